Background: an optimization exercise with open tools, aiming at small area, a short achievable clock period and few clock cycles per item. Do not read the settings as production practice.
Where RTL was checked, it was by simulation tests only, not by an equivalence proof against the original.
The runs stand in the order in which they began. Some may have run side by side, so a run need not build on the results above it, and the first need not be the original design.
Not every run is shown, and edits may drop behaviour that the tests do not exercise.
No functional check of the RTL was part of runs 2 to 13, 15 to 17, 19, 22 and 26 to 29.

==> design.v <==
package apm_pkg;
  localparam int unsigned DataBits   = 32;
  localparam int unsigned RpmBits    = 30;
  localparam int unsigned CfgIdxBits = 2;
  localparam logic [CfgIdxBits-1:0] CfgDebounce    = 2'd0;
  localparam logic [CfgIdxBits-1:0] CfgStopTimeout = 2'd1;
  localparam logic [CfgIdxBits-1:0] CfgSpeedScale  = 2'd2;
  localparam logic OpPulse = 1'b0;
  localparam logic OpPoll  = 1'b1;
  localparam logic [DataBits-1:0] DebounceReset = 32'd40000;
  localparam logic [DataBits-1:0] StopReset     = 32'd3000000;
  localparam logic [DataBits-1:0] ScaleReset    = 32'd558584000;
  localparam logic [DataBits-1:0] RpmQ4Num = 32'd960000000;
  localparam int unsigned     MphNumBits = 18;
  localparam int unsigned     MphDenBits = 17;
  localparam logic [MphNumBits-1:0] MphNum = 18'd223694;
  localparam logic [MphDenBits-1:0] MphDen = 17'd100000;
  localparam int unsigned     ProdBits     = DataBits + MphNumBits;
  localparam int unsigned     MphDigitBits = 4;
  localparam int unsigned     MphSteps     = (ProdBits + MphDigitBits - 1) / MphDigitBits;
  localparam int unsigned     MphQuotBits  = MphSteps * MphDigitBits;
  localparam int unsigned DivSteps = DataBits;
  localparam int unsigned CntBits  = $clog2(DivSteps);
  localparam int unsigned QueueDepth     = 2;
  localparam int unsigned QueuePtrBits   = $clog2(QueueDepth);
  localparam int unsigned QueueCountBits = $clog2(QueueDepth + 1);
  typedef struct packed {
    logic                operation;
    logic [DataBits-1:0] now_us;
  } in_word_t;
  typedef struct packed {
    logic                pulse_accepted;
    logic [DataBits-1:0] revolutions;
    logic [DataBits-1:0] period_us;
    logic [RpmBits-1:0]  rpm_q4;
    logic [DataBits-1:0] speed_mm_per_s;
    logic [DataBits-1:0] speed_milli_mph;
  } out_word_t;
  typedef struct packed {
    logic                pulse_accepted;
    logic [DataBits-1:0] revolutions;
    logic [DataBits-1:0] period_us;
  } job_t;
endpackage
module apm_front (
  input  logic                         clk_i,
  input  logic                         rst_ni,
  input  logic                         in_valid_i,
  output logic                         in_ready_o,
  input  apm_pkg::in_word_t            in_word_i,
  input  logic [apm_pkg::DataBits-1:0] debounce_i,
  input  logic [apm_pkg::DataBits-1:0] stop_timeout_i,
  output logic                         job_valid_o,
  input  logic                         job_ready_i,
  output apm_pkg::job_t                job_o
);
  logic [apm_pkg::DataBits-1:0] last_q, last_d;
  logic [apm_pkg::DataBits-1:0] period_q, period_d;
  logic [apm_pkg::DataBits-1:0] rev_q, rev_d;
  logic [apm_pkg::DataBits-1:0] elapsed;
  logic                         pulse_ok;
  logic                         accept;
  assign in_ready_o  = job_ready_i;
  assign job_valid_o = in_valid_i;
  assign accept      = in_valid_i & job_ready_i;
  assign elapsed     = in_word_i.now_us - last_q;
  always_comb begin
    last_d   = last_q;
    period_d = period_q;
    rev_d    = rev_q;
    pulse_ok = 1'b0;
    case (in_word_i.operation)
      apm_pkg::OpPulse: begin
        if (elapsed >= debounce_i) begin
          pulse_ok = 1'b1;
          if (last_q != '0) begin
            period_d = elapsed;
          end
          last_d = in_word_i.now_us;
          rev_d  = rev_q + 1'b1;
        end
      end
      default: begin
        if ((last_q != '0) && (elapsed > stop_timeout_i)) begin
          period_d = '0;
        end
      end
    endcase
  end
  assign job_o = {pulse_ok, rev_d, period_d};
  always_ff @(posedge clk_i or negedge rst_ni) begin
    if (!rst_ni) begin
      last_q   <= '0;
      period_q <= '0;
      rev_q    <= '0;
    end else if (accept) begin
      last_q   <= last_d;
      period_q <= period_d;
      rev_q    <= rev_d;
    end
  end
endmodule
module apm_queue (
  input  logic          clk_i,
  input  logic          rst_ni,
  input  logic          push_valid_i,
  output logic          push_ready_o,
  input  apm_pkg::job_t push_job_i,
  output logic          pop_valid_o,
  input  logic          pop_ready_i,
  output apm_pkg::job_t pop_job_o
);
  logic [2*apm_pkg::DataBits:0]          mem_q [apm_pkg::QueueDepth];
  logic [apm_pkg::QueuePtrBits-1:0]      wr_ptr_q, rd_ptr_q;
  logic [apm_pkg::QueueCountBits-1:0]    count_q;
  logic                                  push, pop;
  assign push_ready_o = count_q != apm_pkg::QueueCountBits'(apm_pkg::QueueDepth);
  assign pop_valid_o  = count_q != '0;
  assign push         = push_valid_i & push_ready_o;
  assign pop          = pop_valid_o & pop_ready_i;
  assign pop_job_o    = mem_q[rd_ptr_q];
  function automatic logic [apm_pkg::QueuePtrBits-1:0] next_ptr(
    input logic [apm_pkg::QueuePtrBits-1:0] ptr
  );
    next_ptr = (ptr == apm_pkg::QueuePtrBits'(apm_pkg::QueueDepth - 1)) ?
               {apm_pkg::QueuePtrBits{1'b0}} : ptr + 1'b1;
  endfunction
  always_ff @(posedge clk_i) begin
    if (push) begin
      mem_q[wr_ptr_q] <= push_job_i;
    end
  end
  always_ff @(posedge clk_i or negedge rst_ni) begin
    if (!rst_ni) begin
      wr_ptr_q <= '0;
      rd_ptr_q <= '0;
      count_q  <= '0;
    end else begin
      if (push) begin
        wr_ptr_q <= next_ptr(wr_ptr_q);
      end
      if (pop) begin
        rd_ptr_q <= next_ptr(rd_ptr_q);
      end
      if (push && !pop) begin
        count_q <= count_q + 1'b1;
      end else if (pop && !push) begin
        count_q <= count_q - 1'b1;
      end
    end
  end
endmodule
module apm_back (
  input  logic                         clk_i,
  input  logic                         rst_ni,
  input  logic                         job_valid_i,
  output logic                         job_ready_o,
  input  apm_pkg::job_t                job_i,
  input  logic [apm_pkg::DataBits-1:0] speed_scale_i,
  output logic                         out_valid_o,
  input  logic                         out_ready_i,
  output apm_pkg::out_word_t           out_word_o
);
  typedef enum logic [2:0] {
    StIdle,
    StDiv,
    StMul,
    StMph,
    StLoad
  } state_e;
  state_e                              state_q;
  logic [apm_pkg::CntBits-1:0]         cnt_q;
  apm_pkg::job_t                       job_q;
  logic [apm_pkg::DataBits-1:0]        rem_r_q, rem_s_q, quo_r_q, quo_s_q;
  logic [apm_pkg::DataBits-1:0]        mms_q;
  logic [apm_pkg::MphDenBits-1:0]      rem_m_q;
  logic [apm_pkg::MphQuotBits-1:0]     mph_q;
  logic                                out_valid_q;
  apm_pkg::out_word_t                  out_q;
  logic [apm_pkg::DataBits-1:0]        rem_r_d, rem_s_d, quo_r_d, quo_s_d;
  logic [apm_pkg::DataBits:0]          tr_r, tr_s;
  logic [apm_pkg::DataBits:0]          per_ext;
  logic [apm_pkg::DataBits-1:0]        mms;
  logic [apm_pkg::ProdBits-1:0]        prod;
  logic [apm_pkg::MphDenBits-1:0]      rem_m_d;
  logic [apm_pkg::MphQuotBits-1:0]     mph_d;
  logic                                per_zero;
  assign per_zero = job_q.period_us == '0;
  assign per_ext  = {1'b0, job_q.period_us};
  always_comb begin
    tr_r    = {rem_r_q, quo_r_q[apm_pkg::DataBits-1]};
    tr_s    = {rem_s_q, quo_s_q[apm_pkg::DataBits-1]};
    quo_r_d = {quo_r_q[apm_pkg::DataBits-2:0], 1'b0};
    quo_s_d = {quo_s_q[apm_pkg::DataBits-2:0], 1'b0};
    rem_r_d = tr_r[apm_pkg::DataBits-1:0];
    rem_s_d = tr_s[apm_pkg::DataBits-1:0];
    if (tr_r >= per_ext) begin
      rem_r_d    = apm_pkg::DataBits'(tr_r - per_ext);
      quo_r_d[0] = 1'b1;
    end
    if (tr_s >= per_ext) begin
      rem_s_d    = apm_pkg::DataBits'(tr_s - per_ext);
      quo_s_d[0] = 1'b1;
    end
  end
  assign mms  = per_zero ? '0 : quo_s_q;
  assign prod = apm_pkg::ProdBits'(mms) * apm_pkg::ProdBits'(apm_pkg::MphNum);
  always_comb begin
    logic [apm_pkg::MphDenBits:0] t;
    t       = '0;
    rem_m_d = rem_m_q;
    mph_d   = mph_q;
    for (int i = 0; i < apm_pkg::MphDigitBits; i++) begin
      t     = {rem_m_d, mph_d[apm_pkg::MphQuotBits-1]};
      mph_d = {mph_d[apm_pkg::MphQuotBits-2:0], 1'b0};
      if (t >= {1'b0, apm_pkg::MphDen}) begin
        t        = t - {1'b0, apm_pkg::MphDen};
        mph_d[0] = 1'b1;
      end
      rem_m_d = t[apm_pkg::MphDenBits-1:0];
    end
  end
  assign job_ready_o = state_q == StIdle;
  assign out_valid_o = out_valid_q;
  assign out_word_o  = out_q;
  always_ff @(posedge clk_i or negedge rst_ni) begin
    if (!rst_ni) begin
      state_q     <= StIdle;
      cnt_q       <= '0;
      job_q       <= '0;
      rem_r_q     <= '0;
      rem_s_q     <= '0;
      quo_r_q     <= '0;
      quo_s_q     <= '0;
      mms_q       <= '0;
      rem_m_q     <= '0;
      mph_q       <= '0;
      out_valid_q <= 1'b0;
      out_q       <= '0;
    end else begin
      if (out_valid_q && out_ready_i && (state_q != StLoad)) begin
        out_valid_q <= 1'b0;
      end
      unique case (state_q)
        StIdle: begin
          if (job_valid_i) begin
            job_q   <= job_i;
            rem_r_q <= '0;
            rem_s_q <= '0;
            quo_r_q <= apm_pkg::RpmQ4Num;
            quo_s_q <= speed_scale_i;
            cnt_q   <= '0;
            state_q <= StDiv;
          end
        end
        StDiv: begin
          rem_r_q <= rem_r_d;
          rem_s_q <= rem_s_d;
          quo_r_q <= quo_r_d;
          quo_s_q <= quo_s_d;
          cnt_q   <= cnt_q + 1'b1;
          if (cnt_q == apm_pkg::CntBits'(apm_pkg::DivSteps - 1)) begin
            state_q <= StMul;
          end
        end
        StMul: begin
          mms_q   <= mms;
          mph_q   <= apm_pkg::MphQuotBits'(prod);
          rem_m_q <= '0;
          cnt_q   <= '0;
          state_q <= StMph;
        end
        StMph: begin
          rem_m_q <= rem_m_d;
          mph_q   <= mph_d;
          cnt_q   <= cnt_q + 1'b1;
          if (cnt_q == apm_pkg::CntBits'(apm_pkg::MphSteps - 1)) begin
            state_q <= StLoad;
          end
        end
        StLoad: begin
          if (!out_valid_q || out_ready_i) begin
            out_valid_q            <= 1'b1;
            out_q.pulse_accepted   <= job_q.pulse_accepted;
            out_q.revolutions      <= job_q.revolutions;
            out_q.period_us        <= job_q.period_us;
            out_q.rpm_q4           <= per_zero ? '0 : quo_r_q[apm_pkg::RpmBits-1:0];
            out_q.speed_mm_per_s   <= mms_q;
            out_q.speed_milli_mph  <= (|mph_q[apm_pkg::MphQuotBits-1:apm_pkg::DataBits]) ?
                                      '1 : mph_q[apm_pkg::DataBits-1:0];
            state_q                <= StIdle;
          end
        end
        default: state_q <= StIdle;
      endcase
    end
  end
endmodule
module anemometer_period_speed_meter_top (
  input  logic                           clk_i,
  input  logic                           rst_ni,
  input  logic                           in_valid_i,
  output logic                           in_ready_o,
  input  apm_pkg::in_word_t              in_word_i,
  output logic                           out_valid_o,
  input  logic                           out_ready_i,
  output apm_pkg::out_word_t             out_word_o,
  input  logic                           cfg_we_i,
  input  logic [apm_pkg::CfgIdxBits-1:0] cfg_index_i,
  input  logic [apm_pkg::DataBits-1:0]   cfg_data_i
);
  logic [apm_pkg::DataBits-1:0] debounce_q, stop_timeout_q, speed_scale_q;
  logic                         push_valid, push_ready, pop_valid, pop_ready;
  apm_pkg::job_t                push_job, pop_job;
  always_ff @(posedge clk_i or negedge rst_ni) begin
    if (!rst_ni) begin
      debounce_q     <= apm_pkg::DebounceReset;
      stop_timeout_q <= apm_pkg::StopReset;
      speed_scale_q  <= apm_pkg::ScaleReset;
    end else if (cfg_we_i) begin
      unique case (cfg_index_i)
        apm_pkg::CfgDebounce:    debounce_q     <= cfg_data_i;
        apm_pkg::CfgStopTimeout: stop_timeout_q <= cfg_data_i;
        apm_pkg::CfgSpeedScale:  speed_scale_q  <= cfg_data_i;
        default: ;
      endcase
    end
  end
  apm_front u_front (
    .clk_i          (clk_i),
    .rst_ni         (rst_ni),
    .in_valid_i     (in_valid_i),
    .in_ready_o     (in_ready_o),
    .in_word_i      (in_word_i),
    .debounce_i     (debounce_q),
    .stop_timeout_i (stop_timeout_q),
    .job_valid_o    (push_valid),
    .job_ready_i    (push_ready),
    .job_o          (push_job)
  );
  apm_queue u_queue (
    .clk_i        (clk_i),
    .rst_ni       (rst_ni),
    .push_valid_i (push_valid),
    .push_ready_o (push_ready),
    .push_job_i   (push_job),
    .pop_valid_o  (pop_valid),
    .pop_ready_i  (pop_ready),
    .pop_job_o    (pop_job)
  );
  apm_back u_back (
    .clk_i         (clk_i),
    .rst_ni        (rst_ni),
    .job_valid_i   (pop_valid),
    .job_ready_o   (pop_ready),
    .job_i         (pop_job),
    .speed_scale_i (speed_scale_q),
    .out_valid_o   (out_valid_o),
    .out_ready_i   (out_ready_i),
    .out_word_o    (out_word_o)
  );
endmodule
==> run.sh <==
#!/bin/bash
# synth_recipe.tcl (not shown) runs the flow's synth.tcl, then flattens the netlist and writes it again
# the make line also repeats each setting of config.mk as NAME=value (left out here)
make -C /OpenROAD-flow-scripts/flow DESIGN_CONFIG=/design/flow/config.mk WORK_HOME=/design/flow/orfs CLKGATE_MAP_FILE= SYNTH_SCRIPT=/design/flow/synth_recipe.tcl finish
==> config.mk <==
export PLATFORM = sky130hd
export DESIGN_NAME = anemometer_period_speed_meter_top
export DESIGN_NICKNAME = anemometer_period_speed_meter_top
export VERILOG_FILES = /design/flow/design.v
export SDC_FILE = /design/flow/constraint.sdc
export NUM_CORES = 4
export LEC_CHECK = 0
export CAP_MARGIN = 20
export CORE_MARGIN = 2
export CORE_UTILIZATION = 40
export SLEW_MARGIN = 20
==> constraint.sdc <==
create_clock -name core_clock -period 9.0 [get_ports {clk_i}]
set_input_delay 1.8000 -clock core_clock [delete_from_list [all_inputs] [get_ports {clk_i}]]
set_output_delay 1.8000 -clock core_clock [all_outputs]
set_load 0.01 [all_outputs]
==> impl_metrics.ini, run 1 <==
[run_status]
status = no timing/DRC/antenna violations

[worst_setup_path]
slowest_stage = a2111oi_1
timing.rr.start = u_back.job_q[5]
path_common_cell = ha_1
crit_path_start_kind = register
worstSetupEndpointType = register
crit_type = reg2reg
startpoint = u_back.job_q[5]
worstPathRequired_ns = 9.56
cp.arrival_ns = 8.88
cpPeakStageDelay_ns = 0.56
path_buf_inv = 3
crit_family = compound AO/OA/AOI/OAI gates
cp_max_fo = 32

[yosys]
ys_types = 102
yosys-top-cells-area = dfrtp_1, fa_1, ha_1, edfxtp_1, nand2_1
synth_nets = 5830
syn-instance-count = 5224
synth_flop_cell = dfrtp_1
yosysTopAreaCell = dfrtp_1
syn_area_mm2 = 0.0504
ys_seq_area_frac = 0.405
synth-edff-count = 130
synth-seq-cells = 788
synth_top_cell_area_share = 0.314
yosysWarnings = 4
post_synth.cell_area_avg_um2 = 9.65
async_reset_ff_frac = 0.835

[cts]
clk_pin_slew_ns = 0.06
cts_root_buffer = clkbuf_16
cts_buffers = 89
clock_sinks = 788
cts_tree = built
htree_levels = 3
clock_path_buffers = 3
worstSkewPairLatency_ns = 0.72
cts_hold_buf = 0
post-cts-setup-buffers = 0
post_cts_resized = 0

[floorplanning]
dieArea_mm2 = 0.129
fp.dieH_um = 359
start_util = 0.402
rows = 130
ios = 233
core-area_mm2 = 0.125
die_x_um = 359

[timing]
hold_violations = 0
setup_tns_ns = 0
worst_pin_slew_ns = 1.11
setup_viol = 0
skew_ns = 0.0535
slew_headroom = 0.259
post-route-period-util = 0.925
fin_crit_ns = 8.32
grt_setup_unrepaired = no
drv_slew = 0
hold_slack_ns = 0.463
fmax_mhz = 120

[routing]
drtIter0Drc = 2877
num_vias = 37900
routed_wl_um = 138000
ant_nets = 0
dr.pass1.iters = 6
wire_per_inst_um = 19.4
vias_per_cell = 5.33
drc_errors = 0

[cells_and_area]
synthToLayoutAreaGrowth_pct = 14.5
final-seq-area_mm2 = 0.0204
finalNetCount = 5988
fill_cells = 11800
multiInputGateArea_mm2 = 0.0273
drive_above_1_share = 0.0741
final_common_cell = nand2_1
final_cell_mix = nand2_1, dfrtp_1, inv_1, o21ai_0, ha_1
fin_area_mm2 = 0.0577

[global_routing]
grt_max_degree = 155
overflow = 0
track_usage = 0.212
grt_pass1_wl_um = 217000
first_global_vias = 37000
grt_antenna_before_repair = 5

[placement]
postPlaceCellArea_mm2 = 0.0546
portBuffers = 232
place_congestion = 0.926
dp_hpwl_um = 104000

[min_path]
hold_start = u_back.mms_q[6]
hold_class = reg2reg

[job]
cap_violations = 0
-- per-stage QoR --
step	utilization	instances	setup WS, ns
global route	0.460	7105	0.0401
detailed placement	0.435	6941	-0.0982
floorplan	-	5224	0.980
global placement	0.435	6941	0.0505
CTS	0.460	7104	0.272
finish	0.460	7105	0.676
-- synthesized netlist by cell type, types with 22 or more instances --
library cell	number
o211ai_1	28
xor2_1	114
mux2i_1	139
xnor2_1	171
nand4_1	48
buf_1	22
o21ai_0	456
a22oi_1	32
nand3_1	78
ha_1	320
a21oi_1	146
o21a_1	25
inv_1	508
nand2_1	834
fa_1	214
dfstp_2	25
edfxtp_1	130
o22a_1	32
nand2b_1	44
o31ai_1	23
clkbuf_1	201
a22o_1	45
dfrtp_1	633
nor2_1	255
nor4_1	30
a31oi_1	52
and3_1	29
and2_1	24
mux2_2	98
nor3_1	75
a211oi_1	26
a21o_1	64
nor2b_1	39
-- state kept, by name, summed over array words and instances, names as in the netlist, 2 cells and up --
| signal | count |
|---|---|
| debounce_q | 32 |
| u_back.out_q | 159 |
| u_front.rev_q | 32 |
| u_back.quo_s_q | 32 |
| speed_scale_q | 32 |
| u_front.last_q | 32 |
| stop_timeout_q | 32 |
| u_back.cnt_q | 5 |
| u_back.rem_m_q | 17 |
| u_back.mph_q | 52 |
| u_front.period_q | 32 |
| u_back.mms_q | 32 |
| u_queue.count_q | 2 |
| u_back.job_q | 65 |
| u_back.rem_s_q | 32 |
| u_back.state_q | 3 |
| u_back.rem_r_q | 32 |
| u_queue.mem_q | 130 |
| u_back.quo_r_q | 32 |
-- path summary, 6_finish.rpt --
path                                endpoint  slack [ns]  depth (start not counted)
setup / recovery            u_back.mph_q[48]        0.68                         30
hold / removal              u_back.out_q[38]        0.46                          2
setup reg to reg            u_back.mph_q[48]        0.68                         30
hold reg to reg             u_back.out_q[38]        0.46                          2
max in group asynchronous  speed_scale_q[26]        6.01                          3
min in group asynchronous  u_back.out_q[112]        1.00                          1
-- kinds of logic (layout without fill, tap and decap cells) --
family,after synthesis,after routing,synth area share
adders and majority gates,534,534,0.164
muxes,237,237,0.0495
other,0,1,0
xor gates and xnor gates,286,286,0.0498
and+or+nand+nor,1530,1530,0.134
AOI/OAI and AO/OA,1103,1103,0.142
DFF,788,788,0.405
buffers and inverters,746,976,0.0562
-- worst register-to-register path: cells and delay by family (launching register included) --
kind	cells	cell delay, ns
fa+ha+maj	6	2.09
xor+xnor	1	0.14
buf+inv	3	0.21
compound gates	13	3.23
simple gates	7	2.08
flops	1	0.41
-- area by class of cell --
cell class	count	area share
Inverter	512	0.0334
Multi-Input combinational cell	3690	0.473
Antenna cell	1	0.0000433
Timing Repair Buffer	301	0.0497
Clock inverter	51	0.0131
Clock buffer	112	0.0415
Tap cell	1650	0.0358
Sequential cell	788	0.353
-- routing by layer --
metal  GRT usage  share of wire
met2       0.330           0.45
met4      0.0461          0.016
met5           0       0.000094
met3      0.0302          0.052
met1       0.313           0.48
Testbench counts, summed over its fixed seeds: cycles 92,176, items 1,920.
Power of run 1 is not shown: default switching activity piles up to over one toggle a cycle in this logic, so the estimate is an artifact.
==> run 2: changes to the inputs <==
==> design.v (replaced) <==
package apm_pkg;
  localparam int unsigned DataBits   = 32;
  localparam int unsigned RpmBits    = 30;
  localparam int unsigned CfgIdxBits = 2;
  localparam logic [CfgIdxBits-1:0] CfgDebounce    = 2'd0;
  localparam logic [CfgIdxBits-1:0] CfgStopTimeout = 2'd1;
  localparam logic [CfgIdxBits-1:0] CfgSpeedScale  = 2'd2;
  localparam logic OpPulse = 1'b0;
  localparam logic OpPoll  = 1'b1;
  localparam logic [DataBits-1:0] DebounceReset = 32'd40000;
  localparam logic [DataBits-1:0] StopReset     = 32'd3000000;
  localparam logic [DataBits-1:0] ScaleReset    = 32'd558584000;
  localparam logic [DataBits-1:0] RpmQ4Num = 32'd960000000;
  localparam int unsigned     MphNumBits = 18;
  localparam int unsigned     MphDenBits = 17;
  localparam logic [MphNumBits-1:0] MphNum = 18'd223694;
  localparam logic [MphDenBits-1:0] MphDen = 17'd100000;
  localparam int unsigned     ProdBits     = DataBits + MphNumBits;
  localparam int unsigned     MphDigitBits = 4;
  localparam int unsigned     MphSteps     = (ProdBits + MphDigitBits - 1) / MphDigitBits;
  localparam int unsigned     MphQuotBits  = MphSteps * MphDigitBits;
  localparam int unsigned DivSteps = DataBits;
  localparam int unsigned CntBits  = $clog2(DivSteps);
  localparam int unsigned QueueDepth     = 2;
  localparam int unsigned QueuePtrBits   = $clog2(QueueDepth);
  localparam int unsigned QueueCountBits = $clog2(QueueDepth + 1);
  typedef struct packed {
    logic                operation;
    logic [DataBits-1:0] now_us;
  } in_word_t;
  typedef struct packed {
    logic                pulse_accepted;
    logic [DataBits-1:0] revolutions;
    logic [DataBits-1:0] period_us;
    logic [RpmBits-1:0]  rpm_q4;
    logic [DataBits-1:0] speed_mm_per_s;
    logic [DataBits-1:0] speed_milli_mph;
  } out_word_t;
  typedef struct packed {
    logic                pulse_accepted;
    logic [DataBits-1:0] revolutions;
    logic [DataBits-1:0] period_us;
  } job_t;
endpackage
module anemometer_period_speed_meter_top (
  input  logic                           clk_i,
  input  logic                           rst_ni,
  input  logic                           in_valid_i,
  output logic                           in_ready_o,
  input  apm_pkg::in_word_t              in_word_i,
  output logic                           out_valid_o,
  input  logic                           out_ready_i,
  output apm_pkg::out_word_t             out_word_o,
  input  logic                           cfg_we_i,
  input  logic [apm_pkg::CfgIdxBits-1:0] cfg_index_i,
  input  logic [apm_pkg::DataBits-1:0]   cfg_data_i
);
  localparam logic [31:0] RpmNum = apm_pkg::RpmQ4Num;
  logic [31:0] deb_q, stop_q, scale_q;
  always_ff @(posedge clk_i or negedge rst_ni) begin
    if (!rst_ni) begin
      deb_q   <= apm_pkg::DebounceReset;
      stop_q  <= apm_pkg::StopReset;
      scale_q <= apm_pkg::ScaleReset;
    end else if (cfg_we_i) begin
      case (cfg_index_i)
        apm_pkg::CfgDebounce:    deb_q   <= cfg_data_i;
        apm_pkg::CfgStopTimeout: stop_q  <= cfg_data_i;
        apm_pkg::CfgSpeedScale:  scale_q <= cfg_data_i;
        default: ;
      endcase
    end
  end
  logic        in_v_q;
  logic        in_op_q;
  logic [31:0] in_now_q, in_deb_q, in_stop_q;
  assign in_ready_o = ~in_v_q;
  always_ff @(posedge clk_i) begin
    if (!in_v_q) begin
      in_op_q   <= in_word_i.operation;
      in_now_q  <= in_word_i.now_us;
      in_deb_q  <= deb_q;
      in_stop_q <= stop_q;
    end
  end
  typedef enum logic [1:0] {
    StIdle,
    StInit,
    StDiv
  } state_e;
  state_e      state_q;
  logic        out_valid_q;
  logic        cache_q;            
  logic [31:0] last_q;
  logic        pulse_q;
  logic [31:0] rev_q, per_q;
  logic [31:0] quo_r_q, quo_s_q;   
  logic [31:0] mph_q;
  logic [29:0] rem_r_q;
  logic [31:0] rem_s_q;
  logic [16:0] rem_m_q;            
  logic        sat_q;
  logic [4:0]  cnt_q;
  assign out_valid_o = out_valid_q;
  assign out_word_o  = {pulse_q, rev_q, per_q, quo_r_q[29:0], quo_s_q, mph_q};
  logic [31:0] elapsed;
  logic        pulse_ok, set_per, clr_per, fire;
  assign elapsed  = in_now_q - last_q;
  assign pulse_ok = (in_op_q == apm_pkg::OpPulse) && (elapsed >= in_deb_q);
  assign set_per  = pulse_ok && (last_q != '0);
  assign clr_per  = (in_op_q == apm_pkg::OpPoll) && (last_q != '0) && (elapsed > in_stop_q);
  assign fire     = in_v_q && (state_q == StIdle) && (!out_valid_q || out_ready_i);
  logic [32:0] tr_r, tr_s, dr, ds;
  logic        qr, qs;
  logic [29:0] rem_r_d;
  logic [31:0] rem_s_d;
  assign tr_r = {2'b0, rem_r_q, quo_r_q[31]};
  assign tr_s = {rem_s_q, quo_s_q[31]};
  assign dr   = tr_r - {1'b0, per_q};
  assign ds   = tr_s - {1'b0, per_q};
  assign qr   = ~dr[32];
  assign qs   = ~ds[32];
  assign rem_r_d = qr ? dr[29:0] : tr_r[29:0];
  assign rem_s_d = qs ? ds[31:0] : tr_s[31:0];
  logic [18:0] m0, m1, m2, m3;
  logic [16:0] rem_m_d;
  logic [2:0]  mv;
  logic [33:0] mph_sum;
  logic        sat_d;
  assign m0 = {1'b0, rem_m_q, 1'b0};
  assign m1 = m0 - 19'd100000;
  assign m2 = m0 - 19'd76306;
  assign m3 = m0 - 19'd176306;
  always_comb begin
    if (!qs) begin
      if (m1[18]) begin rem_m_d = m0[16:0]; mv = 3'd0; end
      else        begin rem_m_d = m1[16:0]; mv = 3'd1; end
    end else begin
      if (m2[18])      begin rem_m_d = m0[16:0] + 17'd23694; mv = 3'd2; end
      else if (m3[18]) begin rem_m_d = m2[16:0]; mv = 3'd3; end
      else             begin rem_m_d = m3[16:0]; mv = 3'd4; end
    end
  end
  assign mph_sum = {1'b0, mph_q, 1'b0} + {31'b0, mv};
  assign sat_d   = sat_q | (|mph_sum[33:32]);
  logic [1:0]  skip;
  logic [63:0] num_s, num_r;
  always_comb begin
    if      (per_q[31:24] != '0) skip = 2'd3;
    else if (per_q[23:16] != '0) skip = 2'd2;
    else if (per_q[15:8]  != '0) skip = 2'd1;
    else                         skip = 2'd0;
  end
  assign num_s = {32'b0, scale_q} << {skip, 3'b0};
  assign num_r = {32'b0, RpmNum} << {skip, 3'b0};
  always_ff @(posedge clk_i or negedge rst_ni) begin
    if (!rst_ni) begin
      in_v_q      <= 1'b0;
      state_q     <= StIdle;
      out_valid_q <= 1'b0;
      cache_q     <= 1'b0;
      last_q      <= '0;
      rev_q       <= '0;
      per_q       <= '0;
    end else begin
      if (!in_v_q && in_valid_i) in_v_q <= 1'b1;
      if (out_ready_i) out_valid_q <= 1'b0;
      if (cfg_we_i && cfg_index_i == apm_pkg::CfgSpeedScale) cache_q <= 1'b0;
      unique case (state_q)
        StIdle: begin
          if (fire) begin
            in_v_q <= 1'b0;
            if (pulse_ok) begin
              last_q <= in_now_q;
              rev_q  <= rev_q + 1'b1;
            end
            if (set_per)      per_q <= elapsed;
            else if (clr_per) per_q <= '0;
            if (set_per || (!clr_per && per_q != '0 && !cache_q)) begin
              out_valid_q <= 1'b0;
              state_q     <= StInit;
            end else begin
              out_valid_q <= 1'b1;
              if (clr_per || per_q == '0) cache_q <= 1'b1;
            end
          end
        end
        StInit: begin
          if (per_q == '0) begin
            out_valid_q <= 1'b1;
            cache_q     <= 1'b1;
            state_q     <= StIdle;
          end else begin
            state_q <= StDiv;
          end
        end
        StDiv: begin
          if (cnt_q == '0) begin
            out_valid_q <= 1'b1;
            cache_q     <= 1'b1;
            state_q     <= StIdle;
          end
        end
        default: state_q <= StIdle;
      endcase
    end
  end
  always_ff @(posedge clk_i) begin
    unique case (state_q)
      StIdle: begin
        if (fire) begin
          pulse_q <= pulse_ok;
          if (!set_per && (clr_per || per_q == '0)) begin
            quo_r_q <= '0;
            quo_s_q <= '0;
            mph_q   <= '0;
          end
        end
      end
      StInit: begin
        rem_r_q <= num_r[61:32];
        quo_r_q <= (per_q == '0) ? '0 : num_r[31:0];
        rem_s_q <= num_s[63:32];
        quo_s_q <= (per_q == '0) ? '0 : num_s[31:0];
        rem_m_q <= '0;
        mph_q   <= '0;
        sat_q   <= 1'b0;
        cnt_q   <= {~skip, 3'b111};
      end
      StDiv: begin
        rem_r_q <= rem_r_d;
        quo_r_q <= {quo_r_q[30:0], qr};
        rem_s_q <= rem_s_d;
        quo_s_q <= {quo_s_q[30:0], qs};
        rem_m_q <= rem_m_d;
        sat_q   <= sat_d;
        mph_q   <= sat_d ? '1 : mph_sum[31:0];
        cnt_q   <= cnt_q - 1'b1;
      end
      default: ;
    endcase
  end
endmodule
==> run 2 against run 1 <==
Compared with the run above:
- register-to-register slack better by 1.6 ns
- clock-buffer cell count down 33
- wire length down 47%
- area after synthesis is 46% lower
==> impl_metrics.ini, run 2 <==
[run_status]
status = no timing/DRC/antenna violations

[timing]
fin_crit_ns = 6.73
fmax_mhz = 149
drv_slew = 0
setup_tns_ns = 0
setup_viol = 0
hold_violations = 0
skew_ns = 0.0164
post-route-period-util = 0.748
worst_pin_slew_ns = 1.07
grt_setup_unrepaired = no
setup_ws_ns = 2.27
slew_headroom = 0.276

[cts]
clock_path_buffers = 3
post-cts-setup-buffers = 0
clock_sinks = 475
clk_pin_slew_ns = 0.06
htree_levels = 2
post_cts_resized = 0
cts_tree = built
cts_root_buffer = clkbuf_16
cts_hold_buf = 0
worstSkewPairLatency_ns = 0.61
cts_buffers = 53

[cells_and_area]
final_common_cell = edfxtp_1
finalNetCount = 3018
final_cell_mix = edfxtp_1, nand2_1, clkdlybuf4s50_1, a21oi_1, inv_1
synthToLayoutAreaGrowth_pct = 17.6
antenna-diode-count = 0
drive_above_1_share = 0.104

[placement]
dp_hpwl_um = 53300
post-place-ws_ns = 2.35
place_congestion = 0.915
portBuffers = 232

[yosys]
synth_top_cell_area_share = 0.306
post_synth.cell_area_avg_um2 = 10.6
synth-seq-cells = 475
ys_types = 86
synth-edff-count = 278
ys_seq_area_frac = 0.487
syn-instance-count = 2587
yosysWarnings = 1
async_reset_ff_frac = 0.415
netlist_top_cells_count = edfxtp_1, nand2_1, a21oi_1
synth_nets = 2839
yosysMostFrequentCell = edfxtp_1
yosysTopAreaCell = edfxtp_1
synth_flop_cell = edfxtp_1
syn_area_mm2 = 0.0273
yosys-top-cells-area = edfxtp_1, dfrtp_1, ha_1, mux2_2, a21oi_1

[min_path]
hold_class = reg2reg
hold-path-cell-count = 0

[worst_setup_path]
ff2ff_path_depth = 22
crit_type = reg2reg
path_cells = ha_1 > or4_1 > o21a_1 > o211a_1 > a21oi_2 > o221ai_2 > o31a_1 > a221o_1 > a21oi_1 > xnor2_1 > ha_1 > a21o_1 > a21o_1 > a21oi_1 > o21ai_0 > a221oi_1 > o21ai_1 > or3b_2 > o211ai_1 > a21oi_4 > buf_4 > buf_4
cp_num_cells = 22
crit_path_start_kind = register
cp_max_fo = 63
worstPathRequired_ns = 9.26
worstSetupEndpointType = register
crit_family = compound AO/OA/AOI/OAI gates
cp.arrival_ns = 6.98
cpPeakStageDelay_ns = 0.65
slowest_stage = buf_4
path_buf_inv = 2

[floorplanning]
rows = 95
fp.dieH_um = 265
core-area_mm2 = 0.0674
start_util = 0.405
ios = 233
dieArea_mm2 = 0.0704
die_x_um = 265

[routing]
num_vias = 20300
dr.pass1.iters = 6
drtIter0Drc = 1513
drc_errors = 0
vias_per_cell = 5.53
routed_wl_um = 72400
ant_nets = 0
wire_per_inst_um = 19.7

[global_routing]
grt_antenna_before_repair = 0
grt_max_degree = 122
track_usage = 0.203
overflow = 0
first_global_vias = 20400
grt_pass1_wl_um = 114000

[job]
cap_violations = 0
## run 2: cell count changes after synthesis, moves of 45 or more
cell,previous run,this run
mux2i_1,139,26
fa_1,214,4
ha_1,320,176
a21oi_1,146,191
clkbuf_1,201,82
xor2_1,114,61
nor2_1,255,149
dfrtp_1,633,172
o21ai_0,456,98
inv_1,508,177
nand2_1,834,237
edfxtp_1,130,278
xnor2_1,171,75
## run 2: cell type report
class                      instances  area [µm²]
clock buffer                      79        1620
timing repair buffer             254        2510
tap                              873        1090
fill                            6076       35300
sequential                       475       13300
clock inverter                    20         140
inverter                         179         673
multi-input combinational       1803       12800
## run 2: path summary, 6_finish.rpt
kind	startpoint	endpoint	slack (ns)
max	in_now_q[4]	mph_q[29]	2.27
min	stop_q[27]	in_stop_q[27]	0.44
max reg2reg	in_now_q[4]	mph_q[29]	2.27
min reg2reg	stop_q[27]	in_stop_q[27]	0.44
max in group asynchronous	rst_ni	stop_q[15]	6.29
min in group asynchronous	rst_ni	rev_q[7]	1.32
## run 2: layer usage
metal / up-vias / routed length [µm] / GRT usage
met5: - / 0 / 0
met4: 0 / 2150 / 0.0620
met3: 121 / 2960 / 0.0286
met2: 476 / 35800 / 0.355
met1: 9977 / 31500 / 0.261
li1: 9775 / - / -
## run 2: cells by family after synthesis
family / Yosys count / share of synthesized area
compound gates: 607 / 0.147
xor+xnor: 136 / 0.0436
fa+ha+maj: 181 / 0.0839
buf+inv: 309 / 0.0475
flops: 475 / 0.487
mux: 155 / 0.0627
simple gates: 724 / 0.129
## run 2: through the flow
stage / instances / instance area (µm²) / utilization / hold slack, ns
4_1_cts: 3682 / 32100 / 0.476 / 0.442
3_3_place_gp: 3583 / 30300 / 0.450 / 0.426
6_report: 3683 / 32100 / 0.477 / 0.437
2_1_floorplan: 2587 / 27300 / - / 0.419
5_1_grt: 3683 / 32100 / 0.477 / 0.450
3_5_place_dp: 3583 / 30300 / 0.450 / 0.429
Power of run 2 is not shown: the default activity estimate is doubtful for this run.
==> run 3: changes to the inputs <==
--- a/design.v
+++ b/design.v
@@ -71,24 +71,12 @@
       endcase
     end
   end
-  logic        in_v_q;
-  logic        in_op_q;
-  logic [31:0] in_now_q, in_deb_q, in_stop_q;
-  assign in_ready_o = ~in_v_q;
-  always_ff @(posedge clk_i) begin
-    if (!in_v_q) begin
-      in_op_q   <= in_word_i.operation;
-      in_now_q  <= in_word_i.now_us;
-      in_deb_q  <= deb_q;
-      in_stop_q <= stop_q;
-    end
-  end
-  typedef enum logic [1:0] {
+  typedef enum logic [0:0] {
     StIdle,
-    StInit,
     StDiv
   } state_e;
   state_e      state_q;
+  logic        in_v_q;
   logic        out_valid_q;
   logic        cache_q;            
   logic [31:0] last_q;
@@ -101,15 +89,68 @@
   logic [16:0] rem_m_q;            
   logic        sat_q;
   logic [4:0]  cnt_q;
+  assign in_ready_o  = ~in_v_q;
   assign out_valid_o = out_valid_q;
   assign out_word_o  = {pulse_q, rev_q, per_q, quo_r_q[29:0], quo_s_q, mph_q};
+  logic        in_op_q;
+  logic [31:0] in_now_q;
+  logic        in_deb_ok_q, in_stop_q, in_elz_q;
+  logic [1:0]  in_skip_q;
+  logic [31:0] a_now, a_el;
+  logic        a_wrap, a_deb_ok, a_stop;
+  logic [33:0] a_x, a_y;
+  logic [1:0]  a_skip;
+  assign a_now  = in_word_i.now_us;
+  assign a_el   = a_now - last_q;
+  assign a_wrap = a_now < last_q;
+  logic [33:0] x_s, x_c, y_s, y_c, x_a, x_b, x_d, y_d;
+  assign x_a = {2'b00, a_now};
+  assign x_b = {2'b11, ~last_q};
+  assign x_d = {2'b11, ~deb_q};
+  assign y_d = {2'b11, ~stop_q};
+  assign x_s = x_a ^ x_b ^ x_d;
+  assign x_c = {(x_a[32:0] & x_b[32:0]) | (x_a[32:0] & x_d[32:0]) | (x_b[32:0] & x_d[32:0]), 1'b1};
+  assign y_s = x_a ^ x_b ^ y_d;
+  assign y_c = {(x_a[32:0] & x_b[32:0]) | (x_a[32:0] & y_d[32:0]) | (x_b[32:0] & y_d[32:0]), 1'b0};
+  assign a_x = x_s + x_c + 34'd1;
+  assign a_y = y_s + y_c + 34'd1;
+  assign a_deb_ok = a_wrap ? !(a_x[33] && !a_x[32]) : !a_x[33];
+  assign a_stop   = a_wrap ? !(a_y[33] && !a_y[32]) : !a_y[33];
+  always_comb begin
+    if      (a_el[31:24] != '0) a_skip = 2'd3;
+    else if (a_el[23:16] != '0) a_skip = 2'd2;
+    else if (a_el[15:8]  != '0) a_skip = 2'd1;
+    else                        a_skip = 2'd0;
+  end
+  always_ff @(posedge clk_i) begin
+    if (!in_v_q) begin
+      in_op_q     <= in_word_i.operation;
+      in_now_q    <= a_now;
+      in_deb_ok_q <= a_deb_ok;
+      in_stop_q   <= a_stop;
+      in_elz_q    <= a_now == last_q;
+      in_skip_q   <= a_skip;
+    end
+  end
   logic [31:0] elapsed;
-  logic        pulse_ok, set_per, clr_per, fire;
+  logic        last_nz, per_nz, pulse_ok, set_per, clr_per, fire, go_div, go_zero;
+  logic [1:0]  per_skip, skip;
   assign elapsed  = in_now_q - last_q;
-  assign pulse_ok = (in_op_q == apm_pkg::OpPulse) && (elapsed >= in_deb_q);
-  assign set_per  = pulse_ok && (last_q != '0);
-  assign clr_per  = (in_op_q == apm_pkg::OpPoll) && (last_q != '0) && (elapsed > in_stop_q);
+  assign last_nz  = last_q != '0;
+  assign per_nz   = per_q != '0;
+  assign pulse_ok = (in_op_q == apm_pkg::OpPulse) && in_deb_ok_q;
+  assign set_per  = pulse_ok && last_nz;
+  assign clr_per  = (in_op_q == apm_pkg::OpPoll) && last_nz && in_stop_q;
   assign fire     = in_v_q && (state_q == StIdle) && (!out_valid_q || out_ready_i);
+  assign go_div   = set_per ? !in_elz_q : (!clr_per && per_nz && !cache_q);
+  assign go_zero  = set_per ? in_elz_q : (clr_per || !per_nz);
+  always_comb begin
+    if      (per_q[31:24] != '0) per_skip = 2'd3;
+    else if (per_q[23:16] != '0) per_skip = 2'd2;
+    else if (per_q[15:8]  != '0) per_skip = 2'd1;
+    else                         per_skip = 2'd0;
+  end
+  assign skip = set_per ? in_skip_q : per_skip;
   logic [32:0] tr_r, tr_s, dr, ds;
   logic        qr, qs;
   logic [29:0] rem_r_d;
@@ -143,14 +184,7 @@
   end
   assign mph_sum = {1'b0, mph_q, 1'b0} + {31'b0, mv};
   assign sat_d   = sat_q | (|mph_sum[33:32]);
-  logic [1:0]  skip;
   logic [63:0] num_s, num_r;
-  always_comb begin
-    if      (per_q[31:24] != '0) skip = 2'd3;
-    else if (per_q[23:16] != '0) skip = 2'd2;
-    else if (per_q[15:8]  != '0) skip = 2'd1;
-    else                         skip = 2'd0;
-  end
   assign num_s = {32'b0, scale_q} << {skip, 3'b0};
   assign num_r = {32'b0, RpmNum} << {skip, 3'b0};
   always_ff @(posedge clk_i or negedge rst_ni) begin
@@ -176,22 +210,13 @@
             end
             if (set_per)      per_q <= elapsed;
             else if (clr_per) per_q <= '0;
-            if (set_per || (!clr_per && per_q != '0 && !cache_q)) begin
+            if (go_div) begin
               out_valid_q <= 1'b0;
-              state_q     <= StInit;
+              state_q     <= StDiv;
             end else begin
               out_valid_q <= 1'b1;
-              if (clr_per || per_q == '0) cache_q <= 1'b1;
+              if (go_zero) cache_q <= 1'b1;
             end
-          end
-        end
-        StInit: begin
-          if (per_q == '0) begin
-            out_valid_q <= 1'b1;
-            cache_q     <= 1'b1;
-            state_q     <= StIdle;
-          end else begin
-            state_q <= StDiv;
           end
         end
         StDiv: begin
@@ -210,22 +235,21 @@
       StIdle: begin
         if (fire) begin
           pulse_q <= pulse_ok;
-          if (!set_per && (clr_per || per_q == '0)) begin
+          rem_r_q <= num_r[61:32];
+          rem_s_q <= num_s[63:32];
+          rem_m_q <= '0;
+          sat_q   <= 1'b0;
+          cnt_q   <= {~skip, 3'b111};
+          if (go_div) begin
+            quo_r_q <= num_r[31:0];
+            quo_s_q <= num_s[31:0];
+            mph_q   <= '0;
+          end else if (go_zero) begin
             quo_r_q <= '0;
             quo_s_q <= '0;
             mph_q   <= '0;
           end
         end
-      end
-      StInit: begin
-        rem_r_q <= num_r[61:32];
-        quo_r_q <= (per_q == '0) ? '0 : num_r[31:0];
-        rem_s_q <= num_s[63:32];
-        quo_s_q <= (per_q == '0) ? '0 : num_s[31:0];
-        rem_m_q <= '0;
-        mph_q   <= '0;
-        sat_q   <= 1'b0;
-        cnt_q   <= {~skip, 3'b111};
       end
       StDiv: begin
         rem_r_q <= rem_r_d;
==> run 3 against run 2 <==
Compared with the run above:
- highest routed layer is now met5
- design area grew 1.5%
- area after synthesis grew 2.0%
- final cell count grew 6.5%
- via count grew 6.7%
- fmax grew 8.3%
- sequential share of layout area shrank 6.1 points
- die area grew 2.0%
==> impl_metrics.ini, run 3 <==
[global_routing]
overflow = 0
grt_max_degree = 93
track_usage = 0.233
grt_antenna_before_repair = 3
grt_pass1_wl_um = 129000
first_global_vias = 21700

[placement]
postPlaceCellArea_mm2 = 0.0310
dp.cells = 3829
portBuffers = 232
dp_hpwl_um = 64700
place_congestion = 0.920

[timing]
hold_slack_ns = 0.487
skew_ns = 0.0252
setup_viol = 0
worst_pin_slew_ns = 0.986
fmax_mhz = 161
fin_crit_ns = 6.21
post-route-period-util = 0.690
drv_slew = 0
setup_tns_ns = 0
slew_headroom = 0.343
grt_setup_unrepaired = no
hold_violations = 0

[worst_setup_path]
worstPathRequired_ns = 9.44
crit_path_start_kind = register
path_common_cell = and2_1
worstSetupEndpointType = register
crit_family = simple AND/OR/NAND/NOR gates
path_buf_inv = 3
crit_type = reg2reg
cp_max_fo = 33
slowest_stage = xor2_4
path_cells = inv_1 > ha_1 > a21o_1 > nor3_1 > a211oi_2 > or4b_4 > a41oi_2 > a211oi_4 > xor2_4 > and2_1 > ha_1 > inv_1 > fa_1 > nor2_1 > and2_1 > nor2b_1 > and2_1 > nor2b_1 > nand2_1 > nand3_1 > a21oi_2 > buf_4 > a21oi_1
cp.arrival_ns = 6.65
cpPeakStageDelay_ns = 0.78

[yosys]
syn_area_mm2 = 0.0279
synthAdderAreaFrac = 0.140
yosysTopAreaCell = edfxtp_1
synth_comb_area_leader = compound AO/OA/AOI/OAI gates
yosys-top-cells-area = edfxtp_1, dfrtp_1, ha_1, fa_1, a21oi_1
async_reset_ff_frac = 0.472
syn-instance-count = 2781
synth-xor-area-share = 0.0538
ys_seq_area_frac = 0.413
synth_flop_cell = edfxtp_1
yosysMostFrequentCell = nand2_1
ys_types = 85
netlist_top_cells_count = nand2_1, edfxtp_1, a21oi_1
post_synth.cell_area_avg_um2 = 10.0
synth_top_cell_area_share = 0.236
synth_compound_area_frac = 0.164
synth.area.mux_share = 0.0566
yosys.area_share.simple = 0.123
synth_nets = 3123
synth-seq-cells = 415
synth-edff-count = 219
yosysWarnings = 1

[routing]
routed_wl_um = 84300
dr.pass1.iters = 8
ant_nets = 0
drtIter0Drc = 1592
drc_errors = 0
vias_per_cell = 5.53
wire_per_inst_um = 21.5
num_vias = 21700

[floorplanning]
start_util = 0.405
core-area_mm2 = 0.0688
ios = 233
fp.dieH_um = 268
dieArea_mm2 = 0.0718
die_x_um = 268
rows = 96

[cts]
cts_tree = built
cts_buffers = 50
cts_hold_buf = 0
worstSkewPairLatency_ns = 0.62
post-cts-setup-buffers = 0
clock_sinks = 415
htree_levels = 2
clk_pin_slew_ns = 0.06
post_cts_resized = 0
cts_root_buffer = clkbuf_16
clock_path_buffers = 3

[job]
cap_violations = 0

[run_status]
status = no timing/DRC/antenna violations

[cells_and_area]
fin_area_mm2 = 0.0326
instances_no_fill = 3924
synthToLayoutAreaGrowth_pct = 17.0
final_cell_mix = nand2_1, clkdlybuf4s50_1, edfxtp_1, a21oi_1, ha_1
drive_above_1_share = 0.0772
finalNetCount = 3292
final_common_cell = nand2_1

[min_path]
hold_class = reg2reg
## run 3: cell count changes in the layout (fill, tap and decap cells not counted), sizes merged, moves of 25 or more
cell / previous run / this run
a22o: 42 / 17
edfxtp: 278 / 219
fa: 4 / 67
ha: 176 / 203
mux2: 129 / 70
mux2i: 26 / 79
nand2: 237 / 265
o21ai: 101 / 204
## run 3: logic make-up after synthesis
logic type	after synthesis
flip-flops	415
multiplexers	149
AO/OA/AOI/OAI	724
AND/OR/NAND/NOR	725
adder cells (fa/ha/maj)	273
XOR/XNOR	169
buffers and inverters	326
## run 3: cell type report
class                      instances  area (µm²)
fill                            6390       36200
multi-input combinational       2040       15100
sequential                       415       11500
timing repair buffer             255        2500
clock buffer                      75        1470
tap                              931        1160
inverter                         188         706
clock inverter                    19         190
antenna                            1        2.50
## run 3: final timing paths
| kind | start | to | slack, ns | cells after the start |
|---|---|---|---|---|
| worst max-delay path | per_q[5] | mph_q[22] | 2.79 | 23 |
| worst min-delay path | in_now_q[0] | last_q[0] | 0.49 | 2 |
| worst max register to register | per_q[5] | mph_q[22] | 2.79 | 23 |
| worst min register to register | in_now_q[0] | last_q[0] | 0.49 | 2 |
| max in group asynchronous | rst_ni | state_q | 6.42 | 2 |
| min in group asynchronous | rst_ni | stop_q[26] | 1.19 | 1 |
## run 3: metrics by stage
step / util / worst slack [ns]
after floorplan: - / 2.10
after global placement: 0.450 / 3.03
after detailed placement: 0.450 / 2.86
after CTS: 0.474 / 2.81
after global routing: 0.474 / 2.26
final: 0.474 / 2.79
## run 3: worst min-delay path: cells and delay by family (launching register included)
| family | cells | cell delay (ns) |
|---|---|---|
| DFF | 1 | 0.34 |
| AOI/OAI and AO/OA | 1 | 0.06 |
| and+or+nand+nor | 1 | 0.05 |
## run 3: metal layers
metal | vias up | track usage | part of all wire
met5 | - | 0 | 0.00015
met1 | 10700 | 0.314 | 0.44
met4 | 2 | 0.0817 | 0.034
li1 | 10300 | - | -
met2 | 525 | 0.387 | 0.48
met3 | 132 | 0.0293 | 0.048
Power of run 3 is not shown: the default activity estimate is doubtful for this run.
==> run 4: changes to the inputs <==
--- a/config.mk
+++ b/config.mk
@@ -5,6 +5,7 @@
 export SDC_FILE = /design/flow/constraint.sdc
 export NUM_CORES = 4
 export LEC_CHECK = 0
+export ABC_CLOCK_PERIOD_IN_PS = 3500
 export CAP_MARGIN = 20
 export CORE_MARGIN = 2
 export CORE_UTILIZATION = 40
==> run 4 against run 3 <==
Compared with the run above:
- wire length unchanged
- still clean on timing, DRC and antenna
- critical endpoint unchanged
- hold slack unchanged
- largest cell class unchanged
- worst setup slack unchanged
==> impl_metrics.ini, run 4 <==
[run_status]
status = no timing/DRC/antenna violations

[cts]
post-cts-setup-buffers = 0
cts_tree = built
cts_hold_buf = 0
htree_levels = 2
cts_buffers = 50
post_cts_resized = 0
clk_pin_slew_ns = 0.06
worstSkewPairLatency_ns = 0.62
clock_sinks = 415
clock_path_buffers = 3
cts_root_buffer = clkbuf_16

[timing]
fin_crit_ns = 6.21
hold_violations = 0
setup_tns_ns = 0
fmax_mhz = 161
grt_setup_unrepaired = no
slew_headroom = 0.343
post-route-period-util = 0.690
setup_viol = 0
worst_pin_slew_ns = 0.986
skew_ns = 0.0252
drv_slew = 0

[routing]
drtIter0Drc = 1592
drc_errors = 0
ant_nets = 0
highest_layer = met5
wl_met1_um = 37100
dr.pass1.iters = 8
routed_wl_um = 84300
num_vias = 21700
wl_met2_um = 40200
wl_met3_um = 4050
wire_per_inst_um = 21.5
vias_per_cell = 5.53

[floorplanning]
fp.dieH_um = 268
start_util = 0.405
dieArea_mm2 = 0.0718
die_x_um = 268
core-area_mm2 = 0.0688
rows = 96
ios = 233

[yosys]
synth-seq-cells = 415
async_reset_ff_frac = 0.472
yosys-top-cells-area = edfxtp_1, dfrtp_1, ha_1, fa_1, a21oi_1
yosysWarnings = 1
syn-instance-count = 2781
syn_area_mm2 = 0.0279
netlist_top_cells_count = nand2_1, edfxtp_1, a21oi_1
synth-edff-count = 219
ys_types = 85
post_synth.cell_area_avg_um2 = 10.0
synth_top_cell_area_share = 0.236
ys_seq_area_frac = 0.413
yosysMostFrequentCell = nand2_1
yosysTopAreaCell = edfxtp_1
synth_flop_cell = edfxtp_1
synth_nets = 3123

[worst_setup_path]
cp.arrival_ns = 6.65
ff2ff_path_depth = 23
crit_type = reg2reg
cp_max_fo = 33
worstSetupEndpointType = register
worstPathRequired_ns = 9.44
slowest_stage = xor2_4
path_cells = inv_1 > ha_1 > a21o_1 > nor3_1 > a211oi_2 > or4b_4 > a41oi_2 > a211oi_4 > xor2_4 > and2_1 > ha_1 > inv_1 > fa_1 > nor2_1 > and2_1 > nor2b_1 > and2_1 > nor2b_1 > nand2_1 > nand3_1 > a21oi_2 > buf_4 > a21oi_1
path_common_cell = and2_1
reg2reg_setup_slack_ns = 2.79
crit_path_start_kind = register
cpPeakStageDelay_ns = 0.78

[cells_and_area]
final_common_cell = nand2_1
synthToLayoutAreaGrowth_pct = 17.0
final_cell_mix = nand2_1, clkdlybuf4s50_1, edfxtp_1, a21oi_1, ha_1
finalNetCount = 3292
drive_above_1_share = 0.0772
fill_cells = 6390

[global_routing]
grt_antenna_before_repair = 3
grt_max_degree = 93
grt_pass1_wl_um = 129000
first_global_vias = 21700
overflow = 0
track_usage = 0.233

[min_path]
hold-path-cell-count = 2
hold_class = reg2reg

[placement]
portBuffers = 232
dp_hpwl_um = 64700
place_congestion = 0.920

[job]
cap_violations = 0
[run 4: cell counts in the layout (fill, tap and decap cells not counted)]
No cell type changed its count.
[run 4: critical path, delay by kind of cell (launching register included)]
family,cells,cell delay (ns)
buffers and inverters,3,0.39
xor gates and xnor gates,1,0.78
and+or+nand+nor,10,2.60
DFF,1,0.40
adders and majority gates,3,0.91
AOI/OAI and AO/OA,6,0.94
[run 4: kinds of logic (layout without fill, tap and decap cells)]
family,Yosys count,count (layout),synth area share
buffers and inverters,326,537,0.0491
DFF,415,415,0.413
and+or+nand+nor,725,725,0.123
adders and majority gates,273,273,0.140
xor gates and xnor gates,169,169,0.0538
other,0,1,0
AOI/OAI and AO/OA,724,724,0.164
muxes,149,149,0.0566
[run 4: final timing paths]
path                              end         from
setup / recovery            mph_q[22]     per_q[5]
hold / removal              last_q[0]  in_now_q[0]
setup reg to reg            mph_q[22]     per_q[5]
hold reg to reg             last_q[0]  in_now_q[0]
max in group asynchronous     state_q       rst_ni
min in group asynchronous  stop_q[26]       rst_ni
[run 4: area by class of cell]
class,instances,area (µm²),share of cell area
diodes,1,2.50,0.0000767
clock buffers,75,1470,0.0450
clock inverters,19,190,0.00583
inverters,188,706,0.0216
multi-input cells,2040,15100,0.462
flip-flops and latches,415,11500,0.353
well taps,931,1160,0.0357
repair buffers,255,2500,0.0766
[run 4: metrics by stage]
| step | worst slack, ns | cell area (µm²) | std cells | hold WS (ns) | util |
|---|---|---|---|---|---|
| floorplan | 2.10 | 27900 | 2781 | 0.450 | - |
| global placement | 3.03 | 30900 | 3829 | 0.463 | 0.450 |
| detailed placement | 2.86 | 31000 | 3829 | 0.474 | 0.450 |
| CTS | 2.81 | 32600 | 3923 | 0.488 | 0.474 |
| global route | 2.26 | 32600 | 3923 | 0.509 | 0.474 |
| finish | 2.79 | 32600 | 3924 | 0.487 | 0.474 |
[run 4: per-layer routing]
metal  vias to the layer above  GRT usage
met5                         -          0
li1                      10300          -
met3                       132     0.0293
met4                         2     0.0817
met2                       525      0.387
met1                     10700      0.314
Power of run 4 is not shown: the default activity estimate is doubtful for this run.
==> run 5: changes to the inputs <==
==> design.v (replaced) <==
package apm_pkg;
  localparam int unsigned DataBits   = 32;
  localparam int unsigned RpmBits    = 30;
  localparam int unsigned CfgIdxBits = 2;
  localparam logic [CfgIdxBits-1:0] CfgDebounce    = 2'd0;
  localparam logic [CfgIdxBits-1:0] CfgStopTimeout = 2'd1;
  localparam logic [CfgIdxBits-1:0] CfgSpeedScale  = 2'd2;
  localparam logic OpPulse = 1'b0;
  localparam logic OpPoll  = 1'b1;
  localparam logic [DataBits-1:0] DebounceReset = 32'd40000;
  localparam logic [DataBits-1:0] StopReset     = 32'd3000000;
  localparam logic [DataBits-1:0] ScaleReset    = 32'd558584000;
  localparam logic [DataBits-1:0] RpmQ4Num = 32'd960000000;
  localparam int unsigned     MphNumBits = 18;
  localparam int unsigned     MphDenBits = 17;
  localparam logic [MphNumBits-1:0] MphNum = 18'd223694;
  localparam logic [MphDenBits-1:0] MphDen = 17'd100000;
  localparam int unsigned     ProdBits     = DataBits + MphNumBits;
  localparam int unsigned     MphDigitBits = 4;
  localparam int unsigned     MphSteps     = (ProdBits + MphDigitBits - 1) / MphDigitBits;
  localparam int unsigned     MphQuotBits  = MphSteps * MphDigitBits;
  localparam int unsigned DivSteps = DataBits;
  localparam int unsigned CntBits  = $clog2(DivSteps);
  localparam int unsigned QueueDepth     = 2;
  localparam int unsigned QueuePtrBits   = $clog2(QueueDepth);
  localparam int unsigned QueueCountBits = $clog2(QueueDepth + 1);
  typedef struct packed {
    logic                operation;
    logic [DataBits-1:0] now_us;
  } in_word_t;
  typedef struct packed {
    logic                pulse_accepted;
    logic [DataBits-1:0] revolutions;
    logic [DataBits-1:0] period_us;
    logic [RpmBits-1:0]  rpm_q4;
    logic [DataBits-1:0] speed_mm_per_s;
    logic [DataBits-1:0] speed_milli_mph;
  } out_word_t;
  typedef struct packed {
    logic                pulse_accepted;
    logic [DataBits-1:0] revolutions;
    logic [DataBits-1:0] period_us;
  } job_t;
endpackage
module anemometer_period_speed_meter_top (
  input  logic                           clk_i,
  input  logic                           rst_ni,
  input  logic                           in_valid_i,
  output logic                           in_ready_o,
  input  apm_pkg::in_word_t              in_word_i,
  output logic                           out_valid_o,
  input  logic                           out_ready_i,
  output apm_pkg::out_word_t             out_word_o,
  input  logic                           cfg_we_i,
  input  logic [apm_pkg::CfgIdxBits-1:0] cfg_index_i,
  input  logic [apm_pkg::DataBits-1:0]   cfg_data_i
);
  localparam logic [31:0] RpmNum = apm_pkg::RpmQ4Num;
  logic [31:0] deb_q, stop_q, scale_q;
  logic        stg_we_q;
  logic [1:0]  stg_idx_q;
  logic [31:0] stg_data_q;
  always_ff @(posedge clk_i or negedge rst_ni) begin
    if (!rst_ni) begin
      stg_we_q <= 1'b0;
    end else begin
      stg_we_q <= cfg_we_i;
    end
  end
  always_ff @(posedge clk_i) begin
    stg_idx_q  <= cfg_index_i;
    stg_data_q <= cfg_data_i;
  end
  always_ff @(posedge clk_i or negedge rst_ni) begin
    if (!rst_ni) begin
      deb_q   <= apm_pkg::DebounceReset;
      stop_q  <= apm_pkg::StopReset;
      scale_q <= apm_pkg::ScaleReset;
    end else if (stg_we_q) begin
      case (stg_idx_q)
        apm_pkg::CfgDebounce:    deb_q   <= stg_data_q;
        apm_pkg::CfgStopTimeout: stop_q  <= stg_data_q;
        apm_pkg::CfgSpeedScale:  scale_q <= stg_data_q;
        default: ;
      endcase
    end
  end
  typedef enum logic [1:0] {
    StIdle,
    StDiv,
    StLast
  } state_e;
  state_e      state_q;
  logic        in_v_q;             
  logic        t_v_q;              
  logic        out_valid_q;
  logic        cache_q;            
  logic [31:0] last_q;
  logic        pulse_q;
  logic [31:0] rev_q, per_q;
  logic [31:0] quo_r_q, quo_s_q;   
  logic [31:0] mph_q;
  logic [32:0] rem_r_q, rem_s_q;   
  logic        qb_q;               
  logic [16:0] rem_m_q;            
  logic        sat_q;
  logic [4:0]  cnt_q;
  assign in_ready_o  = ~(in_v_q | t_v_q);
  assign out_valid_o = out_valid_q;
  assign out_word_o  = {pulse_q, rev_q, per_q, quo_r_q[29:0], quo_s_q, mph_q};
  logic        in_op_q;
  logic [31:0] in_now_q;
  always_ff @(posedge clk_i) begin
    if (in_ready_o) begin
      in_op_q  <= in_word_i.operation;
      in_now_q <= in_word_i.now_us;
    end
  end
  logic [32:0] el_x;
  logic [31:0] elapsed;
  logic        wrap, deb_ok, stop_hit;
  logic [33:0] x_a, x_b, x_d, y_d, x_s, x_c, y_s, y_c, x, y;
  logic [1:0]  el_skip;
  logic        t_deb_q, t_stop_q, t_elz_q;
  logic [1:0]  t_skip_q;
  assign el_x    = {1'b0, in_now_q} - {1'b0, last_q};
  assign elapsed = el_x[31:0];
  assign wrap    = el_x[32];
  assign x_a = {2'b00, in_now_q};
  assign x_b = {2'b11, ~last_q};
  assign x_d = {2'b11, ~deb_q};
  assign y_d = {2'b11, ~stop_q};
  assign x_s = x_a ^ x_b ^ x_d;
  assign x_c = {(x_a[32:0] & x_b[32:0]) | (x_a[32:0] & x_d[32:0]) | (x_b[32:0] & x_d[32:0]), 1'b1};
  assign y_s = x_a ^ x_b ^ y_d;
  assign y_c = {(x_a[32:0] & x_b[32:0]) | (x_a[32:0] & y_d[32:0]) | (x_b[32:0] & y_d[32:0]), 1'b0};
  assign x   = x_s + x_c + 34'd1;
  assign y   = y_s + y_c + 34'd1;
  assign deb_ok   = wrap ? !(x[33] && !x[32]) : !x[33];
  assign stop_hit = wrap ? !(y[33] && !y[32]) : !y[33];
  always_comb begin
    if      (elapsed[31:24] != '0) el_skip = 2'd3;
    else if (elapsed[23:16] != '0) el_skip = 2'd2;
    else if (elapsed[15:8]  != '0) el_skip = 2'd1;
    else                           el_skip = 2'd0;
  end
  always_ff @(posedge clk_i) begin
    if (in_v_q) begin
      t_deb_q  <= deb_ok;
      t_stop_q <= stop_hit;
      t_elz_q  <= in_now_q == last_q;
      t_skip_q <= el_skip;
    end
  end
  logic        last_nz, per_nz, pulse_ok, set_per, clr_per, fire, go_div, go_zero;
  logic [1:0]  per_skip, skip;
  assign last_nz  = last_q != '0;
  assign per_nz   = per_q != '0;
  assign pulse_ok = (in_op_q == apm_pkg::OpPulse) && t_deb_q;
  assign set_per  = pulse_ok && last_nz;
  assign clr_per  = (in_op_q == apm_pkg::OpPoll) && last_nz && t_stop_q;
  assign fire     = t_v_q && (state_q == StIdle) && (!out_valid_q || out_ready_i);
  assign go_div   = set_per ? !t_elz_q : (!clr_per && per_nz && !cache_q);
  assign go_zero  = set_per ? t_elz_q : (clr_per || !per_nz);
  always_comb begin
    if      (per_q[31:24] != '0) per_skip = 2'd3;
    else if (per_q[23:16] != '0) per_skip = 2'd2;
    else if (per_q[15:8]  != '0) per_skip = 2'd1;
    else                         per_skip = 2'd0;
  end
  assign skip = set_per ? t_skip_q : per_skip;
  logic [63:0] num_s, num_r;
  assign num_s = {32'b0, scale_q} << {skip, 3'b0};
  assign num_r = {32'b0, RpmNum} << {skip, 3'b0};
  logic [33:0] tr_r, tr_s, dv_r, dv_s, nr_r, nr_s;
  assign tr_r = {rem_r_q, quo_r_q[31]};
  assign tr_s = {rem_s_q, quo_s_q[31]};
  assign dv_r = rem_r_q[32] ? {2'b00, per_q} : ~{2'b00, per_q};
  assign dv_s = rem_s_q[32] ? {2'b00, per_q} : ~{2'b00, per_q};
  assign nr_r = tr_r + dv_r + {33'b0, ~rem_r_q[32]};
  assign nr_s = tr_s + dv_s + {33'b0, ~rem_s_q[32]};
  logic [18:0] m0, m1, m2, m3, m4;
  logic [16:0] rem_m_d;
  logic [2:0]  mv;
  logic [33:0] mph_sum;
  logic        sat_d;
  assign m0 = {1'b0, rem_m_q, 1'b0};
  assign m1 = m0 - 19'd100000;
  assign m2 = m0 - 19'd76306;
  assign m3 = m0 - 19'd176306;
  assign m4 = m0 + 19'd23694;
  always_comb begin
    if (!qb_q) begin
      if (m1[18]) begin rem_m_d = m0[16:0]; mv = 3'd0; end
      else        begin rem_m_d = m1[16:0]; mv = 3'd1; end
    end else begin
      if (m2[18])      begin rem_m_d = m4[16:0]; mv = 3'd2; end
      else if (m3[18]) begin rem_m_d = m2[16:0]; mv = 3'd3; end
      else             begin rem_m_d = m3[16:0]; mv = 3'd4; end
    end
  end
  assign mph_sum = {1'b0, mph_q, 1'b0} + {31'b0, mv};
  assign sat_d   = sat_q | (|mph_sum[33:32]);
  always_ff @(posedge clk_i or negedge rst_ni) begin
    if (!rst_ni) begin
      in_v_q      <= 1'b0;
      t_v_q       <= 1'b0;
      state_q     <= StIdle;
      out_valid_q <= 1'b0;
      cache_q     <= 1'b0;
      last_q      <= '0;
      rev_q       <= '0;
      per_q       <= '0;
    end else begin
      in_v_q <= in_ready_o && in_valid_i;
      if (in_v_q) t_v_q <= 1'b1;
      if (out_ready_i) out_valid_q <= 1'b0;
      if (stg_we_q && stg_idx_q == apm_pkg::CfgSpeedScale) cache_q <= 1'b0;
      unique case (state_q)
        StIdle: begin
          if (fire) begin
            t_v_q <= 1'b0;
            if (pulse_ok) begin
              last_q <= in_now_q;
              rev_q  <= rev_q + 1'b1;
            end
            if (set_per)      per_q <= elapsed;
            else if (clr_per) per_q <= '0;
            if (go_div) begin
              out_valid_q <= 1'b0;
              state_q     <= StDiv;
            end else begin
              out_valid_q <= 1'b1;
              if (go_zero) cache_q <= 1'b1;
            end
          end
        end
        StDiv: begin
          if (cnt_q == '0) state_q <= StLast;
        end
        StLast: begin
          out_valid_q <= 1'b1;
          cache_q     <= 1'b1;
          state_q     <= StIdle;
        end
        default: state_q <= StIdle;
      endcase
    end
  end
  always_ff @(posedge clk_i) begin
    unique case (state_q)
      StIdle: begin
        if (fire) begin
          pulse_q <= pulse_ok;
          rem_r_q <= {1'b0, num_r[63:32]};
          rem_s_q <= {1'b0, num_s[63:32]};
          qb_q    <= 1'b0;
          rem_m_q <= '0;
          sat_q   <= 1'b0;
          cnt_q   <= {~skip, 3'b111};
          if (go_div) begin
            quo_r_q <= num_r[31:0];
            quo_s_q <= num_s[31:0];
            mph_q   <= '0;
          end else if (go_zero) begin
            quo_r_q <= '0;
            quo_s_q <= '0;
            mph_q   <= '0;
          end
        end
      end
      StDiv: begin
        rem_r_q <= nr_r[32:0];
        quo_r_q <= {quo_r_q[30:0], ~nr_r[33]};
        rem_s_q <= nr_s[32:0];
        quo_s_q <= {quo_s_q[30:0], ~nr_s[33]};
        qb_q    <= ~nr_s[33];
        rem_m_q <= rem_m_d;
        sat_q   <= sat_d;
        mph_q   <= sat_d ? '1 : mph_sum[31:0];
        cnt_q   <= cnt_q - 1'b1;
      end
      StLast: begin
        rem_m_q <= rem_m_d;
        sat_q   <= sat_d;
        mph_q   <= sat_d ? '1 : mph_sum[31:0];
      end
      default: ;
    endcase
  end
endmodule
--- a/config.mk
+++ b/config.mk
@@ -5,7 +5,7 @@
 export SDC_FILE = /design/flow/constraint.sdc
 export NUM_CORES = 4
 export LEC_CHECK = 0
-export ABC_CLOCK_PERIOD_IN_PS = 3500
+export ABC_AREA = 1
 export CAP_MARGIN = 20
 export CORE_MARGIN = 2
 export CORE_UTILIZATION = 40
==> run 5 against run 4 <==
Compared with the run above:
- synthesized cell count increased by 41%
- worst setup slack improved by 2.3 ns
- first-iteration DRC count increased by 39%
- clock-buffer cell count decreased by 1
- die area increased by 10%
- via count increased by 21%
- design area increased by 10%
- final cell count increased by 32%
- fmax increased by 59%
- global-route usage decreased by 0.17 points
- critical path type is now in2reg
- largest cell class unchanged
==> impl_metrics.ini, run 5 <==
[yosys]
ys_seq_area_frac = 0.403
synth_flop_cell = edfxtp_1
post_synth.cell_area_avg_um2 = 7.85
ys_types = 60
yosysMostFrequentCell = nand2_1
synth_top_cell_area_share = 0.218
syn_area_mm2 = 0.0308
async_reset_ff_frac = 0.435
synth-edff-count = 224
synth_nets = 4241
yosysTopAreaCell = edfxtp_1
yosysWarnings = 1
yosys-top-cells-area = edfxtp_1, dfrtp_1, nand2_1, ha_1, inv_1
syn-instance-count = 3927
netlist_top_cells_count = nand2_1, inv_1, nor2_1
synth-seq-cells = 457

[timing]
fin_crit_ns = 3.90
skew_ns = 0.0257
grt_setup_unrepaired = no
slew_headroom = 0.303
drv_slew = 0
setup_viol = 0
hold_violations = 0
hold_slack_ns = 0.479
worst_pin_slew_ns = 1.04
setup_tns_ns = 0
post-route-period-util = 0.433
fmax_mhz = 256

[floorplanning]
rows = 101
dieArea_mm2 = 0.0793
start_util = 0.405
ios = 233
core-area_mm2 = 0.0761
fp.dieH_um = 282
die_x_um = 282

[placement]
portBuffers = 232
dp_hpwl_um = 71000
place_congestion = 0.928
dp.cells = 5086

[worst_setup_path]
slowest_stage = buf_4
cp_max_fo = 72
crit_type = in2reg
path_common_cell = nand2_1
cpPeakStageDelay_ns = 0.55
path_buf_inv = 3
crit_path_start_kind = input port
path_cells = clkdlybuf4s50_1 > inv_1 > nand2_1 > nand2_2 > nor2_8 > buf_4 > nand4_2 > nor2_2 > nand3b_1 > nor3_2 > nand2_1 > xnor2_1
worstPathRequired_ns = 9.51
crit_family = simple AND/OR/NAND/NOR gates
worstSetupEndpointType = register
cp.arrival_ns = 4.41
reg2reg_setup_slack_ns = 5.11

[cells_and_area]
reg_top3 = rem_r_q x33, rem_s_q x33
final_cell_mix = nand2_1, inv_1, nor2_1, o21ai_0, clkdlybuf4s50_1
instances_no_fill = 5192
synthToLayoutAreaGrowth_pct = 16.6
fill_cells = 7657
final_common_cell = nand2_1
drive_above_1_share = 0.0550
finalNetCount = 4428
utilization = 0.473

[routing]
routed_wl_um = 91500
dr.pass1.iters = 7
vias_per_cell = 5.05
num_vias = 26200
drtIter0Drc = 2210
wire_per_inst_um = 17.6
drc_errors = 0
ant_nets = 0

[cts]
clk_pin_slew_ns = 0.05
clock_path_buffers = 3
htree_levels = 2
post-cts-setup-buffers = 0
worstSkewPairLatency_ns = 0.64
post_cts_resized = 0
cts_buffers = 56
cts_root_buffer = clkbuf_16
clock_sinks = 457
cts_tree = built
cts_hold_buf = 0

[job]
cap_violations = 0

[global_routing]
overflow = 0
track_usage = 0.231
grt_antenna_before_repair = 6
first_global_vias = 25100
grt_pass1_wl_um = 142000
grt_max_degree = 73

[min_path]
hold_class = reg2reg

[run_status]
status = no timing/DRC/antenna violations
==> run 5: cell types whose count changed in the layout (fill, tap and decap cells not counted), sizes merged, moves of 34 or more <==
cell / before / now
a21o: 81 / 9
o21ai: 204 / 290
mux2: 70 / 0
inv: 190 / 567
dfxtp: 0 / 34
nand3: 59 / 227
nand2: 265 / 1117
nor2: 157 / 322
mux2i: 79 / 0
==> run 5: area by class of cell <==
class | instances | area, µm² | share of cell area
antenna | 2 | 5.00 | 0.000139
clock buffer | 74 | 1490 | 0.0414
clock inverter | 30 | 452 | 0.0126
inverter | 565 | 2130 | 0.0592
multi-input combinational | 2786 | 15700 | 0.437
sequential | 457 | 12400 | 0.345
tap | 1030 | 1290 | 0.0358
timing repair buffer | 248 | 2470 | 0.0686
==> run 5: through the flow <==
step / cell area (µm²) / setup WS (ns)
global placement: 34000 / 4.45
global route: 35900 / 4.72
detailed placement: 34000 / 4.45
finish: 36000 / 5.10
CTS: 35900 / 5.12
floorplan: 30800 / 2.12
==> run 5: cell families after synthesis <==
kind of cell,after synthesis,synth area share
AOI/OAI and AO/OA,573,0.0989
DFF,457,0.403
adders and majority gates,242,0.115
buffers and inverters,684,0.0897
and+or+nand+nor,1832,0.255
xor gates and xnor gates,139,0.0395
==> run 5: path summary, 6_finish.rpt <==
check | from | endpoint | cells after the start
max | out_ready_i | rev_q[22] | 12
max in group asynchronous | rst_ni | per_q[29] | 2
min | rev_q[31] | rev_q[31] | 1
min in group asynchronous | rst_ni | rev_q[7] | 1
max reg2reg | rem_m_q[1] | mph_q[31] | 25
min reg2reg | rev_q[31] | rev_q[31] | 1
==> run 5: worst register-to-register path: stages (launching register included) <==
cell and delay (ns):
edfxtp_1 0.38, inv_1 0.10, ha_1 0.14, inv_1 0.05, nand2_1 0.10, inv_1 0.05
nand2_1 0.08, nand2_1 0.13, nand2_1 0.11, nand2_2 0.23, inv_2 0.27, nor2_1 0.09
ha_1 0.29, nand2_1 0.05, nand2_1 0.05, nand2_1 0.10, inv_1 0.13, nand2_2 0.12
nor2_4 0.13, nand2_1 0.07, nand2_1 0.07, nand3_2 0.09, nor2_4 0.40, nor2_4 0.07
inv_4 0.24, nand2_1 0.10
==> run 5: routing by layer <==
layer,track usage,wire length [µm],part of all wire,vias to the layer above
met5,0,0,0,-
met4,0.0756,2920,0.032,0
met3,0.0375,5770,0.063,133
met2,0.371,41700,0.46,675
met1,0.319,41100,0.45,12300
li1,-,-,-,13100
Power of run 5 is not shown: the default activity estimate is doubtful for this run.
==> run 6: changes to the inputs <==
--- a/config.mk
+++ b/config.mk
@@ -5,7 +5,6 @@
 export SDC_FILE = /design/flow/constraint.sdc
 export NUM_CORES = 4
 export LEC_CHECK = 0
-export ABC_AREA = 1
 export CAP_MARGIN = 20
 export CORE_MARGIN = 2
 export CORE_UTILIZATION = 40
==> run 6 against run 5 <==
Compared with the run above:
- sequential cell count unchanged
- wire length fell by 18%
- worst setup slack worse by 0.99 ns
- critical path type is now reg2reg
- highest routed layer unchanged
==> impl_metrics.ini, run 6 <==
[floorplanning]
start_util = 0.404
ios = 233
rows = 96
die_x_um = 267
core-area_mm2 = 0.0686
fp.dieH_um = 267
dieArea_mm2 = 0.0714

[cells_and_area]
fin_area_mm2 = 0.0326
synthToLayoutAreaGrowth_pct = 17.6
reg_top3 = rem_r_q x33, rem_s_q x33
instances_no_fill = 3804
final_cell_mix = nand2_1, clkdlybuf4s50_1, edfxtp_1, ha_1, dfrtp_1
finalNetCount = 3142
drive_above_1_share = 0.0818
antenna-diode-count = 0
final_common_cell = nand2_1

[placement]
portBuffers = 232
place_congestion = 0.890
dp.cells = 3704
postPlaceCellArea_mm2 = 0.0308
dp_hpwl_um = 56200

[yosys]
ys_types = 95
async_reset_ff_frac = 0.435
synth_nets = 2966
syn_area_mm2 = 0.0277
synth_top_cell_area_share = 0.243
yosysMostFrequentCell = nand2_1
synth-seq-cells = 457
yosysWarnings = 1
post_synth.cell_area_avg_um2 = 10.5
netlist_top_cells_count = nand2_1, edfxtp_1, ha_1
synth-edff-count = 224
synth_flop_cell = edfxtp_1
yosys-top-cells-area = edfxtp_1, dfrtp_1, ha_1, fa_1, xnor2_1
yosysTopAreaCell = edfxtp_1
syn-instance-count = 2652
ys_seq_area_frac = 0.448

[worst_setup_path]
slowest_stage = nor2_4
crit_family = simple AND/OR/NAND/NOR gates
timing.rr.start = rem_m_q[1]
path_buf_inv = 2
path_cells = inv_1 > ha_1 > and3b_1 > o21ai_1 > a21oi_1 > o21a_1 > o211ai_1 > inv_1 > ha_1 > a21oi_1 > nor2_1 > nand2_1 > or2_1 > nor4_1 > nand3_1 > o21a_1 > nor2_4 > a21oi_1
crit_type = reg2reg
reg2reg_to = mph_q[17]
path_common_cell = a21oi_1
startpoint = rem_m_q[1]
cpPeakStageDelay_ns = 0.60
ff2ff_path_depth = 18
worstSetupEndpointType = register
cp.arrival_ns = 5.21
worstPathRequired_ns = 9.32
cp_max_fo = 33
reg2reg_setup_slack_ns = 4.11
crit_path_start_kind = register

[timing]
fin_crit_ns = 4.89
post-route-period-util = 0.543
grt_setup_unrepaired = no
slew_headroom = 0.318
fmax_mhz = 204
drv_slew = 0
hold_violations = 0
skew_ns = 0.0327
setup_tns_ns = 0
setup_viol = 0
worst_pin_slew_ns = 1.02

[routing]
drtIter0Drc = 1557
dr.pass1.iters = 6
drc_errors = 0
wire_per_inst_um = 19.8
vias_per_cell = 5.41
ant_nets = 0
routed_wl_um = 75300
num_vias = 20600

[min_path]
hold_start = stg_data_q[3]
hold_path_end = deb_q[3]
hold_class = reg2reg
hold-path-cell-count = 2

[job]
cap_violations = 0

[cts]
clk_pin_slew_ns = 0.06
post_cts_resized = 0
cts_root_buffer = clkbuf_16
htree_levels = 2
worstSkewPairLatency_ns = 0.64
cts_hold_buf = 0
post-cts-setup-buffers = 0
clock_path_buffers = 3
cts_tree = built
cts_buffers = 53
clock_sinks = 457

[global_routing]
overflow = 0
grt_antenna_before_repair = 3
grt_max_degree = 89
first_global_vias = 20700
grt_pass1_wl_um = 118000
track_usage = 0.210

[run_status]
status = no timing/DRC/antenna violations
run 6: worst max-delay path by stage:
stage	to	slack, ns	cells past startpoint
2_1_floorplan	cnt_q[0]	4.73	4
3_3_place_gp	mph_q[0]	3.95	18
3_5_place_dp	rev_q[31]	4.08	11
4_1_cts	mph_q[17]	4.13	18
5_1_grt	mph_q[0]	3.75	18
6_report	mph_q[17]	4.11	18
run 6: final cells by class:
cell class	instances	area (µm²)
fillers	6294	36000
multi-input cells	1911	14100
flip-flops and latches	457	12400
repair buffers	248	2450
clock buffers	69	1490
well taps	931	1160
inverters	157	589
clock inverters	31	325
run 6: routing by layer:
metal	global-route usage	vias up	share of wire
met5	0	-	0
met3	0.0238	124	0.043
li1	-	9828	-
met2	0.346	452	0.47
met4	0.0650	0	0.028
met1	0.292	10200	0.46
run 6: tightest hold or removal path, stage by stage, from the launching register on:
cell	delay (ns)
dfxtp_1	0.32
nand2_1	0.05
o21ai_0	0.06
run 6: cell families (layout without fill, tap and decap cells):
kind of cell | count (synthesis) | in the layout | synth area share
AND/OR/NAND/NOR | 700 | 700 | 0.120
AO/OA/AOI/OAI | 639 | 639 | 0.148
flip-flops | 457 | 457 | 0.448
buffers and inverters | 284 | 505 | 0.0436
adder cells (fa/ha/maj) | 244 | 244 | 0.128
XOR/XNOR | 215 | 215 | 0.0679
multiplexers | 113 | 113 | 0.0440
run 6: per-stage QoR:
| stage | setup slack, ns | hold WS (ns) | utilization |
|---|---|---|---|
| finish | 4.11 | 0.486 | 0.475 |
| floorplan | 4.73 | 0.413 | - |
| CTS | 4.13 | 0.493 | 0.475 |
| global route | 3.75 | 0.501 | 0.475 |
| global placement | 3.95 | 0.465 | 0.449 |
| detailed placement | 4.08 | 0.485 | 0.449 |
Power of run 6 is not shown: the default activity estimate is doubtful for this run.
==> run 7: changes to the inputs <==
--- a/design.v
+++ b/design.v
@@ -105,7 +105,7 @@
   logic [16:0] rem_m_q;            
   logic        sat_q;
   logic [4:0]  cnt_q;
-  assign in_ready_o  = ~(in_v_q | t_v_q);
+  assign in_ready_o  = !in_v_q && (!t_v_q || (state_q == StIdle && !out_valid_q));
   assign out_valid_o = out_valid_q;
   assign out_word_o  = {pulse_q, rev_q, per_q, quo_r_q[29:0], quo_s_q, mph_q};
   logic        in_op_q;
@@ -179,28 +179,32 @@
   assign dv_s = rem_s_q[32] ? {2'b00, per_q} : ~{2'b00, per_q};
   assign nr_r = tr_r + dv_r + {33'b0, ~rem_r_q[32]};
   assign nr_s = tr_s + dv_s + {33'b0, ~rem_s_q[32]};
-  logic [18:0] m0, m1, m2, m3, m4;
+  logic [17:0] m0;
   logic [16:0] rem_m_d;
   logic [2:0]  mv;
-  logic [33:0] mph_sum;
+  logic        ge1, ge2, ge3;
+  logic [3:0]  mlow;
+  logic [28:0] yinc;
+  logic [31:0] mph_d;
   logic        sat_d;
-  assign m0 = {1'b0, rem_m_q, 1'b0};
-  assign m1 = m0 - 19'd100000;
-  assign m2 = m0 - 19'd76306;
-  assign m3 = m0 - 19'd176306;
-  assign m4 = m0 + 19'd23694;
+  assign m0  = {rem_m_q, 1'b0};
+  assign ge1 = m0 >= 18'd100000;
+  assign ge2 = m0 >= 18'd76306;
+  assign ge3 = m0 >= 18'd176306;
   always_comb begin
     if (!qb_q) begin
-      if (m1[18]) begin rem_m_d = m0[16:0]; mv = 3'd0; end
-      else        begin rem_m_d = m1[16:0]; mv = 3'd1; end
+      if (!ge1) begin rem_m_d = m0[16:0];                    mv = 3'd0; end
+      else      begin rem_m_d = 17'(m0 - 18'd100000);        mv = 3'd1; end
     end else begin
-      if (m2[18])      begin rem_m_d = m4[16:0]; mv = 3'd2; end
-      else if (m3[18]) begin rem_m_d = m2[16:0]; mv = 3'd3; end
-      else             begin rem_m_d = m3[16:0]; mv = 3'd4; end
-    end
-  end
-  assign mph_sum = {1'b0, mph_q, 1'b0} + {31'b0, mv};
-  assign sat_d   = sat_q | (|mph_sum[33:32]);
+      if (!ge2)      begin rem_m_d = 17'(m0 + 18'd23694);    mv = 3'd2; end
+      else if (!ge3) begin rem_m_d = 17'(m0 - 18'd76306);    mv = 3'd3; end
+      else           begin rem_m_d = 17'(m0 - 18'd176306);   mv = 3'd4; end
+    end
+  end
+  assign mlow  = {1'b0, mph_q[1:0], 1'b0} + {1'b0, mv};
+  assign yinc  = mph_q[30:2] + 1'b1;
+  assign sat_d = sat_q | mph_q[31] | (mlow[3] & (&mph_q[30:2]));
+  assign mph_d = {32{sat_d}} | {(mlow[3] ? yinc : mph_q[30:2]), mlow[2:0]};
   always_ff @(posedge clk_i or negedge rst_ni) begin
     if (!rst_ni) begin
       in_v_q      <= 1'b0;
@@ -277,13 +281,13 @@
         qb_q    <= ~nr_s[33];
         rem_m_q <= rem_m_d;
         sat_q   <= sat_d;
-        mph_q   <= sat_d ? '1 : mph_sum[31:0];
+        mph_q   <= mph_d;
         cnt_q   <= cnt_q - 1'b1;
       end
       StLast: begin
         rem_m_q <= rem_m_d;
         sat_q   <= sat_d;
-        mph_q   <= sat_d ? '1 : mph_sum[31:0];
+        mph_q   <= mph_d;
       end
       default: ;
     endcase
==> run 7 against run 6 <==
Compared with the run above:
- still clean
- sequential cell count unchanged
- die area up 0.35%
- sequential share of layout area about the same
- first-iteration DRC count down 8.9%
- critical path depth down 12
- wire length about the same
- hold slack worse by 0.0077 ns
- design area about the same
==> impl_metrics.ini, run 7 <==
[global_routing]
overflow = 0
grt_max_degree = 91
grt_antenna_before_repair = 4
first_global_vias = 20600
track_usage = 0.210
grt_pass1_wl_um = 118000

[floorplanning]
rows = 96
die_x_um = 268
ios = 233
core-area_mm2 = 0.0687
dieArea_mm2 = 0.0717
start_util = 0.405
fp.dieH_um = 268

[cells_and_area]
finalNetCount = 3133
utilization = 0.474
synthToLayoutAreaGrowth_pct = 17.2
drive_above_1_share = 0.0833
final_cell_mix = nand2_1, clkdlybuf4s50_1, edfxtp_1, o21ai_0, ha_1
final_common_cell = nand2_1
multiInputGateArea_mm2 = 0.0142
final-seq-area_mm2 = 0.0124
antenna-diode-count = 0
fill_cells = 6456
instances_no_fill = 3788
reg_top3 = rem_r_q x33, rem_s_q x33

[min_path]
hold_class = reg2reg

[yosys]
ys_types = 100
synth_top_cell_area_share = 0.242
synth_nets = 2951
synth-seq-cells = 457
synth-edff-count = 224
yosysTopAreaCell = edfxtp_1
netlist_top_cells_count = nand2_1, edfxtp_1, o21ai_0
yosysMostFrequentCell = nand2_1
async_reset_ff_frac = 0.435
ys_seq_area_frac = 0.446
yosysWarnings = 1
synth_flop_cell = edfxtp_1
syn_area_mm2 = 0.0278
post_synth.cell_area_avg_um2 = 10.6
syn-instance-count = 2631
yosys-top-cells-area = edfxtp_1, dfrtp_1, ha_1, fa_1, xnor2_1

[routing]
num_vias = 20600
ant_nets = 0
routed_wl_um = 75400
vias_per_cell = 5.44
wire_per_inst_um = 19.9
drc_errors = 0
dr.pass1.iters = 5
drtIter0Drc = 1418

[timing]
slew_headroom = 0.293
fmax_mhz = 210
post-route-period-util = 0.530
drv_slew = 0
hold_violations = 0
skew_ns = 0.0535
grt_setup_unrepaired = no
hold_slack_ns = 0.478
worst_pin_slew_ns = 1.05
fin_crit_ns = 4.77
setup_tns_ns = 0
setup_viol = 0

[cts]
cts_root_buffer = clkbuf_16
clock_sinks = 457
cts_buffers = 52
clock_path_buffers = 3
cts_tree = built
clk_pin_slew_ns = 0.06
cts_hold_buf = 0
worstSkewPairLatency_ns = 0.64
htree_levels = 2
post-cts-setup-buffers = 0
post_cts_resized = 0

[worst_setup_path]
worstPathRequired_ns = 7.20
cp.arrival_ns = 2.97
slowest_stage = clkdlybuf4s50_1
path_cells = inv_1 > ha_1 > nand2b_1 > a21oi_4 > buf_4 > clkdlybuf4s50_1
cp_max_fo = 35
crit_type = reg2out
cpPeakStageDelay_ns = 0.65
crit_path_start_kind = register
worstSetupEndpointType = primary output

[placement]
dp.cells = 3689
place_congestion = 0.902
portBuffers = 232
dp_hpwl_um = 56200

[job]
cap_violations = 0

[run_status]
status = no timing/DRC/antenna violations
==> run 7: layout make-up <==
type                            instances  share of cell area
Sequential cell                       457               0.381
Tap cell                              931              0.0357
Multi-Input combinational cell       1880               0.435
Clock inverter                         21             0.00637
Clock buffer                           77              0.0466
Timing Repair Buffer                  252              0.0762
Inverter                              170              0.0196
==> run 7: worst max-delay path: cells and delay by family, from the launching register on <==
kind / cells / cell delay, ns
flops: 1 / 0.43
compound gates: 1 / 0.15
buf+inv: 3 / 1.25
simple gates: 1 / 0.15
fa+ha+maj: 1 / 0.32
==> run 7: cell families (layout without fill, tap and decap cells) <==
family	count (synthesis)	count (layout)	share of synthesized area
fa+ha+maj	250	250	0.130
compound gates	637	637	0.150
mux	107	107	0.0417
buf+inv	294	520	0.0466
xor+xnor	204	204	0.0642
simple gates	682	682	0.120
flops	457	457	0.446
==> run 7: worst paths after layout <==
kind / from / to / slack, ns / cells past startpoint
setup reg to reg: rem_m_q[1] / mph_q[22] / 4.34 / 22
hold reg to reg: rev_q[31] / rev_q[31] / 0.48 / 1
max in group asynchronous: rst_ni / deb_q[0] / 5.79 / 3
hold / removal: rev_q[31] / rev_q[31] / 0.48 / 1
setup / recovery: state_q[0] / in_ready_o / 4.23 / 6
min in group asynchronous: rst_ni / rev_q[13] / 1.18 / 1
==> run 7: metrics by stage <==
stage	area, µm²	worst slack, ns
2_1_floorplan	27800	4.63
3_3_place_gp	30900	4.14
5_1_grt	32600	3.91
3_5_place_dp	30900	4.09
6_report	32600	4.23
4_1_cts	32600	4.22
==> run 7: routing by layer <==
metal,share of wire,GRT usage,up-vias
met5,0.00013,0,-
met4,0.030,0.0661,2
met3,0.043,0.0270,132
met2,0.48,0.358,485
met1,0.44,0.277,10200
li1,-,-,9771
Power of run 7 is not shown: the default activity estimate is doubtful for this run.
==> run 8: changes to the inputs <==
--- a/config.mk
+++ b/config.mk
@@ -5,6 +5,7 @@
 export SDC_FILE = /design/flow/constraint.sdc
 export NUM_CORES = 4
 export LEC_CHECK = 0
+export ABC_AREA = 1
 export CAP_MARGIN = 20
 export CORE_MARGIN = 2
 export CORE_UTILIZATION = 40
==> run 8 against run 7 <==
Compared with the run above:
- non-clock buffer count decreased by 6
- clock-buffer cell count shrank 3
- sequential share of layout area fell by 3.1 points
==> impl_metrics.ini, run 8 <==
[yosys]
synth_flop_cell = edfxtp_1
synth-edff-count = 224
syn-instance-count = 3856
post_synth.cell_area_avg_um2 = 7.87
netlist_top_cells_count = nand2_1, inv_1, o21ai_0
ys_types = 53
syn_area_mm2 = 0.0304
synth_nets = 4176
async_reset_ff_frac = 0.435
yosysTopAreaCell = edfxtp_1
yosysWarnings = 1
ys_seq_area_frac = 0.409
synth_top_cell_area_share = 0.222
yosys-top-cells-area = edfxtp_1, dfrtp_1, nand2_1, ha_1, inv_1
synth-seq-cells = 457
yosysMostFrequentCell = nand2_1

[cells_and_area]
instances_no_fill = 5065
finalNetCount = 4358
final_common_cell = nand2_1
synthToLayoutAreaGrowth_pct = 16.7
drive_above_1_share = 0.0441
reg_top3 = rem_r_q x33, rem_s_q x33
utilization = 0.469
fill_cells = 7604
multiInputGateArea_mm2 = 0.0154
final-seq-area_mm2 = 0.0124
final_cell_mix = nand2_1, inv_1, o21ai_0, nor2_1, nand3_1

[placement]
portBuffers = 232
place_congestion = 0.918
dp_hpwl_um = 68000
dp.cells = 4958

[min_path]
hold_class = reg2reg

[routing]
wire_per_inst_um = 17.4
drc_errors = 0
drtIter0Drc = 2207
num_vias = 25600
vias_per_cell = 5.06
routed_wl_um = 88100
dr.pass1.iters = 6
ant_nets = 0

[cts]
post_cts_resized = 0
post-cts-setup-buffers = 0
cts_root_buffer = clkbuf_16
cts_buffers = 55
worstSkewPairLatency_ns = 0.64
cts_tree = built
clock_sinks = 457
htree_levels = 2
clock_path_buffers = 3
clk_pin_slew_ns = 0.05
cts_hold_buf = 0

[timing]
setup_tns_ns = 0
post-route-period-util = 0.541
setup_viol = 0
slew_headroom = 0.294
hold_slack_ns = 0.475
fmax_mhz = 205
worst_pin_slew_ns = 1.06
hold_violations = 0
drv_slew = 0
skew_ns = 0.0381
fin_crit_ns = 4.87
grt_setup_unrepaired = no

[floorplanning]
core-area_mm2 = 0.0756
dieArea_mm2 = 0.0781
ios = 233
die_x_um = 279
start_util = 0.402
fp.dieH_um = 279
rows = 101

[global_routing]
grt_max_degree = 81
track_usage = 0.225
grt_antenna_before_repair = 2
overflow = 0
grt_pass1_wl_um = 139000
first_global_vias = 24700

[worst_setup_path]
crit_type = reg2out
crit_path_start_kind = register
worstSetupEndpointType = primary output
cp.arrival_ns = 3.07
worstPathRequired_ns = 7.20
cp_max_fo = 35
reg2reg_setup_slack_ns = 4.80

[run_status]
status = no timing/DRC/antenna violations

[job]
cap_violations = 0
==> run 8: cell count changes after synthesis, sizes merged, moves of 37 or more <==
| cell | previous run | this run |
|---|---|---|
| nor2 | 124 | 296 |
| xnor2 | 145 | 94 |
| inv | 170 | 540 |
| mux2i | 37 | 0 |
| nand2 | 248 | 1076 |
| a21o | 59 | 8 |
| mux2 | 70 | 0 |
| a21oi | 141 | 202 |
| o21ai | 190 | 317 |
| nand3 | 59 | 236 |
==> run 8: cells by family (layout without fill, tap and decap cells) <==
group / count (synthesis) / after routing / share of synthesized area
compound gates: 601 / 601 / 0.105
xor+xnor: 132 / 132 / 0.0381
fa+ha+maj: 248 / 248 / 0.119
buf+inv: 662 / 891 / 0.0873
flops: 457 / 457 / 0.409
other cells: 0 / 2 / 0
simple gates: 1756 / 1756 / 0.241
==> run 8: path summary, 6_finish.rpt <==
| check | start | endpoint | depth (start not counted) |
|---|---|---|---|
| setup / recovery | state_q[0] | in_ready_o | 6 |
| hold / removal | rev_q[31] | rev_q[31] | 1 |
| setup reg to reg | last_q[31] | rem_s_q[10] | 13 |
| hold reg to reg | rev_q[31] | rev_q[31] | 1 |
| max in group asynchronous | rst_ni | per_q[18] | 2 |
| min in group asynchronous | rst_ni | rev_q[13] | 1 |
==> run 8: stage by stage <==
stage                     setup WS [ns]  instance area [µm²]
after floorplan                    2.25                30400
after global placement             4.39                33400
after detailed placement           4.39                33400
after CTS                          4.07                35400
after global routing               3.92                35400
final                              4.13                35400
==> run 8: critical path: stages, from the launching register on <==
cell and delay [ns]:
dfrtp_1 0.42, inv_1 0.10, ha_1 0.50, nand2_1 0.19, a21oi_4 0.14, buf_4 0.43, clkdlybuf4s50_1 0.64
==> run 8: layer usage <==
layer | vias to the layer above | share of wire | track usage
li1 | 12900 | - | -
met1 | 12100 | 0.46 | 0.312
met2 | 599 | 0.47 | 0.376
met3 | 94 | 0.053 | 0.0286
met4 | 0 | 0.020 | 0.0511
met5 | - | 0 | 0
==> run 8: layout make-up <==
| type | count | area share |
|---|---|---|
| antenna | 2 | 0.000141 |
| inverter | 541 | 0.0573 |
| clock inverter | 30 | 0.0113 |
| clock buffer | 74 | 0.0437 |
| sequential | 457 | 0.350 |
| multi-input combinational | 2737 | 0.433 |
| timing repair buffer | 246 | 0.0693 |
| tap | 978 | 0.0345 |
Power of run 8 is not shown: the default activity estimate is doubtful for this run.
==> run 9: changes to the inputs <==
--- a/config.mk
+++ b/config.mk
@@ -5,8 +5,8 @@
 export SDC_FILE = /design/flow/constraint.sdc
 export NUM_CORES = 4
 export LEC_CHECK = 0
-export ABC_AREA = 1
 export CAP_MARGIN = 20
 export CORE_MARGIN = 2
 export CORE_UTILIZATION = 40
+export SETUP_SLACK_MARGIN = 5
 export SLEW_MARGIN = 20
==> run 9 against run 8 <==
Compared with the run above:
- still clean
- register-to-register slack improved by 0.36 ns
- first-iteration DRC count decreased by 34%
- die area decreased by 8.2%
- global-route usage decreased by 1.2 points
- core utilization increased by 1.3 points
- sequential share of layout area increased by 2.5 points
- design area decreased by 6.5%
- worst setup slack improved by 1.0 ns
- fmax increased by 27%
- hold slack improved by 0.0051 ns
- final cell count decreased by 25%
==> impl_metrics.ini, run 9 <==
[global_routing]
grt_max_degree = 88
first_global_vias = 21000
grt_pass1_wl_um = 119000
overflow = 0
track_usage = 0.213
grt_antenna_before_repair = 3

[yosys]
post_synth.cell_area_avg_um2 = 10.6
synth_flop_cell = edfxtp_1
yosysMostFrequentCell = nand2_1
yosysTopAreaCell = edfxtp_1
ys_types = 100
synth-edff-count = 224
yosys-top-cells-area = edfxtp_1, dfrtp_1, ha_1, fa_1, xnor2_1
synth_top_cell_area_share = 0.242
synth-seq-cells = 457
syn-instance-count = 2631
netlist_top_cells_count = nand2_1, edfxtp_1, o21ai_0
async_reset_ff_frac = 0.435
syn_area_mm2 = 0.0278
synth_nets = 2951
yosysWarnings = 1
ys_seq_area_frac = 0.446

[floorplanning]
rows = 96
core-area_mm2 = 0.0687
die_x_um = 268
start_util = 0.405
dieArea_mm2 = 0.0717
fp.dieH_um = 268
ios = 233

[run_status]
status = no timing/DRC/antenna violations

[worst_setup_path]
crit_type = reg2reg
slowest_stage = or3_2
path_common_cell = inv_1
path_cells = inv_1 > ha_1 > inv_1 > fa_1 > a21o_1 > a22o_1 > o211ai_2 > a211o_2 > a2111oi_4 > or3_2 > a2111o_1 > nor4_4 > o211ai_1
reg2reg_setup_slack_ns = 5.16
cp_max_fo = 5
cp.arrival_ns = 4.20
cpPeakStageDelay_ns = 0.47
crit_path_start_kind = register
worstSetupEndpointType = register
path_buf_inv = 2
worstPathRequired_ns = 9.36
crit_family = compound AO/OA/AOI/OAI gates

[timing]
setup_tns_ns = 0
drv_slew = 0
fmax_mhz = 260
hold_violations = 0
post-route-period-util = 0.427
slew_headroom = 0.295
setup_viol = 0
grt_setup_unrepaired = yes
worst_pin_slew_ns = 1.06
skew_ns = 0.0298
fin_crit_ns = 3.84

[cells_and_area]
reg_top3 = rem_r_q x33, rem_s_q x33
drive_above_1_share = 0.107
synthToLayoutAreaGrowth_pct = 19.1
finalNetCount = 3156
antenna-diode-count = 0
final_common_cell = nand2_1
final_cell_mix = nand2_1, clkdlybuf4s50_1, edfxtp_1, o21ai_0, ha_1
fill_cells = 6310

[routing]
vias_per_cell = 5.45
num_vias = 20800
drc_errors = 0
dr.pass1.iters = 5
drtIter0Drc = 1447
wire_per_inst_um = 20.2
ant_nets = 0
routed_wl_um = 76900

[placement]
dp_hpwl_um = 56400
place_congestion = 0.911
portBuffers = 232

[min_path]
hold_class = reg2reg

[cts]
clk_pin_slew_ns = 0.06
cts_root_buffer = clkbuf_16
clock_path_buffers = 3
htree_levels = 2
cts_tree = built
clock_sinks = 457
worstSkewPairLatency_ns = 0.63
cts_buffers = 52

[job]
cap_violations = 0
-- run 9: cell count changes in the layout (fill, tap and decap cells not counted), moves of 23 or more --
cell and change:
nor3_1 -23, a21o_1 +50, nand2_1 -825, a21boi_1 +23, buf_4 +23, mux2i_1 +36
a21oi_1 -66, mux2_2 +70, xnor2_1 +51, a22o_1 +25, nor2_1 -170, o21ai_0 -130
inv_1 -372, nand3_1 -173
-- run 9: final timing paths --
kind / start / end / cells past startpoint
worst min-delay path: rev_q[31] / rev_q[31] / 1
worst max register to register: in_now_q[0] / t_skip_q[0] / 13
min in group asynchronous: rst_ni / rev_q[15] / 1
worst min register to register: rev_q[31] / rev_q[31] / 1
max in group asynchronous: rst_ni / last_q[0] / 2
worst max-delay path: in_now_q[0] / t_skip_q[0] / 13
-- run 9: final cells by class --
type                            count  area [µm²]  area share
Inverter                          170         638      0.0193
Clock buffer                       69        1480      0.0446
Multi-Input combinational cell   1883       14400       0.436
Sequential cell                   457       12400       0.375
Timing Repair Buffer              272        2690      0.0811
Tap cell                          931        1160      0.0352
Clock inverter                     29         303     0.00914
-- run 9: per-stage QoR --
stage	setup slack (ns)	utilization	instance area [µm²]	hold WS [ns]	instances
6_report	5.16	0.482	33100	0.480	3811
5_1_grt	4.89	0.482	33100	0.497	3811
3_5_place_dp	4.09	0.449	30900	0.472	3690
3_3_place_gp	4.15	0.449	30900	0.468	3690
4_1_cts	5.01	0.478	32900	0.480	3800
2_1_floorplan	5.07	-	27800	0.413	2631
-- run 9: kinds of logic after synthesis --
logic type | Yosys count | synth area share
DFF | 457 | 0.446
and+or+nand+nor | 682 | 0.120
xor gates and xnor gates | 204 | 0.0642
buffers and inverters | 294 | 0.0466
AOI/OAI and AO/OA | 637 | 0.150
muxes | 107 | 0.0417
adders and majority gates | 250 | 0.130
-- run 9: per-layer routing --
layer | wire length (µm) | track usage | up-vias | share of wire
met5 | 0 | 0 | - | 0
met4 | 2840 | 0.0844 | 0 | 0.037
met3 | 3550 | 0.0247 | 149 | 0.046
met2 | 37600 | 0.365 | 524 | 0.49
met1 | 32800 | 0.275 | 10300 | 0.43
li1 | - | - | 9858 | -
-- run 9: what timing repair did --
item / CTS / global route
hold buffers: 0 / 0
resized for setup: 27 / 70
setup buffers: 8 / 11
setup endpoints to repair: 54 / 79
cloned: 4 / 0
pin swaps: 6 / 14
Power of run 9 is not shown: the default activity estimate is doubtful for this run.
==> run 10: changes to the inputs <==
--- a/design.v
+++ b/design.v
@@ -105,7 +105,8 @@
   logic [16:0] rem_m_q;            
   logic        sat_q;
   logic [4:0]  cnt_q;
-  assign in_ready_o  = !in_v_q && (!t_v_q || (state_q == StIdle && !out_valid_q));
+  logic        in_rdy_q;
+  assign in_ready_o  = in_rdy_q;
   assign out_valid_o = out_valid_q;
   assign out_word_o  = {pulse_q, rev_q, per_q, quo_r_q[29:0], quo_s_q, mph_q};
   logic        in_op_q;
@@ -187,10 +188,20 @@
   logic [28:0] yinc;
   logic [31:0] mph_d;
   logic        sat_d;
+  function automatic logic ge_const(input logic [16:0] x, input logic [16:0] c);
+    logic gt, eq;
+    gt = 1'b0;
+    eq = 1'b1;
+    for (int i = 16; i >= 0; i--) begin
+      gt = gt | (eq & x[i] & ~c[i]);
+      eq = eq & (x[i] == c[i]);
+    end
+    ge_const = gt | eq;
+  endfunction
   assign m0  = {rem_m_q, 1'b0};
-  assign ge1 = m0 >= 18'd100000;
-  assign ge2 = m0 >= 18'd76306;
-  assign ge3 = m0 >= 18'd176306;
+  assign ge1 = ge_const(rem_m_q, 17'd50000);    
+  assign ge2 = ge_const(rem_m_q, 17'd38153);    
+  assign ge3 = ge_const(rem_m_q, 17'd88153);    
   always_comb begin
     if (!qb_q) begin
       if (!ge1) begin rem_m_d = m0[16:0];                    mv = 3'd0; end
@@ -201,12 +212,39 @@
       else           begin rem_m_d = 17'(m0 - 18'd176306);   mv = 3'd4; end
     end
   end
+  logic s0, ao;
   assign mlow  = {1'b0, mph_q[1:0], 1'b0} + {1'b0, mv};
   assign yinc  = mph_q[30:2] + 1'b1;
-  assign sat_d = sat_q | mph_q[31] | (mlow[3] & (&mph_q[30:2]));
-  assign mph_d = {32{sat_d}} | {(mlow[3] ? yinc : mph_q[30:2]), mlow[2:0]};
+  assign s0    = sat_q | mph_q[31];
+  assign ao    = &mph_q[30:2];
+  assign sat_d = s0 | (mlow[3] & ao);
+  assign mph_d = {32{s0}} |
+                 {(mlow[3] ? (yinc | {29{ao}}) : mph_q[30:2]), (mlow[2:0] | {3{mlow[3] & ao}})};
+  state_e state_d;
+  logic   in_v_d, t_v_d, out_valid_d;
+  always_comb begin
+    state_d     = state_q;
+    in_v_d      = in_rdy_q && in_valid_i;
+    t_v_d       = in_v_q || (t_v_q && !fire);
+    out_valid_d = out_valid_q && !out_ready_i;
+    unique case (state_q)
+      StIdle: begin
+        if (fire) begin
+          if (go_div) state_d = StDiv;
+          else        out_valid_d = 1'b1;
+        end
+      end
+      StDiv:   if (cnt_q == '0) state_d = StLast;
+      StLast: begin
+        out_valid_d = 1'b1;
+        state_d     = StIdle;
+      end
+      default: state_d = StIdle;
+    endcase
+  end
   always_ff @(posedge clk_i or negedge rst_ni) begin
     if (!rst_ni) begin
+      in_rdy_q    <= 1'b1;
       in_v_q      <= 1'b0;
       t_v_q       <= 1'b0;
       state_q     <= StIdle;
@@ -216,39 +254,22 @@
       rev_q       <= '0;
       per_q       <= '0;
     end else begin
-      in_v_q <= in_ready_o && in_valid_i;
-      if (in_v_q) t_v_q <= 1'b1;
-      if (out_ready_i) out_valid_q <= 1'b0;
+      in_rdy_q    <= !in_v_d && (!t_v_d || (state_d == StIdle && !out_valid_d));
+      in_v_q      <= in_v_d;
+      t_v_q       <= t_v_d;
+      state_q     <= state_d;
+      out_valid_q <= out_valid_d;
       if (stg_we_q && stg_idx_q == apm_pkg::CfgSpeedScale) cache_q <= 1'b0;
-      unique case (state_q)
-        StIdle: begin
-          if (fire) begin
-            t_v_q <= 1'b0;
-            if (pulse_ok) begin
-              last_q <= in_now_q;
-              rev_q  <= rev_q + 1'b1;
-            end
-            if (set_per)      per_q <= elapsed;
-            else if (clr_per) per_q <= '0;
-            if (go_div) begin
-              out_valid_q <= 1'b0;
-              state_q     <= StDiv;
-            end else begin
-              out_valid_q <= 1'b1;
-              if (go_zero) cache_q <= 1'b1;
-            end
-          end
-        end
-        StDiv: begin
-          if (cnt_q == '0) state_q <= StLast;
-        end
-        StLast: begin
-          out_valid_q <= 1'b1;
-          cache_q     <= 1'b1;
-          state_q     <= StIdle;
+      if (fire) begin
+        if (pulse_ok) begin
+          last_q <= in_now_q;
+          rev_q  <= rev_q + 1'b1;
         end
-        default: state_q <= StIdle;
-      endcase
+        if (set_per)      per_q <= elapsed;
+        else if (clr_per) per_q <= '0;
+        if (!go_div && go_zero) cache_q <= 1'b1;
+      end
+      if (state_q == StLast) cache_q <= 1'b1;
     end
   end
   always_ff @(posedge clk_i) begin
--- a/config.mk
+++ b/config.mk
@@ -5,6 +5,7 @@
 export SDC_FILE = /design/flow/constraint.sdc
 export NUM_CORES = 4
 export LEC_CHECK = 0
+export ABC_AREA = 1
 export CAP_MARGIN = 20
 export CORE_MARGIN = 2
 export CORE_UTILIZATION = 40
==> run 10 against run 9 <==
Compared with the run above:
- synthesized cell count up 37%
- still clean
- hold slack got worse by 0.012 ns
- wire length increased by 11%
- clock skew rose by 0.0068 ns
==> impl_metrics.ini, run 10 <==
[worst_setup_path]
worstPathRequired_ns = 7.20
cp.arrival_ns = 2.06
cp_max_fo = 35
crit_path_start_kind = register
crit_type = reg2out
worstSetupEndpointType = primary output

[run_status]
status = no timing/DRC/antenna violations

[yosys]
synth_top_cell_area_share = 0.228
netlist_top_cells_count = nand2_1, inv_1, o21ai_0
ys_types = 60
yosysMostFrequentCell = nand2_1
yosys.area_share.simple = 0.210
async_reset_ff_frac = 0.437
synth_flop_cell = edfxtp_1
yosys-top-cells-area = edfxtp_1, dfrtp_1, nand2_1, ha_1, inv_1
synth-seq-cells = 458
syn_area_mm2 = 0.0295
ys_seq_area_frac = 0.421
synth.area.mux_share = 0
yosysWarnings = 1
synth_nets = 3926
synthAdderAreaFrac = 0.121
synth-xor-area-share = 0.0353
synth_comb_area_leader = simple AND/OR/NAND/NOR gates
syn-instance-count = 3608
synth_compound_area_frac = 0.131
yosysTopAreaCell = edfxtp_1
synth-edff-count = 224
post_synth.cell_area_avg_um2 = 8.19

[timing]
skew_ns = 0.0366
hold_violations = 0
fmax_mhz = 259
slew_headroom = 0.286
fin_crit_ns = 3.86
worst_pin_slew_ns = 1.07
drv_slew = 0
hold_slack_ns = 0.469
grt_setup_unrepaired = no
setup_tns_ns = 0
setup_viol = 0
post-route-period-util = 0.429

[cells_and_area]
synthToLayoutAreaGrowth_pct = 17.2
final-seq-area_mm2 = 0.0124
fill_cells = 7293
antenna-diode-count = 0
final_common_cell = nand2_1
instances_no_fill = 4817
drive_above_1_share = 0.0581
multiInputGateArea_mm2 = 0.0148
final_cell_mix = nand2_1, inv_1, o21ai_0, nor2_1, a21oi_1
finalNetCount = 4131
fin_area_mm2 = 0.0346
reg_top3 = rem_r_q x33, rem_s_q x33

[global_routing]
grt_pass1_wl_um = 134000
first_global_vias = 24100
track_usage = 0.226
grt_max_degree = 79
grt_antenna_before_repair = 8
overflow = 0

[routing]
vias_per_cell = 5.16
num_vias = 24800
routed_wl_um = 85600
wire_per_inst_um = 17.8
highest_layer = met5
wl_met1_um = 37700
drtIter0Drc = 2031
ant_nets = 0
wl_met3_um = 5040
dr.pass1.iters = 16
drc_errors = 0
wl_met2_um = 40600

[placement]
place_congestion = 0.974
dp_hpwl_um = 65300
portBuffers = 232
postPlaceCellArea_mm2 = 0.0326
dp.cells = 4703

[floorplanning]
rows = 99
fp.dieH_um = 276
dieArea_mm2 = 0.0761
ios = 233
die_x_um = 276
core-area_mm2 = 0.0731
start_util = 0.404

[cts]
cts_hold_buf = 0
worstSkewPairLatency_ns = 0.62
clock_path_buffers = 3
cts_buffers = 54
cts_root_buffer = clkbuf_16
htree_levels = 2
clock_sinks = 458
cts_tree = built
clk_pin_slew_ns = 0.06

[job]
cap_violations = 0

[min_path]
hold_class = reg2reg
-- run 10: final cells by class --
type | instances | area share
Multi-Input combinational cell | 2554 | 0.427
Sequential cell | 458 | 0.359
Timing Repair Buffer | 258 | 0.0735
Inverter | 487 | 0.0528
Clock buffer | 70 | 0.0434
Tap cell | 959 | 0.0346
Clock inverter | 31 | 0.00965
-- run 10: worst max-delay path: stages, from the launching register on --
cell	delay (ns)
dfstp_2	0.52
buf_6	0.29
clkdlybuf4s50_1	0.62
-- run 10: path summary, 6_finish.rpt --
check                       startpoint          end  slack, ns  cells past startpoint
max in group asynchronous       rst_ni   scale_q[0]       6.44                      2
min in group asynchronous       rst_ni    rev_q[12]       1.16                      1
max                           in_rdy_q   in_ready_o       5.14                      2
min                          rev_q[31]    rev_q[31]       0.47                      1
min reg2reg                  rev_q[31]    rev_q[31]       0.47                      1
max reg2reg                rem_s_q[32]  rem_s_q[32]       5.25                     15
-- run 10: metrics by stage --
stage,setup slack [ns],utilization
floorplan,5.19,-
global placement,4.04,0.447
detailed placement,4.03,0.447
CTS,4.94,0.472
global route,5.00,0.474
finish,5.14,0.474
-- run 10: kinds of logic (layout without fill, tap and decap cells) --
family | count (synthesis) | count (layout)
buffers and inverters | 598 | 846
and+or+nand+nor | 1471 | 1473
adders and majority gates | 246 | 246
DFF | 458 | 458
AOI/OAI and AO/OA | 716 | 716
xor gates and xnor gates | 119 | 119
-- run 10: layer usage --
| metal | track usage | vias up |
|---|---|---|
| li1 | - | 12300 |
| met5 | 0 | - |
| met2 | 0.372 | 618 |
| met1 | 0.310 | 11800 |
| met4 | 0.0681 | 2 |
| met3 | 0.0299 | 132 |
-- run 10: timing repair --
action | in CTS | in global routing
endpoints found under the setup margin | 50 | 25
setup buffers | 0 | 10
gates resized for setup | 2 | 8
gates cloned | 2 | 0
pin swaps | 1 | 2
Power of run 10 is not shown: the default activity estimate is doubtful for this run.
==> run 11: changes to the inputs <==
--- a/config.mk
+++ b/config.mk
@@ -5,7 +5,6 @@
 export SDC_FILE = /design/flow/constraint.sdc
 export NUM_CORES = 4
 export LEC_CHECK = 0
-export ABC_AREA = 1
 export CAP_MARGIN = 20
 export CORE_MARGIN = 2
 export CORE_UTILIZATION = 40
==> run 11 against run 10 <==
Compared with the run above:
- still clean
- die area down 7.1%
- hold slack better by 0.0049 ns
- non-clock buffer count rose by 26
- synthesized cell count decreased by 28%
- area after synthesis fell by 7.2%
- global-route usage decreased by 2.0 points
- core utilization rose by 1.1 points
- clock-buffer cell count rose by 4
- fmax down 1.2%
- clock skew shrank 0.0072 ns
- via count decreased by 18%
- critical path type is now reg2reg
==> impl_metrics.ini, run 11 <==
[run_status]
status = no timing/DRC/antenna violations

[worst_setup_path]
timing.rr.start = rem_m_q[4]
path_cells = o211a_1 > o21ai_2 > a21oi_2 > o21ai_1 > nand2b_1 > and2_4 > nor2_4 > ha_4 > inv_2 > fa_2 > and4b_1 > and3_4 > and2_4 > nor3b_4 > nand2_2 > nor3_4 > nand2_1 > xor2_1 > a21oi_1
reg2reg_setup_slack_ns = 5.09
crit_type = reg2reg
crit_path_start_kind = register
path_common_cell = and2_4
path_buf_inv = 1
cp_max_fo = 6
cpPeakStageDelay_ns = 0.51
reg2reg_to = mph_q[28]
ff2ff_path_depth = 19
cp.arrival_ns = 4.23
worstSetupEndpointType = register
worstPathRequired_ns = 9.33
slowest_stage = edfxtp_1
crit_family = simple AND/OR/NAND/NOR gates

[cts]
clock_sinks = 458
cts_buffers = 52
clock_path_buffers = 3
worstSkewPairLatency_ns = 0.62
htree_levels = 2
cts_hold_buf = 0
clk_pin_slew_ns = 0.06
cts_tree = built
cts_root_buffer = clkbuf_16

[floorplanning]
ios = 233
fp.dieH_um = 266
start_util = 0.406
dieArea_mm2 = 0.0707
rows = 95
core-area_mm2 = 0.0675
die_x_um = 266

[timing]
worst_pin_slew_ns = 1.06
grt_setup_unrepaired = yes
hold_violations = 0
post-route-period-util = 0.434
fmax_mhz = 256
fin_crit_ns = 3.91
drv_slew = 0
skew_ns = 0.0293
slew_headroom = 0.295
setup_viol = 0
setup_tns_ns = 0

[min_path]
hold-path-cell-count = 1
hold_start = rev_q[31]
hold_class = reg2reg
hold_path_end = rev_q[31]

[routing]
drc_errors = 0
drtIter0Drc = 1434
ant_nets = 0
num_vias = 20400
routed_wl_um = 73900
dr.pass1.iters = 6
vias_per_cell = 5.47
wire_per_inst_um = 19.8

[yosys]
yosysTopAreaCell = edfxtp_1
netlist_top_cells_count = nand2_1, edfxtp_1, ha_1
syn_area_mm2 = 0.0274
syn-instance-count = 2593
post_synth.cell_area_avg_um2 = 10.6
synth-edff-count = 224
synth_top_cell_area_share = 0.245
synth-seq-cells = 458
async_reset_ff_frac = 0.437
yosysMostFrequentCell = nand2_1
ys_types = 85
yosysWarnings = 1
ys_seq_area_frac = 0.454
synth_flop_cell = edfxtp_1
yosys-top-cells-area = edfxtp_1, dfrtp_1, ha_1, fa_1, xnor2_1
synth_nets = 2911

[cells_and_area]
finalNetCount = 3128
multiInputGateArea_mm2 = 0.0141
drive_above_1_share = 0.104
final_cell_mix = nand2_1, clkdlybuf4s50_1, edfxtp_1, ha_1, dfrtp_1
final-seq-area_mm2 = 0.0124
final_common_cell = nand2_1
reg_top3 = rem_r_q x33, rem_s_q x33
synthToLayoutAreaGrowth_pct = 19.5
fill_cells = 6082

[global_routing]
first_global_vias = 20700
overflow = 0
grt_pass1_wl_um = 115000
track_usage = 0.206
grt_max_degree = 82
grt_antenna_before_repair = 6

[placement]
place_congestion = 0.878
dp_hpwl_um = 53700
portBuffers = 232

[job]
cap_violations = 0
==> run 11: changes by cell type in the layout (fill, tap and decap cells not counted), moves of 27 or more <==
cell	delta
mux2i_1	+39
a21o_1	+52
inv_1	-323
nor2_1	-121
and3_1	+27
and2_1	+27
nand2_1	-685
xnor2_1	+63
mux2_2	+71
nand3_1	-75
a21oi_1	-86
o21ai_0	-203
==> run 11: repair_timing <==
action | in CTS | in global routing
pin swaps | 3 | 18
gates resized for setup | 23 | 51
gates cloned | 1 | 4
endpoints found under the setup margin | 64 | 89
setup buffers | 6 | 24
==> run 11: layout make-up <==
| type | instances | share of cell area |
|---|---|---|
| antenna | 1 | 0.0000764 |
| clock inverter | 23 | 0.00703 |
| inverter | 156 | 0.0179 |
| multi-input combinational | 1858 | 0.430 |
| tap | 873 | 0.0333 |
| clock buffer | 74 | 0.0464 |
| sequential | 458 | 0.380 |
| timing repair buffer | 284 | 0.0853 |
==> run 11: metal layers <==
layer  track usage  up-vias  wire [µm]  share of wire
li1              -     9710          -              -
met4        0.0592        0       1930          0.026
met1         0.282    10100      33300           0.45
met5             0        -          0              0
met2         0.342      468      35100           0.48
met3        0.0262      110       3510          0.047
==> run 11: cells by family (layout without fill, tap and decap cells) <==
group | count (synthesis) | after routing | share of synthesized area
flops | 458 | 458 | 0.454
xor+xnor | 206 | 206 | 0.0658
mux | 112 | 112 | 0.0442
compound gates | 613 | 613 | 0.142
other cells | 0 | 1 | 0
fa+ha+maj | 248 | 248 | 0.131
buf+inv | 277 | 537 | 0.0433
simple gates | 679 | 679 | 0.119
==> run 11: metrics by stage <==
step | std cells | hold WS, ns | utilization | setup slack (ns) | area, µm²
floorplan | 2593 | 0.413 | - | 5.04 | 27400
global placement | 3594 | 0.469 | 0.451 | 3.90 | 30400
detailed placement | 3594 | 0.475 | 0.451 | 3.79 | 30400
CTS | 3698 | 0.483 | 0.479 | 5.00 | 32300
global route | 3727 | 0.495 | 0.485 | 4.87 | 32800
finish | 3727 | 0.474 | 0.485 | 5.09 | 32800
==> run 11: worst max path at each step <==
stage,depth (start not counted),end,startpoint
floorplan,21,mph_q[10],rem_m_q[9]
global placement,12,rev_q[31],out_ready_i
detailed placement,12,rev_q[31],out_ready_i
CTS,20,mph_q[6],rem_m_q[2]
global route,20,mph_q[28],rem_m_q[4]
finish,19,mph_q[28],rem_m_q[4]
Power of run 11 is not shown: the default activity estimate is doubtful for this run.
==> run 12: changes to the inputs <==
--- a/design.v
+++ b/design.v
@@ -98,7 +98,9 @@
   logic [31:0] last_q;
   logic        pulse_q;
   logic [31:0] rev_q, per_q;
-  logic [31:0] quo_r_q, quo_s_q;   
+  logic [29:0] quo_r_q;            
+  logic [31:0] quo_s_q;            
+  logic        nb_r_q, nb_s_q;     
   logic [31:0] mph_q;
   logic [32:0] rem_r_q, rem_s_q;   
   logic        qb_q;               
@@ -108,7 +110,7 @@
   logic        in_rdy_q;
   assign in_ready_o  = in_rdy_q;
   assign out_valid_o = out_valid_q;
-  assign out_word_o  = {pulse_q, rev_q, per_q, quo_r_q[29:0], quo_s_q, mph_q};
+  assign out_word_o  = {pulse_q, rev_q, per_q, quo_r_q, quo_s_q, mph_q};
   logic        in_op_q;
   logic [31:0] in_now_q;
   always_ff @(posedge clk_i) begin
@@ -121,9 +123,9 @@
   logic [31:0] elapsed;
   logic        wrap, deb_ok, stop_hit;
   logic [33:0] x_a, x_b, x_d, y_d, x_s, x_c, y_s, y_c, x, y;
-  logic [1:0]  el_skip;
+  logic [3:0]  el_skip;
   logic        t_deb_q, t_stop_q, t_elz_q;
-  logic [1:0]  t_skip_q;
+  logic [3:0]  t_skip_q;
   assign el_x    = {1'b0, in_now_q} - {1'b0, last_q};
   assign elapsed = el_x[31:0];
   assign wrap    = el_x[32];
@@ -140,10 +142,8 @@
   assign deb_ok   = wrap ? !(x[33] && !x[32]) : !x[33];
   assign stop_hit = wrap ? !(y[33] && !y[32]) : !y[33];
   always_comb begin
-    if      (elapsed[31:24] != '0) el_skip = 2'd3;
-    else if (elapsed[23:16] != '0) el_skip = 2'd2;
-    else if (elapsed[15:8]  != '0) el_skip = 2'd1;
-    else                           el_skip = 2'd0;
+    el_skip = '0;
+    for (int i = 1; i < 16; i++) if (elapsed[2*i +: 2] != '0) el_skip = 4'(i);
   end
   always_ff @(posedge clk_i) begin
     if (in_v_q) begin
@@ -154,7 +154,7 @@
     end
   end
   logic        last_nz, per_nz, pulse_ok, set_per, clr_per, fire, go_div, go_zero;
-  logic [1:0]  per_skip, skip;
+  logic [3:0]  per_skip, skip;
   assign last_nz  = last_q != '0;
   assign per_nz   = per_q != '0;
   assign pulse_ok = (in_op_q == apm_pkg::OpPulse) && t_deb_q;
@@ -164,18 +164,23 @@
   assign go_div   = set_per ? !t_elz_q : (!clr_per && per_nz && !cache_q);
   assign go_zero  = set_per ? t_elz_q : (clr_per || !per_nz);
   always_comb begin
-    if      (per_q[31:24] != '0) per_skip = 2'd3;
-    else if (per_q[23:16] != '0) per_skip = 2'd2;
-    else if (per_q[15:8]  != '0) per_skip = 2'd1;
-    else                         per_skip = 2'd0;
+    per_skip = '0;
+    for (int i = 1; i < 16; i++) if (per_q[2*i +: 2] != '0) per_skip = 4'(i);
   end
-  assign skip = set_per ? t_skip_q : per_skip;
+  logic [3:0] p_skip;
+  logic       num_small;
+  assign p_skip    = set_per ? t_skip_q : per_skip;
+  assign num_small = scale_q[31:30] == '0;
+  assign skip      = p_skip + 4'((num_small && p_skip != 4'hf) ? 1 : 0);
   logic [63:0] num_s, num_r;
-  assign num_s = {32'b0, scale_q} << {skip, 3'b0};
-  assign num_r = {32'b0, RpmNum} << {skip, 3'b0};
+  logic [4:0]  cnt_init, nb_idx;
+  assign num_s    = {32'b0, scale_q} << {skip, 1'b0};
+  assign num_r    = {32'b0, RpmNum} << {skip, 1'b0};
+  assign cnt_init = {~skip, 1'b1};
+  assign nb_idx   = (state_q == StIdle) ? cnt_init : cnt_q - 1'b1;
   logic [33:0] tr_r, tr_s, dv_r, dv_s, nr_r, nr_s;
-  assign tr_r = {rem_r_q, quo_r_q[31]};
-  assign tr_s = {rem_s_q, quo_s_q[31]};
+  assign tr_r = {rem_r_q, nb_r_q};
+  assign tr_s = {rem_s_q, nb_s_q};
   assign dv_r = rem_r_q[32] ? {2'b00, per_q} : ~{2'b00, per_q};
   assign dv_s = rem_s_q[32] ? {2'b00, per_q} : ~{2'b00, per_q};
   assign nr_r = tr_r + dv_r + {33'b0, ~rem_r_q[32]};
@@ -273,6 +278,10 @@
     end
   end
   always_ff @(posedge clk_i) begin
+    nb_r_q <= RpmNum[nb_idx];
+    nb_s_q <= scale_q[nb_idx];
+  end
+  always_ff @(posedge clk_i) begin
     unique case (state_q)
       StIdle: begin
         if (fire) begin
@@ -282,12 +291,8 @@
           qb_q    <= 1'b0;
           rem_m_q <= '0;
           sat_q   <= 1'b0;
-          cnt_q   <= {~skip, 3'b111};
-          if (go_div) begin
-            quo_r_q <= num_r[31:0];
-            quo_s_q <= num_s[31:0];
-            mph_q   <= '0;
-          end else if (go_zero) begin
+          cnt_q   <= cnt_init;
+          if (go_div || go_zero) begin
             quo_r_q <= '0;
             quo_s_q <= '0;
             mph_q   <= '0;
@@ -296,7 +301,7 @@
       end
       StDiv: begin
         rem_r_q <= nr_r[32:0];
-        quo_r_q <= {quo_r_q[30:0], ~nr_r[33]};
+        quo_r_q <= {quo_r_q[28:0], ~nr_r[33]};
         rem_s_q <= nr_s[32:0];
         quo_s_q <= {quo_s_q[30:0], ~nr_s[33]};
         qb_q    <= ~nr_s[33];
==> run 12 against run 11 <==
Compared with the run above:
- critical endpoint is now rem_s_q[8]
- synthesized cell count rose by 7.8%
- first-iteration DRC count rose by 18%
- area after synthesis rose by 5.0%
- sequential share of layout area shrank 2.8 points
- critical path depth shrank 3
- clock skew grew 0.027 ns
- core utilization grew 1.3 points
- critical path type unchanged
==> impl_metrics.ini, run 12 <==
[timing]
skew_ns = 0.0562
grt_setup_unrepaired = yes
worst_pin_slew_ns = 1.09
drv_slew = 0
setup_viol = 0
post-route-period-util = 0.454
fin_crit_ns = 4.08
fmax_mhz = 245
setup_tns_ns = 0
hold_violations = 0
slew_headroom = 0.273

[cts]
worstSkewPairLatency_ns = 0.65
clock_sinks = 460
cts_tree = built
cts_root_buffer = clkbuf_16
clk_pin_slew_ns = 0.07
cts_hold_buf = 0
clock_path_buffers = 3
htree_levels = 2
cts_buffers = 54

[yosys]
netlist_top_cells_count = nand2_1, edfxtp_1, o21ai_0
yosysWarnings = 1
synth-seq-cells = 460
yosysTopAreaCell = edfxtp_1
ys_seq_area_frac = 0.434
yosysMostFrequentCell = nand2_1
post_synth.cell_area_avg_um2 = 10.3
synth_nets = 3118
ys_types = 101
synth-edff-count = 224
synth_flop_cell = edfxtp_1
syn_area_mm2 = 0.0288
async_reset_ff_frac = 0.435
syn-instance-count = 2795
synth_top_cell_area_share = 0.234
yosys-top-cells-area = edfxtp_1, dfrtp_1, ha_1, fa_1, xnor2_1

[placement]
place_congestion = 0.933
portBuffers = 232
dp_hpwl_um = 62500

[floorplanning]
dieArea_mm2 = 0.0742
core-area_mm2 = 0.0714
ios = 233
die_x_um = 272
start_util = 0.403
fp.dieH_um = 272
rows = 98

[cells_and_area]
reg_top3 = rem_r_q x33, rem_s_q x33
antenna-diode-count = 0
finalNetCount = 3398
drive_above_1_share = 0.148
final_common_cell = nand2_1
synthToLayoutAreaGrowth_pct = 23.5
final_cell_mix = nand2_1, clkdlybuf4s50_1, edfxtp_1, ha_1

[global_routing]
grt_max_degree = 73
grt_antenna_before_repair = 0
overflow = 0
track_usage = 0.228
first_global_vias = 22700
grt_pass1_wl_um = 132000

[routing]
ant_nets = 0
drc_errors = 0
routed_wl_um = 87300
wire_per_inst_um = 21.5
dr.pass1.iters = 5
vias_per_cell = 5.61
num_vias = 22800
drtIter0Drc = 1689

[job]
cap_violations = 0

[worst_setup_path]
crit_type = reg2reg
cp_max_fo = 9
worstPathRequired_ns = 9.36
cp.arrival_ns = 4.44
crit_path_start_kind = register
worstSetupEndpointType = register

[run_status]
status = no timing/DRC/antenna violations

[min_path]
hold_class = reg2reg
## run 12: changes by cell type in the layout (fill, tap and decap cells not counted), moves of 13 or more
cell	before	now
and2_1	28	68
buf_4	44	65
mux2i_1	39	13
nand2_1	240	267
o21ai_0	132	173
o21ai_2	5	18
xor2_1	56	78
## run 12: worst paths after layout
kind	from	end	slack (ns)	depth (start not counted)
max	per_q[13]	rem_s_q[8]	4.92	16
min	stg_data_q[10]	deb_q[10]	0.45	2
max reg2reg	per_q[13]	rem_s_q[8]	4.92	16
min reg2reg	stg_data_q[10]	deb_q[10]	0.45	2
max in group asynchronous	rst_ni	per_q[2]	6.52	2
min in group asynchronous	rst_ni	deb_q[23]	1.16	1
## run 12: per-stage QoR
step	cells	worst slack (ns)	hold slack, ns	utilization	cell area (µm²)
final	4068	4.92	0.455	0.498	35500
after global routing	4068	4.81	0.481	0.498	35500
after CTS	4026	4.91	0.462	0.486	34700
after detailed placement	3890	3.91	0.455	0.449	32100
after global placement	3890	3.95	0.440	0.449	32100
after floorplan	2795	5.02	0.413	-	28800
## run 12: per-layer routing
layer,GRT usage,wire [µm],part of all wire
met1,0.293,36700,0.42
met2,0.383,41700,0.48
met3,0.0344,5280,0.060
met4,0.0918,3590,0.041
met5,0,0,0
## run 12: worst max-delay path: stages, from the launching register on
cell and delay (ns):
dfrtp_1 0.63, o31ai_4 0.41, a211oi_2 0.11, o31ai_1 0.23, a21boi_1 0.10, o311ai_1 0.27
o21a_1 0.23, a311oi_2 0.12, ha_2 0.22, ha_4 0.36, buf_12 0.19, buf_4 0.14
mux2i_2 0.22, nand2_1 0.09, o21ai_2 0.09, o21ai_2 0.07, a221o_1 0.28
## run 12: logic make-up (layout without fill, tap and decap cells)
family / count (synthesis) / count (layout) / share of synthesized area
buffers and inverters: 273 / 595 / 0.0380
muxes: 121 / 121 / 0.0513
and+or+nand+nor: 767 / 768 / 0.129
adders and majority gates: 253 / 253 / 0.127
AOI/OAI and AO/OA: 700 / 700 / 0.152
xor gates and xnor gates: 221 / 221 / 0.0681
DFF: 460 / 460 / 0.434
## run 12: area by class of cell
class	count	area [µm²]
multi-input combinational	2063	15900
inverter	166	631
clock buffer	75	1520
sequential	460	12500
timing repair buffer	330	3440
fill	6469	35800
clock inverter	24	327
tap	950	1190
## run 12: repair_timing
item / 4_1_cts / 5_1_grt
endpoints found under the setup margin: 80 / 85
cloned: 4 / 8
setup buffers: 33 / 33
pin swaps: 25 / 40
resized for setup: 103 / 108
Power of run 12 is not shown: the default activity estimate is doubtful for this run.
==> run 13: changes to the inputs <==
==> flow/run.sh (new file) <==
#!/bin/bash
set -euo pipefail
bash standard.sh SETUP_SLACK_MARGIN=5.6 finish > standard.log 2>&1
==> standard.sh (new file) <==
#!/bin/bash
# synth_recipe.tcl (not shown) runs the flow's synth.tcl, then flattens the netlist and writes it again
# the make line also repeats each setting of config.mk as NAME=value (left out here)
make -C /OpenROAD-flow-scripts/flow DESIGN_CONFIG=/design/flow/config.mk WORK_HOME=/design/flow/orfs CLKGATE_MAP_FILE= SYNTH_SCRIPT=/design/flow/synth_recipe.tcl "${@:-finish}"
--- a/config.mk
+++ b/config.mk
@@ -8,5 +8,4 @@
 export CAP_MARGIN = 20
 export CORE_MARGIN = 2
 export CORE_UTILIZATION = 40
-export SETUP_SLACK_MARGIN = 5
 export SLEW_MARGIN = 20
removed: run.sh
==> run 13 against run 12 <==
Compared with the run above:
- core utilization grew 4.7 points
- first-iteration DRC count grew 2.8%
- register-to-register slack lost 0.05 ns
- non-clock buffer count grew 218
- design area grew 9.5%
- still clean
- worst setup slack lost 0.050 ns
- clock skew shrank 0.024 ns
- clock-buffer cell count shrank 8
- global-route usage grew 0.93 points
- wire length grew 5.4%
==> impl_metrics.ini, run 13 <==
[worst_setup_path]
cp_max_fo = 5
crit_type = reg2reg
cpPeakStageDelay_ns = 0.43
worstSetupEndpointType = register
worstPathRequired_ns = 9.36
crit_path_start_kind = register
path_common_cell = buf_6
path_cells = o31ai_4 > a211oi_2 > o31ai_2 > a211oi_2 > o31ai_1 > a21boi_1 > o311ai_1 > o21a_1 > buf_4 > buf_6 > ha_4 > buf_4 > o2111ai_4 > buf_6 > xnor2_4 > buf_6 > bufbuf_16 > nand2_1 > o21ai_1 > a221o_1
slowest_stage = dfrtp_2
cp.arrival_ns = 4.49

[floorplanning]
rows = 98
start_util = 0.403
dieArea_mm2 = 0.0742
ios = 233
fp.dieH_um = 272
core-area_mm2 = 0.0714
die_x_um = 272

[job]
cap_violations = 0

[global_routing]
gr-usage-met3 = 0.0329
overflow = 0
first_global_vias = 23800
grt_pass1_wl_um = 138000
grt_max_degree = 97
gr-max-usage-layer = met2
grtUsageMet2 = 0.392
grt_antenna_before_repair = 1
grtUsageMet1 = 0.315
track_usage = 0.237

[routing]
routed_wl_um = 92000
ant_nets = 0
num_vias = 24000
dr.pass1.iters = 6
drc_errors = 0
drtIter0Drc = 1736
vias_per_cell = 5.59
wire_per_inst_um = 21.4

[timing]
worst_pin_slew_ns = 1.08
drv_slew = 0
post-route-period-util = 0.459
hold_violations = 0
skew_ns = 0.0320
slew_headroom = 0.283
fmax_mhz = 242
fin_crit_ns = 4.13
grt_setup_unrepaired = yes
hold_slack_ns = 0.468
setup_tns_ns = 0
setup_viol = 0

[min_path]
hold_class = reg2reg

[placement]
place_congestion = 0.923
dp_hpwl_um = 60100
portBuffers = 232

[cells_and_area]
fill_cells = 6114
finalNetCount = 3619
drive_above_1_share = 0.263
multiInputGateArea_mm2 = 0.0171
final-seq-area_mm2 = 0.0125
reg_top3 = rem_r_q x33, rem_s_q x33
final_cell_mix = nand2_1, buf_4, edfxtp_1, ha_1, inv_1
final_common_cell = nand2_1
synthToLayoutAreaGrowth_pct = 35.1

[yosys]
yosys-top-cells-area = edfxtp_1, dfrtp_1, ha_1, fa_1, xnor2_1
post_synth.cell_area_avg_um2 = 10.3
yosysMostFrequentCell = nand2_1
yosysTopAreaCell = edfxtp_1
synth-edff-count = 224
synth_flop_cell = edfxtp_1
yosysWarnings = 1
ys_types = 101
netlist_top_cells_count = nand2_1, edfxtp_1, o21ai_0
synth-seq-cells = 460
syn-instance-count = 2795
ys_seq_area_frac = 0.434
syn_area_mm2 = 0.0288
synth_top_cell_area_share = 0.234
synth_nets = 3118
async_reset_ff_frac = 0.435

[cts]
cts_root_buffer = clkbuf_16
htree_levels = 2
clock_sinks = 460
cts_hold_buf = 0
worstSkewPairLatency_ns = 0.64
clock_path_buffers = 3
clk_pin_slew_ns = 0.06
cts_buffers = 55
cts_tree = built

[run_status]
status = no timing/DRC/antenna violations
-- run 13: cell counts after synthesis --
Identical to the previous run, type by type.
-- run 13: cell type report --
cell class	count	area share
inverter	166	0.0163
tap	950	0.0305
timing repair buffer	548	0.140
clock inverter	37	0.0112
antenna	1	0.0000643
clock buffer	67	0.0391
multi-input combinational	2065	0.441
sequential	460	0.322
-- run 13: per-stage QoR --
stage / util / worst slack (ns) / cell area (µm²) / instances
after detailed placement: 0.453 / 3.81 / 32300 / 3893
after global placement: 0.453 / 3.91 / 32300 / 3893
final: 0.545 / 4.87 / 38900 / 4294
after CTS: 0.516 / 5.04 / 36800 / 4174
after floorplan: - / 5.32 / 29200 / 2795
after global routing: 0.545 / 4.68 / 38900 / 4293
-- run 13: critical path, delay by kind of cell, from the launching register on --
family                     cells  cell delay [ns]
AOI/OAI and AO/OA             11             2.11
and+or+nand+nor                1             0.06
xor gates and xnor gates       1             0.18
adders and majority gates      1             0.15
DFF                            1             0.43
buffers and inverters          6             0.96
-- run 13: cells by family after synthesis --
logic type	share of synthesized area
AO/OA/AOI/OAI	0.152
XOR/XNOR	0.0681
adder cells (fa/ha/maj)	0.127
buffers and inverters	0.0380
flip-flops	0.434
multiplexers	0.0513
AND/OR/NAND/NOR	0.129
-- run 13: layer usage --
| layer | up-vias | wire length, µm |
|---|---|---|
| li1 | 11100 | - |
| met4 | 0 | 3350 |
| met3 | 212 | 5870 |
| met2 | 836 | 44000 |
| met1 | 11900 | 38800 |
| met5 | - | 0 |
-- run 13: worst paths after layout --
check | to | cells after the start | slack [ns] | from
min in group asynchronous | rev_q[19] | 1 | 1.26 | rst_ni
worst min-delay path | rev_q[31] | 1 | 0.47 | rev_q[31]
worst max register to register | rem_s_q[8] | 20 | 4.87 | per_q[5]
worst min register to register | rev_q[31] | 1 | 0.47 | rev_q[31]
worst max-delay path | rem_s_q[8] | 20 | 4.87 | per_q[5]
max in group asynchronous | per_q[4] | 3 | 6.02 | rst_ni
-- run 13: repair_timing --
item / 4_1_cts / 5_1_grt
pin swaps: 59 / 129
cloned: 17 / 7
setup endpoints to repair: 324 / 256
gates resized for setup: 291 / 249
setup buffers: 160 / 111
Power of run 13 is not shown: the default activity estimate is doubtful for this run.
==> run 14: changes to the inputs <==
--- a/design.v
+++ b/design.v
@@ -143,7 +143,7 @@
   assign stop_hit = wrap ? !(y[33] && !y[32]) : !y[33];
   always_comb begin
     el_skip = '0;
-    for (int i = 1; i < 16; i++) if (elapsed[2*i +: 2] != '0) el_skip = 4'(i);
+    for (int i = 1; i < 15; i++) if ((elapsed >> (2*i)) != 32'd0) el_skip = 4'(i);
   end
   always_ff @(posedge clk_i) begin
     if (in_v_q) begin
@@ -154,7 +154,7 @@
     end
   end
   logic        last_nz, per_nz, pulse_ok, set_per, clr_per, fire, go_div, go_zero;
-  logic [3:0]  per_skip, skip;
+  logic [3:0]  p_skip_q;           
   assign last_nz  = last_q != '0;
   assign per_nz   = per_q != '0;
   assign pulse_ok = (in_op_q == apm_pkg::OpPulse) && t_deb_q;
@@ -164,20 +164,20 @@
   assign go_div   = set_per ? !t_elz_q : (!clr_per && per_nz && !cache_q);
   assign go_zero  = set_per ? t_elz_q : (clr_per || !per_nz);
   always_comb begin
-    per_skip = '0;
-    for (int i = 1; i < 16; i++) if (per_q[2*i +: 2] != '0) per_skip = 4'(i);
   end
-  logic [3:0] p_skip;
-  logic       num_small;
-  assign p_skip    = set_per ? t_skip_q : per_skip;
+  logic [3:0]  skip;
+  logic        num_small;
+  logic [31:0] scl, rpm;
+  assign skip      = set_per ? t_skip_q : p_skip_q;
   assign num_small = scale_q[31:30] == '0;
-  assign skip      = p_skip + 4'((num_small && p_skip != 4'hf) ? 1 : 0);
+  assign scl       = num_small ? {scale_q[29:0], 2'b00} : scale_q;
+  assign rpm       = num_small ? {RpmNum[29:0], 2'b00} : RpmNum;
   logic [63:0] num_s, num_r;
   logic [4:0]  cnt_init, nb_idx;
-  assign num_s    = {32'b0, scale_q} << {skip, 1'b0};
-  assign num_r    = {32'b0, RpmNum} << {skip, 1'b0};
-  assign cnt_init = {~skip, 1'b1};
-  assign nb_idx   = (state_q == StIdle) ? cnt_init : cnt_q - 1'b1;
+  assign num_s    = {32'b0, scl} << {skip, 1'b0};
+  assign num_r    = {32'b0, rpm} << {skip, 1'b0};
+  assign cnt_init = {~skip, 1'b1} - {3'b0, num_small, 1'b0};
+  assign nb_idx   = (state_q == StIdle) ? {~skip, 1'b1} : cnt_q - 1'b1;
   logic [33:0] tr_r, tr_s, dv_r, dv_s, nr_r, nr_s;
   assign tr_r = {rem_r_q, nb_r_q};
   assign tr_s = {rem_s_q, nb_s_q};
@@ -258,6 +258,7 @@
       last_q      <= '0;
       rev_q       <= '0;
       per_q       <= '0;
+      p_skip_q    <= '0;
     end else begin
       in_rdy_q    <= !in_v_d && (!t_v_d || (state_d == StIdle && !out_valid_d));
       in_v_q      <= in_v_d;
@@ -270,16 +271,21 @@
           last_q <= in_now_q;
           rev_q  <= rev_q + 1'b1;
         end
-        if (set_per)      per_q <= elapsed;
-        else if (clr_per) per_q <= '0;
+        if (set_per) begin
+          per_q    <= elapsed;
+          p_skip_q <= t_skip_q;
+        end else if (clr_per) begin
+          per_q    <= '0;
+          p_skip_q <= '0;
+        end
         if (!go_div && go_zero) cache_q <= 1'b1;
       end
       if (state_q == StLast) cache_q <= 1'b1;
     end
   end
   always_ff @(posedge clk_i) begin
-    nb_r_q <= RpmNum[nb_idx];
-    nb_s_q <= scale_q[nb_idx];
+    nb_r_q <= (state_q == StIdle) ? rpm[nb_idx] : RpmNum[nb_idx];
+    nb_s_q <= (state_q == StIdle) ? scl[nb_idx] : scale_q[nb_idx];
   end
   always_ff @(posedge clk_i) begin
     unique case (state_q)
==> run 14 against run 13 <==
Compared with the run above:
- still clean
- sequential cell count is 4 higher
- wire length is 4.1% higher
- fmax is 16% higher
- design area is 0.61% lower
- non-clock buffer count is 33 lower
- critical path depth is 6 lower
- register-to-register slack better by 0.57 ns
- hold slack worse by 0.0061 ns
- sequential share of layout area is 0.47 points higher
==> impl_metrics.ini, run 14 <==
[run_status]
status = no timing/DRC/antenna violations

[routing]
dr.pass1.iters = 5
num_vias = 24700
drtIter0Drc = 1956
vias_per_cell = 5.73
routed_wl_um = 95800
wire_per_inst_um = 22.2
ant_nets = 0
drc_errors = 0

[cells_and_area]
synthToLayoutAreaGrowth_pct = 32.7
final_cell_mix = nand2_1, buf_4, edfxtp_1, o21ai_0, clkdlybuf4s50_1
finalNetCount = 3634
drive_above_1_share = 0.256
final_common_cell = nand2_1
fin_area_mm2 = 0.0387
reg_top3 = rem_r_q x33, rem_s_q x33

[placement]
place_congestion = 0.898
postPlaceCellArea_mm2 = 0.0325
dp_hpwl_um = 63900
portBuffers = 232
post-place-ws_ns = 3.82

[cts]
worstSkewPairLatency_ns = 0.63
htree_levels = 2
clock_path_buffers = 3
cts_hold_buf = 0
cts_tree = built
clock_sinks = 464
cts_buffers = 55
cts_root_buffer = clkbuf_16
clk_pin_slew_ns = 0.06

[global_routing]
first_global_vias = 24100
grt_max_degree = 102
grt_pass1_wl_um = 142000
track_usage = 0.244
overflow = 0
grt_antenna_before_repair = 10

[timing]
fmax_mhz = 281
drv_slew = 0
skew_ns = 0.0274
slew_headroom = 0.396
setup_ws_ns = 5.44
fin_crit_ns = 3.56
post-route-period-util = 0.396
setup_tns_ns = 0
hold_violations = 0
grt_setup_unrepaired = yes
hold_slack_ns = 0.462
worst_pin_slew_ns = 0.906
setup_viol = 0

[worst_setup_path]
worstSetupEndpointType = register
cp_max_fo = 8
timing.rr.start = rem_s_q[32]
crit_type = reg2reg
crit_end = qb_q
worstPathRequired_ns = 9.33
reg2reg_setup_slack_ns = 5.44
ff2ff_path_depth = 14
crit_path_start_kind = register
reg2reg_to = qb_q
startpoint = rem_s_q[32]
cp.arrival_ns = 3.89

[yosys]
yosysMostFrequentCell = nand2_1
yosysTopAreaCell = edfxtp_1
async_reset_ff_frac = 0.440
post_synth.cell_area_avg_um2 = 10.2
yosys-top-cells-area = edfxtp_1, dfrtp_1, ha_1, fa_1, xnor2_1
synth-seq-cells = 464
syn_area_mm2 = 0.0292
yosysWarnings = 1
synth_flop_cell = edfxtp_1
ys_seq_area_frac = 0.432
synth-edff-count = 224
netlist_top_cells_count = nand2_1, edfxtp_1, o21ai_0
synth_top_cell_area_share = 0.231
syn-instance-count = 2864
ys_types = 94
synth_nets = 3186

[floorplanning]
rows = 98
fp.dieH_um = 274
die_x_um = 274
start_util = 0.406
dieArea_mm2 = 0.0751
core-area_mm2 = 0.0719
ios = 233

[min_path]
hold_class = reg2reg

[job]
cap_violations = 0
## run 14: worst min-delay path by stage
stage / from / to / cells past startpoint
after global routing: stg_data_q[6] / deb_q[6] / 2
final: stg_data_q[6] / deb_q[6] / 2
after floorplan: stg_data_q[10] / deb_q[10] / 2
after CTS: stg_data_q[6] / deb_q[6] / 2
after detailed placement: stg_data_q[6] / deb_q[6] / 2
after global placement: stg_data_q[6] / deb_q[6] / 2
## run 14: layout make-up
class / instances / area, µm²
fillers: 6230 / 33200
diodes: 4 / 10.0
repair buffers: 515 / 4830
repair inverters: 1 / 5.00
inverters: 152 / 601
multi-input cells: 2123 / 17600
clock inverters: 35 / 329
well taps: 950 / 1190
clock buffers: 69 / 1520
flip-flops and latches: 464 / 12600
## run 14: cell families (layout without fill, tap and decap cells)
logic type	after synthesis	count (layout)	synth area share
AOI/OAI and AO/OA	756	758	0.169
xor gates and xnor gates	224	225	0.0676
adders and majority gates	252	252	0.125
buffers and inverters	280	772	0.0373
DFF	464	464	0.432
muxes	97	97	0.0369
other	0	4	0
and+or+nand+nor	791	791	0.132
## run 14: routing by layer
metal	global-route usage	wire [µm]	up-vias
li1	-	-	11300
met1	0.335	40900	12300
met2	0.403	45800	881
met3	0.0318	6070	180
met4	0.0709	2990	2
met5	0	13	-
## run 14: per-stage QoR
step            util  cells
3_5_place_dp   0.452   3942
2_1_floorplan      -   2864
6_report       0.538   4313
4_1_cts        0.505   4182
3_3_place_gp   0.452   3942
5_1_grt        0.538   4309
## run 14: repair_timing
action,in CTS,in global routing
gates resized for setup,307,297
hold endpoints to repair,0,0
endpoints found under the setup margin,434,220
pin swaps,46,123
setup buffers,128,121
gates cloned,8,6
## run 14: critical path: stages, from the launching register on
cell and delay, ns:
edfxtp_1 0.46, buf_12 0.19, buf_12 0.15, buf_6 0.12
xnor2_2 0.11, ha_1 0.35, a21o_1 0.20, a21o_1 0.18
a2bb2oi_2 0.19, o31ai_4 0.11, a221oi_4 0.40, o31ai_4 0.10
o41a_1 0.42, nand4_1 0.13, nand3_2 0.15
Testbench counts for the RTL of run 14, summed over its fixed seeds: cycles 20,519, items 1,920.
Power of run 14 is not shown: the default activity estimate is doubtful for this run.
==> run 15: changes to the inputs <==
--- a/design.v
+++ b/design.v
@@ -123,9 +123,9 @@
   logic [31:0] elapsed;
   logic        wrap, deb_ok, stop_hit;
   logic [33:0] x_a, x_b, x_d, y_d, x_s, x_c, y_s, y_c, x, y;
-  logic [3:0]  el_skip;
+  logic [4:0]  el_skip;
   logic        t_deb_q, t_stop_q, t_elz_q;
-  logic [3:0]  t_skip_q;
+  logic [4:0]  t_skip_q;
   assign el_x    = {1'b0, in_now_q} - {1'b0, last_q};
   assign elapsed = el_x[31:0];
   assign wrap    = el_x[32];
@@ -143,7 +143,8 @@
   assign stop_hit = wrap ? !(y[33] && !y[32]) : !y[33];
   always_comb begin
     el_skip = '0;
-    for (int i = 1; i < 15; i++) if ((elapsed >> (2*i)) != 32'd0) el_skip = 4'(i);
+    for (int i = 1; i < 30; i++) if (elapsed[i]) el_skip = 5'(i);
+    if (elapsed[31:30] != '0) el_skip = 5'd29;
   end
   always_ff @(posedge clk_i) begin
     if (in_v_q) begin
@@ -154,7 +155,7 @@
     end
   end
   logic        last_nz, per_nz, pulse_ok, set_per, clr_per, fire, go_div, go_zero;
-  logic [3:0]  p_skip_q;           
+  logic [4:0]  p_skip_q;           
   assign last_nz  = last_q != '0;
   assign per_nz   = per_q != '0;
   assign pulse_ok = (in_op_q == apm_pkg::OpPulse) && t_deb_q;
@@ -165,19 +166,19 @@
   assign go_zero  = set_per ? t_elz_q : (clr_per || !per_nz);
   always_comb begin
   end
-  logic [3:0]  skip;
-  logic        num_small;
+  logic [4:0]  skip;
+  logic [1:0]  nz;
   logic [31:0] scl, rpm;
-  assign skip      = set_per ? t_skip_q : p_skip_q;
-  assign num_small = scale_q[31:30] == '0;
-  assign scl       = num_small ? {scale_q[29:0], 2'b00} : scale_q;
-  assign rpm       = num_small ? {RpmNum[29:0], 2'b00} : RpmNum;
+  assign skip = set_per ? t_skip_q : p_skip_q;
+  assign nz   = scale_q[31] ? 2'd0 : scale_q[30] ? 2'd1 : 2'd2;
+  assign scl  = scale_q << nz;
+  assign rpm  = RpmNum << nz;
   logic [63:0] num_s, num_r;
   logic [4:0]  cnt_init, nb_idx;
-  assign num_s    = {32'b0, scl} << {skip, 1'b0};
-  assign num_r    = {32'b0, rpm} << {skip, 1'b0};
-  assign cnt_init = {~skip, 1'b1} - {3'b0, num_small, 1'b0};
-  assign nb_idx   = (state_q == StIdle) ? {~skip, 1'b1} : cnt_q - 1'b1;
+  assign num_s    = {32'b0, scl} << skip;
+  assign num_r    = {32'b0, rpm} << skip;
+  assign cnt_init = ~skip - {3'b0, nz};
+  assign nb_idx   = (state_q == StIdle) ? ~skip : cnt_q - 1'b1;
   logic [33:0] tr_r, tr_s, dv_r, dv_s, nr_r, nr_s;
   assign tr_r = {rem_r_q, nb_r_q};
   assign tr_s = {rem_s_q, nb_s_q};
==> run.sh (new file) <==
#!/bin/bash
# synth_recipe.tcl (not shown) runs the flow's synth.tcl, then flattens the netlist and writes it again
# the make line also repeats each setting of config.mk as NAME=value (left out here)
make -C /OpenROAD-flow-scripts/flow DESIGN_CONFIG=/design/flow/config.mk WORK_HOME=/design/flow/orfs CLKGATE_MAP_FILE= SYNTH_SCRIPT=/design/flow/synth_recipe.tcl finish
--- a/config.mk
+++ b/config.mk
@@ -8,4 +8,5 @@
 export CAP_MARGIN = 20
 export CORE_MARGIN = 2
 export CORE_UTILIZATION = 40
+export SETUP_SLACK_MARGIN = 5
 export SLEW_MARGIN = 20
removed: flow/run.sh
removed: standard.sh
==> run 15 against run 14 <==
Compared with the run above:
- still clean
- non-clock buffer count shrank 223
- core utilization shrank 5.8 points
- critical path depth shrank 12
- clock-buffer cell count is the same
- critical path type is now reg2out
==> impl_metrics.ini, run 15 <==
[yosys]
yosysMostFrequentCell = nand2_1
syn-instance-count = 3141
yosysTopAreaCell = edfxtp_1
synth_flop_cell = edfxtp_1
post_synth.cell_area_avg_um2 = 9.90
syn_area_mm2 = 0.0311
netlist_top_cells_count = nand2_1, edfxtp_1, o21ai_0
synth-edff-count = 225
synth_nets = 3461
synth_top_cell_area_share = 0.217
ys_types = 92
yosysWarnings = 1
synth-seq-cells = 466
async_reset_ff_frac = 0.440
yosys-top-cells-area = edfxtp_1, dfrtp_1, ha_1, fa_1, xnor2_1
ys_seq_area_frac = 0.406

[cts]
cts_hold_buf = 0
clock_path_buffers = 3
clock_sinks = 466
cts_tree = built
worstSkewPairLatency_ns = 0.66
cts_buffers = 55
cts_root_buffer = clkbuf_16
clk_pin_slew_ns = 0.06
htree_levels = 2

[global_routing]
grt_antenna_before_repair = 0
grt_pass1_wl_um = 141000
first_global_vias = 24000
overflow = 0
grt_max_degree = 85
track_usage = 0.227

[routing]
wire_per_inst_um = 20.6
drtIter0Drc = 2072
routed_wl_um = 91300
ant_nets = 0
drc_errors = 0
vias_per_cell = 5.61
num_vias = 24900
dr.pass1.iters = 6

[floorplanning]
dieArea_mm2 = 0.0800
ios = 233
die_x_um = 283
rows = 102
core-area_mm2 = 0.0772
fp.dieH_um = 283
start_util = 0.403

[cells_and_area]
final_cell_mix = nand2_1, clkdlybuf4s50_1, edfxtp_1, o21ai_0, a21oi_1
antenna-diode-count = 0
drive_above_1_share = 0.111
reg_top3 = rem_r_q x33, rem_s_q x33
synthToLayoutAreaGrowth_pct = 19.2
finalNetCount = 3665
final_common_cell = nand2_1
fin_area_mm2 = 0.0371
utilization = 0.480
instances_no_fill = 4432

[worst_setup_path]
path_cells = clkbuf_8 > clkdlybuf4s50_1
slowest_stage = clkdlybuf4s50_1
cp.arrival_ns = 2.11
worstSetupEndpointType = primary output
startpoint = in_rdy_q
crit_family = buffers and inverters
path_buf_inv = 2
worstPathRequired_ns = 7.20
reg2reg_to = rem_r_q[16]
timing.rr.start = last_q[15]
cpPeakStageDelay_ns = 0.61
ff2ff_path_depth = 12
crit_path_start_kind = register
reg2reg_setup_slack_ns = 5.11
crit_type = reg2out
cp_max_fo = 35

[timing]
skew_ns = 0.0424
hold_violations = 0
post-route-period-util = 0.435
fin_crit_ns = 3.91
drv_slew = 0
setup_viol = 0
slew_headroom = 0.190
grt_setup_unrepaired = no
worst_pin_slew_ns = 1.18
fmax_mhz = 255
setup_tns_ns = 0

[placement]
dp.cells = 4300
postPlaceCellArea_mm2 = 0.0345
portBuffers = 232
dp_hpwl_um = 67700
place_congestion = 0.919

[min_path]
hold_start = stg_data_q[15]
hold_class = reg2reg
hold-path-cell-count = 2
hold_path_end = deb_q[15]

[run_status]
status = no timing/DRC/antenna violations

[job]
cap_violations = 0
-- run 15: cell types whose count changed after synthesis, sizes merged, moves of 11 or more --
cell / before / now
a22o: 34 / 22
buf: 28 / 40
nor2: 154 / 188
o211ai: 15 / 39
nor3: 35 / 55
a31oi: 29 / 11
mux2i: 22 / 110
o21ai: 204 / 234
nand2: 265 / 276
a21oi: 179 / 204
nand2b: 20 / 33
-- run 15: worst register-to-register path, cell delays in order (launching register included) --
cell and delay, ns:
dfrtp_1 0.39, nor4_2 0.44, and4_2 0.39, a21oi_2 0.18, mux2_2 0.34, buf_12 0.21
inv_8 0.32, nor2_1 0.19, o311a_1 0.42, mux2_2 0.33, a21o_1 0.21, nand2_1 0.11
o21ai_1 0.07
-- run 15: what timing repair did --
item                                    in CTS  in global routing
setup buffers                                7                 20
resized for setup                           53                 70
pin swaps                                    2                 16
endpoints found under the setup margin     140                121
-- run 15: area by class of cell --
type	instances	area, µm²
Clock buffer	69	1450
Clock inverter	35	409
Fill cell	7244	40100
Inverter	159	618
Multi-Input combinational cell	2371	17800
Sequential cell	466	12600
Tap cell	1040	1300
Timing Repair Buffer	292	2880
-- run 15: logic make-up after synthesis --
group | Yosys count | synth area share
DFF | 466 | 0.406
AOI/OAI and AO/OA | 844 | 0.177
buffers and inverters | 304 | 0.0376
and+or+nand+nor | 872 | 0.136
muxes | 195 | 0.0669
adders and majority gates | 250 | 0.117
xor gates and xnor gates | 210 | 0.0591
-- run 15: how the worst max path moves through the flow --
stage	depth (start not counted)	to
2_1_floorplan	14	rem_s_q[32]
3_3_place_gp	9	rev_q[21]
3_5_place_dp	9	rev_q[20]
4_1_cts	12	rem_r_q[7]
5_1_grt	17	mph_q[30]
6_report	2	in_ready_o
-- run 15: through the flow --
step,setup WS (ns),hold WS (ns)
2_1_floorplan,5.21,0.413
3_3_place_gp,3.84,0.437
3_5_place_dp,3.80,0.453
4_1_cts,4.98,0.463
5_1_grt,4.98,0.494
6_report,5.09,0.461
-- run 15: metal layers --
layer  wire length [µm]  global-route usage
met1              41100               0.316
met2              42100               0.362
met4               3020              0.0796
met3               5080              0.0290
met5                  0                   0
Power of run 15 is not shown: the default activity estimate is doubtful for this run.
==> run 16: changes to the inputs <==
--- a/design.v
+++ b/design.v
@@ -123,9 +123,9 @@
   logic [31:0] elapsed;
   logic        wrap, deb_ok, stop_hit;
   logic [33:0] x_a, x_b, x_d, y_d, x_s, x_c, y_s, y_c, x, y;
-  logic [4:0]  el_skip;
+  logic [3:0]  el_skip;
   logic        t_deb_q, t_stop_q, t_elz_q;
-  logic [4:0]  t_skip_q;
+  logic [3:0]  t_skip_q;
   assign el_x    = {1'b0, in_now_q} - {1'b0, last_q};
   assign elapsed = el_x[31:0];
   assign wrap    = el_x[32];
@@ -143,8 +143,7 @@
   assign stop_hit = wrap ? !(y[33] && !y[32]) : !y[33];
   always_comb begin
     el_skip = '0;
-    for (int i = 1; i < 30; i++) if (elapsed[i]) el_skip = 5'(i);
-    if (elapsed[31:30] != '0) el_skip = 5'd29;
+    for (int i = 1; i < 15; i++) if ((elapsed >> (2*i)) != 32'd0) el_skip = 4'(i);
   end
   always_ff @(posedge clk_i) begin
     if (in_v_q) begin
@@ -155,7 +154,7 @@
     end
   end
   logic        last_nz, per_nz, pulse_ok, set_per, clr_per, fire, go_div, go_zero;
-  logic [4:0]  p_skip_q;           
+  logic [3:0]  p_skip_q;           
   assign last_nz  = last_q != '0;
   assign per_nz   = per_q != '0;
   assign pulse_ok = (in_op_q == apm_pkg::OpPulse) && t_deb_q;
@@ -166,19 +165,19 @@
   assign go_zero  = set_per ? t_elz_q : (clr_per || !per_nz);
   always_comb begin
   end
-  logic [4:0]  skip;
-  logic [1:0]  nz;
+  logic [3:0]  skip;
+  logic        num_small;
   logic [31:0] scl, rpm;
-  assign skip = set_per ? t_skip_q : p_skip_q;
-  assign nz   = scale_q[31] ? 2'd0 : scale_q[30] ? 2'd1 : 2'd2;
-  assign scl  = scale_q << nz;
-  assign rpm  = RpmNum << nz;
+  assign skip      = set_per ? t_skip_q : p_skip_q;
+  assign num_small = scale_q[31:30] == '0;
+  assign scl       = num_small ? {scale_q[29:0], 2'b00} : scale_q;
+  assign rpm       = num_small ? {RpmNum[29:0], 2'b00} : RpmNum;
   logic [63:0] num_s, num_r;
   logic [4:0]  cnt_init, nb_idx;
-  assign num_s    = {32'b0, scl} << skip;
-  assign num_r    = {32'b0, rpm} << skip;
-  assign cnt_init = ~skip - {3'b0, nz};
-  assign nb_idx   = (state_q == StIdle) ? ~skip : cnt_q - 1'b1;
+  assign num_s    = {32'b0, scl} << {skip, 1'b0};
+  assign num_r    = {32'b0, rpm} << {skip, 1'b0};
+  assign cnt_init = {~skip, 1'b1} - {3'b0, num_small, 1'b0};
+  assign nb_idx   = (state_q == StIdle) ? {~skip, 1'b1} : cnt_q - 1'b1;
   logic [33:0] tr_r, tr_s, dv_r, dv_s, nr_r, nr_s;
   assign tr_r = {rem_r_q, nb_r_q};
   assign tr_s = {rem_s_q, nb_s_q};
@@ -289,16 +288,27 @@
     nb_s_q <= (state_q == StIdle) ? scl[nb_idx] : scale_q[nb_idx];
   end
   always_ff @(posedge clk_i) begin
+    if (state_q == StIdle) begin
+      rem_r_q <= {1'b0, num_r[63:32]};
+      rem_s_q <= {1'b0, num_s[63:32]};
+      qb_q    <= 1'b0;
+      rem_m_q <= '0;
+      sat_q   <= 1'b0;
+      cnt_q   <= cnt_init;
+    end else begin
+      rem_r_q <= nr_r[32:0];
+      rem_s_q <= nr_s[32:0];
+      qb_q    <= ~nr_s[33];
+      rem_m_q <= rem_m_d;
+      sat_q   <= sat_d;
+      cnt_q   <= cnt_q - 1'b1;
+    end
+  end
+  always_ff @(posedge clk_i) begin
     unique case (state_q)
       StIdle: begin
         if (fire) begin
           pulse_q <= pulse_ok;
-          rem_r_q <= {1'b0, num_r[63:32]};
-          rem_s_q <= {1'b0, num_s[63:32]};
-          qb_q    <= 1'b0;
-          rem_m_q <= '0;
-          sat_q   <= 1'b0;
-          cnt_q   <= cnt_init;
           if (go_div || go_zero) begin
             quo_r_q <= '0;
             quo_s_q <= '0;
@@ -307,21 +317,11 @@
         end
       end
       StDiv: begin
-        rem_r_q <= nr_r[32:0];
         quo_r_q <= {quo_r_q[28:0], ~nr_r[33]};
-        rem_s_q <= nr_s[32:0];
         quo_s_q <= {quo_s_q[30:0], ~nr_s[33]};
-        qb_q    <= ~nr_s[33];
-        rem_m_q <= rem_m_d;
-        sat_q   <= sat_d;
-        mph_q   <= mph_d;
-        cnt_q   <= cnt_q - 1'b1;
-      end
-      StLast: begin
-        rem_m_q <= rem_m_d;
-        sat_q   <= sat_d;
         mph_q   <= mph_d;
       end
+      StLast: mph_q <= mph_d;
       default: ;
     endcase
   end
==> run 16 against run 15 <==
Compared with the run above:
- via count shrank 4.9%
- sequential share of layout area fell by 0.57 points
- design area fell by 5.9%
- clock skew is 0.0050 ns lower
- highest routed layer unchanged
==> impl_metrics.ini, run 16 <==
[run_status]
status = no timing/DRC/antenna violations

[timing]
setup_tns_ns = 0
slew_headroom = 0.273
drv_slew = 0
setup_viol = 0
skew_ns = 0.0375
grt_setup_unrepaired = yes
worst_pin_slew_ns = 1.09
post-route-period-util = 0.430
hold_violations = 0
fmax_mhz = 258
fin_crit_ns = 3.87

[worst_setup_path]
crit_path_start_kind = register
slowest_stage = nor2_2
worstPathRequired_ns = 9.53
reg2reg_to = rem_r_q[26]
path_buf_inv = 0
ff2ff_path_depth = 8
worstSetupEndpointType = register
cpPeakStageDelay_ns = 0.71
crit_family = simple AND/OR/NAND/NOR gates
timing.rr.start = last_q[4]
reg2reg_setup_slack_ns = 5.13
cp_max_fo = 17
cp_num_cells = 8
cp.arrival_ns = 4.41
crit_type = reg2reg
path_cells = nor4_1 > and4_1 > a21oi_4 > mux2_2 > nand2_1 > nor2_2 > nand3_1 > o21ai_0

[global_routing]
grt_pass1_wl_um = 135000
grt_max_degree = 72
overflow = 0
track_usage = 0.226
grt_antenna_before_repair = 0
first_global_vias = 23700

[cells_and_area]
final_common_cell = nand2_1
final_cell_mix = nand2_1, clkdlybuf4s50_1, o21ai_0, ha_1, dfrtp_1
drive_above_1_share = 0.104
finalNetCount = 3498
reg_top3 = rem_r_q x33, rem_s_q x33
synthToLayoutAreaGrowth_pct = 18.3
antenna-diode-count = 0

[yosys]
netlist_top_cells_count = nand2_1, o21ai_0, ha_1
ys_seq_area_frac = 0.396
async_reset_ff_frac = 0.440
synth_flop_cell = dfrtp_1
yosys-top-cells-area = dfrtp_1, edfxtp_1, dfxtp_1, ha_1, fa_1
synth_top_cell_area_share = 0.151
synth_nets = 3300
yosysMostFrequentCell = nand2_1
synth-seq-cells = 464
syn-instance-count = 2977
synth-edff-count = 135
syn_area_mm2 = 0.0295
yosysWarnings = 1
yosysTopAreaCell = dfrtp_1
post_synth.cell_area_avg_um2 = 9.91
ys_types = 113

[cts]
cts_root_buffer = clkbuf_16
cts_hold_buf = 0
htree_levels = 2
cts_tree = built
clock_path_buffers = 3
worstSkewPairLatency_ns = 0.63
clock_sinks = 464
clk_pin_slew_ns = 0.06
cts_buffers = 54

[routing]
drtIter0Drc = 1657
dr.pass1.iters = 5
ant_nets = 0
num_vias = 23600
vias_per_cell = 5.66
routed_wl_um = 87200
drc_errors = 0
wire_per_inst_um = 20.9

[floorplanning]
die_x_um = 276
core-area_mm2 = 0.0730
start_util = 0.404
ios = 233
dieArea_mm2 = 0.0759
rows = 99
fp.dieH_um = 276

[min_path]
hold_class = reg2reg
hold_start = stg_data_q[11]
hold_path_end = deb_q[11]
hold-path-cell-count = 2

[placement]
place_congestion = 0.909
portBuffers = 232
dp_hpwl_um = 65800

[job]
cap_violations = 0
run 16: cell families after synthesis:
logic type	share of synthesized area
adder cells (fa/ha/maj)	0.124
buffers and inverters	0.0385
XOR/XNOR	0.0612
flip-flops	0.396
multiplexers	0.0452
AND/OR/NAND/NOR	0.143
AO/OA/AOI/OAI	0.191
run 16: worst max path at each step:
stage,slack [ns],endpoint,start
2_1_floorplan,5.07,mph_q[10],rem_m_q[2]
3_3_place_gp,4.47,mph_q[1],rem_m_q[2]
3_5_place_dp,4.26,mph_q[7],rem_m_q[2]
4_1_cts,5.01,rem_s_q[6],scale_q[31]
5_1_grt,4.90,rem_m_q[15],rem_m_q[7]
6_report,5.13,rem_r_q[26],last_q[4]
run 16: layout make-up:
type | count | area [µm²]
Timing Repair Buffer | 274 | 2670
Clock buffer | 80 | 1580
Tap cell | 959 | 1200
Inverter | 152 | 574
Fill cell | 6740 | 38100
Clock inverter | 22 | 267
Sequential cell | 464 | 11700
Multi-Input combinational cell | 2229 | 16900
run 16: metrics by stage:
| stage | area [µm²] | utilization | std cells | hold slack (ns) | setup slack (ns) |
|---|---|---|---|---|---|
| after floorplan | 29500 | - | 2977 | 0.413 | 5.07 |
| after global placement | 32700 | 0.448 | 4059 | 0.432 | 4.47 |
| after detailed placement | 32700 | 0.448 | 4059 | 0.441 | 4.26 |
| after CTS | 34600 | 0.474 | 4162 | 0.450 | 5.01 |
| after global routing | 34900 | 0.478 | 4180 | 0.484 | 4.90 |
| final | 34900 | 0.478 | 4180 | 0.448 | 5.13 |
run 16: timing repair:
item | 4_1_cts | 5_1_grt
pin swaps | 1 | 9
setup buffers | 1 | 15
resized for setup | 20 | 56
hold endpoints to repair | 0 | 0
gates cloned | 0 | 3
endpoints found under the setup margin | 45 | 70
run 16: worst min-delay path, stage by stage (launching register included):
cell and delay (ns):
dfxtp_1 0.32, nand2_1 0.05, o21ai_0 0.07
run 16: routing by layer:
metal / vias up / part of all wire / track usage
met5: - / 0 / 0
met4: 0 / 0.031 / 0.0727
met3: 147 / 0.041 / 0.0271
met2: 557 / 0.49 / 0.388
met1: 11700 / 0.44 / 0.296
li1: 11200 / - / -
Power of run 16 is not shown: the default activity estimate is doubtful for this run.
==> run 17: changes to the inputs <==
--- a/design.v
+++ b/design.v
@@ -123,9 +123,9 @@
   logic [31:0] elapsed;
   logic        wrap, deb_ok, stop_hit;
   logic [33:0] x_a, x_b, x_d, y_d, x_s, x_c, y_s, y_c, x, y;
-  logic [3:0]  el_skip;
+  logic [4:0]  el_skip;
   logic        t_deb_q, t_stop_q, t_elz_q;
-  logic [3:0]  t_skip_q;
+  logic [4:0]  t_skip_q;
   assign el_x    = {1'b0, in_now_q} - {1'b0, last_q};
   assign elapsed = el_x[31:0];
   assign wrap    = el_x[32];
@@ -143,7 +143,8 @@
   assign stop_hit = wrap ? !(y[33] && !y[32]) : !y[33];
   always_comb begin
     el_skip = '0;
-    for (int i = 1; i < 15; i++) if ((elapsed >> (2*i)) != 32'd0) el_skip = 4'(i);
+    for (int i = 1; i < 30; i++) if (elapsed[i]) el_skip = 5'(i);
+    if (elapsed[31:30] != '0) el_skip = 5'd29;
   end
   always_ff @(posedge clk_i) begin
     if (in_v_q) begin
@@ -154,7 +155,7 @@
     end
   end
   logic        last_nz, per_nz, pulse_ok, set_per, clr_per, fire, go_div, go_zero;
-  logic [3:0]  p_skip_q;           
+  logic [4:0]  p_skip_q;           
   assign last_nz  = last_q != '0;
   assign per_nz   = per_q != '0;
   assign pulse_ok = (in_op_q == apm_pkg::OpPulse) && t_deb_q;
@@ -165,19 +166,19 @@
   assign go_zero  = set_per ? t_elz_q : (clr_per || !per_nz);
   always_comb begin
   end
-  logic [3:0]  skip;
-  logic        num_small;
+  logic [4:0]  skip;
+  logic [1:0]  nz;
   logic [31:0] scl, rpm;
-  assign skip      = set_per ? t_skip_q : p_skip_q;
-  assign num_small = scale_q[31:30] == '0;
-  assign scl       = num_small ? {scale_q[29:0], 2'b00} : scale_q;
-  assign rpm       = num_small ? {RpmNum[29:0], 2'b00} : RpmNum;
+  assign skip = set_per ? t_skip_q : p_skip_q;
+  assign nz   = scale_q[31] ? 2'd0 : scale_q[30] ? 2'd1 : 2'd2;
+  assign scl  = scale_q << nz;
+  assign rpm  = RpmNum << nz;
   logic [63:0] num_s, num_r;
   logic [4:0]  cnt_init, nb_idx;
-  assign num_s    = {32'b0, scl} << {skip, 1'b0};
-  assign num_r    = {32'b0, rpm} << {skip, 1'b0};
-  assign cnt_init = {~skip, 1'b1} - {3'b0, num_small, 1'b0};
-  assign nb_idx   = (state_q == StIdle) ? {~skip, 1'b1} : cnt_q - 1'b1;
+  assign num_s    = {32'b0, scl} << skip;
+  assign num_r    = {32'b0, rpm} << skip;
+  assign cnt_init = ~skip - {3'b0, nz};
+  assign nb_idx   = (state_q == StIdle) ? ~skip : cnt_q - 1'b1;
   logic [33:0] tr_r, tr_s, dv_r, dv_s, nr_r, nr_s;
   assign tr_r = {rem_r_q, nb_r_q};
   assign tr_s = {rem_s_q, nb_s_q};
==> run 17 against run 16 <==
Compared with the run above:
- final cell count up 3.9%
- fmax decreased by 0.65%
- first-iteration DRC count rose by 1.4%
- sequential cell count is 2 higher
- via count increased by 3.5%
- critical endpoint is now t_skip_q[3]
- highest routed layer unchanged
- hold slack gained 0.0055 ns
- design area rose by 2.2%
- non-clock buffer count is 3 lower
- worst setup slack got worse by 0.025 ns
- clock-buffer cell count is 11 lower
- register-to-register slack lost 0.03 ns
==> impl_metrics.ini, run 17 <==
[run_status]
status = no timing/DRC/antenna violations

[global_routing]
grt_antenna_before_repair = 2
first_global_vias = 23900
gr-usage-met3 = 0.0299
grt_max_degree = 98
grt_pass1_wl_um = 142000
overflow = 0
track_usage = 0.231
grtUsageMet1 = 0.320
gr-max-usage-layer = met2
grtUsageMet2 = 0.373

[timing]
setup_viol = 0
worst_pin_slew_ns = 1.04
post-route-period-util = 0.433
slew_headroom = 0.307
setup_ws_ns = 5.10
grt_setup_unrepaired = yes
setup_tns_ns = 0
drv_slew = 0
fmax_mhz = 256
hold_violations = 0
skew_ns = 0.0403
fin_crit_ns = 3.90

[routing]
num_vias = 24500
routed_wl_um = 91100
ant_nets = 0
vias_per_cell = 5.64
drc_errors = 0
wire_per_inst_um = 21.0
drtIter0Drc = 1680
dr.pass1.iters = 5

[yosys]
yosysWarnings = 1
async_reset_ff_frac = 0.440
netlist_top_cells_count = nand2_1, nor2_1, o21ai_0
post_synth.cell_area_avg_um2 = 9.61
syn-instance-count = 3151
yosysMostFrequentCell = nand2_1
synth-edff-count = 136
ys_types = 97
yosys-top-cells-area = dfrtp_1, edfxtp_1, dfxtp_1, ha_1, fa_1
synth_flop_cell = dfrtp_1
yosysTopAreaCell = dfrtp_1
synth_nets = 3471
synth-seq-cells = 466
ys_seq_area_frac = 0.388
syn_area_mm2 = 0.0303
synth_top_cell_area_share = 0.148

[worst_setup_path]
slowest_stage = or4_4
worstSetupEndpointType = register
reg2reg_setup_slack_ns = 5.10
cpPeakStageDelay_ns = 0.54
cp_num_cells = 10
worstPathRequired_ns = 9.37
crit_family = simple AND/OR/NAND/NOR gates
path_common_cell = or3_1
crit_path_start_kind = register
cp_max_fo = 8
cp.arrival_ns = 4.27
crit_type = reg2reg
path_buf_inv = 0
ff2ff_path_depth = 10
path_cells = ha_1 > nand4_1 > or3_1 > o221ai_2 > nor2_2 > nor2_1 > a211o_1 > mux2_4 > or4_4 > or3_1

[cts]
cts_root_buffer = clkbuf_16
clock_path_buffers = 3
cts_tree = built
cts_buffers = 55
clk_pin_slew_ns = 0.07
clock_sinks = 466
worstSkewPairLatency_ns = 0.64
cts_hold_buf = 0
htree_levels = 2

[placement]
place_congestion = 0.937
dp.cells = 4229
portBuffers = 232
post-place-ws_ns = 3.94
dp_hpwl_um = 67300

[floorplanning]
die_x_um = 279
dieArea_mm2 = 0.0779
fp.dieH_um = 279
start_util = 0.406
ios = 233
rows = 100
core-area_mm2 = 0.0747

[cells_and_area]
multiInputGateArea_mm2 = 0.0176
drive_above_1_share = 0.0973
finalNetCount = 3646
antenna-diode-count = 0
final-seq-area_mm2 = 0.0118
final_cell_mix = nand2_1, clkdlybuf4s50_1, nor2_1, o21ai_0, a21oi_1
reg_top3 = rem_r_q x33, rem_s_q x33
synthToLayoutAreaGrowth_pct = 17.8
final_common_cell = nand2_1
instances_no_fill = 4341
fill_cells = 7118

[min_path]
hold-path-cell-count = 2
hold_class = reg2reg

[job]
cap_violations = 0
-- run 17: cell count changes after synthesis, moves of 14 or more --
cell	previous run	this run
a21o_1	71	57
a21oi_1	153	182
clkbuf_1	77	109
mux2i_1	45	102
nand2_1	238	262
nand3_1	75	58
nor2_1	159	215
nor2b_1	47	30
o211ai_1	23	43
-- run 17: layout make-up --
| class | instances | share of cell area |
|---|---|---|
| Clock buffer | 69 | 0.0403 |
| Clock inverter | 34 | 0.0105 |
| Inverter | 162 | 0.0174 |
| Multi-Input combinational cell | 2370 | 0.493 |
| Sequential cell | 466 | 0.330 |
| Tap cell | 969 | 0.0340 |
| Timing Repair Buffer | 271 | 0.0751 |
-- run 17: worst paths after layout --
kind,to,from
worst min-delay path,deb_q[6],stg_data_q[6]
worst min register to register,deb_q[6],stg_data_q[6]
min in group asynchronous,rev_q[12],rst_ni
max in group asynchronous,deb_q[25],rst_ni
worst max-delay path,t_skip_q[3],in_now_q[19]
worst max register to register,t_skip_q[3],in_now_q[19]
-- run 17: metrics by stage --
| stage | utilization | area (µm²) | hold WS, ns |
|---|---|---|---|
| after floorplan | - | 30300 | 0.413 |
| after global placement | 0.448 | 33500 | 0.456 |
| after detailed placement | 0.448 | 33500 | 0.452 |
| after CTS | 0.475 | 35500 | 0.454 |
| after global routing | 0.478 | 35700 | 0.489 |
| final | 0.478 | 35700 | 0.454 |
-- run 17: timing repair --
item / in CTS / in global routing
setup buffers: 2 / 4
resized for setup: 26 / 49
hold endpoints to repair: 0 / 0
cloned: 1 / 2
endpoints found under the setup margin: 116 / 164
pin swaps: 2 / 6
-- run 17: per-layer routing --
layer	routed length (µm)	share of wire	vias up
li1	-	-	11800
met1	41500	0.46	11900
met4	3130	0.034	0
met5	0	0	-
met3	4790	0.053	140
met2	41600	0.46	647
-- run 17: tightest hold or removal path, stage by stage (launching register included) --
cell,delay (ns)
dfxtp_1,0.32
nand2_1,0.05
o21ai_0,0.07
-- run 17: cell families (layout without fill, tap and decap cells) --
family                     count (synthesis)  after routing  share of synthesized area
and+or+nand+nor                          871            871                      0.139
AOI/OAI and AO/OA                        846            846                      0.183
DFF                                      466            466                      0.388
buffers and inverters                    315            536                     0.0413
adders and majority gates                250            250                      0.120
xor gates and xnor gates                 214            214                     0.0621
muxes                                    189            189                     0.0665
Power of run 17 is not shown: the default activity estimate is doubtful for this run.
==> run 18: changes to the inputs <==
==> design.v: back to that of run 14 <==
==> run 18 against run 17 <==
Compared with the run above:
- critical path type is now reg2out
- largest cell class unchanged
- critical path depth decreased by 8
- global-route usage decreased by 0.75 points
- hold slack improved by 0.0098 ns
- clock-buffer cell count increased by 1
==> impl_metrics.ini, run 18 <==
[run_status]
status = no timing/DRC/antenna violations

[cts]
cts_root_buffer = clkbuf_16
clk_pin_slew_ns = 0.06
clock_path_buffers = 3
htree_levels = 2
worstSkewPairLatency_ns = 0.61
clock_sinks = 464
cts_tree = built
cts_buffers = 54

[routing]
num_vias = 23000
wire_per_inst_um = 21.0
drtIter0Drc = 1773
dr.pass1.iters = 5
drc_errors = 0
ant_nets = 0
routed_wl_um = 85200
vias_per_cell = 5.65

[yosys]
synth-seq-cells = 464
async_reset_ff_frac = 0.440
netlist_top_cells_count = nand2_1, edfxtp_1, o21ai_0
ys_types = 94
yosysMostFrequentCell = nand2_1
syn-instance-count = 2864
yosysWarnings = 1
yosys-top-cells-area = edfxtp_1, dfrtp_1, ha_1, fa_1, xnor2_1
ys_seq_area_frac = 0.432
synth_flop_cell = edfxtp_1
syn_area_mm2 = 0.0292
synth_top_cell_area_share = 0.231
synth-edff-count = 224
synth_nets = 3186
yosysTopAreaCell = edfxtp_1
post_synth.cell_area_avg_um2 = 10.2

[worst_setup_path]
crit_family = buffers and inverters
path_cells = buf_6 > clkdlybuf4s50_1
slowest_stage = clkdlybuf4s50_1
cp_max_fo = 35
worstSetupEndpointType = primary output
worstPathRequired_ns = 7.20
timing.rr.start = in_now_q[1]
startpoint = in_rdy_q
crit_type = reg2out
path_buf_inv = 2
cpPeakStageDelay_ns = 0.61
cp.arrival_ns = 2.09
crit_path_start_kind = register

[timing]
slew_headroom = 0.327
post-route-period-util = 0.432
grt_setup_unrepaired = no
setup_tns_ns = 0
fin_crit_ns = 3.89
skew_ns = 0.0154
setup_viol = 0
worst_pin_slew_ns = 0.995
fmax_mhz = 257
drv_slew = 0
hold_violations = 0

[cells_and_area]
finalNetCount = 3393
synthToLayoutAreaGrowth_pct = 19.7
final_common_cell = nand2_1
drive_above_1_share = 0.101
reg_top3 = rem_r_q x33, rem_s_q x33
final_cell_mix = nand2_1, clkdlybuf4s50_1, edfxtp_1, o21ai_0, ha_1

[global_routing]
track_usage = 0.224
grt_pass1_wl_um = 132000
grt_max_degree = 88
grt_antenna_before_repair = 0
overflow = 0
first_global_vias = 22900

[floorplanning]
ios = 233
start_util = 0.406
dieArea_mm2 = 0.0751
core-area_mm2 = 0.0719
rows = 98
die_x_um = 274
fp.dieH_um = 274

[placement]
dp_hpwl_um = 63400
place_congestion = 0.909
portBuffers = 232

[min_path]
hold_start = stg_data_q[6]
hold_class = reg2reg

[job]
cap_violations = 0
-- run 18: worst reg2reg max path, delay by kind of cell, from the launching register on --
family / cells / cell delay (ns)
compound gates: 7 / 1.79
fa+ha+maj: 2 / 0.86
buf+inv: 1 / 0.13
flops: 1 / 0.47
simple gates: 2 / 0.33
-- run 18: final timing paths --
kind / depth (start not counted) / slack, ns / end
worst max register to register: 12 / 5.16 / t_deb_q
worst max-delay path: 2 / 5.11 / in_ready_o
max in group asynchronous: 2 / 6.30 / deb_q[17]
min in group asynchronous: 1 / 1.17 / rev_q[7]
worst min-delay path: 2 / 0.46 / deb_q[6]
worst min register to register: 2 / 0.46 / deb_q[6]
-- run 18: logic make-up (layout without fill, tap and decap cells) --
kind of cell             count (synthesis)  count (layout)  share of synthesized area
AND/OR/NAND/NOR                        791             791                      0.132
AO/OA/AOI/OAI                          756             757                      0.169
XOR/XNOR                               224             224                     0.0676
multiplexers                            97              97                     0.0369
buffers and inverters                  280             530                     0.0373
flip-flops                             464             464                      0.432
other                                    0               1                          0
adder cells (fa/ha/maj)                252             252                      0.125
-- run 18: final cells by class --
class | instances | area (µm²)
fillers | 6593 | 37000
multi-input cells | 2121 | 15800
flip-flops and latches | 464 | 12600
repair buffers | 278 | 2730
clock buffers | 70 | 1600
well taps | 950 | 1190
inverters | 152 | 573
clock inverters | 30 | 412
diodes | 1 | 2.50
-- run 18: what timing repair did --
item	in CTS	in global routing
setup endpoints to repair	141	140
hold endpoints to repair	0	0
gates cloned	1	0
setup buffers	8	11
pin swaps	4	6
hold buffers	0	0
resized for setup	24	32
-- run 18: through the flow --
step | cell area, µm² | setup WS, ns | instances | hold slack [ns] | utilization
floorplan | 29200 | 4.39 | 2864 | 0.413 | -
finish | 34900 | 5.11 | 4066 | 0.463 | 0.485
global placement | 32400 | 3.88 | 3945 | 0.439 | 0.451
detailed placement | 32400 | 3.80 | 3945 | 0.463 | 0.452
global route | 34900 | 4.97 | 4065 | 0.508 | 0.485
CTS | 34700 | 5.00 | 4054 | 0.475 | 0.482
-- run 18: layer usage --
metal,vias to the layer above,GRT usage,routed length [µm]
li1,10800,-,-
met4,0,0.0678,2320
met3,126,0.0300,4480
met1,11400,0.306,38000
met5,-,0,0
met2,642,0.370,40400
Testbench counts for the RTL of run 18, summed over its fixed seeds: cycles 20,519, items 1,920.
Power of run 18 is not shown: the default activity estimate is doubtful for this run.
==> run 19: changes to the inputs <==
--- a/design.v
+++ b/design.v
@@ -100,10 +100,10 @@
   logic [31:0] rev_q, per_q;
   logic [29:0] quo_r_q;            
   logic [31:0] quo_s_q;            
-  logic        nb_r_q, nb_s_q;     
+  logic [1:0]  nb_r_q, nb_s_q;     
   logic [31:0] mph_q;
   logic [32:0] rem_r_q, rem_s_q;   
-  logic        qb_q;               
+  logic [1:0]  qb_q;               
   logic [16:0] rem_m_q;            
   logic        sat_q;
   logic [4:0]  cnt_q;
@@ -177,22 +177,18 @@
   assign num_s    = {32'b0, scl} << {skip, 1'b0};
   assign num_r    = {32'b0, rpm} << {skip, 1'b0};
   assign cnt_init = {~skip, 1'b1} - {3'b0, num_small, 1'b0};
-  assign nb_idx   = (state_q == StIdle) ? {~skip, 1'b1} : cnt_q - 1'b1;
-  logic [33:0] tr_r, tr_s, dv_r, dv_s, nr_r, nr_s;
-  assign tr_r = {rem_r_q, nb_r_q};
-  assign tr_s = {rem_s_q, nb_s_q};
-  assign dv_r = rem_r_q[32] ? {2'b00, per_q} : ~{2'b00, per_q};
-  assign dv_s = rem_s_q[32] ? {2'b00, per_q} : ~{2'b00, per_q};
-  assign nr_r = tr_r + dv_r + {33'b0, ~rem_r_q[32]};
-  assign nr_s = tr_s + dv_s + {33'b0, ~rem_s_q[32]};
-  logic [17:0] m0;
-  logic [16:0] rem_m_d;
-  logic [2:0]  mv;
-  logic        ge1, ge2, ge3;
-  logic [3:0]  mlow;
-  logic [28:0] yinc;
-  logic [31:0] mph_d;
-  logic        sat_d;
+  assign nb_idx   = (state_q == StIdle) ? {~skip, 1'b1} : cnt_q - 5'd2;
+  function automatic logic [33:0] nr_step(input logic [32:0] rem, input logic nb,
+                                          input logic [31:0] d);
+    logic [33:0] dv;
+    dv = rem[32] ? {2'b00, d} : ~{2'b00, d};
+    nr_step = {rem, nb} + dv + {33'b0, ~rem[32]};
+  endfunction
+  logic [33:0] nr_r1, nr_s1, nr_r, nr_s;
+  assign nr_r1 = nr_step(rem_r_q, nb_r_q[1], per_q);
+  assign nr_s1 = nr_step(rem_s_q, nb_s_q[1], per_q);
+  assign nr_r  = nr_step(nr_r1[32:0], nb_r_q[0], per_q);
+  assign nr_s  = nr_step(nr_s1[32:0], nb_s_q[0], per_q);
   function automatic logic ge_const(input logic [16:0] x, input logic [16:0] c);
     logic gt, eq;
     gt = 1'b0;
@@ -203,28 +199,41 @@
     end
     ge_const = gt | eq;
   endfunction
-  assign m0  = {rem_m_q, 1'b0};
-  assign ge1 = ge_const(rem_m_q, 17'd50000);    
-  assign ge2 = ge_const(rem_m_q, 17'd38153);    
-  assign ge3 = ge_const(rem_m_q, 17'd88153);    
-  always_comb begin
-    if (!qb_q) begin
-      if (!ge1) begin rem_m_d = m0[16:0];                    mv = 3'd0; end
-      else      begin rem_m_d = 17'(m0 - 18'd100000);        mv = 3'd1; end
+  function automatic logic [49:0] mph_step(input logic [49:0] st, input logic b);
+    logic        sat, ge1, ge2, ge3, s0, ao;
+    logic [31:0] y, yn;
+    logic [16:0] r, rn;
+    logic [17:0] m0;
+    logic [2:0]  mv;
+    logic [3:0]  mlow;
+    logic [28:0] yinc;
+    {sat, y, r} = st;
+    m0  = {r, 1'b0};
+    ge1 = ge_const(r, 17'd50000);    
+    ge2 = ge_const(r, 17'd38153);    
+    ge3 = ge_const(r, 17'd88153);    
+    if (!b) begin
+      if (!ge1) begin rn = m0[16:0];                    mv = 3'd0; end
+      else      begin rn = 17'(m0 - 18'd100000);        mv = 3'd1; end
     end else begin
-      if (!ge2)      begin rem_m_d = 17'(m0 + 18'd23694);    mv = 3'd2; end
-      else if (!ge3) begin rem_m_d = 17'(m0 - 18'd76306);    mv = 3'd3; end
-      else           begin rem_m_d = 17'(m0 - 18'd176306);   mv = 3'd4; end
+      if (!ge2)      begin rn = 17'(m0 + 18'd23694);    mv = 3'd2; end
+      else if (!ge3) begin rn = 17'(m0 - 18'd76306);    mv = 3'd3; end
+      else           begin rn = 17'(m0 - 18'd176306);   mv = 3'd4; end
     end
-  end
-  logic s0, ao;
-  assign mlow  = {1'b0, mph_q[1:0], 1'b0} + {1'b0, mv};
-  assign yinc  = mph_q[30:2] + 1'b1;
-  assign s0    = sat_q | mph_q[31];
-  assign ao    = &mph_q[30:2];
-  assign sat_d = s0 | (mlow[3] & ao);
-  assign mph_d = {32{s0}} |
-                 {(mlow[3] ? (yinc | {29{ao}}) : mph_q[30:2]), (mlow[2:0] | {3{mlow[3] & ao}})};
+    mlow = {1'b0, y[1:0], 1'b0} + {1'b0, mv};
+    yinc = y[30:2] + 1'b1;
+    s0   = sat | y[31];
+    ao   = &y[30:2];
+    yn   = {32{s0}} | {(mlow[3] ? (yinc | {29{ao}}) : y[30:2]), (mlow[2:0] | {3{mlow[3] & ao}})};
+    mph_step = {s0 | (mlow[3] & ao), yn, rn};
+  endfunction
+  logic [49:0] mph_st1, mph_st2;
+  logic [16:0] rem_m_d;
+  logic [31:0] mph_d;
+  logic        sat_d;
+  assign mph_st1 = mph_step({sat_q, mph_q, rem_m_q}, qb_q[1]);
+  assign mph_st2 = mph_step(mph_st1, qb_q[0]);
+  assign {sat_d, mph_d, rem_m_d} = mph_st2;
   state_e state_d;
   logic   in_v_d, t_v_d, out_valid_d;
   always_comb begin
@@ -239,7 +248,7 @@
           else        out_valid_d = 1'b1;
         end
       end
-      StDiv:   if (cnt_q == '0) state_d = StLast;
+      StDiv:   if (cnt_q == 5'd1) state_d = StLast;
       StLast: begin
         out_valid_d = 1'b1;
         state_d     = StIdle;
@@ -284,8 +293,10 @@
     end
   end
   always_ff @(posedge clk_i) begin
-    nb_r_q <= (state_q == StIdle) ? rpm[nb_idx] : RpmNum[nb_idx];
-    nb_s_q <= (state_q == StIdle) ? scl[nb_idx] : scale_q[nb_idx];
+    nb_r_q <= (state_q == StIdle) ? {rpm[nb_idx], rpm[{nb_idx[4:1], 1'b0}]}
+                                  : {RpmNum[nb_idx], RpmNum[{nb_idx[4:1], 1'b0}]};
+    nb_s_q <= (state_q == StIdle) ? {scl[nb_idx], scl[{nb_idx[4:1], 1'b0}]}
+                                  : {scale_q[nb_idx], scale_q[{nb_idx[4:1], 1'b0}]};
   end
   always_ff @(posedge clk_i) begin
     unique case (state_q)
@@ -294,7 +305,7 @@
           pulse_q <= pulse_ok;
           rem_r_q <= {1'b0, num_r[63:32]};
           rem_s_q <= {1'b0, num_s[63:32]};
-          qb_q    <= 1'b0;
+          qb_q    <= 2'b00;
           rem_m_q <= '0;
           sat_q   <= 1'b0;
           cnt_q   <= cnt_init;
@@ -307,14 +318,14 @@
       end
       StDiv: begin
         rem_r_q <= nr_r[32:0];
-        quo_r_q <= {quo_r_q[28:0], ~nr_r[33]};
+        quo_r_q <= {quo_r_q[27:0], ~nr_r1[33], ~nr_r[33]};
         rem_s_q <= nr_s[32:0];
-        quo_s_q <= {quo_s_q[30:0], ~nr_s[33]};
-        qb_q    <= ~nr_s[33];
+        quo_s_q <= {quo_s_q[29:0], ~nr_s1[33], ~nr_s[33]};
+        qb_q    <= {~nr_s1[33], ~nr_s[33]};
         rem_m_q <= rem_m_d;
         sat_q   <= sat_d;
         mph_q   <= mph_d;
-        cnt_q   <= cnt_q - 1'b1;
+        cnt_q   <= cnt_q - 5'd2;
       end
       StLast: begin
         rem_m_q <= rem_m_d;
--- a/config.mk
+++ b/config.mk
@@ -8,5 +8,5 @@
 export CAP_MARGIN = 20
 export CORE_MARGIN = 2
 export CORE_UTILIZATION = 40
-export SETUP_SLACK_MARGIN = 5
+export SETUP_SLACK_MARGIN = 3
 export SLEW_MARGIN = 20
==> run 19 against run 18 <==
Compared with the run above:
- first-iteration DRC count increased by 13%
- critical path type is now reg2reg
- wire length grew 28%
- largest cell class unchanged
- hold slack better by 0.0019 ns
- area after synthesis grew 23%
- worst setup slack lost 2.1 ns
==> impl_metrics.ini, run 19 <==
[run_status]
status = no timing/DRC/antenna violations

[worst_setup_path]
crit_path_start_kind = register
cp_max_fo = 6
reg2reg_to = rem_r_q[32]
worstSetupEndpointType = register
slowest_stage = edfxtp_1
reg2reg_setup_slack_ns = 3.02
path_buf_inv = 5
timing.rr.start = rem_r_q[32]
crit_family = compound AO/OA/AOI/OAI gates
cpPeakStageDelay_ns = 0.50
startpoint = rem_r_q[32]
cp.arrival_ns = 6.42
cp_num_cells = 26
worstPathRequired_ns = 9.44
crit_type = reg2reg
ff2ff_path_depth = 26
crit_end = rem_r_q[32]

[global_routing]
gr-usage-met3 = 0.0273
gr-max-usage-layer = met2
grtUsageMet2 = 0.375
first_global_vias = 28800
grt_max_degree = 99
track_usage = 0.232
overflow = 0
grt_pass1_wl_um = 168000
grtUsageMet1 = 0.322
grt_antenna_before_repair = 1

[floorplanning]
rows = 109
ios = 233
dieArea_mm2 = 0.0919
fp.dieH_um = 303
start_util = 0.404
die_x_um = 303
core-area_mm2 = 0.0885

[timing]
worst_pin_slew_ns = 1.09
post-route-period-util = 0.665
grt_setup_unrepaired = yes
drv_slew = 0
slew_headroom = 0.275
skew_ns = 0.0416
setup_viol = 0
fin_crit_ns = 5.98
hold_violations = 0
setup_tns_ns = 0
fmax_mhz = 167

[yosys]
synth_top_cell_area_share = 0.188
yosysMostFrequentCell = nand2_1
synth-edff-count = 224
yosysWarnings = 1
post_synth.cell_area_avg_um2 = 9.39
syn-instance-count = 3813
syn_area_mm2 = 0.0358
ys_types = 116
async_reset_ff_frac = 0.438
ys_seq_area_frac = 0.353
synth_nets = 4212
synth_flop_cell = edfxtp_1
yosysTopAreaCell = edfxtp_1
yosys-top-cells-area = edfxtp_1, dfrtp_1, ha_1, xnor2_1, a21oi_1
netlist_top_cells_count = nand2_1, a21oi_1, o21ai_0
synth-seq-cells = 466

[cts]
htree_levels = 2
clock_sinks = 466
clk_pin_slew_ns = 0.06
cts_buffers = 56
cts_hold_buf = 0
worstSkewPairLatency_ns = 0.66
cts_root_buffer = clkbuf_16
clock_path_buffers = 3
cts_tree = built

[routing]
dr.pass1.iters = 6
ant_nets = 0
wire_per_inst_um = 20.7
vias_per_cell = 5.69
routed_wl_um = 109000
num_vias = 29900
drtIter0Drc = 2009
drc_errors = 0

[placement]
place_congestion = 0.926
portBuffers = 232
dp_hpwl_um = 80700

[cells_and_area]
antenna-diode-count = 0
finalNetCount = 4445
reg_top3 = rem_r_q x33, rem_s_q x33
final_cell_mix = nand2_1, a21oi_1, ha_1, o21ai_0, xnor2_1
drive_above_1_share = 0.125
final_common_cell = nand2_1
fill_cells = 8371
synthToLayoutAreaGrowth_pct = 19.3

[min_path]
hold_start = stg_data_q[15]
hold_class = reg2reg

[job]
cap_violations = 0
## run 19: area by class of cell
class	count	area, µm²	area share
Clock inverter	37	529	0.0124
Inverter	206	773	0.0181
Sequential cell	466	12600	0.296
Clock buffer	69	1540	0.0361
Multi-Input combinational cell	2959	22300	0.523
Tap cell	1165	1460	0.0341
Timing Repair Buffer	357	3430	0.0802
## run 19: tightest hold or removal path: cells and delay by family (launching register included)
kind	cells	cell delay [ns]
flip-flops	1	0.33
AND/OR/NAND/NOR	1	0.06
AO/OA/AOI/OAI	1	0.07
## run 19: kinds of logic (layout without fill, tap and decap cells)
kind of cell,count (synthesis),in the layout,share of synthesized area
simple gates,1027,1027,0.143
buf+inv,388,669,0.0436
fa+ha+maj,329,329,0.130
flops,466,466,0.353
compound gates,1131,1131,0.208
mux,112,112,0.0351
xor+xnor,360,360,0.0881
## run 19: how the worst min path moves through the flow
stage / end / cells after the start
floorplan: deb_q[10] / 2
finish: deb_q[15] / 2
CTS: deb_q[15] / 2
detailed placement: deb_q[15] / 2
global placement: deb_q[15] / 2
global route: deb_q[15] / 2
## run 19: timing repair
item	CTS	global route
setup endpoints to repair	92	71
gates resized for setup	65	108
cloned	0	3
pin swaps	20	56
setup buffers	29	46
## run 19: routing by layer
metal  wire (µm)  vias up
met2       49900      852
li1            -    14400
met4        3780        2
met5          13        -
met1       49300    14500
met3        6010      177
## run 19: stage by stage
| step | cell area [µm²] | setup slack, ns | util | hold WS [ns] | instances |
|---|---|---|---|---|---|
| finish | 42700 | 3.02 | 0.483 | 0.465 | 5259 |
| global route | 42700 | 2.83 | 0.483 | 0.507 | 5259 |
| CTS | 41800 | 2.98 | 0.472 | 0.471 | 5210 |
| detailed placement | 39200 | 1.43 | 0.443 | 0.463 | 5075 |
| global placement | 39200 | 1.72 | 0.443 | 0.456 | 5075 |
| floorplan | 35800 | 3.01 | - | 0.413 | 3813 |
Power of run 19 is left out: the tool's default activity adds up to more than one toggle a clock period on the data nets, which glitch-free logic cannot reach.
==> run 20: changes to the inputs <==
==> design.v: back to that of run 14 <==
--- a/config.mk
+++ b/config.mk
@@ -8,5 +8,5 @@
 export CAP_MARGIN = 20
 export CORE_MARGIN = 2
 export CORE_UTILIZATION = 40
-export SETUP_SLACK_MARGIN = 3
+export SETUP_SLACK_MARGIN = 4.5
 export SLEW_MARGIN = 20
==> run 20 against run 19 <==
Compared with the run above:
- still clean on timing, DRC and antenna
- design area fell by 19%
- via count fell by 24%
- die area fell by 18%
- hold slack got worse by 0.0033 ns
- final cell count fell by 23%
- clock-buffer cell count rose by 1
- fmax rose by 37%
- core utilization fell by 0.15 points
- non-clock buffer count fell by 95
- clock skew fell by 0.025 ns
- critical endpoint is now quo_r_q[15]
==> impl_metrics.ini, run 20 <==
[timing]
hold_violations = 0
post-route-period-util = 0.485
setup_viol = 0
skew_ns = 0.0161
grt_setup_unrepaired = no
setup_ws_ns = 4.63
fmax_mhz = 229
fin_crit_ns = 4.37
setup_tns_ns = 0
worst_pin_slew_ns = 1.05
slew_headroom = 0.297
drv_slew = 0
hold_slack_ns = 0.462

[cts]
clk_pin_slew_ns = 0.06
cts_hold_buf = 0
worstSkewPairLatency_ns = 0.61
clock_sinks = 464
clock_path_buffers = 3
cts_tree = built
htree_levels = 2
cts_root_buffer = clkbuf_16
cts_buffers = 54

[placement]
portBuffers = 232
post-place-ws_ns = 3.80
dp_hpwl_um = 63400
place_congestion = 0.909

[yosys]
async_reset_ff_frac = 0.440
synth_nets = 3186
ys_seq_area_frac = 0.432
yosysTopAreaCell = edfxtp_1
syn_area_mm2 = 0.0292
yosys-top-cells-area = edfxtp_1, dfrtp_1, ha_1, fa_1, xnor2_1
ys_types = 94
netlist_top_cells_count = nand2_1, edfxtp_1, o21ai_0
syn-instance-count = 2864
yosysWarnings = 1
synth-seq-cells = 464
yosysMostFrequentCell = nand2_1
synth.area.mux_share = 0.0369
synthAdderAreaFrac = 0.125
synth_top_cell_area_share = 0.231
yosys.area_share.simple = 0.132
synth-xor-area-share = 0.0676
synth_comb_area_leader = compound AO/OA/AOI/OAI gates
synth-edff-count = 224
synth_flop_cell = edfxtp_1
synth_compound_area_frac = 0.169
post_synth.cell_area_avg_um2 = 10.2

[worst_setup_path]
crit_type = in2reg
cp_max_fo = 73
worstPathRequired_ns = 9.23
reg2reg_to = rem_s_q[11]
ff2ff_path_depth = 10
timing.rr.start = last_q[1]
crit_path_start_kind = input port
worstSetupEndpointType = register
reg2reg_setup_slack_ns = 4.78
cp.arrival_ns = 4.60

[global_routing]
grt_max_degree = 88
grt_pass1_wl_um = 131000
overflow = 0
grt_antenna_before_repair = 0
track_usage = 0.222
first_global_vias = 22700

[routing]
routed_wl_um = 84500
dr.pass1.iters = 5
num_vias = 22800
drc_errors = 0
ant_nets = 0
drtIter0Drc = 1822
vias_per_cell = 5.64
wire_per_inst_um = 20.9

[cells_and_area]
synthToLayoutAreaGrowth_pct = 18.5
reg_top3 = rem_r_q x33, rem_s_q x33
drive_above_1_share = 0.0884
utilization = 0.481
final_common_cell = nand2_1
fill_cells = 6632
finalNetCount = 3376
final_cell_mix = nand2_1, clkdlybuf4s50_1, edfxtp_1, o21ai_0, ha_1

[min_path]
hold_path_end = deb_q[6]
hold-path-cell-count = 2
hold_start = stg_data_q[6]
hold_class = reg2reg

[floorplanning]
ios = 233
fp.dieH_um = 274
dieArea_mm2 = 0.0751
rows = 98
core-area_mm2 = 0.0719
start_util = 0.406
die_x_um = 274

[run_status]
status = no timing/DRC/antenna violations

[job]
cap_violations = 0
run 20: changes by cell type after synthesis, sizes merged, moves of 28 or more:
cell	change
nand2	-32
inv	-54
o21ai	-68
a21oi	-119
nor3	-32
o22ai	-29
nor2	-79
xor2	-46
xnor2	-90
ha	-74
clkbuf	-28
a21o	-44
run 20: cell families after synthesis:
| family | count (synthesis) |
|---|---|
| buffers and inverters | 280 |
| adders and majority gates | 252 |
| xor gates and xnor gates | 224 |
| and+or+nand+nor | 791 |
| DFF | 464 |
| muxes | 97 |
| AOI/OAI and AO/OA | 756 |
run 20: area by class of cell:
| class | instances | area, µm² | area share |
|---|---|---|---|
| multi-input combinational | 2120 | 15600 | 0.452 |
| timing repair buffer | 262 | 2570 | 0.0743 |
| inverter | 152 | 573 | 0.0166 |
| clock inverter | 30 | 412 | 0.0119 |
| tap | 950 | 1190 | 0.0344 |
| clock buffer | 70 | 1600 | 0.0463 |
| sequential | 464 | 12600 | 0.364 |
| antenna | 1 | 2.50 | 0.0000724 |
run 20: worst max-delay path by stage:
| stage | start | to | slack [ns] | depth (start not counted) |
|---|---|---|---|---|
| final | out_ready_i | quo_r_q[15] | 4.63 | 7 |
| after global routing | rem_m_q[7] | rem_m_q[16] | 4.50 | 18 |
| after CTS | rem_m_q[2] | mph_q[4] | 4.57 | 18 |
| after detailed placement | out_ready_i | rev_q[29] | 3.80 | 11 |
| after global placement | out_ready_i | rev_q[29] | 3.88 | 11 |
| after floorplan | out_ready_i | quo_r_q[0] | 4.39 | 4 |
run 20: stage by stage:
| stage | instance area, µm² | cells |
|---|---|---|
| after floorplan | 29200 | 2864 |
| after global placement | 32400 | 3945 |
| after detailed placement | 32400 | 3945 |
| after CTS | 34500 | 4045 |
| after global routing | 34600 | 4048 |
| final | 34600 | 4049 |
run 20: critical path: stages:
cell and delay [ns]:
clkdlybuf4s50_1 0.55, nand2b_4 0.18, nand3_4 0.17, o21ai_4 0.10, buf_4 0.80, o21a_2 0.27
buf_4 0.60
run 20: repair_timing:
| action | in CTS | in global routing |
|---|---|---|
| endpoints found under the setup margin | 34 | 42 |
| pin swaps | 0 | 2 |
| gates resized for setup | 5 | 8 |
| setup buffers | 0 | 3 |
| cloned | 0 | 0 |
run 20: routing by layer:
| metal | global-route usage | vias up | part of all wire |
|---|---|---|---|
| met4 | 0.0669 | 0 | 0.027 |
| li1 | - | 10800 | - |
| met5 | 0 | - | 0 |
| met2 | 0.366 | 646 | 0.47 |
| met3 | 0.0284 | 127 | 0.054 |
| met1 | 0.306 | 11300 | 0.45 |
Testbench counts for the RTL of run 20, summed over its fixed seeds: cycles 20,519, items 1,920.
Power of run 20 is not shown: the default activity estimate is doubtful for this run.
==> run 21: changes to the inputs <==
--- a/config.mk
+++ b/config.mk
@@ -7,6 +7,7 @@
 export LEC_CHECK = 0
 export CAP_MARGIN = 20
 export CORE_MARGIN = 2
-export CORE_UTILIZATION = 40
-export SETUP_SLACK_MARGIN = 4.5
+export CORE_UTILIZATION = 60
+export PLACE_DENSITY = 0.7
+export SETUP_SLACK_MARGIN = 5
 export SLEW_MARGIN = 20
==> run 21 against run 20 <==
Compared with the run above:
- fmax rose by 11%
- design area fell by 0.97%
- via count rose by 1.7%
- sequential share of layout area rose by 0.36 points
- synthesized cell count did not move
- hold slack got worse by 0.0046 ns
- clock-buffer cell count did not move
- still clean
- global-route usage rose by 9.4 points
- core utilization rose by 23 points
- critical path depth rose by 5
- register-to-register slack improved by 0.30 ns
==> impl_metrics.ini, run 21 <==
[global_routing]
grt_max_degree = 121
first_global_vias = 23000
track_usage = 0.316
overflow = 0
grt_antenna_before_repair = 0
grt_pass1_wl_um = 125000

[cts]
cts_hold_buf = 0
worstSkewPairLatency_ns = 0.62
cts_buffers = 51
htree_levels = 2
clock_sinks = 464
clk_pin_slew_ns = 0.06
cts_tree = built
cts_root_buffer = clkbuf_16
clock_path_buffers = 3

[worst_setup_path]
crit_path_start_kind = register
worstSetupEndpointType = register
cp_max_fo = 13
worstPathRequired_ns = 9.30
cpPeakStageDelay_ns = 0.47
slowest_stage = a221oi_1
reg2reg_setup_slack_ns = 5.08
crit_type = reg2reg
path_common_cell = nand2_1
cp.arrival_ns = 4.22
path_cells = nor4_2 > nand4_2 > or2_4 > a22oi_4 > inv_4 > ha_1 > inv_1 > nand2_1 > nand2_1 > nor2_1 > a221oi_1 > a21oi_1

[placement]
place_congestion = 0.938
dp.cells = 3606
post-place-ws_ns = 3.93
dp_hpwl_um = 58200
portBuffers = 232

[min_path]
hold_class = reg2reg

[timing]
hold_slack_ns = 0.457
post-route-period-util = 0.436
fin_crit_ns = 3.92
worst_pin_slew_ns = 1.05
grt_setup_unrepaired = yes
setup_tns_ns = 0
skew_ns = 0.0393
hold_violations = 0
fmax_mhz = 255
setup_viol = 0
setup_ws_ns = 5.08
slew_headroom = 0.297
drv_slew = 0

[cells_and_area]
finalNetCount = 3394
final_cell_mix = nand2_1, clkdlybuf4s50_1, edfxtp_1, o21ai_0, ha_1
fill_cells = 3547
reg_top3 = rem_r_q x33, rem_s_q x33
synthToLayoutAreaGrowth_pct = 17.4
drive_above_1_share = 0.0995
final_common_cell = nand2_1
instances_no_fill = 3730
antenna-diode-count = 0

[routing]
wire_per_inst_um = 21.5
routed_wl_um = 80100
wl_met1_um = 33900
dr.pass1.iters = 8
highest_layer = met4
num_vias = 23200
wl_met2_um = 38800
drtIter0Drc = 2193
drc_errors = 0
wl_met3_um = 4840
ant_nets = 0
vias_per_cell = 6.22

[floorplanning]
rows = 80
ios = 233
fp.dieH_um = 224
core-area_mm2 = 0.0478
dieArea_mm2 = 0.0504
start_util = 0.609
die_x_um = 224

[yosys]
synth_nets = 3186
synth_top_cell_area_share = 0.231
synth-seq-cells = 464
ys_seq_area_frac = 0.432
syn-instance-count = 2864
yosys-top-cells-area = edfxtp_1, dfrtp_1, ha_1, fa_1, xnor2_1
post_synth.cell_area_avg_um2 = 10.2
async_reset_ff_frac = 0.440
yosysTopAreaCell = edfxtp_1
netlist_top_cells_count = nand2_1, edfxtp_1, o21ai_0
yosysMostFrequentCell = nand2_1
ys_types = 94
yosysWarnings = 1
syn_area_mm2 = 0.0292
synth-edff-count = 224
synth_flop_cell = edfxtp_1

[run_status]
status = no timing/DRC/antenna violations

[job]
cap_violations = 0
-- run 21: cell count changes in the layout (fill, tap and decap cells not counted), moves of 4 or more --
cell	delta
o21ai_1	+4
buf_6	+4
nor2_1	-4
buf_4	+13
o21ai_0	-5
bufinv_16	-6
clkbuf_8	+4
clkbuf_16	-6
-- run 21: stage by stage --
| stage | utilization | cell area [µm²] |
|---|---|---|
| final | 0.715 | 34200 |
| after global routing | 0.715 | 34200 |
| after CTS | 0.708 | 33900 |
| after detailed placement | 0.669 | 32000 |
| after global placement | 0.668 | 32000 |
| after floorplan | - | 29200 |
-- run 21: layout make-up --
class                           count  area [µm²]  area share
Clock buffer                       70        1500      0.0439
Clock inverter                     26         241     0.00706
Inverter                          152         581      0.0170
Multi-Input combinational cell   2121       15800       0.461
Sequential cell                   464       12600       0.368
Tap cell                          615         769      0.0225
Timing Repair Buffer              281        2760      0.0805
Timing Repair inverter              1        5.00    0.000146
-- run 21: logic make-up (layout without fill, tap and decap cells) --
| logic type | after synthesis | after routing | share of synthesized area |
|---|---|---|---|
| fa+ha+maj | 252 | 252 | 0.125 |
| buf+inv | 280 | 530 | 0.0373 |
| flops | 464 | 464 | 0.432 |
| mux | 97 | 97 | 0.0369 |
| simple gates | 791 | 791 | 0.132 |
| compound gates | 756 | 757 | 0.169 |
| xor+xnor | 224 | 224 | 0.0676 |
-- run 21: critical path: cells and delay by family, from the launching register on --
| family | cells | cell delay, ns |
|---|---|---|
| AOI/OAI and AO/OA | 3 | 1.01 |
| adders and majority gates | 1 | 0.38 |
| and+or+nand+nor | 6 | 1.45 |
| buffers and inverters | 2 | 0.37 |
| DFF | 1 | 0.40 |
-- run 21: worst paths after layout --
| kind | startpoint | endpoint | cells past startpoint |
|---|---|---|---|
| worst max-delay path | last_q[24] | rem_r_q[10] | 12 |
| worst min-delay path | stg_data_q[15] | deb_q[15] | 2 |
| worst max register to register | last_q[24] | rem_r_q[10] | 12 |
| worst min register to register | stg_data_q[15] | deb_q[15] | 2 |
| max in group asynchronous | rst_ni | per_q[14] | 2 |
| min in group asynchronous | rst_ni | scale_q[10] | 1 |
-- run 21: repair_timing --
action / 4_1_cts / 5_1_grt
pin swaps: 3 / 9
setup endpoints to repair: 97 / 101
setup buffers: 4 / 21
cloned: 1 / 2
resized for setup: 23 / 39
-- run 21: per-layer routing --
metal	GRT usage	vias to the layer above
li1	-	10800
met1	0.426	11500
met2	0.531	785
met3	0.0397	173
met4	0.109	0
met5	0	-
Power of run 21 is not shown: the default activity estimate is doubtful for this run.
==> run 22: changes to the inputs <==
--- a/design.v
+++ b/design.v
@@ -149,7 +149,7 @@
     if (in_v_q) begin
       t_deb_q  <= deb_ok;
       t_stop_q <= stop_hit;
-      t_elz_q  <= in_now_q == last_q;
+      t_elz_q  <= elapsed == '0;
       t_skip_q <= el_skip;
     end
   end
--- a/config.mk
+++ b/config.mk
@@ -7,7 +7,6 @@
 export LEC_CHECK = 0
 export CAP_MARGIN = 20
 export CORE_MARGIN = 2
-export CORE_UTILIZATION = 60
-export PLACE_DENSITY = 0.7
+export CORE_UTILIZATION = 40
 export SETUP_SLACK_MARGIN = 5
 export SLEW_MARGIN = 20
==> run 22 against run 21 <==
Compared with the run above:
- first-iteration DRC count decreased by 27%
- synthesized cell count increased by 0.63%
- design area increased by 4.1%
- critical path depth decreased by 1
- clock-buffer cell count decreased by 1
- final cell count increased by 11%
- non-clock buffer count increased by 35
- hold slack got worse by 0.0012 ns
- sequential cell count unchanged
- area after synthesis increased by 0.62%
- sequential share of layout area decreased by 1.4 points
- fmax decreased by 0.66%
==> impl_metrics.ini, run 22 <==
[floorplanning]
fp.dieH_um = 275
rows = 99
die_x_um = 275
ios = 233
start_util = 0.403
dieArea_mm2 = 0.0755
core-area_mm2 = 0.0728

[yosys]
ys_seq_area_frac = 0.429
synth_top_cell_area_share = 0.229
synth-edff-count = 224
yosys.area_share.simple = 0.130
synth-xor-area-share = 0.0666
yosysMostFrequentCell = nand2_1
syn_area_mm2 = 0.0293
synth_compound_area_frac = 0.177
synth.area.mux_share = 0.0360
synth-seq-cells = 464
synthAdderAreaFrac = 0.124
yosysTopAreaCell = edfxtp_1
async_reset_ff_frac = 0.440
yosys-top-cells-area = edfxtp_1, dfrtp_1, ha_1, fa_1, xnor2_1
synth_comb_area_leader = compound AO/OA/AOI/OAI gates
synth_flop_cell = edfxtp_1
syn-instance-count = 2882
synth_nets = 3204
yosysWarnings = 1
post_synth.cell_area_avg_um2 = 10.2
netlist_top_cells_count = nand2_1, edfxtp_1, a21oi_1, o21ai_0, ha_1
ys_types = 101

[cells_and_area]
reg_top3 = rem_r_q x33, rem_s_q x33
fill_cells = 6632
antenna-diode-count = 0
final_common_cell = nand2_1
drive_above_1_share = 0.124
synthToLayoutAreaGrowth_pct = 21.5
final_cell_mix = nand2_1, clkdlybuf4s50_1, edfxtp_1, a21oi_1, o21ai_0
finalNetCount = 3455

[job]
cap_violations = 0

[timing]
hold_violations = 0
hold_slack_ns = 0.456
fin_crit_ns = 3.95
skew_ns = 0.0236
drv_slew = 0
setup_tns_ns = 0
setup_viol = 0
fmax_mhz = 253
slew_headroom = 0.265
post-route-period-util = 0.438
worst_pin_slew_ns = 1.10
grt_setup_unrepaired = yes

[cts]
clock_path_buffers = 3
clock_sinks = 464
cts_tree = built
clk_pin_slew_ns = 0.06
worstSkewPairLatency_ns = 0.63
cts_root_buffer = clkbuf_16
htree_levels = 2
cts_buffers = 55

[min_path]
hold-path-cell-count = 2
hold_class = reg2reg

[worst_setup_path]
worstSetupEndpointType = register
ff2ff_path_depth = 11
crit_type = reg2reg
cp_max_fo = 27
crit_path_start_kind = register
worstPathRequired_ns = 9.34
cp.arrival_ns = 4.28

[global_routing]
grt_pass1_wl_um = 137000
first_global_vias = 23400
grt_max_degree = 87
track_usage = 0.233
overflow = 0
grt_antenna_before_repair = 0

[placement]
dp_hpwl_um = 64700
portBuffers = 232
place_congestion = 0.904

[routing]
num_vias = 23600
ant_nets = 0
dr.pass1.iters = 5
wire_per_inst_um = 21.6
vias_per_cell = 5.71
drc_errors = 0
drtIter0Drc = 1595
routed_wl_um = 89400

[run_status]
status = no timing/DRC/antenna violations
==> run 22: kinds of logic after synthesis <==
logic type               Yosys count
XOR/XNOR                         220
flip-flops                       464
AND/OR/NAND/NOR                  773
buffers and inverters            281
multiplexers                      95
adder cells (fa/ha/maj)          252
AO/OA/AOI/OAI                    797
==> run 22: final cells by class <==
class	instances	area, µm²	area share
inverters	158	601	0.0169
clock inverters	35	487	0.0137
repair buffers	316	3070	0.0861
repair inverters	1	5.00	0.000140
multi-input cells	2137	16100	0.452
flip-flops and latches	464	12600	0.353
well taps	959	1200	0.0337
clock buffers	69	1560	0.0439
==> run 22: repair_timing <==
| item | 4_1_cts | 5_1_grt |
|---|---|---|
| setup endpoints to repair | 118 | 92 |
| gates resized for setup | 31 | 83 |
| gates cloned | 3 | 3 |
| setup buffers | 19 | 32 |
| pin swaps | 5 | 16 |
| hold buffers | 0 | 0 |
==> run 22: metrics by stage <==
| step | instances | setup slack (ns) | utilization | cell area, µm² |
|---|---|---|---|---|
| finish | 4139 | 5.05 | 0.489 | 35600 |
| global route | 4139 | 4.89 | 0.489 | 35600 |
| CTS | 4104 | 5.00 | 0.481 | 35000 |
| detailed placement | 3978 | 3.85 | 0.448 | 32700 |
| global placement | 3978 | 3.96 | 0.448 | 32700 |
| floorplan | 2882 | 4.37 | - | 29400 |
==> run 22: per-layer routing <==
layer  part of all wire  GRT usage  vias to the layer above
li1                   -          -                    11000
met1               0.44      0.318                    11800
met4              0.032     0.0761                        0
met2               0.48      0.386                      712
met3              0.047     0.0256                      161
met5                  0          0                        -
==> run 22: worst paths after layout <==
check                          startpoint           to  slack [ns]
max                             last_q[1]   rem_r_q[7]        5.05
min                        stg_data_q[15]    deb_q[15]        0.46
max reg2reg                     last_q[1]   rem_r_q[7]        5.05
min reg2reg                stg_data_q[15]    deb_q[15]        0.46
max in group asynchronous          rst_ni  scale_q[20]        6.51
min in group asynchronous          rst_ni     deb_q[9]        1.13
==> run 22: worst max-delay path, cell delays in order (launching register included) <==
cell and delay, ns:
dfrtp_1 0.45, nor4_2 0.37, nand4_1 0.13, buf_4 0.19
o21ai_4 0.29, mux2i_4 0.29, buf_4 0.38, clkinvlp_4 0.43
nand2_1 0.34, a21oi_1 0.11, a311oi_1 0.54, a21oi_1 0.09
Power of run 22 is not shown: the default activity estimate is doubtful for this run.
==> run 23: changes to the inputs <==
--- a/design.v
+++ b/design.v
@@ -149,7 +149,7 @@
     if (in_v_q) begin
       t_deb_q  <= deb_ok;
       t_stop_q <= stop_hit;
-      t_elz_q  <= elapsed == '0;
+      t_elz_q  <= in_now_q == last_q;
       t_skip_q <= el_skip;
     end
   end
--- a/config.mk
+++ b/config.mk
@@ -5,8 +5,8 @@
 export SDC_FILE = /design/flow/constraint.sdc
 export NUM_CORES = 4
 export LEC_CHECK = 0
-export CAP_MARGIN = 20
+export CAP_MARGIN = 0
 export CORE_MARGIN = 2
 export CORE_UTILIZATION = 40
 export SETUP_SLACK_MARGIN = 5
-export SLEW_MARGIN = 20
+export SLEW_MARGIN = 0
==> run 23 against run 22 <==
Compared with the run above:
- still clean
- sequential cell count unchanged
- final cell count down 1.8%
- first-iteration DRC count up 4.8%
- core utilization down 0.57 points
- critical path depth down 9
- clock skew down 0.0020 ns
- die area down 0.61%
- register-to-register slack better by 0.14 ns
- clock-buffer cell count up 9
- sequential share of layout area up 0.89 points
- worst setup slack better by 0.066 ns
==> impl_metrics.ini, run 23 <==
[timing]
hold_violations = 0
slew_headroom = 0.132
fmax_mhz = 258
skew_ns = 0.0216
fin_crit_ns = 3.88
drv_slew = 0
grt_setup_unrepaired = no
setup_viol = 0
setup_tns_ns = 0
post-route-period-util = 0.431
hold_slack_ns = 0.461
worst_pin_slew_ns = 1.30

[routing]
wire_per_inst_um = 20.9
num_vias = 23000
drc_errors = 0
drtIter0Drc = 1672
dr.pass1.iters = 5
ant_nets = 0
vias_per_cell = 5.65
routed_wl_um = 85000

[yosys]
yosysTopAreaCell = edfxtp_1
syn-instance-count = 2864
synthAdderAreaFrac = 0.125
synth_comb_area_leader = compound AO/OA/AOI/OAI gates
netlist_top_cells_count = nand2_1, edfxtp_1, o21ai_0
synth_compound_area_frac = 0.169
ys_types = 94
yosysWarnings = 1
yosys-top-cells-area = edfxtp_1, dfrtp_1, ha_1, fa_1, xnor2_1
synth-edff-count = 224
post_synth.cell_area_avg_um2 = 10.2
synth-seq-cells = 464
yosysMostFrequentCell = nand2_1
synth-xor-area-share = 0.0676
synth.area.mux_share = 0.0369
async_reset_ff_frac = 0.440
yosys.area_share.simple = 0.132
ys_seq_area_frac = 0.432
synth_top_cell_area_share = 0.231
syn_area_mm2 = 0.0292
synth_nets = 3186
synth_flop_cell = edfxtp_1

[min_path]
hold_class = reg2reg

[global_routing]
grt_pass1_wl_um = 131000
first_global_vias = 22700
grt_antenna_before_repair = 0
grt_max_degree = 88
overflow = 0
track_usage = 0.223

[worst_setup_path]
cp.arrival_ns = 2.08
slowest_stage = clkdlybuf4s50_1
worstSetupEndpointType = primary output
path_cells = buf_6 > clkdlybuf4s50_1
crit_path_start_kind = register
cp_max_fo = 35
worstPathRequired_ns = 7.20
cpPeakStageDelay_ns = 0.62
crit_type = reg2out

[placement]
portBuffers = 232
dp_hpwl_um = 63400
place_congestion = 0.909

[job]
cap_violations = 0

[cells_and_area]
drive_above_1_share = 0.0970
finalNetCount = 3393
final-seq-area_mm2 = 0.0126
reg_top3 = rem_r_q x33, rem_s_q x33
final_cell_mix = nand2_1, clkdlybuf4s50_1, edfxtp_1, o21ai_0, ha_1
final_common_cell = nand2_1
multiInputGateArea_mm2 = 0.0158
synthToLayoutAreaGrowth_pct = 19.2
antenna-diode-count = 0
fill_cells = 6564

[run_status]
status = no timing/DRC/antenna violations

[floorplanning]
dieArea_mm2 = 0.0751
fp.dieH_um = 274
rows = 98
core-area_mm2 = 0.0719
ios = 233
die_x_um = 274
start_util = 0.406

[cts]
clk_pin_slew_ns = 0.06
htree_levels = 2
cts_buffers = 55
clock_path_buffers = 3
cts_tree = built
cts_root_buffer = clkbuf_16
worstSkewPairLatency_ns = 0.61
clock_sinks = 464
==> run 23: cell count changes in the layout (fill, tap and decap cells not counted), sizes merged, moves of 15 or more <==
cell and change:
a211oi -20, a21o +15, a21oi -17, buf -39, nand2 +16, o21ai -18
==> run 23: routing by layer <==
layer  vias up  GRT usage  share of wire
met3       137     0.0292          0.059
met1     11300      0.307           0.44
met5         -          0              0
li1      10800          -              -
met4         0     0.0659          0.029
met2       716      0.367           0.47
==> run 23: worst paths after layout <==
check	from	end	slack, ns	depth (start not counted)
max in group asynchronous	rst_ni	p_skip_q[2]	6.30	2
max	in_rdy_q	in_ready_o	5.12	2
min	stg_data_q[6]	deb_q[6]	0.46	2
min reg2reg	stg_data_q[6]	deb_q[6]	0.46	2
min in group asynchronous	rst_ni	rev_q[7]	1.19	1
max reg2reg	last_q[1]	t_stop_q	5.19	13
==> run 23: repair_timing <==
item | 4_1_cts | 5_1_grt
endpoints found under the hold margin | 0 | 0
resized for setup | 22 | 34
gates cloned | 1 | 0
pin swaps | 5 | 7
hold buffers | 0 | 0
setup buffers | 10 | 8
endpoints found under the setup margin | 141 | 149
==> run 23: critical path: cells and delay by family, from the launching register on <==
kind	cells	cell delay [ns]
buffers and inverters	2	0.92
DFF	1	0.52
==> run 23: through the flow <==
step / instances / area [µm²] / util / setup slack, ns
6_report: 4065 / 34700 / 0.484 / 5.12
5_1_grt: 4065 / 34700 / 0.484 / 4.95
4_1_cts: 4057 / 34500 / 0.480 / 5.00
3_5_place_dp: 3945 / 32400 / 0.451 / 3.82
3_3_place_gp: 3945 / 32400 / 0.451 / 3.88
2_1_floorplan: 2864 / 29200 / - / 4.39
==> run 23: logic make-up (layout without fill, tap and decap cells) <==
kind of cell	Yosys count	in the layout
DFF	464	464
adders and majority gates	252	252
and+or+nand+nor	791	791
xor gates and xnor gates	224	224
buffers and inverters	280	530
muxes	97	97
AOI/OAI and AO/OA	756	757
==> run 23: layout make-up <==
class | instances | area share
tap | 950 | 0.0342
clock inverter | 23 | 0.00792
multi-input combinational | 2121 | 0.455
clock buffer | 78 | 0.0460
sequential | 464 | 0.362
timing repair buffer | 277 | 0.0782
inverter | 152 | 0.0165
Testbench counts for the RTL of run 23, summed over its fixed seeds: cycles 20,519, items 1,920.
Power of run 23 is not shown: the default activity estimate is doubtful for this run.
==> run 24: changes to the inputs <==
--- a/config.mk
+++ b/config.mk
@@ -8,5 +8,7 @@
 export CAP_MARGIN = 0
 export CORE_MARGIN = 2
 export CORE_UTILIZATION = 40
+export CTS_CLUSTER_DIAMETER = 80
+export CTS_CLUSTER_SIZE = 30
 export SETUP_SLACK_MARGIN = 5
 export SLEW_MARGIN = 0
==> run 24 against run 23 <==
Compared with the run above:
- clock-buffer cell count is 40 lower
- sequential cell count did not move
- die area unchanged
- non-clock buffer count is 2 lower
- fmax increased by 0.27%
- via count fell by 0.73%
- area after synthesis is the same
- critical path depth stayed put
- register-to-register slack about the same
- first-iteration DRC count shrank 2.0%
- clock skew grew 0.0067 ns
- still clean on timing, DRC and antenna
==> impl_metrics.ini, run 24 <==
[worst_setup_path]
timing.rr.start = rem_s_q[32]
cpPeakStageDelay_ns = 0.61
path_cells = buf_6 > clkdlybuf4s50_1
worstSetupEndpointType = primary output
slowest_stage = clkdlybuf4s50_1
crit_type = reg2out
ff2ff_path_depth = 13
crit_path_start_kind = register
startpoint = in_rdy_q
reg2reg_setup_slack_ns = 5.19
cp.arrival_ns = 2.07
reg2reg_to = qb_q
cp_max_fo = 35
worstPathRequired_ns = 7.20

[routing]
ant_nets = 0
dr.pass1.iters = 5
drc_errors = 0
routed_wl_um = 84700
wire_per_inst_um = 21.0
drtIter0Drc = 1638
vias_per_cell = 5.66
num_vias = 22800

[global_routing]
grt_antenna_before_repair = 0
track_usage = 0.222
grt_pass1_wl_um = 131000
overflow = 0
grt_max_degree = 88
first_global_vias = 22500

[floorplanning]
dieArea_mm2 = 0.0751
die_x_um = 274
fp.dieH_um = 274
ios = 233
start_util = 0.406
rows = 98
core-area_mm2 = 0.0719

[timing]
setup_viol = 0
slew_headroom = 0.148
setup_tns_ns = 0
skew_ns = 0.0282
grt_setup_unrepaired = no
drv_slew = 0
worst_pin_slew_ns = 1.28
hold_violations = 0
fmax_mhz = 258
post-route-period-util = 0.430
fin_crit_ns = 3.87

[cells_and_area]
finalNetCount = 3371
fin_area_mm2 = 0.0342
reg_top3 = rem_r_q x33, rem_s_q x33
final_cell_mix = nand2_1, clkdlybuf4s50_1, edfxtp_1, o21ai_0, ha_1
fill_cells = 6607
final_common_cell = nand2_1
drive_above_1_share = 0.0898
antenna-diode-count = 0
synthToLayoutAreaGrowth_pct = 17.2

[yosys]
ys_seq_area_frac = 0.432
yosys-top-cells-area = edfxtp_1, dfrtp_1, ha_1, fa_1, xnor2_1
post_synth.cell_area_avg_um2 = 10.2
synth-edff-count = 224
yosysMostFrequentCell = nand2_1
ys_types = 94
syn_area_mm2 = 0.0292
synth_nets = 3186
async_reset_ff_frac = 0.440
netlist_top_cells_count = nand2_1, edfxtp_1, o21ai_0
syn-instance-count = 2864
synth-seq-cells = 464
synth_flop_cell = edfxtp_1
synth_top_cell_area_share = 0.231
yosysWarnings = 1
yosysTopAreaCell = edfxtp_1

[min_path]
hold_path_end = deb_q[6]
hold_start = stg_data_q[6]
hold-path-cell-count = 2
hold_class = reg2reg

[placement]
portBuffers = 232
dp_hpwl_um = 63400
place_congestion = 0.909
postPlaceCellArea_mm2 = 0.0324

[cts]
worstSkewPairLatency_ns = 0.59
clock_path_buffers = 3
cts_tree = built
htree_levels = 2
cts_buffers = 35
clock_sinks = 464
cts_root_buffer = clkbuf_16
clk_pin_slew_ns = 0.10
cts_hold_buf = 0

[run_status]
status = no timing/DRC/antenna violations

[job]
cap_violations = 0
run 24: area by class of cell:
class                   instances  area (µm²)  share of cell area
well taps                     950        1190              0.0348
repair buffers                275        2700              0.0791
clock inverters                25         378              0.0111
inverters                     152         573              0.0168
clock buffers                  38         930              0.0272
multi-input cells            2121       15800               0.463
flip-flops and latches        464       12600               0.368
run 24: critical path, delay by kind of cell (launching register included):
family / cells / cell delay (ns)
buf+inv: 2 / 0.91
flops: 1 / 0.54
run 24: worst max path at each step:
| stage | end | slack (ns) |
|---|---|---|
| after floorplan | quo_r_q[0] | 4.39 |
| after global placement | rev_q[29] | 3.88 |
| after detailed placement | rev_q[29] | 3.82 |
| after CTS | quo_s_q[15] | 5.00 |
| after global routing | rem_m_q[14] | 4.95 |
| final | in_ready_o | 5.13 |
run 24: logic make-up after synthesis:
logic type | synth area share
compound gates | 0.169
simple gates | 0.132
xor+xnor | 0.0676
mux | 0.0369
buf+inv | 0.0373
flops | 0.432
fa+ha+maj | 0.125
run 24: layer usage:
layer / vias up / global-route usage / wire [µm]
met4: 0 / 0.0641 / 2490
met5: - / 0 / 0
li1: 10700 / - / -
met2: 676 / 0.366 / 40000
met3: 129 / 0.0281 / 4700
met1: 11300 / 0.306 / 37600
run 24: timing repair:
| item | in CTS | in global routing |
|---|---|---|
| hold endpoints to repair | 0 | 0 |
| endpoints found under the setup margin | 147 | 146 |
| cloned | 1 | 0 |
| gates resized for setup | 26 | 31 |
| setup buffers | 9 | 7 |
| pin swaps | 4 | 7 |
run 24: per-stage QoR:
stage | util | hold slack [ns] | setup slack, ns | instances
6_report | 0.475 | 0.466 | 5.13 | 4025
4_1_cts | 0.473 | 0.476 | 5.00 | 4018
5_1_grt | 0.475 | 0.519 | 4.95 | 4025
3_5_place_dp | 0.451 | 0.458 | 3.82 | 3945
3_3_place_gp | 0.451 | 0.439 | 3.88 | 3945
2_1_floorplan | - | 0.413 | 4.39 | 2864
Power of run 24 is not shown: the default activity estimate is doubtful for this run.
==> run 25: changes to the inputs <==
--- a/config.mk
+++ b/config.mk
@@ -8,7 +8,7 @@
 export CAP_MARGIN = 0
 export CORE_MARGIN = 2
 export CORE_UTILIZATION = 40
-export CTS_CLUSTER_DIAMETER = 80
-export CTS_CLUSTER_SIZE = 30
+export CTS_CLUSTER_DIAMETER = 90
+export CTS_CLUSTER_SIZE = 35
 export SETUP_SLACK_MARGIN = 5
 export SLEW_MARGIN = 0
==> run 25 against run 24 <==
Compared with the run above:
- still clean
- synthesized cell count is the same
- design area shrank 0.37%
- fmax shrank 0.60%
==> impl_metrics.ini, run 25 <==
[floorplanning]
fp.dieH_um = 274
start_util = 0.406
die_x_um = 274
core-area_mm2 = 0.0719
rows = 98
dieArea_mm2 = 0.0751
ios = 233

[yosys]
syn-instance-count = 2864
syn_area_mm2 = 0.0292
ys_types = 94
async_reset_ff_frac = 0.440
post_synth.cell_area_avg_um2 = 10.2
yosysMostFrequentCell = nand2_1
yosysWarnings = 1
synth_top_cell_area_share = 0.231
synth-seq-cells = 464
synth_nets = 3186
synth-edff-count = 224
synth_flop_cell = edfxtp_1
yosysTopAreaCell = edfxtp_1
yosys-top-cells-area = edfxtp_1, dfrtp_1, ha_1, fa_1, xnor2_1
ys_seq_area_frac = 0.432
netlist_top_cells_count = nand2_1, edfxtp_1, o21ai_0

[cts]
cts_tree = built
clk_pin_slew_ns = 0.11
cts_hold_buf = 0
clock_sinks = 464
cts_root_buffer = clkbuf_16
worstSkewPairLatency_ns = 0.64
cts_buffers = 30
clock_path_buffers = 3
htree_levels = 1

[run_status]
status = no timing/DRC/antenna violations

[routing]
vias_per_cell = 5.68
num_vias = 22800
drc_errors = 0
ant_nets = 0
dr.pass1.iters = 5
wire_per_inst_um = 21.0
drtIter0Drc = 1693
routed_wl_um = 84600

[min_path]
hold_class = reg2reg

[timing]
fin_crit_ns = 3.89
grt_setup_unrepaired = no
setup_tns_ns = 0
setup_viol = 0
hold_slack_ns = 0.452
worst_pin_slew_ns = 1.30
slew_headroom = 0.135
drv_slew = 0
fmax_mhz = 257
post-route-period-util = 0.433
skew_ns = 0.0393
hold_violations = 0

[cells_and_area]
utilization = 0.474
final_common_cell = nand2_1
fill_cells = 6623
drive_above_1_share = 0.0883
finalNetCount = 3367
final_cell_mix = nand2_1, clkdlybuf4s50_1, edfxtp_1, o21ai_0, ha_1
reg_top3 = rem_r_q x33, rem_s_q x33
synthToLayoutAreaGrowth_pct = 16.7

[global_routing]
overflow = 0
grt_antenna_before_repair = 0
grt_pass1_wl_um = 131000
grt_max_degree = 88
first_global_vias = 22400
track_usage = 0.220

[worst_setup_path]
cp.arrival_ns = 2.09
worstSetupEndpointType = primary output
crit_path_start_kind = register
crit_type = reg2out
cp_max_fo = 35
worstPathRequired_ns = 7.20

[placement]
dp_hpwl_um = 63400
place_congestion = 0.909
portBuffers = 232

[job]
cap_violations = 0
[run 25: metrics by stage]
step,setup slack [ns],instance area [µm²],cells
floorplan,4.39,29200,2864
CTS,5.01,33800,4011
global placement,3.88,32400,3945
detailed placement,3.82,32400,3945
finish,5.11,34000,4020
global route,4.96,34000,4019
[run 25: path summary, 6_finish.rpt]
check	depth (start not counted)	slack, ns	from	end
max in group asynchronous	2	6.35	rst_ni	deb_q[16]
setup / recovery	2	5.11	in_rdy_q	in_ready_o
hold / removal	2	0.45	stg_data_q[6]	deb_q[6]
hold reg to reg	2	0.45	stg_data_q[6]	deb_q[6]
setup reg to reg	11	5.21	in_now_q[6]	t_skip_q[2]
min in group asynchronous	1	1.17	rst_ni	rev_q[7]
[run 25: final cells by class]
| class | count | area [µm²] | share of cell area |
|---|---|---|---|
| multi-input cells | 2121 | 15800 | 0.465 |
| flip-flops and latches | 464 | 12600 | 0.370 |
| repair buffers | 276 | 2710 | 0.0796 |
| well taps | 950 | 1190 | 0.0349 |
| clock buffers | 35 | 812 | 0.0239 |
| inverters | 152 | 573 | 0.0168 |
| clock inverters | 21 | 347 | 0.0102 |
| diodes | 1 | 2.50 | 0.0000735 |
[run 25: cell families (layout without fill, tap and decap cells)]
| kind of cell | after synthesis | after routing | synth area share |
|---|---|---|---|
| buffers and inverters | 280 | 484 | 0.0373 |
| other | 0 | 1 | 0 |
| multiplexers | 97 | 97 | 0.0369 |
| XOR/XNOR | 224 | 224 | 0.0676 |
| AND/OR/NAND/NOR | 791 | 791 | 0.132 |
| AO/OA/AOI/OAI | 756 | 757 | 0.169 |
| flip-flops | 464 | 464 | 0.432 |
| adder cells (fa/ha/maj) | 252 | 252 | 0.125 |
[run 25: worst max-delay path, cell delays in order, from the launching register on]
cell and delay [ns]:
dfstp_2 0.53, buf_6 0.30, clkdlybuf4s50_1 0.61
[run 25: timing repair]
action                                  in CTS  in global routing
setup buffers                                9                  8
endpoints found under the setup margin     146                150
gates cloned                                 1                  0
gates resized for setup                     23                 35
pin swaps                                    4                  5
[run 25: per-layer routing]
metal,vias to the layer above,part of all wire,global-route usage
met4,0,0.025,0.0545
met1,11400,0.45,0.307
met3,114,0.052,0.0223
met5,-,0,0
met2,660,0.48,0.368
li1,10700,-,-
Power of run 25 is not shown: the default activity estimate is doubtful for this run.
==> run 26: changes to the inputs <==
==> design.v: back to that of run 17 <==
==> run 26 against run 25 <==
Compared with the run above:
- critical path type is now reg2reg
- highest routed layer unchanged
- design area grew 3.2%
- fmax shrank 0.89%
- hold slack gained 0.016 ns
- first-iteration DRC count shrank 0.59%
- core utilization shrank 0.34 points
==> impl_metrics.ini, run 26 <==
[global_routing]
track_usage = 0.230
overflow = 0
first_global_vias = 23700
grt_antenna_before_repair = 1
grt_pass1_wl_um = 141000
grt_max_degree = 98

[yosys]
yosysWarnings = 1
syn_area_mm2 = 0.0303
ys_seq_area_frac = 0.388
async_reset_ff_frac = 0.440
synth_flop_cell = dfrtp_1
post_synth.cell_area_avg_um2 = 9.61
synth-edff-count = 136
yosysTopAreaCell = dfrtp_1
yosys-top-cells-area = dfrtp_1, edfxtp_1, dfxtp_1, ha_1, fa_1
syn-instance-count = 3151
yosysMostFrequentCell = nand2_1
ys_types = 97
netlist_top_cells_count = nand2_1, nor2_1, o21ai_0
synth_top_cell_area_share = 0.148
synth_nets = 3471
synth-seq-cells = 466

[routing]
ant_nets = 0
wl_met2_um = 41700
dr.pass1.iters = 7
routed_wl_um = 90600
wl_met3_um = 4810
wl_met1_um = 41000
num_vias = 24600
vias_per_cell = 5.71
drtIter0Drc = 1683
highest_layer = met4
drc_errors = 0
wire_per_inst_um = 21.1

[timing]
fin_crit_ns = 3.93
hold_violations = 0
post-route-period-util = 0.436
skew_ns = 0.0427
slew_headroom = 0.337
fmax_mhz = 255
worst_pin_slew_ns = 0.995
setup_ws_ns = 5.07
setup_tns_ns = 0
drv_slew = 0
grt_setup_unrepaired = yes
setup_viol = 0

[worst_setup_path]
crit_type = reg2reg
slowest_stage = a2111oi_0
cp_num_cells = 11
cp.arrival_ns = 4.28
cpPeakStageDelay_ns = 0.61
cp_max_fo = 4
crit_end = t_deb_q
reg2reg_setup_slack_ns = 5.07
reg2reg_to = t_deb_q
worstSetupEndpointType = register
crit_family = compound AO/OA/AOI/OAI gates
path_common_cell = a21o_1
crit_path_start_kind = register
path_buf_inv = 1
worstPathRequired_ns = 9.35
path_cells = inv_1 > fa_1 > ha_1 > a21o_1 > a21o_1 > a21oi_1 > o21ai_0 > a2111oi_0 > o41ai_1 > a221o_1 > maj3_1
timing.rr.start = last_q[21]
startpoint = last_q[21]
ff2ff_path_depth = 11

[cells_and_area]
fin_area_mm2 = 0.0351
synthToLayoutAreaGrowth_pct = 15.9
final-seq-area_mm2 = 0.0118
utilization = 0.470
final_common_cell = nand2_1
drive_above_1_share = 0.0922
final_cell_mix = nand2_1, clkdlybuf4s50_1, nor2_1, o21ai_0, a21oi_1
fill_cells = 7118
multiInputGateArea_mm2 = 0.0176
antenna-diode-count = 0
finalNetCount = 3625
reg_top3 = rem_r_q x33, rem_s_q x33

[placement]
portBuffers = 232
place_congestion = 0.937
dp_hpwl_um = 67300
post-place-ws_ns = 3.94
postPlaceCellArea_mm2 = 0.0335

[min_path]
hold_class = reg2reg

[floorplanning]
core-area_mm2 = 0.0747
dieArea_mm2 = 0.0779
fp.dieH_um = 279
die_x_um = 279
rows = 100
ios = 233
start_util = 0.406

[job]
cap_violations = 0

[cts]
cts_tree = built
clock_path_buffers = 3
worstSkewPairLatency_ns = 0.61
htree_levels = 2
clk_pin_slew_ns = 0.09
cts_buffers = 34
cts_root_buffer = clkbuf_16
clock_sinks = 466

[run_status]
status = no timing/DRC/antenna violations
run 26: worst min path at each step:
stage,slack [ns],depth (start not counted),to,startpoint
after floorplan,0.41,2,deb_q[10],stg_data_q[10]
after global placement,0.46,2,deb_q[6],stg_data_q[6]
after global routing,0.50,2,deb_q[6],stg_data_q[6]
final,0.47,2,deb_q[6],stg_data_q[6]
after detailed placement,0.45,2,deb_q[6],stg_data_q[6]
after CTS,0.46,2,deb_q[6],stg_data_q[6]
run 26: metal layers:
layer | GRT usage | vias to the layer above
li1 | - | 11700
met1 | 0.317 | 12000
met2 | 0.374 | 692
met3 | 0.0278 | 140
met4 | 0.0778 | 0
met5 | 0 | -
run 26: cells by family (layout without fill, tap and decap cells):
logic type	Yosys count	after routing	share of synthesized area
xor+xnor	214	214	0.0621
buf+inv	315	495	0.0413
fa+ha+maj	250	250	0.120
flops	466	466	0.388
compound gates	846	846	0.183
simple gates	871	871	0.139
mux	189	189	0.0665
run 26: area by class of cell:
class | count | share of cell area
repair buffers | 271 | 0.0765
inverters | 162 | 0.0177
clock inverters | 24 | 0.0102
flip-flops and latches | 466 | 0.335
multi-input cells | 2370 | 0.501
well taps | 969 | 0.0345
clock buffers | 38 | 0.0253
run 26: timing repair:
item / CTS / global route
endpoints found under the setup margin: 118 / 162
pin swaps: 2 / 6
gates cloned: 1 / 2
resized for setup: 25 / 57
hold buffers: 0 / 0
setup buffers: 2 / 4
run 26: stage by stage:
stage | instances | hold slack, ns
6_report | 4300 | 0.468
4_1_cts | 4294 | 0.461
3_3_place_gp | 4229 | 0.456
5_1_grt | 4300 | 0.499
2_1_floorplan | 3151 | 0.413
3_5_place_dp | 4229 | 0.452
run 26: worst reg2reg max path: cells and delay by family (launching register included):
kind                     cells  cell delay (ns)
adder cells (fa/ha/maj)      3             1.14
flip-flops                   1             0.41
AO/OA/AOI/OAI                7             1.95
buffers and inverters        1             0.18
Power of run 26 is not shown: the default activity estimate is doubtful for this run.
==> run 27: changes to the inputs <==
--- a/design.v
+++ b/design.v
@@ -123,9 +123,9 @@
   logic [31:0] elapsed;
   logic        wrap, deb_ok, stop_hit;
   logic [33:0] x_a, x_b, x_d, y_d, x_s, x_c, y_s, y_c, x, y;
-  logic [4:0]  el_skip;
+  logic [3:0]  el_skip;
   logic        t_deb_q, t_stop_q, t_elz_q;
-  logic [4:0]  t_skip_q;
+  logic [3:0]  t_skip_q;
   assign el_x    = {1'b0, in_now_q} - {1'b0, last_q};
   assign elapsed = el_x[31:0];
   assign wrap    = el_x[32];
@@ -143,8 +143,7 @@
   assign stop_hit = wrap ? !(y[33] && !y[32]) : !y[33];
   always_comb begin
     el_skip = '0;
-    for (int i = 1; i < 30; i++) if (elapsed[i]) el_skip = 5'(i);
-    if (elapsed[31:30] != '0) el_skip = 5'd29;
+    for (int i = 1; i < 15; i++) if ((elapsed >> (2*i)) != 32'd0) el_skip = 4'(i);
   end
   always_ff @(posedge clk_i) begin
     if (in_v_q) begin
@@ -155,7 +154,7 @@
     end
   end
   logic        last_nz, per_nz, pulse_ok, set_per, clr_per, fire, go_div, go_zero;
-  logic [4:0]  p_skip_q;           
+  logic [3:0]  p_skip_q;           
   assign last_nz  = last_q != '0;
   assign per_nz   = per_q != '0;
   assign pulse_ok = (in_op_q == apm_pkg::OpPulse) && t_deb_q;
@@ -166,19 +165,19 @@
   assign go_zero  = set_per ? t_elz_q : (clr_per || !per_nz);
   always_comb begin
   end
-  logic [4:0]  skip;
-  logic [1:0]  nz;
+  logic [3:0]  skip;
+  logic        num_small;
   logic [31:0] scl, rpm;
-  assign skip = set_per ? t_skip_q : p_skip_q;
-  assign nz   = scale_q[31] ? 2'd0 : scale_q[30] ? 2'd1 : 2'd2;
-  assign scl  = scale_q << nz;
-  assign rpm  = RpmNum << nz;
+  assign skip      = set_per ? t_skip_q : p_skip_q;
+  assign num_small = scale_q[31:30] == '0;
+  assign scl       = num_small ? {scale_q[29:0], 2'b00} : scale_q;
+  assign rpm       = num_small ? {RpmNum[29:0], 2'b00} : RpmNum;
   logic [63:0] num_s, num_r;
   logic [4:0]  cnt_init, nb_idx;
-  assign num_s    = {32'b0, scl} << skip;
-  assign num_r    = {32'b0, rpm} << skip;
-  assign cnt_init = ~skip - {3'b0, nz};
-  assign nb_idx   = (state_q == StIdle) ? ~skip : cnt_q - 1'b1;
+  assign num_s    = {32'b0, scl} << {skip, 1'b0};
+  assign num_r    = {32'b0, rpm} << {skip, 1'b0};
+  assign cnt_init = {~skip, 1'b1} - {3'b0, num_small, 1'b0};
+  assign nb_idx   = (state_q == StIdle) ? {~skip, 1'b1} : cnt_q - 1'b1;
   logic [33:0] tr_r, tr_s, dv_r, dv_s, nr_r, nr_s;
   assign tr_r = {rem_r_q, nb_r_q};
   assign tr_s = {rem_s_q, nb_s_q};
==> run 27 against run 26 <==
Compared with the run above:
- sequential share of layout area rose by 0.71 points
- die area is 2.6% lower
- sequential cell count is 2 lower
- area after synthesis decreased by 2.6%
- synthesized cell count is 5.5% lower
- critical path depth decreased by 3
- critical path type unchanged
- still clean on timing, DRC and antenna
==> impl_metrics.ini, run 27 <==
[run_status]
status = no timing/DRC/antenna violations

[worst_setup_path]
crit_path_start_kind = register
worstSetupEndpointType = register
worstPathRequired_ns = 9.55
crit_type = reg2reg
cp.arrival_ns = 4.45
cp_max_fo = 17

[routing]
routed_wl_um = 86100
num_vias = 23300
drc_errors = 0
wire_per_inst_um = 20.9
vias_per_cell = 5.65
drtIter0Drc = 1549
dr.pass1.iters = 7
ant_nets = 0

[cells_and_area]
final-seq-area_mm2 = 0.0117
finalNetCount = 3472
final_common_cell = nand2_1
synthToLayoutAreaGrowth_pct = 16.0
antenna-diode-count = 0
fill_cells = 6811
fin_area_mm2 = 0.0342
final_cell_mix = nand2_1, clkdlybuf4s50_1, o21ai_0, ha_1, dfrtp_1
multiInputGateArea_mm2 = 0.0169
reg_top3 = rem_r_q x33, rem_s_q x33
drive_above_1_share = 0.0968

[cts]
worstSkewPairLatency_ns = 0.64
cts_root_buffer = clkbuf_16
htree_levels = 1
clk_pin_slew_ns = 0.12
clock_path_buffers = 3
cts_tree = built
cts_hold_buf = 0
cts_buffers = 28
clock_sinks = 464

[timing]
grt_setup_unrepaired = yes
fmax_mhz = 256
post-route-period-util = 0.433
worst_pin_slew_ns = 1.10
fin_crit_ns = 3.90
setup_viol = 0
hold_slack_ns = 0.463
skew_ns = 0.0486
slew_headroom = 0.268
setup_tns_ns = 0
drv_slew = 0
hold_violations = 0

[placement]
postPlaceCellArea_mm2 = 0.0327
place_congestion = 0.909
dp_hpwl_um = 65700
portBuffers = 232

[yosys]
syn-instance-count = 2977
synth_nets = 3300
synth.area.mux_share = 0.0452
yosysMostFrequentCell = nand2_1
synth_compound_area_frac = 0.191
synth_comb_area_leader = compound AO/OA/AOI/OAI gates
synth_flop_cell = dfrtp_1
async_reset_ff_frac = 0.440
netlist_top_cells_count = nand2_1, o21ai_0, ha_1
synth-xor-area-share = 0.0612
post_synth.cell_area_avg_um2 = 9.91
yosys.area_share.simple = 0.143
ys_seq_area_frac = 0.396
synth_top_cell_area_share = 0.151
synthAdderAreaFrac = 0.124
yosys-top-cells-area = dfrtp_1, edfxtp_1, dfxtp_1, ha_1, fa_1
synth-seq-cells = 464
yosysTopAreaCell = dfrtp_1
ys_types = 113
synth-edff-count = 135
yosysWarnings = 1
syn_area_mm2 = 0.0295

[floorplanning]
rows = 99
ios = 233
fp.dieH_um = 276
start_util = 0.404
die_x_um = 276
dieArea_mm2 = 0.0759
core-area_mm2 = 0.0730

[global_routing]
first_global_vias = 23300
track_usage = 0.223
overflow = 0
grt_max_degree = 72
grt_antenna_before_repair = 0
grt_pass1_wl_um = 134000

[job]
cap_violations = 0

[min_path]
hold_class = reg2reg
run 27: changes by cell type after synthesis, sizes merged, moves of 18 or more:
cell,before,now
o211ai,43,25
nor2,217,161
a21oi,188,158
mux2i,102,48
nand3,58,76
nand2,262,238
clkbuf,109,77
run 27: layout make-up:
type | count | share of cell area
inverter | 152 | 0.0168
sequential | 464 | 0.342
multi-input combinational | 2229 | 0.494
timing repair buffer | 274 | 0.0778
clock inverter | 21 | 0.0125
tap | 959 | 0.0350
clock buffer | 31 | 0.0220
run 27: worst paths after layout:
kind | depth (start not counted) | end | from | slack [ns]
max in group asynchronous | 2 | per_q[9] | rst_ni | 6.49
min | 2 | deb_q[11] | stg_data_q[11] | 0.46
max | 8 | rem_s_q[26] | last_q[4] | 5.10
min in group asynchronous | 1 | rev_q[12] | rst_ni | 1.13
max reg2reg | 8 | rem_s_q[26] | last_q[4] | 5.10
min reg2reg | 2 | deb_q[11] | stg_data_q[11] | 0.46
run 27: worst max-delay path, stage by stage, from the launching register on:
cell and delay (ns):
dfrtp_1 0.40, nor4_1 0.45, and4_1 0.41, a21oi_4 0.20
mux2_2 0.57, nand2_1 0.65, nor2_2 0.70, a32oi_1 0.29
o21ai_0 0.13
run 27: repair_timing:
item,in CTS,in global routing
setup buffers,2,15
setup endpoints to repair,48,70
resized for setup,19,60
cloned,0,2
pin swaps,2,10
run 27: kinds of logic (layout without fill, tap and decap cells):
| logic type | after synthesis | count (layout) |
|---|---|---|
| AO/OA/AOI/OAI | 817 | 817 |
| XOR/XNOR | 206 | 206 |
| adder cells (fa/ha/maj) | 253 | 253 |
| buffers and inverters | 284 | 478 |
| flip-flops | 464 | 464 |
| multiplexers | 122 | 122 |
| AND/OR/NAND/NOR | 831 | 831 |
run 27: per-stage QoR:
stage | std cells | util | setup WS, ns
after floorplan | 2977 | - | 5.07
after global placement | 4059 | 0.448 | 4.47
after detailed placement | 4059 | 0.448 | 4.30
after CTS | 4113 | 0.465 | 4.98
after global routing | 4130 | 0.469 | 4.98
final | 4130 | 0.469 | 5.10
run 27: per-layer routing:
layer  up-vias  share of wire  track usage
met1     11600           0.44        0.295
met2       544           0.49        0.391
met4         0          0.023       0.0531
met5         -              0            0
met3       101          0.042       0.0220
li1      11100              -            -
Power of run 27 is not shown: the default activity estimate is doubtful for this run.
==> run 28: changes to the inputs <==
--- a/design.v
+++ b/design.v
@@ -121,26 +121,22 @@
   end
   logic [32:0] el_x;
   logic [31:0] elapsed;
-  logic        wrap, deb_ok, stop_hit;
-  logic [33:0] x_a, x_b, x_d, y_d, x_s, x_c, y_s, y_c, x, y;
+  logic        wrap, deb_ok;
+  logic [33:0] x_a, x_b, x_d, x_s, x_c, x;
   logic [3:0]  el_skip;
-  logic        t_deb_q, t_stop_q, t_elz_q;
+  logic        t_deb_q, t_elz_q;
   logic [3:0]  t_skip_q;
   assign el_x    = {1'b0, in_now_q} - {1'b0, last_q};
   assign elapsed = el_x[31:0];
   assign wrap    = el_x[32];
   assign x_a = {2'b00, in_now_q};
   assign x_b = {2'b11, ~last_q};
-  assign x_d = {2'b11, ~deb_q};
-  assign y_d = {2'b11, ~stop_q};
+  assign x_d = in_op_q ? {2'b11, ~stop_q} : {2'b11, ~deb_q};
   assign x_s = x_a ^ x_b ^ x_d;
-  assign x_c = {(x_a[32:0] & x_b[32:0]) | (x_a[32:0] & x_d[32:0]) | (x_b[32:0] & x_d[32:0]), 1'b1};
-  assign y_s = x_a ^ x_b ^ y_d;
-  assign y_c = {(x_a[32:0] & x_b[32:0]) | (x_a[32:0] & y_d[32:0]) | (x_b[32:0] & y_d[32:0]), 1'b0};
+  assign x_c = {(x_a[32:0] & x_b[32:0]) | (x_a[32:0] & x_d[32:0]) | (x_b[32:0] & x_d[32:0]),
+                ~in_op_q};
   assign x   = x_s + x_c + 34'd1;
-  assign y   = y_s + y_c + 34'd1;
   assign deb_ok   = wrap ? !(x[33] && !x[32]) : !x[33];
-  assign stop_hit = wrap ? !(y[33] && !y[32]) : !y[33];
   always_comb begin
     el_skip = '0;
     for (int i = 1; i < 15; i++) if ((elapsed >> (2*i)) != 32'd0) el_skip = 4'(i);
@@ -148,7 +144,6 @@
   always_ff @(posedge clk_i) begin
     if (in_v_q) begin
       t_deb_q  <= deb_ok;
-      t_stop_q <= stop_hit;
       t_elz_q  <= in_now_q == last_q;
       t_skip_q <= el_skip;
     end
@@ -159,7 +154,7 @@
   assign per_nz   = per_q != '0;
   assign pulse_ok = (in_op_q == apm_pkg::OpPulse) && t_deb_q;
   assign set_per  = pulse_ok && last_nz;
-  assign clr_per  = (in_op_q == apm_pkg::OpPoll) && last_nz && t_stop_q;
+  assign clr_per  = (in_op_q == apm_pkg::OpPoll) && last_nz && t_deb_q;
   assign fire     = t_v_q && (state_q == StIdle) && (!out_valid_q || out_ready_i);
   assign go_div   = set_per ? !t_elz_q : (!clr_per && per_nz && !cache_q);
   assign go_zero  = set_per ? t_elz_q : (clr_per || !per_nz);
@@ -288,27 +283,16 @@
     nb_s_q <= (state_q == StIdle) ? scl[nb_idx] : scale_q[nb_idx];
   end
   always_ff @(posedge clk_i) begin
-    if (state_q == StIdle) begin
-      rem_r_q <= {1'b0, num_r[63:32]};
-      rem_s_q <= {1'b0, num_s[63:32]};
-      qb_q    <= 1'b0;
-      rem_m_q <= '0;
-      sat_q   <= 1'b0;
-      cnt_q   <= cnt_init;
-    end else begin
-      rem_r_q <= nr_r[32:0];
-      rem_s_q <= nr_s[32:0];
-      qb_q    <= ~nr_s[33];
-      rem_m_q <= rem_m_d;
-      sat_q   <= sat_d;
-      cnt_q   <= cnt_q - 1'b1;
-    end
-  end
-  always_ff @(posedge clk_i) begin
     unique case (state_q)
       StIdle: begin
         if (fire) begin
           pulse_q <= pulse_ok;
+          rem_r_q <= {1'b0, num_r[63:32]};
+          rem_s_q <= {1'b0, num_s[63:32]};
+          qb_q    <= 1'b0;
+          rem_m_q <= '0;
+          sat_q   <= 1'b0;
+          cnt_q   <= cnt_init;
           if (go_div || go_zero) begin
             quo_r_q <= '0;
             quo_s_q <= '0;
@@ -317,11 +301,21 @@
         end
       end
       StDiv: begin
+        rem_r_q <= nr_r[32:0];
         quo_r_q <= {quo_r_q[28:0], ~nr_r[33]};
+        rem_s_q <= nr_s[32:0];
         quo_s_q <= {quo_s_q[30:0], ~nr_s[33]};
+        qb_q    <= ~nr_s[33];
+        rem_m_q <= rem_m_d;
+        sat_q   <= sat_d;
+        mph_q   <= mph_d;
+        cnt_q   <= cnt_q - 1'b1;
+      end
+      StLast: begin
+        rem_m_q <= rem_m_d;
+        sat_q   <= sat_d;
         mph_q   <= mph_d;
       end
-      StLast: mph_q <= mph_d;
       default: ;
     endcase
   end
==> run 28 against run 27 <==
Compared with the run above:
- area after synthesis fell by 4.4%
- synthesized cell count is 8.6% lower
- core utilization grew 0.94 points
- wire length shrank 4.4%
- design area decreased by 2.3%
- register-to-register slack worse by 0.03 ns
- via count fell by 5.5%
- highest routed layer unchanged
==> impl_metrics.ini, run 28 <==
[floorplanning]
rows = 97
die_x_um = 269
dieArea_mm2 = 0.0726
core-area_mm2 = 0.0699
ios = 233
fp.dieH_um = 269
start_util = 0.403

[routing]
highest_layer = met4
dr.pass1.iters = 8
wl_met2_um = 38000
routed_wl_um = 82400
wire_per_inst_um = 21.2
wl_met1_um = 37900
vias_per_cell = 5.68
drtIter0Drc = 1892
num_vias = 22000
wl_met3_um = 3860
ant_nets = 0
drc_errors = 0

[yosys]
post_synth.cell_area_avg_um2 = 10.4
syn-instance-count = 2721
synth_flop_cell = edfxtp_1
synth-edff-count = 223
syn_area_mm2 = 0.0282
yosysWarnings = 1
synth_nets = 2982
synth-seq-cells = 463
yosys-top-cells-area = edfxtp_1, dfrtp_1, ha_1, xnor2_1, mux2_2
ys_seq_area_frac = 0.445
synth_top_cell_area_share = 0.238
ys_types = 98
async_reset_ff_frac = 0.441
netlist_top_cells_count = nand2_1, edfxtp_1, dfrtp_1
yosysTopAreaCell = edfxtp_1
yosysMostFrequentCell = nand2_1

[timing]
fin_crit_ns = 3.93
skew_ns = 0.0382
drv_slew = 0
setup_ws_ns = 5.07
hold_violations = 0
slew_headroom = 0.253
setup_viol = 0
worst_pin_slew_ns = 1.12
setup_tns_ns = 0
grt_setup_unrepaired = yes
post-route-period-util = 0.437
fmax_mhz = 254

[worst_setup_path]
worstSetupEndpointType = register
crit_path_start_kind = register
cp_max_fo = 5
reg2reg_setup_slack_ns = 5.07
cp.arrival_ns = 4.27
worstPathRequired_ns = 9.34
crit_type = reg2reg

[cts]
clock_sinks = 463
cts_tree = built
clock_path_buffers = 3
cts_root_buffer = clkbuf_16
worstSkewPairLatency_ns = 0.62
htree_levels = 1
clk_pin_slew_ns = 0.11
cts_buffers = 27

[run_status]
status = no timing/DRC/antenna violations

[cells_and_area]
finalNetCount = 3185
final_common_cell = nand2_1
fin_area_mm2 = 0.0335
utilization = 0.479
synthToLayoutAreaGrowth_pct = 18.7
reg_top3 = rem_r_q x33, rem_s_q x33
drive_above_1_share = 0.126
final_cell_mix = nand2_1, clkdlybuf4s50_1, edfxtp_1, dfrtp_1, ha_1
antenna-diode-count = 0

[placement]
dp_hpwl_um = 60600
place_congestion = 0.868
portBuffers = 232
post-place-ws_ns = 4.00
postPlaceCellArea_mm2 = 0.0315

[min_path]
hold_class = reg2reg

[global_routing]
overflow = 0
first_global_vias = 21500
grt_antenna_before_repair = 0
grt_max_degree = 83
track_usage = 0.217
grt_pass1_wl_um = 125000

[job]
cap_violations = 0
## run 28: changes by cell type in the layout (fill, tap and decap cells not counted), moves of 24 or more
cell,previous run,this run
or3_1,18,42
dfxtp_1,120,36
edfxtp_1,135,223
fa_1,66,35
ha_1,181,148
mux2_2,73,105
a21oi_2,2,26
inv_1,147,94
o21ai_0,184,133
## run 28: repair_timing
| item | CTS | global route |
|---|---|---|
| setup buffers | 10 | 23 |
| gates cloned | 2 | 4 |
| pin swaps | 5 | 16 |
| hold buffers | 0 | 0 |
| resized for setup | 33 | 97 |
| endpoints found under the setup margin | 149 | 105 |
## run 28: final cells by class
class                      count  area [µm²]
fill                        6533       36400
tap                          940        1180
multi-input combinational   2031       15300
timing repair buffer         301        3020
clock buffer                  30         697
sequential                   463       12600
clock inverter                20         354
inverter                     100         380
## run 28: final timing paths
check,end,startpoint,depth (start not counted)
worst max-delay path,t_skip_q[3],in_now_q[0],13
worst min-delay path,p_skip_q[3],p_skip_q[3],2
worst max register to register,t_skip_q[3],in_now_q[0],13
worst min register to register,p_skip_q[3],p_skip_q[3],2
max in group asynchronous,last_q[1],rst_ni,2
min in group asynchronous,per_q[7],rst_ni,1
## run 28: critical path: stages (launching register included)
cell and delay [ns]:
edfxtp_1 0.50, inv_1 0.13, ha_1 0.23, fa_1 0.44, nand2b_1 0.23, a21oi_4 0.24
o22ai_2 0.15, o2111ai_4 0.34, nand3_2 0.14, a32o_2 0.32, o21ai_2 0.18, xor2_2 0.15
nor4_2 0.41, nand3_1 0.18
## run 28: kinds of logic (layout without fill, tap and decap cells)
family	count (synthesis)	after routing	share of synthesized area
simple gates	766	766	0.136
flops	463	463	0.445
mux	164	164	0.0630
xor+xnor	214	214	0.0671
compound gates	698	698	0.163
buf+inv	227	451	0.0317
fa+ha+maj	189	189	0.0935
## run 28: metal layers
| layer | up-vias | global-route usage |
|---|---|---|
| met3 | 108 | 0.0211 |
| met1 | 10900 | 0.306 |
| met5 | - | 0 |
| met2 | 669 | 0.353 |
| met4 | 0 | 0.0632 |
| li1 | 10400 | - |
## run 28: per-stage QoR
step	instances	hold WS [ns]
floorplan	2721	0.448
global placement	3796	0.462
detailed placement	3796	0.475
CTS	3858	0.495
global route	3885	0.523
finish	3885	0.494
Power of run 28 is not shown: the default activity estimate is doubtful for this run.
==> run 29: changes to the inputs <==
--- a/config.mk
+++ b/config.mk
@@ -8,7 +8,7 @@
 export CAP_MARGIN = 0
 export CORE_MARGIN = 2
 export CORE_UTILIZATION = 40
-export CTS_CLUSTER_DIAMETER = 90
-export CTS_CLUSTER_SIZE = 35
+export CTS_CLUSTER_DIAMETER = 80
+export CTS_CLUSTER_SIZE = 30
 export SETUP_SLACK_MARGIN = 5
 export SLEW_MARGIN = 0
==> run 29 against run 28 <==
Compared with the run above:
- fmax rose by 0.39%
- first-iteration DRC count grew 8.0%
- via count hardly changed
- synthesized cell count unchanged
- die area unchanged
- clock skew decreased by 0.015 ns
- critical path type unchanged
- critical endpoint is now t_skip_q[0]
==> impl_metrics.ini, run 29 <==
[floorplanning]
die_x_um = 269
dieArea_mm2 = 0.0726
ios = 233
rows = 97
fp.dieH_um = 269
core-area_mm2 = 0.0699
start_util = 0.403

[timing]
setup_viol = 0
grt_setup_unrepaired = yes
setup_tns_ns = 0
slew_headroom = 0.264
post-route-period-util = 0.435
worst_pin_slew_ns = 1.10
skew_ns = 0.0235
fin_crit_ns = 3.92
fmax_mhz = 255
hold_violations = 0
drv_slew = 0

[yosys]
syn-instance-count = 2721
ys_types = 98
synth_flop_cell = edfxtp_1
ys_seq_area_frac = 0.445
post_synth.cell_area_avg_um2 = 10.4
synth-edff-count = 223
yosys-top-cells-area = edfxtp_1, dfrtp_1, ha_1, xnor2_1, mux2_2
synth_nets = 2982
yosysWarnings = 1
synth-seq-cells = 463
yosysTopAreaCell = edfxtp_1
async_reset_ff_frac = 0.441
yosysMostFrequentCell = nand2_1
synth_top_cell_area_share = 0.238
syn_area_mm2 = 0.0282
netlist_top_cells_count = nand2_1, edfxtp_1, dfrtp_1

[worst_setup_path]
cp.arrival_ns = 4.39
cp_max_fo = 5
worstSetupEndpointType = register
crit_path_start_kind = register
worstPathRequired_ns = 9.47
crit_type = reg2reg
ff2ff_path_depth = 13

[cts]
cts_buffers = 30
htree_levels = 1
clk_pin_slew_ns = 0.10
cts_root_buffer = clkbuf_16
worstSkewPairLatency_ns = 0.64
cts_tree = built
clock_path_buffers = 3
clock_sinks = 463

[placement]
dp_hpwl_um = 60600
portBuffers = 232
dp.cells = 3796
place_congestion = 0.868

[global_routing]
overflow = 0
grt_max_degree = 83
grt_antenna_before_repair = 0
first_global_vias = 21500
track_usage = 0.218
grt_pass1_wl_um = 126000

[routing]
drc_errors = 0
routed_wl_um = 81900
wire_per_inst_um = 21.1
vias_per_cell = 5.68
ant_nets = 0
dr.pass1.iters = 5
num_vias = 22000
drtIter0Drc = 2043

[cells_and_area]
final_common_cell = nand2_1
instances_no_fill = 3878
synthToLayoutAreaGrowth_pct = 17.9
drive_above_1_share = 0.113
finalNetCount = 3176
reg_top3 = rem_r_q x33, rem_s_q x33
antenna-diode-count = 0
final_cell_mix = nand2_1, clkdlybuf4s50_1, edfxtp_1, dfrtp_1, a21oi_1
fill_cells = 6548
utilization = 0.475

[min_path]
hold_class = reg2reg
hold-path-cell-count = 1

[job]
cap_violations = 0

[run_status]
status = no timing/DRC/antenna violations
-- run 29: routing by layer --
metal | track usage | routed length, µm | vias to the layer above
met5 | 0 | 0 | -
met4 | 0.0626 | 2580 | 0
met3 | 0.0205 | 3840 | 110
met2 | 0.356 | 38100 | 662
met1 | 0.307 | 37400 | 10900
li1 | - | - | 10300
-- run 29: layout make-up --
type                            instances  area [µm²]  area share
Clock buffer                           34         776      0.0233
Clock inverter                         21         332     0.00998
Inverter                              100         380      0.0114
Multi-Input combinational cell       2031       15100       0.455
Sequential cell                       463       12600       0.378
Tap cell                              940        1180      0.0354
Timing Repair Buffer                  289        2880      0.0868
-- run 29: critical path, stage by stage, from the launching register on --
cell and delay, ns:
edfxtp_1 0.49, inv_1 0.13, ha_1 0.23, fa_1 0.44
nand2b_1 0.23, a21oi_4 0.23, o22ai_2 0.14, o2111ai_4 0.35
nand3_2 0.15, a32o_2 0.32, o21ai_2 0.19, xor2_2 0.15
or4_4 0.54, a211oi_2 0.17
-- run 29: path summary, 6_finish.rpt --
| path | start | slack [ns] | end |
|---|---|---|---|
| max | in_now_q[0] | 5.08 | t_skip_q[0] |
| min | rev_q[8] | 0.49 | rev_q[8] |
| max reg2reg | in_now_q[0] | 5.08 | t_skip_q[0] |
| min reg2reg | rev_q[8] | 0.49 | rev_q[8] |
| max in group asynchronous | rst_ni | 6.46 | last_q[1] |
| min in group asynchronous | rst_ni | 1.10 | per_q[7] |
-- run 29: timing repair --
item | CTS | global route
gates cloned | 2 | 1
hold buffers | 0 | 0
endpoints found under the setup margin | 150 | 97
pin swaps | 4 | 12
setup buffers | 8 | 16
gates resized for setup | 34 | 54
hold endpoints to repair | 0 | 0
-- run 29: cell families (layout without fill, tap and decap cells) --
kind of cell | after synthesis | count (layout) | synth area share
AND/OR/NAND/NOR | 766 | 766 | 0.136
AO/OA/AOI/OAI | 698 | 698 | 0.163
flip-flops | 463 | 463 | 0.445
buffers and inverters | 227 | 444 | 0.0317
XOR/XNOR | 214 | 214 | 0.0671
adder cells (fa/ha/maj) | 189 | 189 | 0.0935
multiplexers | 164 | 164 | 0.0630
-- run 29: through the flow --
step	hold WS [ns]	worst slack, ns	instance area, µm²
floorplan	0.448	5.04	28200
global placement	0.462	4.02	31500
detailed placement	0.475	4.00	31500
CTS	0.493	5.01	32800
global route	0.526	4.95	33200
finish	0.488	5.08	33200
Power of run 29 is not shown: the default activity estimate is doubtful for this run.

[re-timing with driven ports]
Ports are ideal in the flow. The routed layouts listed here were re-timed in OpenROAD.
Step 1 assumes that a clkbuf_16 drives the clock port and a buf_2 every other input.
Step 2, shift: input delay + t, output delay - t, t = (earliest + latest rising clock arrival at the registers) / 2. This alone moves slack from input paths to output paths.
a / b / c = ideal ports / drivers / drivers and shift; a / b = the first two.
| run | t (ns) | setup slack, ns | hold slack, ns | worst register clock-pin slew, ns | cell pins on the clock port's net |
|---|---|---|---|---|---|
| run 1 | 0.773 | 0.676 / 0.676 / 0.238 | 0.463 / 0.463 / 0.463 | 0.08 / 0.08 | 1 |
| run 2 | 0.667 | 2.271 / 2.271 / 2.271 | 0.437 / 0.437 / 0.437 | 0.07 / 0.07 | 1 |
| run 3 | 0.669 | 2.788 / 2.788 / 2.788 | 0.487 / 0.487 / 0.487 | 0.07 / 0.07 | 1 |
| run 4 | 0.669 | 2.788 / 2.788 / 2.788 | 0.487 / 0.487 / 0.487 | 0.07 / 0.07 | 1 |
| run 5 | 0.692 | 5.100 / 5.107 / 4.447 | 0.479 / 0.479 / 0.479 | 0.07 / 0.07 | 1 |
| run 6 | 0.680 | 4.109 / 4.109 / 4.029 | 0.486 / 0.486 / 0.486 | 0.07 / 0.07 | 1 |
| run 7 | 0.679 | 4.234 / 4.168 / 4.084 | 0.478 / 0.478 / 0.478 | 0.07 / 0.07 | 1 |
| run 8 | 0.681 | 4.134 / 4.071 / 4.421 | 0.475 / 0.475 / 0.475 | 0.07 / 0.07 | 1 |
| run 9 | 0.681 | 5.159 / 5.100 / 4.629 | 0.480 / 0.480 / 0.480 | 0.06 / 0.06 | 1 |
| run 10 | 0.673 | 5.140 / 5.072 / 4.798 | 0.469 / 0.469 / 0.469 | 0.07 / 0.07 | 1 |
| run 11 | 0.661 | 5.093 / 5.081 / 4.539 | 0.474 / 0.474 / 0.474 | 0.06 / 0.06 | 1 |
| run 12 | 0.688 | 4.918 / 4.918 / 4.540 | 0.455 / 0.455 / 0.455 | 0.07 / 0.07 | 1 |
| run 13 | 0.686 | 4.868 / 4.868 / 4.868 | 0.468 / 0.468 / 0.468 | 0.07 / 0.07 | 1 |
| run 14 | 0.680 | 5.440 / 5.440 / 5.006 | 0.462 / 0.462 / 0.462 | 0.06 / 0.06 | 1 |
| run 15 | 0.708 | 5.086 / 5.018 / 4.575 | 0.461 / 0.461 / 0.461 | 0.07 / 0.07 | 1 |
| run 16 | 0.680 | 5.126 / 5.080 / 4.558 | 0.448 / 0.448 / 0.448 | 0.07 / 0.07 | 1 |
| run 17 | 0.685 | 5.100 / 5.100 / 4.711 | 0.454 / 0.454 / 0.454 | 0.07 / 0.07 | 1 |
| run 18 | 0.669 | 5.112 / 5.044 / 4.520 | 0.463 / 0.463 / 0.463 | 0.07 / 0.07 | 1 |
| run 19 | 0.701 | 3.019 / 3.019 / 3.019 | 0.465 / 0.465 / 0.465 | 0.07 / 0.07 | 1 |
| run 20 | 0.670 | 4.631 / 4.678 / 4.008 | 0.462 / 0.462 / 0.462 | 0.06 / 0.06 | 1 |
| run 21 | 0.661 | 5.080 / 5.049 / 4.478 | 0.457 / 0.457 / 0.457 | 0.07 / 0.07 | 1 |
| run 22 | 0.687 | 5.054 / 5.054 / 4.415 | 0.456 / 0.456 / 0.456 | 0.07 / 0.07 | 1 |
| run 23 | 0.667 | 5.120 / 5.055 / 4.507 | 0.461 / 0.461 / 0.461 | 0.07 / 0.07 | 1 |
| run 24 | 0.641 | 5.130 / 5.066 / 4.540 | 0.466 / 0.466 / 0.466 | 0.11 / 0.11 | 1 |
| run 25 | 0.688 | 5.107 / 5.038 / 4.537 | 0.452 / 0.452 / 0.452 | 0.11 / 0.11 | 1 |
| run 26 | 0.655 | 5.072 / 5.072 / 4.797 | 0.468 / 0.468 / 0.468 | 0.12 / 0.12 | 1 |
| run 27 | 0.678 | 5.100 / 5.059 / 4.615 | 0.463 / 0.463 / 0.463 | 0.12 / 0.12 | 1 |
| run 28 | 0.672 | 5.068 / 5.058 / 4.502 | 0.494 / 0.494 / 0.494 | 0.12 / 0.12 | 1 |
| run 29 | 0.691 | 5.083 / 5.047 / 4.482 | 0.488 / 0.488 / 0.488 | 0.11 / 0.11 | 1 |
After both steps every run listed still meets setup and hold. For run 5, which loses most, drivers alone change the setup slack by +0.007 ns; drivers and shift together by -0.653 ns.
